Context: an optimization exercise on an open-source flow, tuned for small area, a short achievable clock period and few clock cycles. The choices shown serve that exercise and are no tape-out recipe.
Where RTL was checked, it was by simulation tests only, not by an equivalence proof against the original.
The runs stand in the order in which they began. Some may have run side by side, so a run need not build on the results above it, and the first need not be the original design.
The series may have gaps, and a smaller design here may also do less where the tests do not look.
The RTL of run 10 was laid out without a check of its function.
No activity file was given, so power comes from the tool's default toggle rates.

<file path="design/flow/run.sh">
#!/bin/bash
# synth_recipe.tcl (not shown) runs the flow's synth.tcl, then flattens the netlist and writes it again
# the make line also repeats each setting of config.mk as NAME=value (left out here)
make -C /OpenROAD-flow-scripts/flow DESIGN_CONFIG=/design/flow/config.mk WORK_HOME=/design/flow/orfs CLKGATE_MAP_FILE= SYNTH_SCRIPT=/design/flow/synth_recipe.tcl finish
</file>
<file path="design/flow/config.mk">
export PLATFORM = sky130hd
export DESIGN_NAME = ipdc_window_engine
export DESIGN_NICKNAME = ipdc_window_engine
export VERILOG_FILES = /design/flow/design.v
export SDC_FILE = /design/flow/constraint.sdc
export NUM_CORES = 4
export LEC_CHECK = 0
export CAP_MARGIN = 20
export CORE_MARGIN = 2
export CORE_UTILIZATION = 40
export SLEW_MARGIN = 20
</file>
<file path="design/flow/constraint.sdc">
create_clock -name core_clock -period 5.5 [get_ports {i_clk}]
set_input_delay 1.1000 -clock core_clock [delete_from_list [all_inputs] [get_ports {i_clk}]]
set_output_delay 1.1000 -clock core_clock [all_outputs]
set_load 0.01 [all_outputs]
</file>
<file path="design/flow/design.v">
package ipdc_pkg;
  typedef enum logic [2:0] {
    OP_LOAD    = 3'b000,
    OP_RIGHT   = 3'b001,
    OP_DOWN    = 3'b010,
    OP_DEFAULT = 3'b011,
    OP_ZOOM    = 3'b100,
    OP_LEFT    = 3'b101,
    OP_UP      = 3'b110,
    OP_NOP     = 3'b111
  } ipdc_op_e;
  typedef enum logic [2:0] {
    S_IDLE,
    S_LOAD,
    S_UPDATE,
    S_NOP,
    S_DISP
  } ipdc_state_e;
  function automatic integer ipdc_width(input integer n);
    if (n > 1) ipdc_width = $clog2(n);
    else       ipdc_width = 1;
  endfunction
endpackage
import ipdc_pkg::*;
module ipdc_img_buf
#(
  parameter int unsigned DATA_W  = 24,
  parameter int unsigned IMG_DIM = 8
) (
  input  logic                                     i_clk,
  input  logic                                     i_we,
  input  logic [(((IMG_DIM*IMG_DIM) > 1) ? $clog2(IMG_DIM*IMG_DIM) : 1)-1:0]   i_waddr,
  input  logic [DATA_W-1:0]                        i_wdata,
  input  logic [(((IMG_DIM) > 1) ? $clog2(IMG_DIM) : 1)-1:0]           i_rd_row,
  input  logic [(((IMG_DIM) > 1) ? $clog2(IMG_DIM) : 1)-1:0]           i_rd_col,
  output logic [DATA_W-1:0]                        o_rd_data
);
  localparam int unsigned PIX_W = (((IMG_DIM*IMG_DIM) > 1) ? $clog2(IMG_DIM*IMG_DIM) : 1);
  logic [DATA_W-1:0] mem [IMG_DIM*IMG_DIM];
  logic [PIX_W-1:0]  rd_idx;
  always_ff @(posedge i_clk) begin
    if (i_we) mem[i_waddr] <= i_wdata;
  end
  assign rd_idx    = PIX_W'(int'(i_rd_row) * IMG_DIM + int'(i_rd_col));
  assign o_rd_data = mem[rd_idx];
endmodule
import ipdc_pkg::*;
module ipdc_window_engine
#(
  parameter int unsigned DATA_W  = 24,
  parameter int unsigned IMG_DIM = 8,
  parameter int unsigned WIN_DIM = 4
) (
  input  logic              i_clk,
  input  logic              i_rst,
  input  logic              i_op_valid,
  input  logic [2:0]        i_op_mode,
  input  logic              i_in_valid,
  input  logic [DATA_W-1:0] i_in_data,
  output logic              o_in_ready,
  input  logic              i_out_ready,
  output logic              o_out_valid,
  output logic [DATA_W-1:0] o_out_data
);
  localparam int unsigned COORD_W = (((IMG_DIM) > 1) ? $clog2(IMG_DIM) : 1);
  localparam int unsigned PIX_W   = (((IMG_DIM*IMG_DIM) > 1) ? $clog2(IMG_DIM*IMG_DIM) : 1);
  localparam int unsigned CNT_W   = (((WIN_DIM*WIN_DIM+1) > 1) ? $clog2(WIN_DIM*WIN_DIM+1) : 1);
  localparam int unsigned WIN_W   = (((WIN_DIM) > 1) ? $clog2(WIN_DIM) : 1);
  localparam logic [COORD_W-1:0] MAX_S1   = COORD_W'(IMG_DIM - WIN_DIM);
  localparam logic [COORD_W-1:0] MAX_S2   = COORD_W'(IMG_DIM - 2*WIN_DIM + 1);
  localparam logic [COORD_W-1:0] ZOOM_ORG = COORD_W'((IMG_DIM - WIN_DIM) / 2);
  localparam logic [PIX_W-1:0]   LAST_PIX = PIX_W'(IMG_DIM*IMG_DIM - 1);
  localparam logic [CNT_W-1:0]   LAST_WIN = CNT_W'(WIN_DIM*WIN_DIM - 1);
  localparam logic [WIN_W-1:0]   WIN_END  = WIN_W'(WIN_DIM - 1);
  ipdc_pkg::ipdc_state_e        state_q, state_nxt;
  logic [2:0]           op_q;
  logic [COORD_W-1:0]   row_q, col_q;
  logic                 stride_two_q;
  logic [PIX_W-1:0]     ld_idx_q;
  logic [CNT_W-1:0]     win_cnt_q;
  logic [WIN_W-1:0]     win_r_q, win_c_q, nxt_r, nxt_c;
  logic [COORD_W-1:0]   upd_row, upd_col, sh_max;
  logic                 upd_two;
  logic [COORD_W-1:0]   base_r, base_c, rd_row, rd_col;
  logic [WIN_W-1:0]     off_r, off_c;
  logic                 rd_two;
  logic [DATA_W-1:0]    rd_data;
  logic op_accept, ld_we, handshake, ld_last, win_last;
  assign op_accept = (state_q == S_IDLE) && i_op_valid;
  assign ld_we     = (state_q == S_LOAD) && i_in_valid && !i_rst;
  assign ld_last   = ld_idx_q == LAST_PIX;
  assign handshake = (state_q == S_DISP) && o_out_valid && i_out_ready;
  assign win_last  = win_cnt_q == LAST_WIN;
  ipdc_img_buf #(
    .DATA_W  (DATA_W),
    .IMG_DIM (IMG_DIM)
  ) u_img_buf (
    .i_clk     (i_clk),
    .i_we      (ld_we),
    .i_waddr   (ld_idx_q),
    .i_wdata   (i_in_data),
    .i_rd_row  (rd_row),
    .i_rd_col  (rd_col),
    .o_rd_data (rd_data)
  );
  always_comb begin
    upd_row = row_q;
    upd_col = col_q;
    upd_two = stride_two_q;
    sh_max  = stride_two_q ? MAX_S2 : MAX_S1;
    case (op_q)
      OP_RIGHT:   if (col_q < sh_max) upd_col = col_q + COORD_W'(1);
      OP_LEFT:    if (col_q != '0)    upd_col = col_q - COORD_W'(1);
      OP_DOWN:    if (row_q < sh_max) upd_row = row_q + COORD_W'(1);
      OP_UP:      if (row_q != '0)    upd_row = row_q - COORD_W'(1);
      OP_DEFAULT: begin
        upd_row = '0;
        upd_col = '0;
        upd_two = 1'b1;
      end
      OP_ZOOM: begin
        upd_row = ZOOM_ORG;
        upd_col = ZOOM_ORG;
        upd_two = 1'b0;
      end
      default: ;
    endcase
  end
  always_comb begin
    nxt_c = (win_c_q == WIN_END) ? '0 : win_c_q + WIN_W'(1);
    nxt_r = (win_c_q == WIN_END) ? win_r_q + WIN_W'(1) : win_r_q;
    if (state_q == S_UPDATE) begin
      base_r = upd_row;
      base_c = upd_col;
      rd_two = upd_two;
      off_r  = '0;
      off_c  = '0;
    end else begin
      base_r = row_q;
      base_c = col_q;
      rd_two = stride_two_q;
      off_r  = nxt_r;
      off_c  = nxt_c;
    end
    rd_row = base_r + (rd_two ? COORD_W'({off_r, 1'b0}) : COORD_W'(off_r));
    rd_col = base_c + (rd_two ? COORD_W'({off_c, 1'b0}) : COORD_W'(off_c));
  end
  always_ff @(posedge i_clk) begin
    if (i_rst) state_q <= S_IDLE;
    else       state_q <= state_nxt;
  end
  always_comb begin
    state_nxt = state_q;
    case (state_q)
      S_IDLE: begin
        if (i_op_valid) begin
          case (i_op_mode)
            OP_LOAD: state_nxt = S_LOAD;
            OP_NOP:  state_nxt = S_NOP;
            default: state_nxt = S_UPDATE;
          endcase
        end
      end
      S_LOAD:   if (i_in_valid && ld_last) state_nxt = S_IDLE;
      S_UPDATE: state_nxt = S_DISP;
      S_NOP:    state_nxt = S_IDLE;
      S_DISP:   if (handshake && win_last) state_nxt = S_IDLE;
      default:  state_nxt = S_IDLE;
    endcase
  end
  always_ff @(posedge i_clk) begin
    if (i_rst) begin
      o_in_ready   <= 1'b1;
      o_out_valid  <= 1'b0;
      o_out_data   <= '0;
      op_q         <= OP_NOP;
      row_q        <= '0;
      col_q        <= '0;
      stride_two_q <= 1'b1;
      ld_idx_q     <= '0;
      win_cnt_q    <= '0;
      win_r_q      <= '0;
      win_c_q      <= '0;
    end else begin
      o_in_ready <= (state_nxt == S_IDLE);
      if (op_accept) op_q <= i_op_mode;
      if (ld_we) ld_idx_q <= ld_last ? '0 : ld_idx_q + PIX_W'(1);
      if (state_q == S_UPDATE) begin
        row_q        <= upd_row;
        col_q        <= upd_col;
        stride_two_q <= upd_two;
        win_cnt_q    <= '0;
        win_r_q      <= '0;
        win_c_q      <= '0;
        o_out_valid  <= 1'b1;
        o_out_data   <= rd_data;
      end
      if (handshake) begin
        if (win_last) begin
          o_out_valid <= 1'b0;
        end else begin
          win_cnt_q  <= win_cnt_q + CNT_W'(1);
          win_r_q    <= nxt_r;
          win_c_q    <= nxt_c;
          o_out_data <= rd_data;
        end
      end
    end
  end
endmodule
</file>
==> results.yml, run 1 <==
status:
  status: "finished clean"
yosys:
  ys_warn_count: 2
  synth_flop_cell: "edfxtp_1"
  syn_inst: 2978
  yosysUniqueCellTypes: 63
  syn_area_um2: 61290
  ys_ff_latch: 1590
  async_reset_ff_frac: 0
  synth-edff-count: 1536
  synth_compound_area_frac: 0.02001
  seq_area_frac_synth: 0.7702
  synth_comb_area_leader: "multiplexers"
  synth_top_area_share: 0.7526
  yosys-mux-area-fraction: 0.1515
  synth.area.top_cells: "edfxtp_1, mux4_2, nand2_1, dfxtp_1, a32oi_1"
  synth_area_per_cell_um2: 20.58
  syn_nets: 3025
  synth_xor_area_frac: 0.001266
  synthAdderAreaFrac: 0.003307
  yosys.area_share.simple: 0.04120
  yosysTopAreaCell: "edfxtp_1"
worst_setup_path:
  crit_fanout: 60
  critPathRequiredTime_ns: 6.14
  rrSetupSlack_ns: 0.21
  critPathSlowestCell: "a32oi_1"
  critPathCapture: "o_out_data[17]"
  crit_path_max_incr_delay_ns: 0.64
  reg2reg_from: "col_q[1]"
  arrival_ns: 5.93
  crit_type: "reg -> reg"
  start_kind: "flop"
  path_cells: "or3b_1 -> a21oi_1 -> a21o_1 -> a21oi_1 -> o21ai_1 -> ha_4 -> inv_1 -> fa_4 -> a21boi_0 -> a211oi_1 -> buf_4 -> a211oi_2 -> nor2_4 -> buf_12 -> mux2i_1 -> a32oi_1 -> a32oi_1 -> nand2_1"
  timing.rr.end: "o_out_data[17]"
  critPathLaunch: "col_q[1]"
  end_kind: "flop"
  r2r_cells: 18
timing:
  min_period_over_period: 0.9612
  worstMarginPinSlew_ns: 0.9321
  fmax_mhz: 189.2
  rsz0062_at_grt: "false"
  slew_headroom: 0.3786
  hold_viol_final: 0
  final.min_clock_period_ns: 5.287
  finalClockSkew_ns: 0.02295
  finalMaxSlewViolations: 0
  fin_ws_ns: 0.2134
  setup_violations: 0
  setup-tns-final_ns: 0
finish:
  final_cell_mix: "edfxtp_1, mux4_2, nand2_1, clkbuf_16, buf_4"
  postLayoutCoreUtil: 0.4628
  areaGrowthSynthToFinish_pct: 14.84
  final_common_cell: "edfxtp_1"
  layout-drive-gt1-share: 0.2638
  fillers: 12626
  final_nets: 3244
  fin_area_um2: 70380
global_routing:
  grt_max_degree: 73
  antenna_found_initial: 5
  grt_pass1_wl_um: 227500
  grtUsageTotal: 0.2033
  overflow: 0
  grt_pass1_vias: 30165
place:
  gp_congestion: 0.8630
  dp_hpwl_um: 91760
  place_ws_ns: 0.06064
  io_buffers: 57
  place_area_um2: 65230
routing:
  drtAntennaViolNets: 0
  wirelength_um: 159000
  drt_iter0_markers: 4136
  vias: 30903
  via_per_inst: 5.767
  post_drt_wl_per_cell_um: 29.67
  drc: 0
  first_pass_iters: 5
flow_run:
  drv_cap: 0
clock_tree:
  post_cts_buffers: 0
  cts_root_buffer: "clkbuf_16"
  max-clock-path-buffers: 3
  cts_tree: "built"
  clk_pin_slew_ns: 0.06
  worstSkewPairLatency_ns: 0.79
  h-tree-depth: 4
  clock-sinks: 1590
  cts-hold-fix-buffers: 0
  cts_made_buffers: 165
  ctsResizeCount: 0
pwr:
  vdd_drop_max_mv: 0.3041
  powerDensity_nw_per_um2: 362.1
  total_leakage_power_uw: 0.02149
  power_uw: 25490
worst_hold_path:
  hp-class: "reg -> reg"
floorplan:
  die_area_um2: 156400
  die_w_um: 395.4
  start_util: 0.4030
  die_y_um: 395.4
  boundaryPins: 58
  rows: 143
  core-area_um2: 152100
-- cell usage after synthesis (22+ instances only) --
library cell	count
a31oi_1	22
a32oi_1	72
buf_2	34
clkbuf_1	117
dfxtp_1	54
edfxtp_1	1536
mux2i_1	58
mux4_2	386
nand2_1	320
nand3_1	72
nand4_1	31
nor2_1	100
-- registers in the layout, summed over array words and instances (netlist names) --
signal and count:
row_q 3, win_r_q 2, o_out_data 24, op_q 3, win_c_q 2, o_out_valid 1
ld_idx_q 6, u_img_buf.mem 1536, col_q 3, o_in_ready 1, stride_two_q 1, state_q 3
win_cnt_q 5
-- power by group --
part | total [µW] | switching, µW | internal (µW) | leakage [µW]
clock | 10600 | 4540 | 6090 | 0.00249
combinational | 1520 | 937 | 581 | 0.00476
sequential | 13300 | 44.1 | 13300 | 0.0142
total | 25500 | 5520 | 20000 | 0.0215
-- metal layers --
layer	track usage	wire, µm	up-vias
li1	-	-	12714
met1	0.3006	67170	16516
met2	0.3042	73250	1431
met3	0.04123	13670	240
met4	0.06389	4859	2
met5	0	13	-
-- critical path: cells and delay by family, from the launching register on --
kind,cells,cell delay (ns)
fa+ha+maj,2,0.68
simple gates,3,0.84
buf+inv,3,0.60
flops,1,0.34
mux,1,0.53
compound gates,9,2.00
-- cells by family (layout without fill, tap and decap cells) --
| logic type | after synthesis | after routing |
|---|---|---|
| DFF | 1590 | 1590 |
| and+or+nand+nor | 582 | 582 |
| muxes | 445 | 445 |
| buffers and inverters | 179 | 529 |
| AOI/OAI and AO/OA | 159 | 159 |
| adders and majority gates | 15 | 15 |
| xor gates and xnor gates | 8 | 8 |
| other | 0 | 1 |
-- how the worst min path moves through the flow --
stage                       startpoint           end  cells after the start
after global routing      win_cnt_q[4]  win_cnt_q[4]                      2
after global placement    win_cnt_q[4]  win_cnt_q[4]                      2
after floorplan           win_cnt_q[4]  win_cnt_q[4]                      2
final                     win_cnt_q[4]  win_cnt_q[4]                      2
after CTS                 win_cnt_q[4]  win_cnt_q[4]                      2
after detailed placement  win_cnt_q[4]  win_cnt_q[4]                      2
-- final cells by class --
type	instances	area, µm²	share of cell area
tap	2030	2540	0.03609
sequential	1590	47210	0.6707
clock buffer	223	4491	0.06380
timing repair buffer	217	1892	0.02688
inverter	14	52.55	0.0007466
clock inverter	75	625.6	0.008889
multi-input combinational	1209	13570	0.1929
antenna	1	2.502	0.00003555
-- stage by stage --
stage          instances  hold slack, ns
3_3_place_gp        5060          0.4234
4_1_cts             5358          0.4508
6_report            5359          0.4482
3_5_place_dp        5060          0.4402
5_1_grt             5358          0.4803
2_1_floorplan       2978          0.4103
Testbench counts, summed over its fixed seeds: cycles 17,791.
==> run 2: changes to the inputs <==
==> design/flow/design.v (replaced) <==
package ipdc_pkg;
  typedef enum logic [2:0] {
    OP_LOAD    = 3'b000,
    OP_RIGHT   = 3'b001,
    OP_DOWN    = 3'b010,
    OP_DEFAULT = 3'b011,
    OP_ZOOM    = 3'b100,
    OP_LEFT    = 3'b101,
    OP_UP      = 3'b110,
    OP_NOP     = 3'b111
  } ipdc_op_e;
endpackage
module ipdc_img_buf (
  input  logic                i_clk,
  input  logic                i_shift,
  input  logic [23:0]         i_wdata,
  input  logic [7:0]          i_rsel,
  input  logic [7:0]          i_csel,
  output logic [23:0]         o_rd_data
);
  logic [63:0][23:0] fb;
  logic [7:0][23:0]  rowd;
  always_ff @(posedge i_clk) begin
    if (i_shift) fb <= {i_wdata, fb[63:1]};
  end
  always_comb begin
    for (int r = 0; r < 8; r++) begin
      rowd[r] = '0;
      for (int c = 0; c < 8; c++)
        rowd[r] = rowd[r] | ({24{i_csel[c]}} & fb[r*8+c]);
    end
    o_rd_data = '0;
    for (int r = 0; r < 8; r++)
      o_rd_data = o_rd_data | ({24{i_rsel[r]}} & rowd[r]);
  end
endmodule
module ipdc_window_engine
#(
  parameter int unsigned DATA_W  = 24,
  parameter int unsigned IMG_DIM = 8,
  parameter int unsigned WIN_DIM = 4
) (
  input  logic              i_clk,
  input  logic              i_rst,
  input  logic              i_op_valid,
  input  logic [2:0]        i_op_mode,
  input  logic              i_in_valid,
  input  logic [DATA_W-1:0] i_in_data,
  output logic              o_in_ready,
  input  logic              i_out_ready,
  output logic              o_out_valid,
  output logic [DATA_W-1:0] o_out_data
);
  logic [4:0]  ro_q, co_q;
  logic        two_q;
  logic        act_q;
  logic [3:0]  n_q;
  logic [7:0]  rsel_q, csel_q;
  logic        ld_q;
  logic [5:0]  ld_cnt_q;
  logic        in_v_q;
  logic [23:0] in_q;
  logic        skid_v_q;
  logic [23:0] skid_q;
  logic        accept, acc_load, acc_disp, rd_fire, xfer, ld_done;
  logic [4:0]  ro_nx, co_nx, r_inc, r_dec, c_inc, c_dec;
  logic        two_nx;
  logic [23:0] rd_data;
  logic        act_nx, ld_nx, skid_v_nx, last_nx;
  logic [3:0]  n_nx;
  ipdc_img_buf u_img_buf (
    .i_clk     (i_clk),
    .i_shift   (in_v_q),
    .i_wdata   (in_q),
    .i_rsel    (rsel_q),
    .i_csel    (csel_q),
    .o_rd_data (rd_data)
  );
  assign accept   = i_op_valid && o_in_ready;
  assign acc_load = accept && (i_op_mode == 3'b000);
  assign acc_disp = accept && (i_op_mode != 3'b000) && (i_op_mode != 3'b111);
  assign rd_fire  = act_q && !skid_v_q;
  assign xfer     = o_out_valid && i_out_ready;
  assign ld_done  = ld_q && i_in_valid && (ld_cnt_q == 6'd63);
  assign r_inc = (two_q ? ro_q[0] : !ro_q[4]) ? {ro_q[3:0], 1'b0} : ro_q;
  assign c_inc = (two_q ? co_q[0] : !co_q[4]) ? {co_q[3:0], 1'b0} : co_q;
  assign r_dec = ro_q[0] ? ro_q : {1'b0, ro_q[4:1]};
  assign c_dec = co_q[0] ? co_q : {1'b0, co_q[4:1]};
  always_comb begin
    ro_nx  = ro_q;
    co_nx  = co_q;
    two_nx = two_q;
    case (i_op_mode)
      3'b001: co_nx = c_inc;
      3'b101: co_nx = c_dec;
      3'b010: ro_nx = r_inc;
      3'b110: ro_nx = r_dec;
      3'b011: begin ro_nx = 5'b00001; co_nx = 5'b00001; two_nx = 1'b1; end
      3'b100: begin ro_nx = 5'b00100; co_nx = 5'b00100; two_nx = 1'b0; end
      default: ;
    endcase
  end
  always_comb begin
    if (acc_disp) begin
      act_nx = 1'b1;
      n_nx   = 4'd0;
    end else if (rd_fire) begin
      act_nx = (n_q != 4'd15);
      n_nx   = n_q + 4'd1;
    end else begin
      act_nx = act_q;
      n_nx   = n_q;
    end
    ld_nx     = acc_load || (ld_q && !ld_done);
    skid_v_nx = (o_out_valid && !i_out_ready) && (skid_v_q || rd_fire);
    last_nx   = !act_nx || ((n_nx == 4'd15) && !skid_v_nx);
  end
  always_ff @(posedge i_clk) begin
    in_q <= i_in_data;
    if (i_rst) begin
      o_in_ready  <= 1'b1;
      ro_q        <= 5'b00001;
      co_q        <= 5'b00001;
      two_q       <= 1'b1;
      act_q       <= 1'b0;
      ld_q        <= 1'b0;
      in_v_q      <= 1'b0;
      skid_v_q    <= 1'b0;
      o_out_valid <= 1'b0;
    end else begin
      o_in_ready <= !ld_nx && last_nx;
      act_q      <= act_nx;
      ld_q       <= ld_nx;
      in_v_q     <= ld_q && i_in_valid;
      skid_v_q   <= skid_v_nx;
      if (!o_out_valid || i_out_ready)
        o_out_valid <= skid_v_q || rd_fire;
      if (acc_disp) begin
        ro_q  <= ro_nx;
        co_q  <= co_nx;
        two_q <= two_nx;
      end
    end
  end
  always_ff @(posedge i_clk) begin
    n_q <= n_nx;
    if (acc_load) ld_cnt_q <= '0;
    else if (ld_q && i_in_valid) ld_cnt_q <= ld_cnt_q + 6'd1;
    if (acc_disp) begin
      rsel_q <= {3'b000, ro_nx};
      csel_q <= {3'b000, co_nx};
    end else if (rd_fire) begin
      if (n_q[1:0] == 2'd3) begin
        csel_q <= {3'b000, co_q};
        rsel_q <= two_q ? {rsel_q[5:0], 2'b00} : {rsel_q[6:0], 1'b0};
      end else begin
        csel_q <= two_q ? {csel_q[5:0], 2'b00} : {csel_q[6:0], 1'b0};
      end
    end
    if (!o_out_valid || i_out_ready)
      o_out_data <= skid_v_q ? skid_q : rd_data;
    if (rd_fire && o_out_valid && !i_out_ready)
      skid_q <= rd_data;
  end
endmodule
==> run 2 against run 1 <==
- worst setup slack improved by 2.3 ns
- final cell count decreased by 0.82%
- die area decreased by 2.6%
==> results.yml, run 2 <==
timing:
  hold_viol_final: 0
  finalMaxSlewViolations: 0
  setup-tns-final_ns: 0
  finalClockSkew_ns: 0.01928
  min_period_over_period: 0.5520
  setup_violations: 0
  slew_headroom: 0.2673
  worstMarginPinSlew_ns: 1.099
  whs_ns: 0.4017
  rsz0062_at_grt: "false"
  fmax_mhz: 329.4
  final.min_clock_period_ns: 3.036
clock_tree:
  h-tree-depth: 4
  max-clock-path-buffers: 3
  worstSkewPairLatency_ns: 0.78
  clock-sinks: 1651
  clk_pin_slew_ns: 0.06
  ctsResizeCount: 0
  cts_made_buffers: 165
  cts-hold-fix-buffers: 0
  cts_tree: "built"
  post_cts_buffers: 0
  cts_root_buffer: "clkbuf_16"
global_routing:
  grt_pass1_wl_um: 194200
  overflow: 0
  grtUsageTotal: 0.1649
  grtUsageMet2: 0.2505
  grt_util_met1: 0.2460
  antenna_found_initial: 2
  grt_pass1_vias: 31052
  grt_max_degree: 184
  use_met3: 0.02815
  gr-max-usage-layer: "met2"
floorplan:
  die_area_um2: 152200
  boundaryPins: 58
  die_y_um: 390.2
  rows: 141
  die_w_um: 390.2
  start_util: 0.4035
  core-area_um2: 147800
worst_setup_path:
  critPathLaunch: "i_op_mode[0]"
  timing.rr.end: "o_out_data[15]"
  r2r_cells: 6
  arrival_ns: 3.62
  reg2reg_from: "csel_q[3]"
  start_kind: "input port"
  crit_fanout: 18
  critPathRequiredTime_ns: 6.09
  critPathCapture: "csel_q[4]"
  crit_type: "in -> reg"
  rrSetupSlack_ns: 2.68
  end_kind: "flop"
routing:
  first_pass_iters: 8
  drtAntennaViolNets: 0
  drc: 0
  vias: 31521
  post_drt_wl_per_cell_um: 24.22
  drt_iter0_markers: 3757
  wirelength_um: 128700
  via_per_inst: 5.931
flow_run:
  drv_cap: 0
finish:
  areaGrowthSynthToFinish_pct: 13.21
  regMostFlops: "u_img_buf.fb"
  fillers: 12458
  num_antenna_cells: 0
  final_cell_mix: "edfxtp_1, a22oi_1, nand4_1, clkbuf_16, clkdlybuf4s50_1"
  largest_reg_flops: 1536
  final_cells: 5315
  layout-drive-gt1-share: 0.1016
  final_common_cell: "edfxtp_1"
  final_nets: 3283
pwr:
  total_leakage_power_uw: 0.01947
  switchingPower_uw: 6395
  switching_share: 0.2334
  p_int_uw: 21000
  vdd_drop_max_mv: 0.3198
  power_uw: 27400
  p_seq_frac: 0.510
  powerDensity_nw_per_um2: 405.7
  p_clk_frac: 0.407
  comb_power_share: 0.083
worst_hold_path:
  hp-class: "reg -> reg"
  min_delay_path_depth: 0
yosys:
  seq_area_frac_synth: 0.8216
  syn_area_um2: 59650
  synth.area.top_cells: "edfxtp_1, a22oi_1, nand4_1, dfxtp_1, buf_2"
  synth_top_area_share: 0.8024
  synth_area_per_cell_um2: 18.68
  synth_flop_cell: "edfxtp_1"
  syn_inst: 3193
  async_reset_ff_frac: 0
  ys_warn_count: 2
  yosysTopAreaCell: "edfxtp_1"
  synthMostInstantiatedCell: "edfxtp_1"
  synth-edff-count: 1594
  yosysUniqueCellTypes: 58
  ys_ff_latch: 1651
  syn_nets: 3227
  synth.top_cells.by_count: "edfxtp_1, a22oi_1, nand4_1, buf_2, clkbuf_1"
place:
  place_inst: 5012
  io_buffers: 57
  gp_congestion: 0.7710
  dp_hpwl_um: 63480
status:
  status: "finished clean"
==> run 2: cell types whose count changed after synthesis, moves of 28 or more <==
cell and delta:
nand3_1 -64, nor2_1 -74, mux2_2 +28, mux4_2 -386, nand4_1 +186, nand2_1 -299
mux2i_1 -47, edfxtp_1 +58, a22oi_1 +865, a32oi_1 -72, buf_2 +80, clkbuf_1 -52
==> run 2: worst min path at each step <==
| stage | endpoint | slack (ns) | start |
|---|---|---|---|
| after floorplan | u_img_buf.fb[1512] | 0.39 | in_q[0] |
| after global placement | u_img_buf.fb[1515] | 0.39 | in_q[3] |
| after detailed placement | u_img_buf.fb[1535] | 0.39 | in_q[23] |
| after CTS | u_img_buf.fb[1535] | 0.40 | in_q[23] |
| after global routing | u_img_buf.fb[1535] | 0.41 | in_q[23] |
| final | u_img_buf.fb[1512] | 0.40 | in_q[0] |
==> run 2: power groups by stage <==
stage | logic, µW | registers [µW] | clock network [µW]
6_report | 2280 | 14000 | 11200
5_1_grt | 2470 | 14000 | 11900
4_1_cts | 2290 | 14000 | 11400
3_5_place_dp | 2290 | 14200 | 0
3_3_place_gp | 2260 | 14200 | 0
2_1_floorplan | 1550 | 14200 | 0
==> run 2: worst max-delay path, cell delays in order <==
cell,delay (ns)
clkdlybuf4s50_1,0.84
or2_1,0.39
o2111ai_2,0.46
a2111oi_0,0.64
a21oi_1,0.09
o31ai_1,0.10
==> run 2: kinds of logic (layout without fill, tap and decap cells) <==
group,after synthesis,after routing,synth area share
AOI/OAI and AO/OA,953,953,0.1190
xor gates and xnor gates,7,7,0.001028
adders and majority gates,2,2,0.0004194
buffers and inverters,233,425,0.02045
DFF,1651,1651,0.8216
muxes,41,41,0.007509
and+or+nand+nor,306,306,0.03002
==> run 2: stage by stage <==
stage,setup slack [ns],utilization,area [µm²]
after floorplan,-5.770,-,59650
after global placement,1.702,0.4202,62120
after detailed placement,1.758,0.4206,62180
after CTS,2.414,0.4568,67530
final,2.464,0.4568,67530
after global routing,2.356,0.4568,67530
==> run 2: cell type report <==
cell class	instances	area [µm²]	share of cell area
Tap cell	1930	2415	0.03576
Clock inverter	92	884.6	0.01310
Sequential cell	1651	49030	0.7259
Clock buffer	211	4468	0.06616
Multi-Input combinational cell	1309	9434	0.1397
Inverter	10	37.54	0.0005558
Timing Repair Buffer	112	1269	0.01879
==> run 2: routing by layer <==
metal  vias up  part of all wire
met5         -                 0
met4         0             0.018
met3       178             0.060
met2      1145              0.46
met1     16518              0.46
li1      13680                 -
Testbench counts for the RTL of run 2, summed over its fixed seeds: cycles 16,041.
==> run 3: changes to the inputs <==
--- a/design/flow/design.v
+++ b/design/flow/design.v
@@ -13,13 +13,19 @@
 module ipdc_img_buf (
-  input  logic                i_clk,
-  input  logic                i_shift,
-  input  logic [23:0]         i_wdata,
-  input  logic [7:0]          i_rsel,
-  input  logic [7:0]          i_csel,
-  output logic [23:0]         o_rd_data
+  input  logic        i_clk,
+  input  logic        i_we,
+  input  logic [3:0]  i_wring,
+  input  logic [23:0] i_wdata,
+  input  logic [7:0]  i_rsel,
+  input  logic [7:0]  i_psel,
+  output logic [23:0] o_rd_data
 );
-  logic [63:0][23:0] fb;
+  logic [63:0][23:0] fb;    
   logic [7:0][23:0]  rowd;
   always_ff @(posedge i_clk) begin
-    if (i_shift) fb <= {i_wdata, fb[63:1]};
+    for (int m = 0; m < 16; m++) begin
+      fb[4*m+0] <= fb[4*m+1];
+      fb[4*m+1] <= fb[4*m+2];
+      fb[4*m+2] <= fb[4*m+3];
+      fb[4*m+3] <= (i_we && i_wring == 4'(m)) ? i_wdata : fb[4*m+0];
+    end
   end
@@ -29,3 +35,3 @@
       for (int c = 0; c < 8; c++)
-        rowd[r] = rowd[r] | ({24{i_csel[c]}} & fb[r*8+c]);
+        rowd[r] = rowd[r] | ({24{i_psel[c]}} & fb[r*8+c]);
     end
@@ -57,21 +63,26 @@
   logic [3:0]  n_q;
-  logic [7:0]  rsel_q, csel_q;
-  logic        ld_q;
-  logic [5:0]  ld_cnt_q;
-  logic        in_v_q;
-  logic [23:0] in_q;
+  logic [7:0]  rsel_q, csl_q, psel_q;
+  logic        arr_q;
+  logic [5:0]  acnt_q, wk_q;
+  logic [3:0][23:0] dl_q;
+  logic [3:0]  v_q;
+  logic [1:0]  ph_q;
   logic        skid_v_q;
   logic [23:0] skid_q;
-  logic        accept, acc_load, acc_disp, rd_fire, xfer, ld_done;
+  logic        accept, acc_load, acc_disp, rd_fire, arr_last, we;
   logic [4:0]  ro_nx, co_nx, r_inc, r_dec, c_inc, c_dec;
   logic        two_nx;
-  logic [23:0] rd_data;
-  logic        act_nx, ld_nx, skid_v_nx, last_nx;
-  logic [3:0]  n_nx;
+  logic [23:0] rd_data, wdata;
+  logic        act_nx, arr_nx, skid_v_nx, rd_done_nx, ld_busy_nx;
+  logic [3:0]  n_nx, v_nx, take;
+  logic [5:0]  wk_nx;
+  logic [1:0]  ph_nx;
+  logic [7:0]  rsel_nx, csl_nx, psel_nx;
   ipdc_img_buf u_img_buf (
     .i_clk     (i_clk),
-    .i_shift   (in_v_q),
-    .i_wdata   (in_q),
+    .i_we      (we),
+    .i_wring   (wk_q[5:2]),
+    .i_wdata   (wdata),
     .i_rsel    (rsel_q),
-    .i_csel    (csel_q),
+    .i_psel    (psel_q),
     .o_rd_data (rd_data)
@@ -82,4 +93,20 @@
   assign rd_fire  = act_q && !skid_v_q;
-  assign xfer     = o_out_valid && i_out_ready;
-  assign ld_done  = ld_q && i_in_valid && (ld_cnt_q == 6'd63);
+  assign arr_last = arr_q && i_in_valid && (acnt_q == 6'd63);
+  always_comb begin
+    take = 4'b0000;
+    if (v_q[3])      take = 4'b1000;
+    else if (v_q[2]) take = 4'b0100;
+    else if (v_q[1]) take = 4'b0010;
+    else if (v_q[0]) take = 4'b0001;
+    wdata = ({24{take[0]}} & dl_q[0]) | ({24{take[1]}} & dl_q[1]) |
+            ({24{take[2]}} & dl_q[2]) | ({24{take[3]}} & dl_q[3]);
+  end
+  assign we = (v_q != 4'b0000) && (ph_q == wk_q[1:0]);
+  always_comb begin
+    v_nx  = {v_q[2:0] & ~(take[2:0] & {3{we}}), arr_q && i_in_valid};
+    wk_nx = acc_load ? 6'd0 : wk_q + 6'(we);
+    ph_nx = acc_load ? 2'd3 : ph_q + 2'd1;
+    arr_nx = acc_load || (arr_q && !arr_last);
+    ld_busy_nx = arr_nx || ((v_nx != 4'b0000) && !((wk_nx == 6'd63) && (ph_nx == 2'd3)));
+  end
   assign r_inc = (two_q ? ro_q[0] : !ro_q[4]) ? {ro_q[3:0], 1'b0} : ro_q;
@@ -103,5 +130,9 @@
   always_comb begin
+    rsel_nx = rsel_q;
+    csl_nx  = csl_q;
     if (acc_disp) begin
-      act_nx = 1'b1;
-      n_nx   = 4'd0;
+      act_nx  = 1'b1;
+      n_nx    = 4'd0;
+      rsel_nx = {3'b000, ro_nx};
+      csl_nx  = {3'b000, co_nx};
     end else if (rd_fire) begin
@@ -109,2 +140,8 @@
       n_nx   = n_q + 4'd1;
+      if (n_q[1:0] == 2'd3) begin
+        csl_nx  = {3'b000, co_q};
+        rsel_nx = two_q ? {rsel_q[5:0], 2'b00} : {rsel_q[6:0], 1'b0};
+      end else begin
+        csl_nx  = two_q ? {csl_q[5:0], 2'b00} : {csl_q[6:0], 1'b0};
+      end
     end else begin
@@ -113,8 +150,9 @@
     end
-    ld_nx     = acc_load || (ld_q && !ld_done);
-    skid_v_nx = (o_out_valid && !i_out_ready) && (skid_v_q || rd_fire);
-    last_nx   = !act_nx || ((n_nx == 4'd15) && !skid_v_nx);
+    for (int h = 0; h < 2; h++)
+      for (int p = 0; p < 4; p++)
+        psel_nx[4*h+p] = csl_nx[4*h + ((p + int'(ph_nx)) % 4)];
+    skid_v_nx  = (o_out_valid && !i_out_ready) && (skid_v_q || rd_fire);
+    rd_done_nx = !act_nx || ((n_nx == 4'd15) && !skid_v_nx);
   end
   always_ff @(posedge i_clk) begin
-    in_q <= i_in_data;
     if (i_rst) begin
@@ -125,4 +163,4 @@
       act_q       <= 1'b0;
-      ld_q        <= 1'b0;
-      in_v_q      <= 1'b0;
+      arr_q       <= 1'b0;
+      v_q         <= 4'b0000;
       skid_v_q    <= 1'b0;
@@ -130,6 +168,6 @@
     end else begin
-      o_in_ready <= !ld_nx && last_nx;
+      o_in_ready <= !ld_busy_nx && rd_done_nx;
       act_q      <= act_nx;
-      ld_q       <= ld_nx;
-      in_v_q     <= ld_q && i_in_valid;
+      arr_q      <= arr_nx;
+      v_q        <= v_nx;
       skid_v_q   <= skid_v_nx;
@@ -145,16 +183,11 @@
   always_ff @(posedge i_clk) begin
-    n_q <= n_nx;
-    if (acc_load) ld_cnt_q <= '0;
-    else if (ld_q && i_in_valid) ld_cnt_q <= ld_cnt_q + 6'd1;
-    if (acc_disp) begin
-      rsel_q <= {3'b000, ro_nx};
-      csel_q <= {3'b000, co_nx};
-    end else if (rd_fire) begin
-      if (n_q[1:0] == 2'd3) begin
-        csel_q <= {3'b000, co_q};
-        rsel_q <= two_q ? {rsel_q[5:0], 2'b00} : {rsel_q[6:0], 1'b0};
-      end else begin
-        csel_q <= two_q ? {csel_q[5:0], 2'b00} : {csel_q[6:0], 1'b0};
-      end
-    end
+    dl_q   <= {dl_q[2:0], i_in_data};
+    ph_q   <= ph_nx;
+    wk_q   <= wk_nx;
+    n_q    <= n_nx;
+    rsel_q <= rsel_nx;
+    csl_q  <= csl_nx;
+    psel_q <= psel_nx;
+    if (acc_load) acnt_q <= '0;
+    else if (arr_q && i_in_valid) acnt_q <= acnt_q + 6'd1;
     if (!o_out_valid || i_out_ready)
==> run 3 against run 2 <==
- clock skew up 0.0088 ns
- largest cell class unchanged
- fmax is 7.9% lower
- synthesized area decreased by 15%
- clock power rose by 5%
- design area is 13% lower
- global-route usage grew 5.0 points
- combinational power grew 28%
- routed wire length increased by 12%
- critical endpoint is now psel_q[0]
- sequential share of layout area down 12 points
- via count increased by 8.8%
- critical path depth is 1 higher
- final cell count up 14%
==> results.yml, run 3 <==
status:
  status: "finished clean"
timing:
  fin_ws_ns: 2.204
  rsz0062_at_grt: "false"
  setup_violations: 0
  fmax_mhz: 303.4
  worstMarginPinSlew_ns: 1.159
  finalMaxSlewViolations: 0
  min_period_over_period: 0.5994
  setup-tns-final_ns: 0
  finalClockSkew_ns: 0.02813
  slew_headroom: 0.2274
  hold_viol_final: 0
  final.min_clock_period_ns: 3.296
yosys:
  syn_inst: 4329
  syn_nets: 4366
  synth_area_per_cell_um2: 11.77
  synth.area.top_cells: "dfxtp_1, a22oi_1, edfxtp_1, nand4_1, a21oi_1"
  synth-edff-count: 53
  synth.top_cells.by_count: "dfxtp_1, a22oi_1, nor2_1, clkbuf_1, nand4_1"
  syn_area_um2: 50940
  synth_flop_cell: "dfxtp_1"
  ys_ff_latch: 1742
  seq_area_frac_synth: 0.6950
  async_reset_ff_frac: 0
  yosysTopAreaCell: "dfxtp_1"
  yosysUniqueCellTypes: 67
  synthMostInstantiatedCell: "dfxtp_1"
  synth_top_area_share: 0.6638
  ys_warn_count: 2
worst_setup_path:
  crit_fanout: 22
  critPathSlowestCell: "clkdlybuf4s50_1"
  crit_path_max_incr_delay_ns: 0.90
  end_kind: "flop"
  crit_type: "in -> reg"
  start_kind: "input port"
  arrival_ns: 3.93
  critPathRequiredTime_ns: 6.14
  path_cells: "clkdlybuf4s50_1 -> or3_1 -> and3b_1 -> o311a_1 -> a22oi_1 -> a221oi_1 -> o21ai_0"
finish:
  fillers: 11306
  final_cell_mix: "dfxtp_1, a22oi_1, nor2_1, nand4_1"
  areaGrowthSynthToFinish_pct: 15.28
  regMostFlops: "u_img_buf.fb"
  layout-drive-gt1-share: 0.09806
  final_common_cell: "dfxtp_1"
  reg_top3: "u_img_buf.fb: 1536 flops, dl_q: 96 flops"
  largest_reg_flops: 1536
  final_nets: 4326
  postLayoutCoreUtil: 0.4658
  num_antenna_cells: 0
  final_cells: 6076
place:
  gp_congestion: 0.7995
  dp_hpwl_um: 74330
  place_ws_ns: 1.465
  place_inst: 5772
  io_buffers: 57
floorplan:
  boundaryPins: 58
  die_area_um2: 130200
  core-area_um2: 126100
  die_w_um: 360.9
  rows: 130
  die_y_um: 360.9
  start_util: 0.4041
clock_tree:
  cts_made_buffers: 165
  clock-sinks: 1742
  cts_root_buffer: "clkbuf_16"
  post_cts_buffers: 0
  cts_tree: "built"
  cts-hold-fix-buffers: 0
  worstSkewPairLatency_ns: 0.78
  h-tree-depth: 4
  max-clock-path-buffers: 3
  ctsResizeCount: 0
  clk_pin_slew_ns: 0.06
pwr:
  vdd_drop_max_mv: 0.4522
  powerDensity_nw_per_um2: 484.8
  power_uw: 28470
  total_leakage_power_uw: 0.02142
flow_run:
  drv_cap: 0
global_routing:
  grt_max_degree: 96
  grtUsageTotal: 0.2149
  antenna_found_initial: 5
  grt_pass1_vias: 34035
  grt_pass1_wl_um: 213900
  overflow: 0
routing:
  post_drt_wl_per_cell_um: 23.66
  via_per_inst: 5.646
  drt_iter0_markers: 3232
  drc: 0
  wirelength_um: 143800
  drtAntennaViolNets: 0
  vias: 34307
  first_pass_iters: 6
worst_hold_path:
  hp-class: "reg -> reg"
run 3: changes by cell type after synthesis, sizes merged, moves of 7 or more:
cell and delta:
a21oi +191, a221oi +26, a22oi +35, and2 +7, buf -63, clkbuf +179
dfxtp +1632, edfxtp -1541, nand2 +194, nand3 +10, nand4 +8, nor2 +231
o21ai +200, xnor2 +7
run 3: path summary, 6_finish.rpt:
check | from | slack, ns | cells past startpoint | endpoint
max | i_op_mode[2] | 2.20 | 7 | psel_q[0]
min | u_img_buf.fb[1094] | 0.32 | 0 | u_img_buf.fb[1070]
max reg2reg | ph_q[1] | 2.20 | 6 | u_img_buf.fb[459]
min reg2reg | u_img_buf.fb[1094] | 0.32 | 0 | u_img_buf.fb[1070]
run 3: worst max-delay path, delay by kind of cell:
kind | cells | cell delay (ns)
compound gates | 4 | 0.95
buf+inv | 1 | 0.90
simple gates | 2 | 0.98
run 3: metal layers:
layer	vias to the layer above	wire [µm]	global-route usage
li1	15879	-	-
met1	16974	68320	0.3132
met2	1230	62730	0.3246
met3	224	9522	0.03679
met4	0	3201	0.06448
met5	-	0	0
run 3: through the flow:
| step | cell area, µm² | hold slack [ns] |
|---|---|---|
| 4_1_cts | 58720 | 0.3242 |
| 5_1_grt | 58720 | 0.3248 |
| 3_3_place_gp | 52980 | 0.3324 |
| 6_report | 58720 | 0.3249 |
| 3_5_place_dp | 53010 | 0.3358 |
| 2_1_floorplan | 50940 | 0.3311 |
run 3: logic make-up after synthesis:
| family | after synthesis | synth area share |
|---|---|---|
| flip-flops | 1742 | 0.6950 |
| AO/OA/AOI/OAI | 1397 | 0.1885 |
| AND/OR/NAND/NOR | 777 | 0.07352 |
| buffers and inverters | 347 | 0.02866 |
| multiplexers | 45 | 0.009997 |
| XOR/XNOR | 16 | 0.003046 |
| adder cells (fa/ha/maj) | 5 | 0.001228 |
run 3: area by class of cell:
class                           instances  area [µm²]  share of cell area
Timing Repair Buffer                  132        1291             0.02199
Clock inverter                         61       864.6             0.01472
Sequential cell                      1742       35440              0.6035
Tap cell                             1650        2064             0.03516
Clock buffer                          243        4847             0.08255
Multi-Input combinational cell       2240       14180              0.2415
Inverter                                8       30.03           0.0005114
run 3: report_power, final:
group	internal, µW	total, µW	switching (µW)	leakage (µW)
sequential	13000	13700	760	0.0142
clock	6910	11800	4910	0.00282
combinational	540	2920	2380	0.00437
Testbench counts for the RTL of run 3, summed over its fixed seeds: cycles 16,041.
==> run 4: changes to the inputs <==
--- a/design/flow/config.mk
+++ b/design/flow/config.mk
@@ -9,3 +9,4 @@
 export CORE_MARGIN = 2
-export CORE_UTILIZATION = 40
+export CORE_UTILIZATION = 55
+export SETUP_SLACK_MARGIN = 3.0
 export SLEW_MARGIN = 20
==> run 4 against run 3 <==
- fmax rose by 32%
- critical path type is now reg -> out
- critical path depth fell by 6
- power rose by 1.8%
- still clean
- clock-buffer cell count rose by 9
- via count rose by 4.6%
- die area fell by 27%
- combinational power rose by 35%
- sequential power barely moved
- clock power barely moved
- routed wire length rose by 11%
- worst setup slack improved by 0.79 ns
==> results.yml, run 4 <==
status:
  status: "finished clean"
timing:
  fin_ws_ns: 2.998
  setup_violations: 0
  hold_viol_final: 0
  setup-tns-final_ns: 0
  min_period_over_period: 0.4550
  finalMaxSlewViolations: 0
  final.min_clock_period_ns: 2.502
  rsz0062_at_grt: "true"
  fmax_mhz: 399.6
  whs_ns: 0.3247
  slew_headroom: 0.2701
  worstMarginPinSlew_ns: 1.092
  finalClockSkew_ns: 0.02950
worst_setup_path:
  cpLargestDelayFamily: "flip-flops"
  crit_fanout: 1
  end_kind: "primary output"
  start_kind: "flop"
  timing.rr.end: "o_out_data[4]"
  critPathRequiredTime_ns: 4.40
  crit_type: "reg -> out"
  arrival_ns: 1.40
  crit_path_max_incr_delay_ns: 0.45
  cp.depth: 1
  critPathSlowestCell: "edfxtp_1"
  critPathLaunch: "o_out_data[14]"
  critPathCapture: "o_out_data[14]"
  r2r_cells: 7
  path_cells: "buf_2"
  reg2reg_from: "psel_q[2]"
  crit_buf_inv: 1
  rrSetupSlack_ns: 3.03
floorplan:
  die_w_um: 308.3
  rows: 111
  boundaryPins: 58
  die_y_um: 308.3
  die_area_um2: 95070
  core-area_um2: 91660
  start_util: 0.5557
routing:
  wirelength_um: 159300
  drt_iter0_markers: 3994
  vias: 35879
  via_per_inst: 6.296
  first_pass_iters: 6
  drtAntennaViolNets: 0
  post_drt_wl_per_cell_um: 27.95
  drc: 0
pwr:
  total_leakage_power_uw: 0.02192
  comb_power_share: 0.136
  powerDensity_nw_per_um2: 489.1
  switching_share: 0.2906
  p_int_uw: 20550
  vdd_drop_max_mv: 0.4153
  p_seq_frac: 0.468
  switchingPower_uw: 8418
  power_uw: 28970
  p_clk_frac: 0.396
yosys:
  yosys-mux-area-fraction: 0.009997
  yosysTopAreaCell: "dfxtp_1"
  syn_inst: 4329
  synth_top_area_share: 0.6638
  synth_compound_area_frac: 0.1885
  ys_warn_count: 2
  synthMostInstantiatedCell: "dfxtp_1"
  yosys.area_share.simple: 0.07352
  ys_ff_latch: 1742
  synth_flop_cell: "dfxtp_1"
  synth_comb_area_leader: "compound AO/OA/AOI/OAI gates"
  synth_xor_area_frac: 0.003046
  syn_area_um2: 50940
  synth_area_per_cell_um2: 11.77
  syn_nets: 4366
  seq_area_frac_synth: 0.6950
  yosysUniqueCellTypes: 67
  async_reset_ff_frac: 0
  synth.top_cells.by_count: "dfxtp_1, a22oi_1, nor2_1, clkbuf_1, nand4_1"
  synth-edff-count: 53
  synth.area.top_cells: "dfxtp_1, a22oi_1, edfxtp_1, nand4_1, a21oi_1"
  synthAdderAreaFrac: 0.001228
finish:
  final_nets: 4412
  final_common_cell: "dfxtp_1"
  regMostFlops: "u_img_buf.fb"
  reg_top3: "u_img_buf.fb: 1536 flops, dl_q: 96 flops"
  largest_reg_flops: 1536
  final_cell_mix: "dfxtp_1, a22oi_1, nor2_1, nand4_1, a21oi_1"
  postLayoutCoreUtil: 0.6462
  layout-drive-gt1-share: 0.1262
  areaGrowthSynthToFinish_pct: 16.28
clock_tree:
  clock-sinks: 1742
  h-tree-depth: 4
  max-clock-path-buffers: 3
  cts_made_buffers: 166
  cts_root_buffer: "clkbuf_16"
  clk_pin_slew_ns: 0.07
  cts-hold-fix-buffers: 0
  worstSkewPairLatency_ns: 0.78
  cts_tree: "built"
place:
  dp_hpwl_um: 74240
  io_buffers: 57
  place_ws_ns: 1.492
  gp_congestion: 0.7846
flow_run:
  drv_cap: 0
global_routing:
  overflow: 0
  antenna_found_initial: 10
  grtUsageTotal: 0.3230
  grt_pass1_wl_um: 226800
  grt_max_degree: 93
  grt_pass1_vias: 34578
worst_hold_path:
  hp-class: "reg -> reg"
==> run 4: cell types whose count changed in the layout (fill, tap and decap cells not counted), moves of 8 or more <==
cell,before,now
nand3_4,0,14
bufinv_16,16,8
buf_4,63,94
buf_12,11,20
buf_6,0,9
buf_2,0,21
buf_16,1,10
clkdlybuf4s50_1,57,27
==> run 4: final cells by class <==
type	count	area [µm²]
Clock inverter	50	538.0
Timing Repair Buffer	199	2118
Inverter	8	32.53
Clock buffer	252	4996
Multi-Input combinational cell	2258	14600
Tap cell	1186	1484
Sequential cell	1742	35450
Fill cell	7206	32430
Antenna cell	4	10.01
==> run 4: how the worst min path moves through the flow <==
stage	slack, ns	to	start	cells past startpoint
6_report	0.32	u_img_buf.fb[1152]	u_img_buf.fb[1176]	0
4_1_cts	0.33	u_img_buf.fb[624]	u_img_buf.fb[648]	0
3_5_place_dp	0.34	u_img_buf.fb[829]	u_img_buf.fb[853]	0
3_3_place_gp	0.33	u_img_buf.fb[330]	u_img_buf.fb[354]	0
2_1_floorplan	0.33	u_img_buf.fb[22]	u_img_buf.fb[46]	0
5_1_grt	0.34	u_img_buf.fb[1152]	u_img_buf.fb[1176]	0
==> run 4: power by group through the flow <==
stage / Sequential [µW] / Combinational [µW] / Clock, µW
after floorplan: 13300 / 1870 / 0
final: 13600 / 3930 / 11500
after global placement: 14000 / 2850 / 0
after global routing: 13600 / 3970 / 12100
after CTS: 13600 / 3340 / 11600
after detailed placement: 14000 / 2840 / 0
==> run 4: metrics by stage <==
step           instance area [µm²]  cells
2_1_floorplan                51000   4329
3_3_place_gp                 52410   5309
3_5_place_dp                 52410   5309
4_1_cts                      58710   5661
5_1_grt                      59230   5696
6_report                     59230   5699
==> run 4: per-layer routing <==
layer / GRT usage / vias up / routed length, µm / share of wire
met2: 0.5067 / 1774 / 71040 / 0.45
met3: 0.04975 / 303 / 13920 / 0.087
met4: 0.1153 / 2 / 5621 / 0.035
met5: 0 / - / 7 / 0.000044
li1: - / 16095 / - / -
met1: 0.4542 / 17705 / 68730 / 0.43
==> run 4: kinds of logic after synthesis <==
group / after synthesis
flops: 1742
compound gates: 1397
mux: 45
fa+ha+maj: 5
buf+inv: 347
xor+xnor: 16
simple gates: 777
==> run 4: repair_timing <==
item	CTS	global route
pin swaps	19	8
gates cloned	18	5
hold endpoints to repair	0	0
setup endpoints to repair	406	139
setup buffers	32	29
gates resized for setup	157	43
==> run 5: changes to the inputs <==
--- a/design/flow/config.mk
+++ b/design/flow/config.mk
@@ -10,3 +10,3 @@
 export CORE_UTILIZATION = 55
-export SETUP_SLACK_MARGIN = 3.0
+export SETUP_SLACK_MARGIN = 3.4
 export SLEW_MARGIN = 20
==> run 5 against run 4 <==
- worst setup slack got worse by 0.14 ns
- power increased by 12%
- critical path depth unchanged
- synthesized cell count unchanged
- still clean on timing, DRC and antenna
- fmax decreased by 5.2%
- worst hold slack improved by 0.0038 ns
- utilization increased by 8.3 points
- sequential cell count unchanged
- largest power group unchanged
- via count increased by 10%
- clock skew increased by 0.0027 ns
- clock-buffer cell count increased by 9
- clock power about the same
==> results.yml, run 5 <==
status:
  status: "finished clean"
worst_hold_path:
  hold_path_end: "u_img_buf.fb[798]"
  hp-class: "reg -> reg"
  min_delay_path_depth: 0
  min_from: "u_img_buf.fb[822]"
place:
  place_area_um2: 52560
  place_inst: 5312
  gp_congestion: 0.7890
  dp_hpwl_um: 75870
  io_buffers: 57
global_routing:
  grt_pass1_vias: 36488
  grtUsageTotal: 0.3697
  overflow: 0
  grt_max_degree: 67
  antenna_found_initial: 13
  grt_pass1_wl_um: 254000
finish:
  multi_input_area_um2: 17100
  fillers: 6031
  ff_latch_area_um2: 35490
  fin_area_um2: 66840
  final_cells: 5973
  areaGrowthSynthToFinish_pct: 31.22
  final_nets: 4678
  final_cell_mix: "dfxtp_1, a22oi_1, a22oi_2, nand4_1, clkbuf_16"
  regMostFlops: "u_img_buf.fb"
  largest_reg_flops: 1536
  layout-drive-gt1-share: 0.2735
  final_common_cell: "dfxtp_1"
  reg_top3: "u_img_buf.fb: 1536 flops, dl_q: 96 flops"
  postLayoutCoreUtil: 0.7292
timing:
  finalMaxSlewViolations: 0
  fmax_mhz: 378.9
  hold_viol_final: 0
  slew_headroom: 0.3639
  rsz0062_at_grt: "true"
  setup-tns-final_ns: 0
  final.min_clock_period_ns: 2.639
  finalClockSkew_ns: 0.03221
  setup_violations: 0
  worstMarginPinSlew_ns: 0.9541
  min_period_over_period: 0.4798
yosys:
  synthMostInstantiatedCell: "dfxtp_1"
  seq_area_frac_synth: 0.6950
  synth.top_cells.by_count: "dfxtp_1, a22oi_1, nor2_1, clkbuf_1, nand4_1"
  yosys-mux-area-fraction: 0.009997
  syn_inst: 4329
  synth_xor_area_frac: 0.003046
  syn_nets: 4366
  yosysUniqueCellTypes: 67
  yosys.area_share.simple: 0.07352
  async_reset_ff_frac: 0
  synth.area.top_cells: "dfxtp_1, a22oi_1, edfxtp_1, nand4_1, a21oi_1"
  syn_area_um2: 50940
  ys_ff_latch: 1742
  synth-edff-count: 53
  synth_flop_cell: "dfxtp_1"
  synth_area_per_cell_um2: 11.77
  ys_warn_count: 2
  yosysTopAreaCell: "dfxtp_1"
  synth_top_area_share: 0.6638
  synthAdderAreaFrac: 0.001228
  synth_comb_area_leader: "compound AO/OA/AOI/OAI gates"
  synth_compound_area_frac: 0.1885
floorplan:
  core-area_um2: 91660
  boundaryPins: 58
  rows: 111
  die_w_um: 308.3
  start_util: 0.5557
  die_area_um2: 95070
  die_y_um: 308.3
routing:
  drc: 0
  drt_iter0_markers: 5780
  drtAntennaViolNets: 0
  via_per_inst: 6.613
  vias: 39501
  wirelength_um: 197900
  post_drt_wl_per_cell_um: 33.13
  first_pass_iters: 6
worst_setup_path:
  end_kind: "primary output"
  rrSetupSlack_ns: 3.15
  reg2reg_from: "v_q[0]"
  crit_fanout: 1
  arrival_ns: 1.54
  cpLargestDelayFamily: "flip-flops"
  path_cells: "buf_2"
  start_kind: "flop"
  crit_path_max_incr_delay_ns: 0.54
  crit_buf_inv: 1
  critPathLaunch: "o_out_data[4]"
  crit_type: "reg -> out"
  timing.rr.end: "u_img_buf.fb[1142]"
  r2r_cells: 11
  critPathRequiredTime_ns: 4.40
  critPathSlowestCell: "edfxtp_1"
clock_tree:
  cts_made_buffers: 165
  clock-sinks: 1742
  cts_root_buffer: "clkbuf_16"
  clk_pin_slew_ns: 0.07
  h-tree-depth: 4
  max-clock-path-buffers: 3
  worstSkewPairLatency_ns: 0.80
  cts-hold-fix-buffers: 0
  cts_tree: "built"
flow_run:
  drv_cap: 0
pwr:
  power_uw: 32360
  powerDensity_nw_per_um2: 484.1
  total_leakage_power_uw: 0.02469
  vdd_drop_max_mv: 0.4458
-- run 5: cell counts after synthesis --
No cell type changed its count.
-- run 5: cell type report --
class	instances	area share
Multi-Input combinational cell	2262	0.2558
Antenna cell	8	0.0002995
Clock inverter	44	0.007338
Inverter	8	0.0004867
Clock buffer	261	0.07480
Sequential cell	1742	0.5309
Tap cell	1186	0.02220
Timing Repair Buffer	462	0.1082
-- run 5: worst max-delay path by stage --
stage | to | slack (ns) | cells past startpoint
floorplan | o_in_ready | 2.73 | 10
global placement | psel_q[0] | 1.56 | 7
detailed placement | psel_q[0] | 1.55 | 7
CTS | o_out_data[12] | 2.90 | 1
global route | o_out_data[4] | 2.86 | 1
finish | o_out_data[4] | 2.86 | 1
-- run 5: cells by family after synthesis --
| logic type | count (synthesis) |
|---|---|
| AOI/OAI and AO/OA | 1397 |
| xor gates and xnor gates | 16 |
| adders and majority gates | 5 |
| buffers and inverters | 347 |
| DFF | 1742 |
| muxes | 45 |
| and+or+nand+nor | 777 |
-- run 5: power breakdown --
part	switching, µW	internal, µW
Clock	4910	6630
Sequential	373	13000
Combinational	4740	2730
-- run 5: routing by layer --
metal	track usage	wire, µm	up-vias
li1	-	-	16726
met2	0.5498	83550	2639
met3	0.07971	24310	589
met5	0	44	-
met4	0.1745	12640	6
met1	0.5145	77330	19541
-- run 5: what timing repair did --
action	in CTS	in global routing
setup buffers	147	80
gates resized for setup	484	634
cloned	66	55
endpoints found under the setup margin	541	348
pin swaps	180	243
-- run 5: per-stage QoR --
step | setup WS, ns | hold WS [ns]
CTS | 2.903 | 0.3322
floorplan | 2.730 | 0.3311
global route | 2.855 | 0.3375
detailed placement | 1.554 | 0.3355
global placement | 1.564 | 0.3323
finish | 2.861 | 0.3285
==> run 6: changes to the inputs <==
--- a/design/flow/design.v
+++ b/design/flow/design.v
@@ -14,4 +14,3 @@
   input  logic        i_clk,
-  input  logic        i_we,
-  input  logic [3:0]  i_wring,
+  input  logic [15:0] i_wring,
   input  logic [23:0] i_wdata,
@@ -28,3 +27,3 @@
       fb[4*m+2] <= fb[4*m+3];
-      fb[4*m+3] <= (i_we && i_wring == 4'(m)) ? i_wdata : fb[4*m+0];
+      fb[4*m+3] <= i_wring[m] ? i_wdata : fb[4*m+0];
     end
@@ -69,4 +68,8 @@
   logic [1:0]  ph_q;
+  logic        we_q;
+  logic [3:0]  take_q;
+  logic [15:0] wring_q;
   logic        skid_v_q;
   logic [23:0] skid_q;
+  logic [23:0] out_sh_q;
   logic        accept, acc_load, acc_disp, rd_fire, arr_last, we;
@@ -76,3 +79,4 @@
   logic        act_nx, arr_nx, skid_v_nx, rd_done_nx, ld_busy_nx;
-  logic [3:0]  n_nx, v_nx, take;
+  logic [3:0]  n_nx, v_nx, take_nx;
+  logic        we_nx;
   logic [5:0]  wk_nx;
@@ -82,4 +86,3 @@
     .i_clk     (i_clk),
-    .i_we      (we),
-    .i_wring   (wk_q[5:2]),
+    .i_wring   (wring_q),
     .i_wdata   (wdata),
@@ -94,16 +97,15 @@
   assign arr_last = arr_q && i_in_valid && (acnt_q == 6'd63);
-  always_comb begin
-    take = 4'b0000;
-    if (v_q[3])      take = 4'b1000;
-    else if (v_q[2]) take = 4'b0100;
-    else if (v_q[1]) take = 4'b0010;
-    else if (v_q[0]) take = 4'b0001;
-    wdata = ({24{take[0]}} & dl_q[0]) | ({24{take[1]}} & dl_q[1]) |
-            ({24{take[2]}} & dl_q[2]) | ({24{take[3]}} & dl_q[3]);
-  end
-  assign we = (v_q != 4'b0000) && (ph_q == wk_q[1:0]);
-  always_comb begin
-    v_nx  = {v_q[2:0] & ~(take[2:0] & {3{we}}), arr_q && i_in_valid};
+  assign we    = we_q;
+  assign wdata = ({24{take_q[0]}} & dl_q[0]) | ({24{take_q[1]}} & dl_q[1]) |
+                 ({24{take_q[2]}} & dl_q[2]) | ({24{take_q[3]}} & dl_q[3]);
+  always_comb begin
+    v_nx  = {v_q[2:0] & ~(take_q[2:0] & {3{we}}), arr_q && i_in_valid};
     wk_nx = acc_load ? 6'd0 : wk_q + 6'(we);
     ph_nx = acc_load ? 2'd3 : ph_q + 2'd1;
+    take_nx = 4'b0000;
+    if (v_nx[3])      take_nx = 4'b1000;
+    else if (v_nx[2]) take_nx = 4'b0100;
+    else if (v_nx[1]) take_nx = 4'b0010;
+    else if (v_nx[0]) take_nx = 4'b0001;
+    we_nx = (v_nx != 4'b0000) && (ph_nx == wk_nx[1:0]);
     arr_nx = acc_load || (arr_q && !arr_last);
@@ -165,2 +167,4 @@
       v_q         <= 4'b0000;
+      we_q        <= 1'b0;
+      wring_q     <= '0;
       skid_v_q    <= 1'b0;
@@ -172,2 +176,4 @@
       v_q        <= v_nx;
+      we_q       <= we_nx;
+      for (int m = 0; m < 16; m++) wring_q[m] <= we_nx && (wk_nx[5:2] == 4'(m));
       skid_v_q   <= skid_v_nx;
@@ -185,2 +191,3 @@
     ph_q   <= ph_nx;
+    take_q <= take_nx;
     wk_q   <= wk_nx;
@@ -192,4 +199,5 @@
     else if (arr_q && i_in_valid) acnt_q <= acnt_q + 6'd1;
-    if (!o_out_valid || i_out_ready)
-      o_out_data <= skid_v_q ? skid_q : rd_data;
+    o_out_data <= (!o_out_valid || i_out_ready) ? (skid_v_q ? skid_q : rd_data) : out_sh_q;
+    if ((!o_out_valid || i_out_ready) && (skid_v_q || rd_fire))
+      out_sh_q <= skid_v_q ? skid_q : rd_data;
     if (rd_fire && o_out_valid && !i_out_ready)
--- a/design/flow/config.mk
+++ b/design/flow/config.mk
@@ -10,3 +10,6 @@
 export CORE_UTILIZATION = 55
-export SETUP_SLACK_MARGIN = 3.4
+export CTS_BUF_LIST = sky130_fd_sc_hd__clkbuf_8
+export CTS_CLUSTER_DIAMETER = 45
+export CTS_CLUSTER_SIZE = 16
+export SETUP_SLACK_MARGIN = 3.0
 export SLEW_MARGIN = 20
==> run 6 against run 5 <==
- still clean
- worst hold slack got worse by 0.00057 ns
- design area fell by 13%
- sequential share of layout area rose by 9.6 points
- fmax rose by 5.4%
- power fell by 18%
- critical path type unchanged
- largest cell class unchanged
- largest power group unchanged
==> results.yml, run 6 <==
worst_setup_path:
  rrSetupSlack_ns: 3.01
  critPathLaunch: "o_out_data[5]"
  reg2reg_from: "psel_q[1]"
  path_cells: "buf_6"
  crit_path_max_incr_delay_ns: 0.42
  critPathCapture: "o_out_data[5]"
  critPathSlowestCell: "dfxtp_4"
  start_kind: "flop"
  critPathRequiredTime_ns: 4.40
  crit_buf_inv: 1
  arrival_ns: 1.40
  crit_type: "reg -> out"
  crit_fanout: 1
  timing.rr.end: "o_out_data[17]"
  cp.depth: 1
  cpLargestDelayFamily: "flip-flops"
  end_kind: "primary output"
  r2r_cells: 7
yosys:
  synth-edff-count: 53
  seq_area_frac_synth: 0.6942
  synth_flop_cell: "dfxtp_1"
  yosysUniqueCellTypes: 64
  syn_nets: 4536
  synthMostInstantiatedCell: "dfxtp_1"
  yosysTopAreaCell: "dfxtp_1"
  synth_area_per_cell_um2: 11.62
  syn_inst: 4499
  ys_ff_latch: 1786
  synth.top_cells.by_count: "dfxtp_1, a22oi_1, nor2_1, a21oi_1, clkbuf_1"
  ys_warn_count: 2
  synth.area.top_cells: "dfxtp_1, a22oi_1, a21oi_1, nor2_1, edfxtp_1"
  syn_area_um2: 52270
  synth_top_area_share: 0.6638
  async_reset_ff_frac: 0
pwr:
  p_int_uw: 18210
  vdd_drop_max_mv: 0.3451
  total_leakage_power_uw: 0.02170
  powerDensity_nw_per_um2: 457.6
  switching_share: 0.3144
  switchingPower_uw: 8347
  p_clk_frac: 0.302
  p_seq_frac: 0.527
  comb_power_share: 0.171
floorplan:
  core-area_um2: 94590
  start_util: 0.5526
  die_w_um: 312.3
  die_y_um: 312.3
  rows: 113
  boundaryPins: 58
  die_area_um2: 97510
timing:
  whs_ns: 0.3279
  hold_viol_final: 0
  finalClockSkew_ns: 0.04093
  worstMarginPinSlew_ns: 1.104
  fin_ws_ns: 2.997
  min_period_over_period: 0.4551
  slew_headroom: 0.2641
  finalMaxSlewViolations: 0
  fmax_mhz: 399.5
  setup-tns-final_ns: 0
  final.min_clock_period_ns: 2.503
  rsz0062_at_grt: "true"
  setup_violations: 0
global_routing:
  overflow: 0
  grt_pass1_wl_um: 223700
  grt_util_met1: 0.4353
  grtUsageTotal: 0.3053
  grt_pass1_vias: 34786
  grt_max_degree: 85
  gr-max-usage-layer: "met2"
  use_met3: 0.04818
  grtUsageMet2: 0.4777
  antenna_found_initial: 2
clock_tree:
  cts-hold-fix-buffers: 0
  cts_root_buffer: "clkbuf_8"
  clock-sinks: 1786
  cts_tree: "built"
  worstSkewPairLatency_ns: 0.87
  cts_made_buffers: 155
  max-clock-path-buffers: 3
  clk_pin_slew_ns: 0.09
  h-tree-depth: 4
status:
  status: "finished clean"
finish:
  regMostFlops: "u_img_buf.fb"
  final_cell_mix: "dfxtp_1, a22oi_1, nor2_1, a21oi_1, nand4_1"
  final_common_cell: "dfxtp_1"
  largest_reg_flops: 1536
  reg_top3: "u_img_buf.fb: 1536 flops, dl_q: 96 flops"
  layout-drive-gt1-share: 0.1135
  areaGrowthSynthToFinish_pct: 11.02
  final_nets: 4533
routing:
  post_drt_wl_per_cell_um: 25.86
  first_pass_iters: 6
  drc: 0
  vias: 35793
  drt_iter0_markers: 4088
  wirelength_um: 151900
  via_per_inst: 6.091
  drtAntennaViolNets: 0
worst_hold_path:
  hp-class: "reg -> reg"
place:
  place_ws_ns: 1.339
  dp_hpwl_um: 76920
  gp_congestion: 0.7889
  io_buffers: 57
flow_run:
  drv_cap: 0
[run 6: changes by cell type after synthesis, moves of 26 or more]
cell / change
a21oi_1: +189
a22o_1: +26
a22oi_1: -30
dfxtp_1: +44
inv_1: +29
nand2_1: -143
nand4_1: -28
nor2_1: +210
nor2b_1: +53
o21ai_0: -203
o31ai_1: +28
[run 6: cell type report]
cell class	count	area (µm²)
fillers	7704	36560
flip-flops and latches	1786	36400
multi-input cells	2332	14590
clock buffers	182	2505
repair buffers	181	2009
well taps	1265	1583
clock inverters	87	769.5
inverters	40	157.7
diodes	3	7.507
[run 6: cells by family after synthesis]
| group | share of synthesized area |
|---|---|
| adder cells (fa/ha/maj) | 0.001197 |
| buffers and inverters | 0.02897 |
| AND/OR/NAND/NOR | 0.07895 |
| flip-flops | 0.6942 |
| XOR/XNOR | 0.002346 |
| multiplexers | 0.006033 |
| AO/OA/AOI/OAI | 0.1883 |
[run 6: worst min path at each step]
stage | cells past startpoint | start | to | slack (ns)
floorplan | 0 | dl_q[53] | dl_q[77] | 0.33
global placement | 0 | u_img_buf.fb[955] | u_img_buf.fb[931] | 0.33
detailed placement | 0 | u_img_buf.fb[1522] | u_img_buf.fb[1498] | 0.34
CTS | 0 | u_img_buf.fb[925] | u_img_buf.fb[901] | 0.33
global route | 0 | u_img_buf.fb[925] | u_img_buf.fb[901] | 0.33
finish | 0 | u_img_buf.fb[925] | u_img_buf.fb[901] | 0.33
[run 6: through the flow]
step	instances	util	cell area [µm²]	total power, µW
after floorplan	4499	-	52350	16130
after global placement	5565	0.5708	53990	18000
after detailed placement	5565	0.5708	53990	18000
after CTS	5868	0.6124	57920	26530
after global routing	5875	0.6134	58020	27370
final	5876	0.6135	58020	26550
[run 6: repair_timing]
action                                  CTS  global route
pin swaps                                 1             1
resized for setup                       193            17
endpoints found under the setup margin  126            42
gates cloned                              1             1
setup buffers                            33             4
[run 6: routing by layer]
metal | share of wire | up-vias
met1 | 0.45 | 17646
met2 | 0.45 | 1483
li1 | - | 16410
met5 | 0 | -
met4 | 0.028 | 0
met3 | 0.073 | 254
[run 6: power by group through the flow]
stage	sequential, µW	clock [µW]	combinational [µW]
detailed placement	14700	0	3290
CTS	14000	8140	4400
finish	14000	8010	4540
global placement	14700	0	3280
floorplan	13900	0	2200
global route	14000	8670	4670
Testbench counts for the RTL of run 6, summed over its fixed seeds: cycles 16,041.
==> run 7: changes to the inputs <==
--- a/design/flow/config.mk
+++ b/design/flow/config.mk
@@ -10,5 +10,2 @@
 export CORE_UTILIZATION = 55
-export CTS_BUF_LIST = sky130_fd_sc_hd__clkbuf_8
-export CTS_CLUSTER_DIAMETER = 45
-export CTS_CLUSTER_SIZE = 16
 export SETUP_SLACK_MARGIN = 3.0
==> run 7 against run 6 <==
- still clean on timing, DRC and antenna
- synthesized cell count unchanged
- synthesized area did not move
- sequential power about the same
- clock skew decreased by 0.016 ns
- non-clock buffer count increased by 7
- sequential share of layout area down 2.6 points
- critical path depth unchanged
- first-iteration DRC count shrank 5.2%
- largest cell class unchanged
==> results.yml, run 7 <==
status:
  status: "finished clean"
global_routing:
  grtUsageTotal: 0.3075
  overflow: 0
  grt_pass1_vias: 35430
  antenna_found_initial: 2
  grt_max_degree: 85
  grt_pass1_wl_um: 226300
place:
  place_inst: 5565
  io_buffers: 57
  gp_congestion: 0.7889
  dp_hpwl_um: 76920
finish:
  final_cells: 5916
  final_cell_mix: "dfxtp_1, a22oi_1, nor2_1, a21oi_1, nand4_1"
  layout-drive-gt1-share: 0.1116
  num_antenna_cells: 0
  areaGrowthSynthToFinish_pct: 15.78
  regMostFlops: "u_img_buf.fb"
  final_common_cell: "dfxtp_1"
  final_nets: 4556
  largest_reg_flops: 1536
  reg_top3: "u_img_buf.fb: 1536 flops, dl_q: 96 flops"
pwr:
  vdd_drop_max_mv: 0.3653
  powerDensity_nw_per_um2: 502.5
  total_leakage_power_uw: 0.02281
clock_tree:
  max-clock-path-buffers: 3
  cts_tree: "built"
  h-tree-depth: 4
  cts_made_buffers: 171
  clk_pin_slew_ns: 0.06
  worstSkewPairLatency_ns: 0.76
  cts_root_buffer: "clkbuf_16"
  clock-sinks: 1786
routing:
  drc: 0
  first_pass_iters: 6
  drtAntennaViolNets: 0
  post_drt_wl_per_cell_um: 25.86
  wirelength_um: 153000
  drt_iter0_markers: 3876
  via_per_inst: 6.105
  vias: 36119
worst_setup_path:
  end_kind: "primary output"
  r2r_cells: 8
  crit_path_max_incr_delay_ns: 0.39
  critPathSlowestCell: "dfxtp_4"
  cp.depth: 1
  cpLargestDelayFamily: "flip-flops"
  arrival_ns: 1.36
  critPathRequiredTime_ns: 4.40
  path_cells: "clkdlybuf4s15_2"
  crit_buf_inv: 1
  crit_type: "reg -> out"
  crit_fanout: 1
  start_kind: "flop"
timing:
  setup-tns-final_ns: 0
  finalMaxSlewViolations: 0
  worstMarginPinSlew_ns: 1.100
  hold_viol_final: 0
  final.min_clock_period_ns: 2.457
  finalClockSkew_ns: 0.02495
  min_period_over_period: 0.4467
  rsz0062_at_grt: "true"
  slew_headroom: 0.2669
  setup_violations: 0
  fmax_mhz: 407.1
floorplan:
  die_area_um2: 97510
  die_y_um: 312.3
  rows: 113
  die_w_um: 312.3
  start_util: 0.5526
  boundaryPins: 58
  core-area_um2: 94590
yosys:
  seq_area_frac_synth: 0.6942
  synthMostInstantiatedCell: "dfxtp_1"
  yosysTopAreaCell: "dfxtp_1"
  synth-edff-count: 53
  synth.top_cells.by_count: "dfxtp_1, a22oi_1, nor2_1, a21oi_1, clkbuf_1"
  ys_ff_latch: 1786
  ys_warn_count: 2
  synth_flop_cell: "dfxtp_1"
  yosysUniqueCellTypes: 64
  synth_top_area_share: 0.6638
  async_reset_ff_frac: 0
  syn_inst: 4499
  syn_nets: 4536
  syn_area_um2: 52270
  synth.area.top_cells: "dfxtp_1, a22oi_1, a21oi_1, nor2_1, edfxtp_1"
  synth_area_per_cell_um2: 11.62
flow_run:
  drv_cap: 0
worst_hold_path:
  hp-class: "reg -> reg"
  min_delay_path_depth: 0
==> run 7: cell counts after synthesis <==
Identical to the previous run, type by type.
==> run 7: metal layers <==
layer | global-route usage | up-vias | routed length [µm]
li1 | - | 16491 | -
met2 | 0.4854 | 1507 | 69530
met1 | 0.4339 | 17860 | 68220
met3 | 0.05076 | 259 | 11060
met4 | 0.09659 | 2 | 4172
met5 | 0 | - | 13
==> run 7: final cells by class <==
| class | instances | area [µm²] |
|---|---|---|
| inverter | 40 | 160.2 |
| timing repair buffer | 188 | 2042 |
| sequential | 1786 | 36380 |
| tap | 1265 | 1583 |
| fill | 7455 | 34070 |
| clock inverter | 37 | 391.6 |
| multi-input combinational | 2332 | 14600 |
| clock buffer | 268 | 5360 |
==> run 7: repair_timing <==
item	CTS	global route
hold buffers	0	0
setup buffers	34	10
setup endpoints to repair	131	25
gates cloned	1	1
pin swaps	2	2
gates resized for setup	127	19
==> run 7: logic make-up after synthesis <==
| family | synth area share |
|---|---|
| adders and majority gates | 0.001197 |
| AOI/OAI and AO/OA | 0.1883 |
| DFF | 0.6942 |
| muxes | 0.006033 |
| xor gates and xnor gates | 0.002346 |
| and+or+nand+nor | 0.07895 |
| buffers and inverters | 0.02897 |
==> run 7: report_power, final <==
part | switching [µW] | internal [µW] | leakage (µW)
Clock | 4840 | 7000 | 0.00284
Sequential | 510 | 13500 | 0.0145
Combinational | 3340 | 1230 | 0.00542
Total | 8690 | 21700 | 0.0228
==> run 7: path summary, 6_finish.rpt <==
| path | end | slack (ns) | from |
|---|---|---|---|
| setup / recovery | o_out_data[20] | 3.04 | o_out_data[20] |
| setup reg to reg | out_sh_q[15] | 3.06 | psel_q[2] |
| hold / removal | u_img_buf.fb[730] | 0.33 | u_img_buf.fb[754] |
| hold reg to reg | u_img_buf.fb[730] | 0.33 | u_img_buf.fb[754] |
==> run 7: through the flow <==
stage	instance area (µm²)	utilization	hold slack [ns]	total power, µW	setup slack [ns]
after detailed placement	53990	0.5708	0.3355	18000	1.339
after floorplan	52350	-	0.3308	16130	2.825
final	60510	0.6398	0.3269	30410	3.043
after global routing	60510	0.6398	0.3395	31240	2.987
after CTS	60400	0.6386	0.3295	30390	2.967
after global placement	53990	0.5708	0.3322	18000	1.395
==> run 8: changes to the inputs <==
==> design/flow/design.v: back to that of run 3 <==
--- a/design/flow/config.mk
+++ b/design/flow/config.mk
@@ -10,2 +10,5 @@
 export CORE_UTILIZATION = 55
+export CTS_BUF_LIST = sky130_fd_sc_hd__clkbuf_4 sky130_fd_sc_hd__clkbuf_8
+export CTS_CLUSTER_DIAMETER = 45
+export CTS_CLUSTER_SIZE = 20
 export SETUP_SLACK_MARGIN = 3.0
==> run 8 against run 7 <==
- still clean on timing, DRC and antenna
- largest cell class unchanged
- highest routed layer unchanged
- clock skew increased by 0.018 ns
- sequential power decreased by 4%
- first-iteration DRC count increased by 6.4%
==> results.yml, run 8 <==
pwr:
  vdd_drop_max_mv: 0.3513
  powerDensity_nw_per_um2: 447.5
  total_leakage_power_uw: 0.02091
yosys:
  synth-edff-count: 53
  synth_flop_cell: "dfxtp_1"
  syn_nets: 4366
  yosysTopAreaCell: "dfxtp_1"
  synth_top_area_share: 0.6638
  yosysUniqueCellTypes: 67
  syn_area_um2: 50940
  ys_ff_latch: 1742
  syn_inst: 4329
  synth.top_cells.by_count: "dfxtp_1, a22oi_1, nor2_1, clkbuf_1, nand4_1"
  ys_warn_count: 2
  seq_area_frac_synth: 0.6950
  async_reset_ff_frac: 0
  synth.area.top_cells: "dfxtp_1, a22oi_1, edfxtp_1, nand4_1, a21oi_1"
  synthMostInstantiatedCell: "dfxtp_1"
  synth_area_per_cell_um2: 11.77
timing:
  min_period_over_period: 0.4842
  setup-tns-final_ns: 0
  setup_violations: 0
  finalClockSkew_ns: 0.04265
  finalMaxSlewViolations: 0
  rsz0062_at_grt: "true"
  hold_viol_final: 0
  whs_ns: 0.3192
  final.min_clock_period_ns: 2.663
  slew_headroom: 0.1669
  worstMarginPinSlew_ns: 1.250
  fmax_mhz: 375.5
global_routing:
  overflow: 0
  antenna_found_initial: 11
  grtUsageTotal: 0.3128
  grt_pass1_vias: 34016
  grt_max_degree: 93
  grt_pass1_wl_um: 220700
routing:
  wirelength_um: 158400
  post_drt_wl_per_cell_um: 27.92
  via_per_inst: 6.251
  drc: 0
  drt_iter0_markers: 4126
  first_pass_iters: 6
  drtAntennaViolNets: 0
  vias: 35468
clock_tree:
  cts_tree: "built"
  worstSkewPairLatency_ns: 0.87
  h-tree-depth: 4
  clock-sinks: 1742
  cts_made_buffers: 145
  max-clock-path-buffers: 3
  cts_root_buffer: "clkbuf_8"
  clk_pin_slew_ns: 0.11
finish:
  largest_reg_flops: 1536
  final_cell_mix: "dfxtp_1, a22oi_1, nor2_1, nand4_1"
  areaGrowthSynthToFinish_pct: 12.01
  regMostFlops: "u_img_buf.fb"
  final_common_cell: "dfxtp_1"
  final_nets: 4400
  layout-drive-gt1-share: 0.1290
  fillers: 7435
  reg_top3: "u_img_buf.fb: 1536 flops, dl_q: 96 flops"
worst_setup_path:
  crit_path_max_incr_delay_ns: 0.73
  path_cells: "buf_6 -> nor4_4 -> nor4b_4 -> buf_4 -> and2b_2 -> and2_2 -> a21oi_1"
  rrSetupSlack_ns: 2.84
  crit_fanout: 29
  critPathSlowestCell: "and2_2"
  start_kind: "flop"
  reg2reg_from: "v_q[2]"
  critPathRequiredTime_ns: 6.20
  timing.rr.end: "u_img_buf.fb[1032]"
  arrival_ns: 3.36
  r2r_cells: 7
  crit_buf_inv: 2
  critPathLaunch: "v_q[2]"
  cpLargestDelayFamily: "simple AND/OR/NAND/NOR gates"
  crit_type: "reg -> reg"
  end_kind: "flop"
place:
  dp_hpwl_um: 74240
  gp_congestion: 0.7846
  io_buffers: 57
worst_hold_path:
  hp-class: "reg -> reg"
  min_from: "u_img_buf.fb[816]"
  hold_path_end: "u_img_buf.fb[792]"
  min_delay_path_depth: 0
floorplan:
  start_util: 0.5557
  die_y_um: 308.3
  die_w_um: 308.3
  boundaryPins: 58
  rows: 111
  die_area_um2: 95070
  core-area_um2: 91660
flow_run:
  drv_cap: 0
status:
  status: "finished clean"
==> run 8: power breakdown <==
part           switching (µW)  internal, µW  leakage, µW
registers                 496         13000       0.0142
logic                    3070           946      0.00503
clock network            4580          3480      0.00166
==> run 8: worst max path at each step <==
| stage | end | cells past startpoint |
|---|---|---|
| 2_1_floorplan | o_in_ready | 10 |
| 3_3_place_gp | psel_q[2] | 7 |
| 3_5_place_dp | psel_q[7] | 6 |
| 4_1_cts | u_img_buf.fb[1040] | 9 |
| 5_1_grt | o_out_data[14] | 1 |
| 6_report | u_img_buf.fb[1032] | 7 |
==> run 8: per-stage QoR <==
stage               std cells  worst slack, ns    util  area, µm²  total power, µW
floorplan                4329            2.730       -      51000            15210
global placement         5309            1.541  0.5718      52410            16850
detailed placement       5309            1.492  0.5718      52410            16850
CTS                      5615            2.813  0.6143      56310            25100
global route             5671            2.825  0.6224      57050            26170
finish                   5674            2.837  0.6224      57050            25530
==> run 8: final cells by class <==
cell class / instances / area [µm²] / share of cell area
Clock inverter: 91 / 982.2 / 0.01721
Sequential cell: 1742 / 35450 / 0.6214
Multi-Input combinational cell: 2258 / 14570 / 0.2554
Inverter: 8 / 32.53 / 0.0005702
Tap cell: 1186 / 1484 / 0.02601
Timing Repair Buffer: 208 / 2181 / 0.03822
Antenna cell: 6 / 15.01 / 0.0002632
Clock buffer: 175 / 2340 / 0.04101
==> run 8: repair_timing <==
action / 4_1_cts / 5_1_grt
hold buffers: 0 / 0
gates cloned: 10 / 12
setup endpoints to repair: 401 / 200
resized for setup: 162 / 33
setup buffers: 30 / 41
pin swaps: 24 / 10
==> run 8: cell families (layout without fill, tap and decap cells) <==
| group | count (synthesis) | count (layout) | synth area share |
|---|---|---|---|
| buffers and inverters | 347 | 482 | 0.02866 |
| other | 0 | 6 | 0 |
| adders and majority gates | 5 | 5 | 0.001228 |
| muxes | 45 | 45 | 0.009997 |
| AOI/OAI and AO/OA | 1397 | 1397 | 0.1885 |
| xor gates and xnor gates | 16 | 16 | 0.003046 |
| DFF | 1742 | 1742 | 0.6950 |
| and+or+nand+nor | 777 | 795 | 0.07352 |
==> run 8: metal layers <==
metal  up-vias  share of wire  global-route usage  routed length (µm)
met4         2          0.030             0.09699                4700
met1     17595           0.44              0.4409               69390
li1      16027              -                   -                   -
met3       242          0.079             0.04844               12460
met5         -       0.000082                   0                  13
met2      1602           0.45              0.4965               71830
==> run 8: worst reg2reg max path: cells and delay by family, from the launching register on <==
| kind | cells | cell delay [ns] |
|---|---|---|
| AO/OA/AOI/OAI | 1 | 0.18 |
| buffers and inverters | 2 | 0.51 |
| flip-flops | 1 | 0.33 |
| AND/OR/NAND/NOR | 4 | 1.50 |
Testbench counts for the RTL of run 8, summed over its fixed seeds: cycles 16,041.
==> run 9: changes to the inputs <==
--- a/design/flow/config.mk
+++ b/design/flow/config.mk
@@ -10,5 +10,5 @@
 export CORE_UTILIZATION = 55
-export CTS_BUF_LIST = sky130_fd_sc_hd__clkbuf_4 sky130_fd_sc_hd__clkbuf_8
+export CTS_BUF_LIST = sky130_fd_sc_hd__clkbuf_8
 export CTS_CLUSTER_DIAMETER = 45
-export CTS_CLUSTER_SIZE = 20
+export CTS_CLUSTER_SIZE = 16
 export SETUP_SLACK_MARGIN = 3.0
==> run 9 against run 8 <==
- non-clock buffer count is 10 lower
- final cell count is 0.30% lower
- combinational power is 2% lower
- still clean on timing, DRC and antenna
==> results.yml, run 9 <==
status:
  status: "finished clean"
worst_setup_path:
  reg2reg_from: "wk_q[2]"
  cpLargestDelayFamily: "flip-flops"
  arrival_ns: 1.50
  r2r_cells: 3
  timing.rr.end: "u_img_buf.fb[73]"
  crit_buf_inv: 1
  critPathRequiredTime_ns: 4.40
  crit_fanout: 1
  path_cells: "buf_2"
  start_kind: "flop"
  critPathLaunch: "o_out_data[14]"
  crit_path_max_incr_delay_ns: 0.47
  crit_type: "reg -> out"
  rrSetupSlack_ns: 3.04
  end_kind: "primary output"
  critPathSlowestCell: "edfxtp_1"
yosys:
  synth_flop_cell: "dfxtp_1"
  synth.top_cells.by_count: "dfxtp_1, a22oi_1, nor2_1, clkbuf_1, nand4_1"
  seq_area_frac_synth: 0.6950
  syn_inst: 4329
  ys_ff_latch: 1742
  synthMostInstantiatedCell: "dfxtp_1"
  syn_area_um2: 50940
  yosysTopAreaCell: "dfxtp_1"
  ys_warn_count: 2
  synth.area.top_cells: "dfxtp_1, a22oi_1, edfxtp_1, nand4_1, a21oi_1"
  yosysUniqueCellTypes: 67
  synth_area_per_cell_um2: 11.77
  synth_top_area_share: 0.6638
  synth-edff-count: 53
  async_reset_ff_frac: 0
  syn_nets: 4366
finish:
  final_nets: 4390
  final_cells: 5657
  largest_reg_flops: 1536
  layout-drive-gt1-share: 0.1198
  final_cell_mix: "dfxtp_1, a22oi_1, nor2_1, nand4_1"
  areaGrowthSynthToFinish_pct: 11.24
  regMostFlops: "u_img_buf.fb"
  final_common_cell: "dfxtp_1"
  reg_top3: "u_img_buf.fb: 1536 flops, dl_q: 96 flops"
pwr:
  vdd_drop_max_mv: 0.3371
  power_uw: 25090
  total_leakage_power_uw: 0.02080
  powerDensity_nw_per_um2: 442.8
floorplan:
  die_area_um2: 95070
  start_util: 0.5557
  die_w_um: 308.3
  boundaryPins: 58
  core-area_um2: 91660
  die_y_um: 308.3
  rows: 111
global_routing:
  antenna_found_initial: 10
  overflow: 0
  grtUsageTotal: 0.3138
  grt_pass1_wl_um: 221100
  grt_pass1_vias: 34082
  grt_max_degree: 93
place:
  gp_congestion: 0.7846
  dp_hpwl_um: 74240
  place_inst: 5309
  io_buffers: 57
timing:
  min_period_over_period: 0.4736
  fmax_mhz: 383.9
  setup_violations: 0
  worstMarginPinSlew_ns: 1.136
  slew_headroom: 0.2425
  whs_ns: 0.3157
  finalClockSkew_ns: 0.04296
  finalMaxSlewViolations: 0
  hold_viol_final: 0
  setup-tns-final_ns: 0
  final.min_clock_period_ns: 2.605
  rsz0062_at_grt: "true"
routing:
  wirelength_um: 156400
  vias: 35283
  drtAntennaViolNets: 0
  post_drt_wl_per_cell_um: 27.64
  first_pass_iters: 6
  drc: 0
  drt_iter0_markers: 4142
  via_per_inst: 6.237
clock_tree:
  max-clock-path-buffers: 3
  cts_tree: "built"
  cts_made_buffers: 148
  cts-hold-fix-buffers: 0
  h-tree-depth: 4
  clk_pin_slew_ns: 0.10
  worstSkewPairLatency_ns: 0.87
  clock-sinks: 1742
  cts_root_buffer: "clkbuf_8"
worst_hold_path:
  hold_path_end: "u_img_buf.fb[1189]"
  min_delay_path_depth: 0
  hp-class: "reg -> reg"
  min_from: "u_img_buf.fb[1213]"
flow_run:
  drv_cap: 0
## run 9: layer usage
layer / part of all wire / vias to the layer above / wire (µm) / global-route usage
met5: 0 / - / 0 / 0
met4: 0.029 / 0 / 4539 / 0.09960
met3: 0.075 / 272 / 11740 / 0.04267
met2: 0.45 / 1553 / 71140 / 0.4965
met1: 0.44 / 17450 / 68950 / 0.4465
li1: - / 16008 / - / -
## run 9: cell type report
| class | instances | area [µm²] |
|---|---|---|
| antenna | 12 | 30.03 |
| clock buffer | 167 | 2298 |
| clock inverter | 89 | 785.8 |
| fill | 7477 | 35000 |
| inverter | 8 | 32.53 |
| multi-input combinational | 2255 | 14530 |
| sequential | 1742 | 35450 |
| tap | 1186 | 1484 |
| timing repair buffer | 198 | 2051 |
## run 9: cells by family (layout without fill, tap and decap cells)
| family | count (synthesis) | in the layout | share of synthesized area |
|---|---|---|---|
| other cells | 0 | 12 | 0 |
| compound gates | 1397 | 1397 | 0.1885 |
| mux | 45 | 45 | 0.009997 |
| buf+inv | 347 | 462 | 0.02866 |
| fa+ha+maj | 5 | 5 | 0.001228 |
| flops | 1742 | 1742 | 0.6950 |
| simple gates | 777 | 792 | 0.07352 |
| xor+xnor | 16 | 16 | 0.003046 |
## run 9: power by group
part	switching, µW	internal [µW]
clock	4390	3300
sequential	516	13000
combinational	3010	919
## run 9: stage by stage
step / instance area [µm²] / setup slack [ns] / util
floorplan: 51000 / 2.730 / -
global placement: 52410 / 1.541 / 0.5718
detailed placement: 52410 / 1.492 / 0.5718
CTS: 56090 / 2.800 / 0.6119
global route: 56650 / 2.820 / 0.6180
finish: 56660 / 2.895 / 0.6182
## run 9: worst max-delay path by stage
stage                                    end  cells past startpoint
after floorplan                   o_in_ready                     10
after global placement             psel_q[2]                      7
after detailed placement           psel_q[7]                      6
after CTS                 u_img_buf.fb[1151]                      9
after global routing          o_out_data[14]                      1
final                         o_out_data[14]                      1
## run 9: repair_timing
action,CTS,global route
pin swaps,24,6
gates resized for setup,160,37
setup buffers,33,28
setup endpoints to repair,398,235
gates cloned,11,8
==> run 10: changes to the inputs <==
--- a/design/flow/design.v
+++ b/design/flow/design.v
@@ -66,3 +66,3 @@
   logic [5:0]  acnt_q, wk_q;
-  logic [3:0][23:0] dl_q;
+  logic [2:0][23:0] dl_q;
   logic [3:0]  v_q;
@@ -96,14 +96,14 @@
     take = 4'b0000;
-    if (v_q[3])      take = 4'b1000;
-    else if (v_q[2]) take = 4'b0100;
-    else if (v_q[1]) take = 4'b0010;
-    else if (v_q[0]) take = 4'b0001;
-    wdata = ({24{take[0]}} & dl_q[0]) | ({24{take[1]}} & dl_q[1]) |
-            ({24{take[2]}} & dl_q[2]) | ({24{take[3]}} & dl_q[3]);
+    if (v_q[2])                    take = 4'b1000;
+    else if (v_q[1])               take = 4'b0100;
+    else if (v_q[0])               take = 4'b0010;
+    else if (arr_q && i_in_valid)  take = 4'b0001;
+    wdata = ({24{take[0]}} & i_in_data) | ({24{take[1]}} & dl_q[0]) |
+            ({24{take[2]}} & dl_q[1])   | ({24{take[3]}} & dl_q[2]);
   end
-  assign we = (v_q != 4'b0000) && (ph_q == wk_q[1:0]);
+  assign we = (take != 4'b0000) && (ph_q == wk_q[1:0]);
   always_comb begin
-    v_nx  = {v_q[2:0] & ~(take[2:0] & {3{we}}), arr_q && i_in_valid};
+    v_nx  = {1'b0, v_q[1:0] & ~(take[2:1] & {2{we}}), arr_q && i_in_valid && !(take[0] && we)};
     wk_nx = acc_load ? 6'd0 : wk_q + 6'(we);
-    ph_nx = acc_load ? 2'd3 : ph_q + 2'd1;
+    ph_nx = acc_load ? 2'd0 : ph_q + 2'd1;
     arr_nx = acc_load || (arr_q && !arr_last);
@@ -183,3 +183,3 @@
   always_ff @(posedge i_clk) begin
-    dl_q   <= {dl_q[2:0], i_in_data};
+    dl_q   <= {dl_q[1:0], i_in_data};
     ph_q   <= ph_nx;
==> run 10 against run 9 <==
- clock-buffer cell count is 5 higher
- worst hold slack better by 0.014 ns
- routed wire length hardly changed
- critical path type is now in -> reg
==> results.yml, run 10 <==
global_routing:
  antenna_found_initial: 7
  grtUsageTotal: 0.3179
  overflow: 0
  grt_pass1_vias: 33873
  grt_pass1_wl_um: 223500
  grt_max_degree: 68
pwr:
  total_leakage_power_uw: 0.02090
  p_clk_frac: 0.316
  p_seq_frac: 0.514
  p_int_uw: 17890
  vdd_drop_max_mv: 0.3919
  switchingPower_uw: 8070
  powerDensity_nw_per_um2: 451.5
  comb_power_share: 0.171
  switching_share: 0.3108
flow_run:
  drv_cap: 0
timing:
  rsz0062_at_grt: "true"
  worstMarginPinSlew_ns: 0.7996
  slew_headroom: 0.4613
  setup_violations: 0
  min_period_over_period: 0.4853
  finalMaxSlewViolations: 0
  fmax_mhz: 374.6
  final.min_clock_period_ns: 2.669
  hold_viol_final: 0
  setup-tns-final_ns: 0
  finalClockSkew_ns: 0.03761
worst_setup_path:
  arrival_ns: 3.40
  r2r_cells: 6
  reg2reg_from: "psel_q[6]"
  timing.rr.end: "o_out_data[12]"
  end_kind: "flop"
  crit_type: "in -> reg"
  rrSetupSlack_ns: 3.01
  critPathRequiredTime_ns: 6.23
  start_kind: "input port"
  crit_fanout: 24
routing:
  drt_iter0_markers: 4008
  first_pass_iters: 6
  post_drt_wl_per_cell_um: 27.19
  drc: 0
  vias: 35311
  via_per_inst: 6.143
  drtAntennaViolNets: 0
  wirelength_um: 156300
clock_tree:
  h-tree-depth: 4
  clock-sinks: 1717
  max-clock-path-buffers: 3
  cts_tree: "built"
  clk_pin_slew_ns: 0.09
  worstSkewPairLatency_ns: 0.87
  cts_root_buffer: "clkbuf_8"
  cts_made_buffers: 151
floorplan:
  core-area_um2: 91940
  die_y_um: 308.9
  die_w_um: 308.9
  boundaryPins: 58
  start_util: 0.5562
  rows: 111
  die_area_um2: 95430
worst_hold_path:
  hold_path_end: "dl_q[29]"
  min_delay_path_depth: 0
  min_from: "dl_q[5]"
  hp-class: "reg -> reg"
yosys:
  syn_area_um2: 51130
  syn_nets: 4398
  synth_top_area_share: 0.6515
  synth-edff-count: 53
  ys_ff_latch: 1717
  seq_area_frac_synth: 0.6826
  synth.top_cells.by_count: "dfxtp_1, a22oi_1, nand2_1, o21ai_0, nand4_1"
  synthMostInstantiatedCell: "dfxtp_1"
  synth.area.top_cells: "dfxtp_1, a22oi_1, edfxtp_1, nand4_1, nand2_1"
  ys_warn_count: 2
  yosysUniqueCellTypes: 70
  synth_flop_cell: "dfxtp_1"
  yosysTopAreaCell: "dfxtp_1"
  syn_inst: 4361
  async_reset_ff_frac: 0
  synth_area_per_cell_um2: 11.73
place:
  dp_hpwl_um: 75140
  gp_congestion: 0.8081
  io_buffers: 57
  place_inst: 5377
finish:
  fillers: 7417
  final_common_cell: "dfxtp_1"
  reg_top3: "u_img_buf.fb: 1536 flops, dl_q: 72 flops"
  areaGrowthSynthToFinish_pct: 12.45
  largest_reg_flops: 1536
  final_cells: 5748
  final_nets: 4421
  final_cell_mix: "dfxtp_1, a22oi_1, nand2_1, o21ai_0, nand4_1"
  layout-drive-gt1-share: 0.1238
  regMostFlops: "u_img_buf.fb"
status:
  status: "finished clean"
==> run 10: changes by cell type in the layout (fill, tap and decap cells not counted), sizes merged, moves of 7 or more <==
cell / previous run / this run
a22oi: 902 / 869
nand3: 26 / 34
bufbuf: 1 / 10
nor2: 258 / 177
o21ai: 217 / 314
nand2: 215 / 348
a21oi: 215 / 147
dfxtp: 1689 / 1664
diode: 12 / 4
bufinv: 9 / 16
==> run 10: worst max-delay path by stage <==
stage / start / end / slack [ns] / depth (start not counted)
after global routing: i_in_valid / u_img_buf.fb[667] / 2.81 / 8
after floorplan: i_op_mode[0] / psel_q[3] / 2.80 / 9
final: i_in_valid / u_img_buf.fb[658] / 2.83 / 8
after detailed placement: i_in_valid / u_img_buf.fb[466] / 1.59 / 6
after global placement: i_in_valid / u_img_buf.fb[1043] / 1.67 / 6
after CTS: o_out_data[14] / o_out_data[14] / 2.86 / 1
==> run 10: logic make-up (layout without fill, tap and decap cells) <==
kind of cell,count (synthesis),after routing,synth area share
other,0,4,0
DFF,1717,1717,0.6826
xor gates and xnor gates,15,15,0.002716
adders and majority gates,5,5,0.001223
and+or+nand+nor,828,837,0.07693
buffers and inverters,350,481,0.03399
AOI/OAI and AO/OA,1398,1398,0.1924
muxes,48,48,0.01013
==> run 10: critical path: stages <==
cell	delay, ns
clkdlybuf4s50_1	0.50
nand2_2	0.12
a2111oi_4	0.36
buf_4	0.30
buf_12	0.18
nand3_4	0.52
nand2_1	0.23
o21ai_1	0.08
==> run 10: layer usage <==
| layer | up-vias | part of all wire | global-route usage |
|---|---|---|---|
| li1 | 16074 | - | - |
| met1 | 17298 | 0.45 | 0.4667 |
| met2 | 1660 | 0.43 | 0.4744 |
| met3 | 275 | 0.091 | 0.05686 |
| met4 | 4 | 0.033 | 0.1061 |
| met5 | - | 0.00017 | 0 |
==> run 10: area by class of cell <==
| cell class | count | area [µm²] | share of cell area |
|---|---|---|---|
| clock inverters | 98 | 1050 | 0.01826 |
| diodes | 4 | 10.01 | 0.0001741 |
| flip-flops and latches | 1717 | 34950 | 0.6079 |
| inverters | 9 | 41.29 | 0.0007181 |
| multi-input cells | 2303 | 14850 | 0.2583 |
| clock buffers | 172 | 2367 | 0.04117 |
| well taps | 1243 | 1555 | 0.02705 |
| repair buffers | 202 | 2674 | 0.04650 |
==> run 10: metrics by stage <==
stage                     power, µW  area [µm²]  worst slack [ns]    util  hold slack, ns
after global routing          26630       57500             2.805  0.6254          0.3259
final                         25960       57500             2.831  0.6254          0.3294
after CTS                     25660       56830             2.863  0.6182          0.3285
after detailed placement      16980       52340             1.586  0.5693          0.3353
after global placement        16980       52310             1.667  0.5690          0.3317
after floorplan               15300       51200             2.803       -          0.3306
==> run 10: power by group through the flow <==
stage | combinational, µW | sequential (µW) | clock, µW
after detailed placement | 2980 | 14000 | 0
after global routing | 4490 | 13400 | 8760
after global placement | 2980 | 14000 | 0
after floorplan | 1920 | 13400 | 0
after CTS | 3820 | 13600 | 8290
final | 4430 | 13300 | 8190
==> run 10: timing repair <==
| action | CTS | global route |
|---|---|---|
| setup buffers | 35 | 43 |
| hold buffers | 0 | 0 |
| endpoints found under the setup margin | 469 | 197 |
| resized for setup | 156 | 18 |
| endpoints found under the hold margin | 0 | 0 |
| cloned | 17 | 2 |
| pin swaps | 26 | 7 |
==> run 11: changes to the inputs <==
--- a/design/flow/design.v
+++ b/design/flow/design.v
@@ -66,3 +66,3 @@
   logic [5:0]  acnt_q, wk_q;
-  logic [2:0][23:0] dl_q;
+  logic [3:0][23:0] dl_q;
   logic [3:0]  v_q;
@@ -96,14 +96,14 @@
     take = 4'b0000;
-    if (v_q[2])                    take = 4'b1000;
-    else if (v_q[1])               take = 4'b0100;
-    else if (v_q[0])               take = 4'b0010;
-    else if (arr_q && i_in_valid)  take = 4'b0001;
-    wdata = ({24{take[0]}} & i_in_data) | ({24{take[1]}} & dl_q[0]) |
-            ({24{take[2]}} & dl_q[1])   | ({24{take[3]}} & dl_q[2]);
+    if (v_q[3])      take = 4'b1000;
+    else if (v_q[2]) take = 4'b0100;
+    else if (v_q[1]) take = 4'b0010;
+    else if (v_q[0]) take = 4'b0001;
+    wdata = ({24{take[0]}} & dl_q[0]) | ({24{take[1]}} & dl_q[1]) |
+            ({24{take[2]}} & dl_q[2]) | ({24{take[3]}} & dl_q[3]);
   end
-  assign we = (take != 4'b0000) && (ph_q == wk_q[1:0]);
+  assign we = (v_q != 4'b0000) && (ph_q == wk_q[1:0]);
   always_comb begin
-    v_nx  = {1'b0, v_q[1:0] & ~(take[2:1] & {2{we}}), arr_q && i_in_valid && !(take[0] && we)};
+    v_nx  = {v_q[2:0] & ~(take[2:0] & {3{we}}), arr_q && i_in_valid};
     wk_nx = acc_load ? 6'd0 : wk_q + 6'(we);
-    ph_nx = acc_load ? 2'd0 : ph_q + 2'd1;
+    ph_nx = acc_load ? 2'd3 : ph_q + 2'd1;
     arr_nx = acc_load || (arr_q && !arr_last);
@@ -183,3 +183,3 @@
   always_ff @(posedge i_clk) begin
-    dl_q   <= {dl_q[1:0], i_in_data};
+    dl_q   <= {dl_q[2:0], i_in_data};
     ph_q   <= ph_nx;
--- a/design/flow/config.mk
+++ b/design/flow/config.mk
@@ -9,3 +9,3 @@
 export CORE_MARGIN = 2
-export CORE_UTILIZATION = 55
+export CORE_UTILIZATION = 70
 export CTS_BUF_LIST = sky130_fd_sc_hd__clkbuf_8
==> run 11 against run 10 <==
- synthesized cell count down 0.73%
- utilization up 15 points
- synthesized area down 0.38%
- via count up 1.3%
- design area down 2.7%
- worst hold slack better by 0.0067 ns
- largest power group unchanged
- highest routed layer unchanged
==> results.yml, run 11 <==
worst_setup_path:
  rrSetupSlack_ns: 2.99
  reg2reg_from: "psel_q[1]"
  cpLargestDelayFamily: "flip-flops"
  critPathRequiredTime_ns: 4.40
  crit_path_max_incr_delay_ns: 0.53
  start_kind: "flop"
  crit_type: "reg -> out"
  critPathLaunch: "o_out_data[3]"
  critPathCapture: "o_out_data[3]"
  critPathSlowestCell: "edfxtp_1"
  r2r_cells: 6
  arrival_ns: 1.55
  crit_fanout: 1
  crit_buf_inv: 1
  cp.depth: 1
  timing.rr.end: "o_out_data[9]"
  end_kind: "primary output"
  path_cells: "buf_2"
timing:
  slew_headroom: 0.2241
  fin_ws_ns: 2.851
  setup_violations: 0
  worstMarginPinSlew_ns: 1.161
  finalClockSkew_ns: 0.02441
  whs_ns: 0.3360
  min_period_over_period: 0.4816
  fmax_mhz: 377.5
  setup-tns-final_ns: 0
  rsz0062_at_grt: "true"
  final.min_clock_period_ns: 2.649
  finalMaxSlewViolations: 0
  hold_viol_final: 0
yosys:
  synth_flop_cell: "dfxtp_1"
  syn_area_um2: 50940
  yosysUniqueCellTypes: 67
  synthMostInstantiatedCell: "dfxtp_1"
  synth.top_cells.by_count: "dfxtp_1, a22oi_1, nor2_1, clkbuf_1, nand4_1"
  syn_nets: 4366
  ys_ff_latch: 1742
  synth_area_per_cell_um2: 11.77
  synth-edff-count: 53
  ys_warn_count: 2
  syn_inst: 4329
  synth.area.top_cells: "dfxtp_1, a22oi_1, edfxtp_1, nand4_1, a21oi_1"
  seq_area_frac_synth: 0.6950
  yosysTopAreaCell: "dfxtp_1"
  synth_top_area_share: 0.6638
  async_reset_ff_frac: 0
status:
  status: "finished clean"
place:
  io_buffers: 57
  dp_hpwl_um: 71060
  place_ws_ns: 1.606
  place_inst: 5066
  gp_congestion: 0.8170
routing:
  first_pass_iters: 8
  wirelength_um: 144700
  highest_layer: "met5"
  drc: 0
  wl_met2_um: 64640
  via_per_inst: 6.674
  drtAntennaViolNets: 0
  wl_met3_um: 14800
  vias: 35781
  wl_met1_um: 60220
  post_drt_wl_per_cell_um: 26.99
  drt_iter0_markers: 4590
global_routing:
  antenna_found_initial: 6
  grt_pass1_wl_um: 209800
  grtUsageTotal: 0.3708
  grt_pass1_vias: 34642
  overflow: 0
  grt_max_degree: 123
clock_tree:
  clk_pin_slew_ns: 0.10
  max-clock-path-buffers: 3
  cts_made_buffers: 142
  cts_root_buffer: "clkbuf_8"
  cts_tree: "built"
  worstSkewPairLatency_ns: 0.83
  clock-sinks: 1742
  h-tree-depth: 4
worst_hold_path:
  hp-class: "reg -> reg"
  min_from: "u_img_buf.fb[436]"
  min_delay_path_depth: 0
finish:
  final_nets: 4345
  final_common_cell: "dfxtp_1"
  regMostFlops: "u_img_buf.fb"
  layout-drive-gt1-share: 0.1095
  fillers: 4629
  largest_reg_flops: 1536
  areaGrowthSynthToFinish_pct: 9.869
  reg_top3: "u_img_buf.fb: 1536 flops, dl_q: 96 flops"
  final_cells: 5361
  final_cell_mix: "dfxtp_1, a22oi_1, nor2_1, nand4_1"
pwr:
  powerDensity_nw_per_um2: 441.6
  vdd_drop_max_mv: 0.6117
  total_leakage_power_uw: 0.02063
floorplan:
  rows: 98
  die_y_um: 273.8
  start_util: 0.7101
  die_area_um2: 74940
  boundaryPins: 58
  die_w_um: 273.8
  core-area_um2: 71730
flow_run:
  drv_cap: 0
==> run 11: repair_timing <==
item | 4_1_cts | 5_1_grt
cloned | 7 | 6
endpoints found under the setup margin | 376 | 152
hold buffers | 0 | 0
resized for setup | 152 | 45
pin swaps | 5 | 5
setup buffers | 18 | 17
==> run 11: logic make-up after synthesis <==
family	after synthesis	synth area share
adder cells (fa/ha/maj)	5	0.001228
AO/OA/AOI/OAI	1397	0.1885
buffers and inverters	347	0.02866
XOR/XNOR	16	0.003046
flip-flops	1742	0.6950
AND/OR/NAND/NOR	777	0.07352
multiplexers	45	0.009997
==> run 11: layout make-up <==
cell class | instances | area, µm² | area share
Clock inverter | 75 | 753.2 | 0.01346
Antenna cell | 8 | 20.02 | 0.0003577
Multi-Input combinational cell | 2245 | 14390 | 0.2570
Timing Repair Buffer | 169 | 1867 | 0.03336
Inverter | 8 | 32.53 | 0.0005813
Tap cell | 950 | 1189 | 0.02124
Clock buffer | 164 | 2257 | 0.04033
Sequential cell | 1742 | 35460 | 0.6336
==> run 11: metrics by stage <==
stage | cell area [µm²] | total power (µW) | util
finish | 55970 | 24720 | 0.7802
CTS | 55430 | 24160 | 0.7728
global placement | 52050 | 16650 | 0.7257
global route | 55950 | 25230 | 0.7800
floorplan | 51000 | 15210 | -
detailed placement | 52050 | 16650 | 0.7257
==> run 11: worst min path at each step <==
stage,endpoint,slack [ns]
after CTS,u_img_buf.fb[412],0.34
after global placement,u_img_buf.fb[1022],0.33
final,u_img_buf.fb[412],0.34
after global routing,u_img_buf.fb[23],0.34
after floorplan,u_img_buf.fb[22],0.33
after detailed placement,u_img_buf.fb[1019],0.34
==> run 11: power by group <==
group	internal, µW	switching (µW)
Combinational	808	2760
Clock	3390	4170
Sequential	13000	638
==> run 11: per-layer routing <==
metal / track usage / up-vias
li1: - / 15858
met1: 0.5249 / 17526
met2: 0.5736 / 2083
met3: 0.06070 / 308
met4: 0.1454 / 6
met5: 0 / -
Testbench counts for the RTL of run 11, summed over its fixed seeds: cycles 16,041.
==> run 12: changes to the inputs <==
--- a/design/flow/config.mk
+++ b/design/flow/config.mk
@@ -9,6 +9,6 @@
 export CORE_MARGIN = 2
-export CORE_UTILIZATION = 70
-export CTS_BUF_LIST = sky130_fd_sc_hd__clkbuf_8
-export CTS_CLUSTER_DIAMETER = 45
-export CTS_CLUSTER_SIZE = 16
+export CORE_UTILIZATION = 55
+export CTS_BUF_LIST = sky130_fd_sc_hd__clkbuf_16
+export CTS_CLUSTER_DIAMETER = 60
+export CTS_CLUSTER_SIZE = 30
 export SETUP_SLACK_MARGIN = 3.0
==> run 12 against run 11 <==
- final cell count grew 4.4%
- critical path depth grew 6
- utilization down 15 points
- first-iteration DRC count is 11% lower
- register-to-register slack got worse by 0.08 ns
- sequential share of layout area down 2.1 points
- power is 8.6% higher
- largest power group unchanged
==> results.yml, run 12 <==
status:
  status: "finished clean"
timing:
  fin_ws_ns: 2.912
  fmax_mhz: 386.4
  finalClockSkew_ns: 0.03823
  setup_violations: 0
  whs_ns: 0.3201
  slew_headroom: 0.2836
  setup-tns-final_ns: 0
  worstMarginPinSlew_ns: 1.072
  min_period_over_period: 0.4705
  finalMaxSlewViolations: 0
  final.min_clock_period_ns: 2.588
  hold_viol_final: 0
  rsz0062_at_grt: "true"
flow_run:
  drv_cap: 0
finish:
  layout-drive-gt1-share: 0.1136
  largest_reg_flops: 1536
  final_common_cell: "dfxtp_1"
  areaGrowthSynthToFinish_pct: 13.66
  regMostFlops: "u_img_buf.fb"
  final_cell_mix: "dfxtp_1, a22oi_1, nor2_1, nand4_1, nand2_1"
  reg_top3: "u_img_buf.fb: 1536 flops, dl_q: 96 flops"
  final_nets: 4355
  final_cells: 5598
  fillers: 7296
global_routing:
  antenna_found_initial: 11
  overflow: 0
  grt_pass1_vias: 33710
  grt_pass1_wl_um: 221300
  grt_max_degree: 93
  grtUsageTotal: 0.3136
place:
  dp_hpwl_um: 74240
  io_buffers: 57
  place_inst: 5309
  place_ws_ns: 1.492
  gp_congestion: 0.7846
routing:
  vias: 35336
  first_pass_iters: 6
  via_per_inst: 6.312
  post_drt_wl_per_cell_um: 28.12
  wirelength_um: 157400
  drc: 0
  drt_iter0_markers: 4097
  drtAntennaViolNets: 0
clock_tree:
  cts_tree: "built"
  cts_made_buffers: 106
  h-tree-depth: 3
  cts-hold-fix-buffers: 0
  clk_pin_slew_ns: 0.11
  max-clock-path-buffers: 3
  cts_root_buffer: "clkbuf_16"
  worstSkewPairLatency_ns: 0.75
  clock-sinks: 1742
worst_setup_path:
  arrival_ns: 3.16
  crit_fanout: 29
  rrSetupSlack_ns: 2.91
  critPathRequiredTime_ns: 6.07
  end_kind: "flop"
  crit_buf_inv: 2
  start_kind: "flop"
  path_cells: "buf_6 -> nor4_4 -> nor4b_4 -> buf_4 -> and2b_4 -> and2_2 -> a21oi_1"
  crit_path_max_incr_delay_ns: 0.68
  critPathSlowestCell: "and2_2"
  cpLargestDelayFamily: "simple AND/OR/NAND/NOR gates"
  crit_type: "reg -> reg"
floorplan:
  rows: 111
  die_y_um: 308.3
  boundaryPins: 58
  start_util: 0.5557
  die_w_um: 308.3
  core-area_um2: 91660
  die_area_um2: 95070
yosys:
  synth_top_area_share: 0.6638
  synth_flop_cell: "dfxtp_1"
  yosysTopAreaCell: "dfxtp_1"
  synth.area.top_cells: "dfxtp_1, a22oi_1, edfxtp_1, nand4_1, a21oi_1"
  async_reset_ff_frac: 0
  syn_nets: 4366
  synth.top_cells.by_count: "dfxtp_1, a22oi_1, nor2_1, clkbuf_1, nand4_1"
  syn_area_um2: 50940
  synth-edff-count: 53
  synthMostInstantiatedCell: "dfxtp_1"
  ys_ff_latch: 1742
  seq_area_frac_synth: 0.6950
  yosysUniqueCellTypes: 67
  synth_area_per_cell_um2: 11.77
  syn_inst: 4329
  ys_warn_count: 2
pwr:
  powerDensity_nw_per_um2: 463.7
  power_uw: 26850
  vdd_drop_max_mv: 0.3750
  total_leakage_power_uw: 0.02119
worst_hold_path:
  hp-class: "reg -> reg"
run 12: metal layers:
layer	up-vias	global-route usage	share of wire
met3	249	0.04700	0.082
met2	1578	0.4965	0.46
met4	0	0.09348	0.028
met1	17548	0.4455	0.43
li1	15961	-	-
met5	-	0	0
run 12: through the flow:
stage | utilization | area (µm²)
final | 0.6316 | 57900
after global routing | 0.6316 | 57890
after CTS | 0.6246 | 57250
after detailed placement | 0.5718 | 52410
after global placement | 0.5718 | 52410
after floorplan | - | 51000
run 12: cell families after synthesis:
group                    share of synthesized area
multiplexers                              0.009997
buffers and inverters                      0.02866
adder cells (fa/ha/maj)                   0.001228
AND/OR/NAND/NOR                            0.07352
XOR/XNOR                                  0.003046
flip-flops                                  0.6950
AO/OA/AOI/OAI                               0.1885
run 12: worst register-to-register path: cells and delay by family, from the launching register on:
family          cells  cell delay, ns
buf+inv             2            0.53
compound gates      1            0.20
flops               1            0.34
simple gates        4            1.36
run 12: report_power, final:
group / total [µW] / internal [µW] / switching, µW
Sequential: 13500 / 13000 / 562
Clock: 9440 / 4270 / 5180
Combinational: 3890 / 904 / 2990
Total: 26800 / 18100 / 8730
run 12: final timing paths:
check                                         from                  to  cells past startpoint
worst min register to register  u_img_buf.fb[1188]  u_img_buf.fb[1164]                      0
worst max register to register              v_q[2]  u_img_buf.fb[1032]                      7
worst max-delay path                        v_q[2]  u_img_buf.fb[1032]                      7
worst min-delay path            u_img_buf.fb[1188]  u_img_buf.fb[1164]                      0
run 12: what timing repair did:
item	CTS	global route
endpoints found under the setup margin	411	195
setup buffers	31	34
pin swaps	22	7
hold endpoints to repair	0	0
gates resized for setup	124	55
cloned	13	9
run 12: cell type report:
cell class / instances / area, µm² / area share
Sequential cell: 1742 / 35450 / 0.6124
Tap cell: 1186 / 1484 / 0.02563
Inverter: 8 / 32.53 / 0.0005619
Multi-Input combinational cell: 2258 / 14600 / 0.2522
Timing Repair Buffer: 202 / 2183 / 0.03771
Clock buffer: 110 / 2753 / 0.04754
Antenna cell: 1 / 2.502 / 0.00004322
Clock inverter: 91 / 1385 / 0.02392
==> run 13: changes to the inputs <==
--- a/design/flow/config.mk
+++ b/design/flow/config.mk
@@ -10,5 +10,5 @@
 export CORE_UTILIZATION = 55
-export CTS_BUF_LIST = sky130_fd_sc_hd__clkbuf_16
-export CTS_CLUSTER_DIAMETER = 60
-export CTS_CLUSTER_SIZE = 30
+export CTS_BUF_LIST = sky130_fd_sc_hd__clkbuf_8
+export CTS_CLUSTER_DIAMETER = 30
+export CTS_CLUSTER_SIZE = 12
 export SETUP_SLACK_MARGIN = 3.0
==> run 13 against run 12 <==
- still clean on timing, DRC and antenna
- sequential share of layout area decreased by 2.4 points
- first-iteration DRC count is 1.6% higher
- fmax fell by 4.3%
- synthesized area did not move
- register-to-register slack better by 0.06 ns
- worst hold slack worse by 0.0030 ns
- combinational power about the same
- final cell count grew 5.6%
- sequential power about the same
- critical path type is now reg -> out
- largest cell class unchanged
==> results.yml, run 13 <==
status:
  status: "finished clean"
pwr:
  vdd_drop_max_mv: 0.3430
  total_leakage_power_uw: 0.02260
  powerDensity_nw_per_um2: 498.6
finish:
  final_cell_mix: "dfxtp_1, a22oi_1, clkbuf_8, nor2_1, nand4_1"
  layout-drive-gt1-share: 0.1685
  final_cells: 5914
  areaGrowthSynthToFinish_pct: 18.30
  largest_reg_flops: 1536
  final_nets: 4547
  final_common_cell: "dfxtp_1"
  regMostFlops: "u_img_buf.fb"
  reg_top3: "u_img_buf.fb: 1536 flops, dl_q: 96 flops"
  postLayoutCoreUtil: 0.6574
yosys:
  synth_top_area_share: 0.6638
  ys_ff_latch: 1742
  synth_flop_cell: "dfxtp_1"
  yosysUniqueCellTypes: 67
  ys_warn_count: 2
  seq_area_frac_synth: 0.6950
  yosysTopAreaCell: "dfxtp_1"
  synth.top_cells.by_count: "dfxtp_1, a22oi_1, nor2_1, clkbuf_1, nand4_1"
  synth-edff-count: 53
  syn_inst: 4329
  synth.area.top_cells: "dfxtp_1, a22oi_1, edfxtp_1, nand4_1, a21oi_1"
  syn_area_um2: 50940
  synth_area_per_cell_um2: 11.77
  async_reset_ff_frac: 0
  syn_nets: 4366
  synthMostInstantiatedCell: "dfxtp_1"
timing:
  min_period_over_period: 0.4915
  final.min_clock_period_ns: 2.703
  setup-tns-final_ns: 0
  hold_viol_final: 0
  fin_ws_ns: 2.797
  setup_violations: 0
  rsz0062_at_grt: "true"
  worstMarginPinSlew_ns: 1.080
  finalClockSkew_ns: 0.06282
  whs_ns: 0.3171
  fmax_mhz: 369.9
  finalMaxSlewViolations: 0
  slew_headroom: 0.2786
routing:
  first_pass_iters: 6
  via_per_inst: 6.219
  post_drt_wl_per_cell_um: 27.48
  drtAntennaViolNets: 0
  vias: 36779
  wirelength_um: 162500
  drt_iter0_markers: 4162
  drc: 0
place:
  place_inst: 5309
  io_buffers: 57
  dp_hpwl_um: 74240
  place_ws_ns: 1.492
  gp_congestion: 0.7846
worst_setup_path:
  critPathLaunch: "o_out_data[14]"
  cpLargestDelayFamily: "flip-flops"
  crit_fanout: 1
  path_cells: "buf_2"
  r2r_cells: 8
  arrival_ns: 1.60
  rrSetupSlack_ns: 2.97
  start_kind: "flop"
  crit_buf_inv: 1
  critPathSlowestCell: "edfxtp_1"
  timing.rr.end: "u_img_buf.fb[648]"
  critPathRequiredTime_ns: 4.40
  end_kind: "primary output"
  crit_path_max_incr_delay_ns: 0.48
  crit_type: "reg -> out"
  reg2reg_from: "wk_q[3]"
clock_tree:
  max-clock-path-buffers: 4
  clock-sinks: 1742
  cts_made_buffers: 292
  worstSkewPairLatency_ns: 0.95
  cts_tree: "built"
  cts-hold-fix-buffers: 0
  h-tree-depth: 5
  cts_root_buffer: "clkbuf_8"
  clk_pin_slew_ns: 0.07
floorplan:
  die_y_um: 308.3
  boundaryPins: 58
  die_w_um: 308.3
  start_util: 0.5557
  rows: 111
  die_area_um2: 95070
  core-area_um2: 91660
global_routing:
  overflow: 0
  grt_max_degree: 93
  antenna_found_initial: 15
  grt_pass1_wl_um: 231700
  grt_pass1_vias: 35931
  grtUsageTotal: 0.3300
worst_hold_path:
  min_delay_path_depth: 0
  hold_path_end: "u_img_buf.fb[246]"
  hp-class: "reg -> reg"
  min_from: "u_img_buf.fb[270]"
flow_run:
  drv_cap: 0
==> run 13: final cells by class <==
type | instances | area, µm²
clock inverters | 170 | 1819
inverters | 8 | 32.53
clock buffers | 337 | 4638
fillers | 7171 | 31400
diodes | 5 | 12.51
flip-flops and latches | 1742 | 35460
well taps | 1186 | 1484
repair buffers | 207 | 2227
multi-input cells | 2259 | 14590
==> run 13: worst max-delay path by stage <==
stage / slack (ns) / depth (start not counted) / endpoint
floorplan: 2.73 / 10 / o_in_ready
global placement: 1.54 / 7 / psel_q[2]
detailed placement: 1.49 / 6 / psel_q[7]
CTS: 2.77 / 1 / o_out_data[14]
global route: 2.78 / 1 / o_out_data[14]
finish: 2.80 / 1 / o_out_data[14]
==> run 13: routing by layer <==
metal  part of all wire  global-route usage  up-vias  wire length [µm]
met1               0.43              0.4547    18128             69320
met5           0.000080                   0        -                13
met3              0.088             0.05806      386             14320
li1                   -                   -    16424                 -
met4              0.037              0.1409        2              5978
met2               0.45              0.5127     1839             72870
==> run 13: worst reg2reg max path: stages (launching register included) <==
cell	delay, ns
dfxtp_1	0.76
inv_1	0.23
nor2_4	0.18
buf_12	0.17
buf_4	0.18
buf_4	0.16
nand3_4	0.38
nand2_1	0.21
o21ai_0	0.12
==> run 13: repair_timing <==
item,CTS,global route
cloned,20,6
setup buffers,40,27
pin swaps,25,7
setup endpoints to repair,397,187
gates resized for setup,170,40
==> run 13: where the power goes <==
part	switching [µW]	internal (µW)	leakage (µW)
Combinational	2980	905	0.00504
Clock	5400	7190	0.00334
Sequential	609	13000	0.0142
Total	8990	21100	0.0226
==> run 13: logic make-up after synthesis <==
kind of cell,synth area share
buffers and inverters,0.02866
XOR/XNOR,0.003046
AO/OA/AOI/OAI,0.1885
AND/OR/NAND/NOR,0.07352
adder cells (fa/ha/maj),0.001228
multiplexers,0.009997
flip-flops,0.6950
==> run 13: metrics by stage <==
stage	power [µW]	instance area (µm²)
after global placement	16850	52410
final	30050	60260
after detailed placement	16850	52410
after floorplan	15210	51000
after CTS	29640	59650
after global routing	30780	60250
==> run 14: changes to the inputs <==
==> design/flow/design.v: back to that of run 6 <==
--- a/design/flow/config.mk
+++ b/design/flow/config.mk
@@ -11,5 +11,5 @@
 export CTS_BUF_LIST = sky130_fd_sc_hd__clkbuf_8
-export CTS_CLUSTER_DIAMETER = 30
-export CTS_CLUSTER_SIZE = 12
-export SETUP_SLACK_MARGIN = 3.0
+export CTS_CLUSTER_DIAMETER = 45
+export CTS_CLUSTER_SIZE = 16
+export SETUP_SLACK_MARGIN = 3.15
 export SLEW_MARGIN = 20
==> run 14 against run 13 <==
- synthesized cell count rose by 3.9%
- highest routed layer is now met4
- synthesized area rose by 2.6%
- largest cell class unchanged
- still clean
- die area grew 2.6%
- clock-buffer cell count fell by 170
==> results.yml, run 14 <==
clock_tree:
  clock-sinks: 1786
  max-clock-path-buffers: 3
  cts_root_buffer: "clkbuf_8"
  cts-hold-fix-buffers: 0
  cts_made_buffers: 153
  cts_tree: "built"
  clk_pin_slew_ns: 0.10
  h-tree-depth: 4
  worstSkewPairLatency_ns: 0.88
floorplan:
  rows: 113
  die_area_um2: 97510
  core-area_um2: 94590
  boundaryPins: 58
  die_y_um: 312.3
  start_util: 0.5526
  die_w_um: 312.3
place:
  dp_hpwl_um: 77720
  io_buffers: 57
  gp_congestion: 0.8077
  place_inst: 5570
finish:
  regMostFlops: "u_img_buf.fb"
  reg_top3: "u_img_buf.fb: 1536 flops, dl_q: 96 flops"
  layout-drive-gt1-share: 0.1258
  final_cells: 5902
  areaGrowthSynthToFinish_pct: 12.48
  final_cell_mix: "dfxtp_1, a22oi_1, nor2_1, a21oi_1, nand4_1"
  final_common_cell: "dfxtp_1"
  postLayoutCoreUtil: 0.6215
  final_nets: 4560
  largest_reg_flops: 1536
timing:
  final.min_clock_period_ns: 2.510
  finalMaxSlewViolations: 0
  setup-tns-final_ns: 0
  whs_ns: 0.3309
  min_period_over_period: 0.4564
  hold_viol_final: 0
  fmax_mhz: 398.3
  rsz0062_at_grt: "true"
  finalClockSkew_ns: 0.03629
  worstMarginPinSlew_ns: 1.083
  slew_headroom: 0.2780
  setup_violations: 0
yosys:
  synthMostInstantiatedCell: "dfxtp_1"
  async_reset_ff_frac: 0
  synth-edff-count: 53
  ys_warn_count: 2
  synth_top_area_share: 0.6638
  seq_area_frac_synth: 0.6942
  syn_nets: 4536
  yosysUniqueCellTypes: 64
  ys_ff_latch: 1786
  synth.area.top_cells: "dfxtp_1, a22oi_1, a21oi_1, nor2_1, edfxtp_1"
  syn_area_um2: 52270
  syn_inst: 4499
  yosysTopAreaCell: "dfxtp_1"
  synth_area_per_cell_um2: 11.62
  synth_flop_cell: "dfxtp_1"
  synth.top_cells.by_count: "dfxtp_1, a22oi_1, nor2_1, a21oi_1, clkbuf_1"
pwr:
  comb_power_share: 0.185
  switching_share: 0.3096
  total_leakage_power_uw: 0.02205
  p_int_uw: 18800
  vdd_drop_max_mv: 0.3031
  powerDensity_nw_per_um2: 463.1
  p_seq_frac: 0.510
  switchingPower_uw: 8429
  p_clk_frac: 0.306
global_routing:
  grt_pass1_vias: 34980
  grt_pass1_wl_um: 222200
  grt_max_degree: 71
  overflow: 0
  grtUsageTotal: 0.3032
  antenna_found_initial: 4
worst_setup_path:
  crit_fanout: 1
  cp.depth: 1
  arrival_ns: 1.41
  cpLargestDelayFamily: "flip-flops"
  crit_path_max_incr_delay_ns: 0.41
  path_cells: "buf_6"
  crit_buf_inv: 1
  start_kind: "flop"
  r2r_cells: 8
  critPathSlowestCell: "dfxtp_4"
  end_kind: "primary output"
  critPathRequiredTime_ns: 4.40
  crit_type: "reg -> out"
routing:
  drtAntennaViolNets: 0
  post_drt_wl_per_cell_um: 25.79
  via_per_inst: 6.053
  first_pass_iters: 8
  wirelength_um: 152200
  drc: 0
  vias: 35725
  drt_iter0_markers: 3778
status:
  status: "finished clean"
worst_hold_path:
  hp-class: "reg -> reg"
  min_delay_path_depth: 0
flow_run:
  drv_cap: 0
==> run 14: final timing paths <==
path                     startpoint                 to  slack (ns)
setup / recovery      o_out_data[5]      o_out_data[5]        2.99
hold / removal    u_img_buf.fb[716]  u_img_buf.fb[692]        0.33
setup reg to reg          psel_q[7]      o_out_data[0]        3.12
hold reg to reg   u_img_buf.fb[716]  u_img_buf.fb[692]        0.33
==> run 14: per-stage QoR <==
stage                     total power, µW  instance area, µm²  setup slack [ns]
after floorplan                     16130               52370             2.825
after global placement              17970               54010             1.513
after detailed placement            17980               54010             1.487
after CTS                           26990               58370             2.929
after global routing                28010               58790             2.941
final                               27230               58790             2.990
==> run 14: cell type report <==
class	count	area, µm²
tap	1265	1583
sequential	1786	36410
clock buffer	167	2298
timing repair buffer	210	2430
antenna	2	5.005
fill	7642	35800
inverter	40	160.2
clock inverter	100	1112
multi-input combinational	2332	14790
==> run 14: layer usage <==
metal  part of all wire  vias to the layer above  global-route usage
met5                  0                        -                   0
li1                   -                    16467                   -
met2               0.45                     1382              0.4724
met3              0.066                      274             0.04625
met4              0.031                        0              0.1117
met1               0.45                    17602              0.4292
==> run 14: timing repair <==
| action | 4_1_cts | 5_1_grt |
|---|---|---|
| cloned | 2 | 6 |
| pin swaps | 4 | 8 |
| setup endpoints to repair | 154 | 89 |
| resized for setup | 215 | 76 |
| setup buffers | 49 | 6 |
==> run 14: logic make-up (layout without fill, tap and decap cells) <==
family                     Yosys count  after routing  synth area share
AOI/OAI and AO/OA                 1418           1418            0.1883
xor gates and xnor gates            14             14          0.002346
adders and majority gates            5              5          0.001197
buffers and inverters              381            517           0.02897
DFF                               1786           1786            0.6942
muxes                               28             28          0.006033
other                                0              2                 0
and+or+nand+nor                    867            867           0.07895
==> run 14: power groups by stage <==
stage | clock [µW] | combinational (µW) | sequential [µW]
after global placement | 0 | 3220 | 14700
final | 8320 | 5030 | 13900
after floorplan | 0 | 2210 | 13900
after CTS | 8430 | 4720 | 13800
after global routing | 8950 | 5140 | 13900
after detailed placement | 0 | 3230 | 14800
Testbench counts for the RTL of run 14, summed over its fixed seeds: cycles 16,041.
==> run 15: changes to the inputs <==
--- a/design/flow/config.mk
+++ b/design/flow/config.mk
@@ -10,3 +10,3 @@
 export CORE_UTILIZATION = 55
-export CTS_BUF_LIST = sky130_fd_sc_hd__clkbuf_8
+export CTS_BUF_LIST = sky130_fd_sc_hd__clkbuf_8 sky130_fd_sc_hd__clkbuf_16
 export CTS_CLUSTER_DIAMETER = 45
==> run 15 against run 14 <==
- worst setup slack gained 0.053 ns
- worst hold slack gained 0.0013 ns
- still clean
- routed wire length shrank 0.23%
- critical path depth grew 4
- sequential cell count is the same
- clock power grew 33%
- synthesized cell count is the same
- final cell count is essentially flat
- via count grew 0.82%
- first-iteration DRC count shrank 2.3%
- largest cell class unchanged
- critical endpoint is now o_out_data[0]
- design area grew 2.9%
- critical path type is now in -> reg
==> results.yml, run 15 <==
status:
  status: "finished clean"
global_routing:
  antenna_found_initial: 3
  use_met3: 0.05083
  overflow: 0
  grtUsageMet2: 0.4818
  grt_pass1_wl_um: 223700
  grt_pass1_vias: 35061
  gr-max-usage-layer: "met2"
  grtUsageTotal: 0.3048
  grt_util_met1: 0.4294
  grt_max_degree: 71
yosys:
  syn_area_um2: 52270
  synthMostInstantiatedCell: "dfxtp_1"
  synth.top_cells.by_count: "dfxtp_1, a22oi_1, nor2_1, a21oi_1, clkbuf_1"
  ys_ff_latch: 1786
  synth-edff-count: 53
  syn_nets: 4536
  yosys.area_share.simple: 0.07895
  synth_xor_area_frac: 0.002346
  yosysUniqueCellTypes: 64
  yosys-mux-area-fraction: 0.006033
  synth_area_per_cell_um2: 11.62
  yosysTopAreaCell: "dfxtp_1"
  synth_flop_cell: "dfxtp_1"
  syn_inst: 4499
  async_reset_ff_frac: 0
  synth_top_area_share: 0.6638
  synth.area.top_cells: "dfxtp_1, a22oi_1, a21oi_1, nor2_1, edfxtp_1"
  synth_compound_area_frac: 0.1883
  synthAdderAreaFrac: 0.001197
  synth_comb_area_leader: "compound AO/OA/AOI/OAI gates"
  seq_area_frac_synth: 0.6942
  ys_warn_count: 2
worst_setup_path:
  critPathRequiredTime_ns: 6.10
  r2r_cells: 8
  crit_fanout: 30
  path_cells: "clkdlybuf4s50_1 -> nor2b_4 -> buf_4 -> nand2_1 -> o31ai_4"
  critPathLaunch: "i_out_ready"
  crit_path_max_incr_delay_ns: 0.70
  crit_type: "in -> reg"
  critPathSlowestCell: "nor2b_4"
  rrSetupSlack_ns: 3.13
  reg2reg_from: "psel_q[2]"
  start_kind: "input port"
  arrival_ns: 3.06
  timing.rr.end: "o_out_data[15]"
  end_kind: "flop"
floorplan:
  boundaryPins: 58
  die_area_um2: 97510
  die_y_um: 312.3
  start_util: 0.5526
  die_w_um: 312.3
  rows: 113
  core-area_um2: 94590
routing:
  drtAntennaViolNets: 0
  vias: 36017
  wirelength_um: 151800
  via_per_inst: 6.099
  drt_iter0_markers: 3691
  post_drt_wl_per_cell_um: 25.71
  drc: 0
  first_pass_iters: 7
clock_tree:
  cts-hold-fix-buffers: 0
  h-tree-depth: 4
  max-clock-path-buffers: 3
  clk_pin_slew_ns: 0.07
  cts_root_buffer: "clkbuf_16"
  worstSkewPairLatency_ns: 0.77
  cts_tree: "built"
  clock-sinks: 1786
  cts_made_buffers: 153
timing:
  slew_headroom: 0.2904
  finalClockSkew_ns: 0.03203
  min_period_over_period: 0.4469
  rsz0062_at_grt: "true"
  setup_violations: 0
  hold_viol_final: 0
  finalMaxSlewViolations: 0
  final.min_clock_period_ns: 2.458
  fmax_mhz: 406.9
  worstMarginPinSlew_ns: 1.064
  setup-tns-final_ns: 0
pwr:
  total_leakage_power_uw: 0.02286
  vdd_drop_max_mv: 0.3476
  power_uw: 29910
  powerDensity_nw_per_um2: 494.5
finish:
  layout-drive-gt1-share: 0.1274
  reg_top3: "u_img_buf.fb: 1536 flops, dl_q: 96 flops"
  final_nets: 4563
  final_cell_mix: "dfxtp_1, a22oi_1, nor2_1, a21oi_1, nand4_1"
  largest_reg_flops: 1536
  areaGrowthSynthToFinish_pct: 15.74
  final_common_cell: "dfxtp_1"
  regMostFlops: "u_img_buf.fb"
worst_hold_path:
  hp-class: "reg -> reg"
  min_delay_path_depth: 0
  min_from: "u_img_buf.fb[63]"
  hold_path_end: "u_img_buf.fb[39]"
place:
  dp_hpwl_um: 77720
  io_buffers: 57
  gp_congestion: 0.8077
flow_run:
  drv_cap: 0
[run 15: final cells by class]
class / instances / area, µm²
Tap cell: 1265 / 1583
Multi-Input combinational cell: 2333 / 14820
Inverter: 40 / 160.2
Fill cell: 7403 / 34100
Clock inverter: 97 / 1040
Antenna cell: 2 / 5.005
Timing Repair Buffer: 212 / 2325
Sequential cell: 1786 / 36410
Clock buffer: 170 / 4153
[run 15: where the power goes]
part / switching, µW / internal (µW) / total, µW
registers: 382 / 13500 / 13900
logic: 3490 / 1420 / 4920
clock network: 4850 / 6280 / 11100
total: 8730 / 21200 / 29900
[run 15: metal layers]
metal | wire length (µm) | part of all wire
met1 | 68030 | 0.45
met2 | 69140 | 0.46
met3 | 10850 | 0.071
met4 | 3811 | 0.025
met5 | 10 | 0.000066
[run 15: through the flow]
step | cell area, µm² | cells | setup WS (ns) | util | hold WS [ns]
2_1_floorplan | 52370 | 4499 | 2.825 | - | 0.3308
3_3_place_gp | 54010 | 5570 | 1.513 | 0.5710 | 0.3318
3_5_place_dp | 54010 | 5570 | 1.487 | 0.5710 | 0.3359
4_1_cts | 60290 | 5900 | 3.084 | 0.6374 | 0.3343
5_1_grt | 60490 | 5903 | 2.985 | 0.6395 | 0.3361
6_report | 60490 | 5905 | 3.042 | 0.6395 | 0.3322
[run 15: how the worst max path moves through the flow]
stage | slack [ns] | to | cells after the start
2_1_floorplan | 2.82 | o_in_ready | 9
6_report | 3.04 | o_out_data[0] | 5
4_1_cts | 3.08 | o_out_data[12] | 1
5_1_grt | 2.98 | o_out_data[15] | 5
3_3_place_gp | 1.51 | o_in_ready | 9
3_5_place_dp | 1.49 | o_in_ready | 9
[run 15: critical path: cells and delay by family]
kind / cells / cell delay, ns
AO/OA/AOI/OAI: 1 / 0.14
AND/OR/NAND/NOR: 2 / 0.86
buffers and inverters: 2 / 0.94
[run 15: logic make-up (layout without fill, tap and decap cells)]
group / after synthesis / in the layout
compound gates: 1418 / 1418
xor+xnor: 14 / 14
fa+ha+maj: 5 / 5
buf+inv: 381 / 519
flops: 1786 / 1786
mux: 28 / 28
other cells: 0 / 2
simple gates: 867 / 868
[run 15: timing repair]
action,CTS,global route
cloned,4,1
setup buffers,59,2
gates resized for setup,221,63
endpoints found under the setup margin,180,94
pin swaps,6,6
==> run 16: changes to the inputs <==
==> design/flow/design.v: back to that of run 3 <==
--- a/design/flow/config.mk
+++ b/design/flow/config.mk
@@ -13,3 +13,3 @@
 export CTS_CLUSTER_SIZE = 16
-export SETUP_SLACK_MARGIN = 3.15
+export SETUP_SLACK_MARGIN = 3.0
 export SLEW_MARGIN = 20
==> run 16 against run 15 <==
- power shrank 6.6%
- final cell count shrank 4.2%
- clock-buffer cell count down 2
- register-to-register slack got worse by 0.16 ns
- synthesized cell count decreased by 3.8%
- sequential power down 3%
- via count decreased by 0.91%
- critical path depth is 3 higher
- worst hold slack worse by 0.0029 ns
- design area decreased by 3.2%
- sequential cell count shrank 44
- sequential share of layout area up 0.36 points
- critical endpoint is now u_img_buf.fb[1054]
==> results.yml, run 16 <==
status:
  status: "finished clean"
finish:
  multi_input_area_um2: 14600
  final_nets: 4396
  final_common_cell: "dfxtp_1"
  final_cell_mix: "dfxtp_1, a22oi_1, nor2_1, nand4_1, a21oi_1"
  areaGrowthSynthToFinish_pct: 14.96
  ff_latch_area_um2: 35450
  regMostFlops: "u_img_buf.fb"
  reg_top3: "u_img_buf.fb: 1536 flops, dl_q: 96 flops"
  postLayoutCoreUtil: 0.6388
  fillers: 7274
  largest_reg_flops: 1536
  layout-drive-gt1-share: 0.1205
routing:
  post_drt_wl_per_cell_um: 28.10
  first_pass_iters: 6
  via_per_inst: 6.309
  vias: 35689
  drc: 0
  drt_iter0_markers: 4238
  wirelength_um: 159000
  drtAntennaViolNets: 0
worst_setup_path:
  end_kind: "flop"
  start_kind: "flop"
  critPathRequiredTime_ns: 6.18
  crit_fanout: 29
  arrival_ns: 3.21
  crit_type: "reg -> reg"
clock_tree:
  h-tree-depth: 4
  worstSkewPairLatency_ns: 0.77
  cts_made_buffers: 148
  max-clock-path-buffers: 3
  cts_root_buffer: "clkbuf_16"
  cts_tree: "built"
  clk_pin_slew_ns: 0.07
  clock-sinks: 1742
  cts-hold-fix-buffers: 0
global_routing:
  grt_max_degree: 93
  grtUsageTotal: 0.3185
  overflow: 0
  grt_pass1_vias: 34295
  grt_pass1_wl_um: 224100
  antenna_found_initial: 7
timing:
  worstMarginPinSlew_ns: 1.080
  hold_viol_final: 0
  finalClockSkew_ns: 0.02478
  min_period_over_period: 0.4604
  finalMaxSlewViolations: 0
  rsz0062_at_grt: "true"
  setup_violations: 0
  setup-tns-final_ns: 0
  fmax_mhz: 394.9
  whs_ns: 0.3293
  final.min_clock_period_ns: 2.532
  slew_headroom: 0.2782
yosys:
  synth_flop_cell: "dfxtp_1"
  seq_area_frac_synth: 0.6950
  ys_ff_latch: 1742
  synth.area.top_cells: "dfxtp_1, a22oi_1, edfxtp_1, nand4_1, a21oi_1"
  syn_nets: 4366
  synth.top_cells.by_count: "dfxtp_1, a22oi_1, nor2_1, clkbuf_1, nand4_1"
  synthMostInstantiatedCell: "dfxtp_1"
  yosysUniqueCellTypes: 67
  yosysTopAreaCell: "dfxtp_1"
  syn_area_um2: 50940
  syn_inst: 4329
  async_reset_ff_frac: 0
  synth-edff-count: 53
  ys_warn_count: 2
  synth_top_area_share: 0.6638
  synth_area_per_cell_um2: 11.77
pwr:
  powerDensity_nw_per_um2: 477.2
  vdd_drop_max_mv: 0.3698
  total_leakage_power_uw: 0.02165
floorplan:
  die_w_um: 308.3
  boundaryPins: 58
  rows: 111
  die_area_um2: 95070
  start_util: 0.5557
  die_y_um: 308.3
  core-area_um2: 91660
place:
  gp_congestion: 0.7846
  io_buffers: 57
  dp_hpwl_um: 74240
worst_hold_path:
  hp-class: "reg -> reg"
flow_run:
  drv_cap: 0
## run 16: cell count changes in the layout (fill, tap and decap cells not counted), moves of 13 or more
cell     previous run  this run
nand3_4             0        13
o31ai_1            22         2
inv_1              57        30
o21ai_0            12       214
nor2_1            464       254
nand2_1            71       214
nand4_1           196       224
buf_6              34        11
a21oi_1           404       215
nor2b_1            50         2
a22oi_1           856       898
mux2_2              6        27
a22o_1             26         0
dfxtp_2            28         7
## run 16: area by class of cell
cell class                 count  share of cell area
antenna                        6           0.0002564
clock buffer                 168             0.06891
clock inverter                88             0.01346
inverter                       8           0.0005555
multi-input combinational   2258              0.2492
sequential                  1742              0.6054
tap                         1186             0.02534
timing repair buffer         201             0.03679
## run 16: through the flow
step | setup slack, ns | instances | total power, µW | cell area (µm²)
global route | 2.951 | 5652 | 28600 | 58550
floorplan | 2.730 | 4329 | 15210 | 51000
detailed placement | 1.492 | 5309 | 16850 | 52410
CTS | 2.808 | 5617 | 27550 | 58020
global placement | 1.541 | 5309 | 16850 | 52410
finish | 2.968 | 5657 | 27950 | 58560
## run 16: power breakdown
group / switching [µW] / total [µW] / internal [µW]
logic: 3070 / 4020 / 952
clock network: 4760 / 10500 / 5690
registers: 514 / 13500 / 13000
## run 16: worst paths after layout
path,to,cells after the start,slack (ns),from
max,u_img_buf.fb[1054],8,2.97,v_q[2]
min,u_img_buf.fb[1189],0,0.33,u_img_buf.fb[1213]
max reg2reg,u_img_buf.fb[1054],8,2.97,v_q[2]
min reg2reg,u_img_buf.fb[1189],0,0.33,u_img_buf.fb[1213]
## run 16: logic make-up after synthesis
group | after synthesis | synth area share
DFF | 1742 | 0.6950
AOI/OAI and AO/OA | 1397 | 0.1885
and+or+nand+nor | 777 | 0.07352
buffers and inverters | 347 | 0.02866
muxes | 45 | 0.009997
xor gates and xnor gates | 16 | 0.003046
adders and majority gates | 5 | 0.001228
## run 16: per-layer routing
| metal | vias up | wire length [µm] | part of all wire | global-route usage |
|---|---|---|---|---|
| met3 | 304 | 13300 | 0.084 | 0.05160 |
| met5 | - | 0 | 0 | 0 |
| met1 | 17686 | 69000 | 0.43 | 0.4484 |
| li1 | 16053 | - | - | - |
| met4 | 0 | 5286 | 0.033 | 0.1082 |
| met2 | 1646 | 71370 | 0.45 | 0.4999 |
## run 16: worst max-delay path, cell delays in order (launching register included)
cell and delay [ns]:
dfxtp_1 0.32, buf_6 0.26, nor4_4 0.09, nor4b_4 0.26, buf_4 0.28, and2b_4 0.33, and2_2 0.67, nor2_1 0.10
a21oi_1 0.13
## run 16: repair_timing
item | in CTS | in global routing
pin swaps | 23 | 4
gates cloned | 14 | 9
gates resized for setup | 136 | 51
hold endpoints to repair | 0 | 0
setup buffers | 38 | 25
setup endpoints to repair | 405 | 161
Testbench counts for the RTL of run 16, summed over its fixed seeds: cycles 16,041.
==> run 17: changes to the inputs <==
--- a/design/flow/config.mk
+++ b/design/flow/config.mk
@@ -10,5 +10,5 @@
 export CORE_UTILIZATION = 55
-export CTS_BUF_LIST = sky130_fd_sc_hd__clkbuf_8 sky130_fd_sc_hd__clkbuf_16
+export CTS_BUF_LIST = sky130_fd_sc_hd__clkbuf_8
 export CTS_CLUSTER_DIAMETER = 45
-export CTS_CLUSTER_SIZE = 16
+export CTS_CLUSTER_SIZE = 20
 export SETUP_SLACK_MARGIN = 3.0
==> run 17 against run 16 <==
- still clean
- utilization shrank 1.8 points
- non-clock buffer count down 3
- power shrank 9.0%
- clock-buffer cell count decreased by 4
- sequential cell count unchanged
- clock power down 24%
- synthesized area unchanged
- final cell count is essentially flat
- fmax is 5.6% lower
- critical path type unchanged
- largest power group unchanged
==> results.yml, run 17 <==
place:
  dp_hpwl_um: 74240
  io_buffers: 57
  gp_congestion: 0.7846
yosys:
  synth_comb_area_leader: "compound AO/OA/AOI/OAI gates"
  yosys.area_share.simple: 0.07352
  synth_area_per_cell_um2: 11.77
  synth_flop_cell: "dfxtp_1"
  synthAdderAreaFrac: 0.001228
  synth.top_cells.by_count: "dfxtp_1, a22oi_1, nor2_1, clkbuf_1, nand4_1"
  yosys-mux-area-fraction: 0.009997
  ys_ff_latch: 1742
  synth-edff-count: 53
  syn_nets: 4366
  synthMostInstantiatedCell: "dfxtp_1"
  synth_xor_area_frac: 0.003046
  synth.area.top_cells: "dfxtp_1, a22oi_1, edfxtp_1, nand4_1, a21oi_1"
  ys_warn_count: 2
  syn_area_um2: 50940
  synth_top_area_share: 0.6638
  async_reset_ff_frac: 0
  yosysUniqueCellTypes: 67
  synth_compound_area_frac: 0.1885
  syn_inst: 4329
  seq_area_frac_synth: 0.6950
  yosysTopAreaCell: "dfxtp_1"
worst_setup_path:
  start_kind: "flop"
  arrival_ns: 3.45
  crit_buf_inv: 1
  critPathRequiredTime_ns: 6.26
  crit_path_max_incr_delay_ns: 0.75
  cpLargestDelayFamily: "simple AND/OR/NAND/NOR gates"
  path_cells: "inv_1 -> nor2_4 -> nand3_2 -> o21ai_0"
  end_kind: "flop"
  crit_type: "reg -> reg"
  critPathSlowestCell: "nand3_2"
  crit_fanout: 12
timing:
  min_period_over_period: 0.4875
  worstMarginPinSlew_ns: 1.232
  setup-tns-final_ns: 0
  rsz0062_at_grt: "true"
  hold_viol_final: 0
  finalClockSkew_ns: 0.04180
  final.min_clock_period_ns: 2.681
  finalMaxSlewViolations: 0
  fmax_mhz: 373.0
  setup_violations: 0
  whs_ns: 0.3199
  slew_headroom: 0.1789
routing:
  wirelength_um: 157600
  drt_iter0_markers: 4097
  vias: 35446
  via_per_inst: 6.261
  drc: 0
  drtAntennaViolNets: 0
  first_pass_iters: 6
  post_drt_wl_per_cell_um: 27.84
finish:
  largest_reg_flops: 1536
  regMostFlops: "u_img_buf.fb"
  layout-drive-gt1-share: 0.1244
  ff_latch_area_um2: 35450
  areaGrowthSynthToFinish_pct: 11.70
  final_cell_mix: "dfxtp_1, a22oi_1, nor2_1, nand4_1"
  final_nets: 4389
  reg_top3: "u_img_buf.fb: 1536 flops, dl_q: 96 flops"
  multi_input_area_um2: 14550
  final_common_cell: "dfxtp_1"
  fillers: 7457
clock_tree:
  h-tree-depth: 4
  cts-hold-fix-buffers: 0
  clock-sinks: 1742
  worstSkewPairLatency_ns: 0.88
  cts_tree: "built"
  cts_made_buffers: 145
  max-clock-path-buffers: 3
  cts_root_buffer: "clkbuf_8"
  clk_pin_slew_ns: 0.11
global_routing:
  grtUsageTotal: 0.3130
  grt_pass1_wl_um: 220700
  grt_max_degree: 93
  overflow: 0
  grt_pass1_vias: 33997
  antenna_found_initial: 8
worst_hold_path:
  hp-class: "reg -> reg"
floorplan:
  core-area_um2: 91660
  die_w_um: 308.3
  die_y_um: 308.3
  boundaryPins: 58
  rows: 111
  die_area_um2: 95070
  start_util: 0.5557
pwr:
  power_uw: 25430
  powerDensity_nw_per_um2: 447.0
  vdd_drop_max_mv: 0.3494
  total_leakage_power_uw: 0.02086
flow_run:
  drv_cap: 0
status:
  status: "finished clean"
run 17: cell types whose count changed in the layout (fill, tap and decap cells not counted), sizes merged:
cell	delta
bufinv	+2
nand3	-1
clkbuf	-12
dlymetal6s2s	+1
dlygate4sd2	-1
diode	-2
buf	+11
clkdlybuf4s15	-6
clkinvlp	+12
run 17: stage by stage:
stage          worst slack, ns  std cells  cell area (µm²)    util
3_5_place_dp             1.492       5309            52410  0.5718
5_1_grt                  2.827       5660            56890  0.6207
2_1_floorplan            2.730       4329            51000       -
6_report                 2.819       5661            56900  0.6207
4_1_cts                  2.813       5614            56280  0.6140
3_3_place_gp             1.541       5309            52410  0.5718
run 17: per-layer routing:
layer	up-vias	wire length, µm	track usage
met4	2	4808	0.09745
met1	17620	68870	0.4413
met2	1575	71450	0.4967
li1	16005	-	-
met3	244	12470	0.04803
met5	-	13	0
run 17: power breakdown:
group	switching, µW	internal, µW
logic	3070	932
registers	497	13000
clock network	4570	3410
total	8140	17300
run 17: path summary, 6_finish.rpt:
check                                  startpoint                end  slack [ns]  cells past startpoint
worst max register to register            wk_q[3]  u_img_buf.fb[652]        2.82                      4
worst min register to register  u_img_buf.fb[816]  u_img_buf.fb[792]        0.32                      0
worst min-delay path            u_img_buf.fb[816]  u_img_buf.fb[792]        0.32                      0
worst max-delay path                      wk_q[3]  u_img_buf.fb[652]        2.82                      4
run 17: logic make-up after synthesis:
family                   count (synthesis)
flip-flops                            1742
AO/OA/AOI/OAI                         1397
AND/OR/NAND/NOR                        777
buffers and inverters                  347
multiplexers                            45
XOR/XNOR                                16
adder cells (fa/ha/maj)                  5
run 17: timing repair:
item / in CTS / in global routing
endpoints found under the setup margin: 401 / 189
resized for setup: 163 / 31
setup buffers: 29 / 32
cloned: 10 / 11
pin swaps: 24 / 9
run 17: cell type report:
| type | count | area share |
|---|---|---|
| Antenna cell | 4 | 0.0001759 |
| Clock inverter | 102 | 0.01799 |
| Timing Repair Buffer | 198 | 0.03679 |
| Tap cell | 1186 | 0.02608 |
| Clock buffer | 164 | 0.03967 |
| Sequential cell | 1742 | 0.6231 |
| Inverter | 8 | 0.0005718 |
| Multi-Input combinational cell | 2257 | 0.2556 |
==> run 18: changes to the inputs <==
--- a/design/flow/config.mk
+++ b/design/flow/config.mk
@@ -11,4 +11,4 @@
 export CTS_BUF_LIST = sky130_fd_sc_hd__clkbuf_8
-export CTS_CLUSTER_DIAMETER = 45
-export CTS_CLUSTER_SIZE = 20
+export CTS_CLUSTER_DIAMETER = 60
+export CTS_CLUSTER_SIZE = 16
 export SETUP_SLACK_MARGIN = 3.0
==> run 18 against run 17 <==
- design area decreased by 1.3%
- clock-buffer cell count decreased by 19
- register-to-register slack better by 0.19 ns
- critical endpoint is now o_out_data[14]
- sequential cell count unchanged
- critical path type is now reg -> out
- critical path depth fell by 3
- synthesized area unchanged
- via count shrank 0.17%
- global-route usage rose by 0.38 points
==> results.yml, run 18 <==
timing:
  fmax_mhz: 387.2
  whs_ns: 0.3180
  finalMaxSlewViolations: 0
  rsz0062_at_grt: "true"
  setup_violations: 0
  final.min_clock_period_ns: 2.582
  min_period_over_period: 0.4695
  finalClockSkew_ns: 0.05483
  setup-tns-final_ns: 0
  hold_viol_final: 0
  worstMarginPinSlew_ns: 1.083
  slew_headroom: 0.2765
place:
  dp_hpwl_um: 74240
  gp_congestion: 0.7846
  place_area_um2: 52410
  io_buffers: 57
floorplan:
  die_w_um: 308.3
  start_util: 0.5557
  die_y_um: 308.3
  die_area_um2: 95070
  core-area_um2: 91660
  boundaryPins: 58
  rows: 111
finish:
  largest_reg_flops: 1536
  regMostFlops: "u_img_buf.fb"
  multi_input_area_um2: 14600
  final_nets: 4382
  ff_latch_area_um2: 35460
  fillers: 7522
  areaGrowthSynthToFinish_pct: 10.27
  reg_top3: "u_img_buf.fb: 1536 flops, dl_q: 96 flops"
  fin_area_um2: 56170
  layout-drive-gt1-share: 0.1078
  final_common_cell: "dfxtp_1"
  final_cell_mix: "dfxtp_1, a22oi_1, nor2_1, nand4_1, a21oi_1"
routing:
  drt_iter0_markers: 4133
  vias: 35387
  wl_met2_um: 71220
  drtAntennaViolNets: 0
  post_drt_wl_per_cell_um: 28.36
  wl_met1_um: 69110
  drc: 0
  wirelength_um: 158500
  wl_met3_um: 13570
  highest_layer: "met5"
  via_per_inst: 6.330
  first_pass_iters: 6
yosys:
  synth_top_area_share: 0.6638
  yosysUniqueCellTypes: 67
  seq_area_frac_synth: 0.6950
  synth.area.top_cells: "dfxtp_1, a22oi_1, edfxtp_1, nand4_1, a21oi_1"
  synth_flop_cell: "dfxtp_1"
  syn_area_um2: 50940
  synth.top_cells.by_count: "dfxtp_1, a22oi_1, nor2_1, clkbuf_1, nand4_1"
  ys_warn_count: 2
  synthMostInstantiatedCell: "dfxtp_1"
  yosysTopAreaCell: "dfxtp_1"
  ys_ff_latch: 1742
  syn_nets: 4366
  synth_area_per_cell_um2: 11.77
  synth-edff-count: 53
  async_reset_ff_frac: 0
  syn_inst: 4329
worst_setup_path:
  rrSetupSlack_ns: 3.01
  cp.depth: 1
  start_kind: "flop"
  critPathSlowestCell: "edfxtp_1"
  critPathRequiredTime_ns: 4.40
  crit_type: "reg -> out"
  crit_buf_inv: 1
  arrival_ns: 1.48
  path_cells: "buf_2"
  crit_fanout: 1
  crit_path_max_incr_delay_ns: 0.47
  r2r_cells: 8
  end_kind: "primary output"
  cpLargestDelayFamily: "flip-flops"
status:
  status: "finished clean"
global_routing:
  overflow: 0
  grt_max_degree: 93
  grt_pass1_vias: 33865
  grt_pass1_wl_um: 222400
  grtUsageTotal: 0.3168
  antenna_found_initial: 14
pwr:
  total_leakage_power_uw: 0.02054
  powerDensity_nw_per_um2: 432.2
  vdd_drop_max_mv: 0.3841
  power_uw: 24280
clock_tree:
  cts_tree: "built"
  h-tree-depth: 4
  cts_made_buffers: 132
  max-clock-path-buffers: 3
  clock-sinks: 1742
  clk_pin_slew_ns: 0.10
  cts_root_buffer: "clkbuf_8"
  worstSkewPairLatency_ns: 0.85
worst_hold_path:
  hp-class: "reg -> reg"
  min_delay_path_depth: 0
flow_run:
  drv_cap: 0
==> run 18: cell counts after synthesis <==
No cell type changed its count.
==> run 18: layout make-up <==
type                    instances  share of cell area
repair buffers                201             0.03840
flip-flops and latches       1742              0.6313
diodes                          8           0.0003564
clock inverters                40            0.007462
well taps                    1186             0.02642
clock buffers                 145             0.03553
inverters                       8           0.0005792
multi-input cells            2260              0.2600
==> run 18: cell families after synthesis <==
logic type / synth area share
flops: 0.6950
compound gates: 0.1885
simple gates: 0.07352
buf+inv: 0.02866
mux: 0.009997
xor+xnor: 0.003046
fa+ha+maj: 0.001228
==> run 18: power breakdown <==
part | internal, µW | total (µW) | switching (µW)
combinational | 910 | 3910 | 3000
clock | 2840 | 6850 | 4020
sequential | 13000 | 13500 | 560
total | 16700 | 24300 | 7580
==> run 18: final timing paths <==
| check | start | end |
|---|---|---|
| max reg2reg | v_q[2] | u_img_buf.fb[1045] |
| max | o_out_data[14] | o_out_data[14] |
| min reg2reg | u_img_buf.fb[1392] | u_img_buf.fb[1368] |
| min | u_img_buf.fb[1392] | u_img_buf.fb[1368] |
==> run 18: per-stage QoR <==
step                        util  std cells  setup slack (ns)
final                     0.6128       5590             2.918
after global routing      0.6127       5586             2.868
after CTS                 0.6051       5536             2.776
after detailed placement  0.5718       5309             1.492
after global placement    0.5718       5309             1.541
after floorplan                -       4329             2.730
==> run 18: what timing repair did <==
item                                    4_1_cts  5_1_grt
hold buffers                                  0        0
gates resized for setup                     168       41
setup buffers                                27       37
endpoints found under the setup margin      406      181
gates cloned                                 15        9
pin swaps                                    19       15
==> run 18: worst reg2reg max path, delay by kind of cell (launching register included) <==
family | cells | cell delay [ns]
compound gates | 1 | 0.16
flops | 1 | 0.35
buf+inv | 2 | 0.47
simple gates | 5 | 1.45
==> run 18: per-layer routing <==
| layer | track usage | up-vias |
|---|---|---|
| li1 | - | 15938 |
| met1 | 0.4455 | 17450 |
| met2 | 0.5006 | 1714 |
| met3 | 0.05167 | 283 |
| met4 | 0.1013 | 2 |
| met5 | 0 | - |
==> run 19: changes to the inputs <==
==> design/flow/design.v: back to that of run 6 <==
--- a/design/flow/config.mk
+++ b/design/flow/config.mk
@@ -13,3 +13,3 @@
 export CTS_CLUSTER_SIZE = 16
-export SETUP_SLACK_MARGIN = 3.0
+export SETUP_SLACK_MARGIN = 3.15
 export SLEW_MARGIN = 20
==> run 19 against run 18 <==
- still clean on timing, DRC and antenna
- critical path depth stayed put
- sequential power is 3% higher
- routed wire length is 5.0% lower
- synthesized area is 2.6% higher
- fmax is 4.2% higher
- final cell count is 4.2% higher
- sequential share of layout area hardly changed
- clock power is 3% lower
- global-route usage is 1.5 points lower
- power is 4.9% higher
- via count is 0.60% higher
- highest routed layer is now met4
==> results.yml, run 19 <==
clock_tree:
  clock-sinks: 1786
  h-tree-depth: 4
  cts-hold-fix-buffers: 0
  worstSkewPairLatency_ns: 0.85
  clk_pin_slew_ns: 0.11
  max-clock-path-buffers: 3
  cts_tree: "built"
  cts_root_buffer: "clkbuf_8"
  cts_made_buffers: 135
worst_setup_path:
  cpLargestDelayFamily: "flip-flops"
  reg2reg_from: "psel_q[2]"
  critPathRequiredTime_ns: 4.40
  arrival_ns: 1.38
  r2r_cells: 8
  timing.rr.end: "o_out_data[2]"
  crit_buf_inv: 1
  crit_fanout: 1
  crit_type: "reg -> out"
  rrSetupSlack_ns: 3.16
  start_kind: "flop"
  path_cells: "buf_6"
  crit_path_max_incr_delay_ns: 0.41
  end_kind: "primary output"
  critPathSlowestCell: "dfxtp_4"
yosys:
  synth-edff-count: 53
  async_reset_ff_frac: 0
  syn_inst: 4499
  ys_ff_latch: 1786
  syn_area_um2: 52270
  seq_area_frac_synth: 0.6942
  synth_area_per_cell_um2: 11.62
  ys_warn_count: 2
  syn_nets: 4536
  synthMostInstantiatedCell: "dfxtp_1"
  synth.top_cells.by_count: "dfxtp_1, a22oi_1, nor2_1, a21oi_1, clkbuf_1"
  yosysTopAreaCell: "dfxtp_1"
  synth_top_area_share: 0.6638
  yosysUniqueCellTypes: 64
  synth.area.top_cells: "dfxtp_1, a22oi_1, a21oi_1, nor2_1, edfxtp_1"
  synth_flop_cell: "dfxtp_1"
timing:
  finalClockSkew_ns: 0.03499
  whs_ns: 0.3297
  hold_viol_final: 0
  slew_headroom: 0.2806
  min_period_over_period: 0.4505
  rsz0062_at_grt: "true"
  fmax_mhz: 403.6
  worstMarginPinSlew_ns: 1.079
  final.min_clock_period_ns: 2.478
  setup_violations: 0
  finalMaxSlewViolations: 0
  setup-tns-final_ns: 0
routing:
  drc: 0
  drt_iter0_markers: 3910
  wirelength_um: 150600
  first_pass_iters: 9
  vias: 35598
  drtAntennaViolNets: 0
  via_per_inst: 6.112
  post_drt_wl_per_cell_um: 25.86
global_routing:
  grt_pass1_wl_um: 221600
  grtUsageTotal: 0.3022
  overflow: 0
  antenna_found_initial: 4
  grt_max_degree: 71
  grt_pass1_vias: 34703
pwr:
  vdd_drop_max_mv: 0.2878
  total_leakage_power_uw: 0.02153
  powerDensity_nw_per_um2: 441.9
  power_uw: 25470
floorplan:
  die_w_um: 312.3
  start_util: 0.5526
  core-area_um2: 94590
  die_area_um2: 97510
  die_y_um: 312.3
  boundaryPins: 58
  rows: 113
place:
  io_buffers: 57
  gp_congestion: 0.8077
  dp_hpwl_um: 77720
worst_hold_path:
  min_delay_path_depth: 0
  min_from: "u_img_buf.fb[816]"
  hold_path_end: "u_img_buf.fb[792]"
  hp-class: "reg -> reg"
finish:
  final_nets: 4539
  final_cell_mix: "dfxtp_1, a22oi_1, nor2_1, a21oi_1, nand4_1"
  reg_top3: "u_img_buf.fb: 1536 flops, dl_q: 96 flops"
  layout-drive-gt1-share: 0.1109
  regMostFlops: "u_img_buf.fb"
  areaGrowthSynthToFinish_pct: 10.28
  largest_reg_flops: 1536
  final_common_cell: "dfxtp_1"
status:
  status: "finished clean"
flow_run:
  drv_cap: 0
[run 19: cell types whose count changed after synthesis, sizes merged, moves of 23 or more]
cell	change
nor2b	+53
inv	+31
a21oi	+189
nand4	-29
and4	+23
o31ai	+28
nor2	+210
dfxtp	+44
nand2	-143
a22oi	-30
a22o	+26
o21ai	-199
[run 19: report_power, final]
part | switching [µW] | internal, µW | total (µW)
clock | 4050 | 2610 | 6660
combinational | 3510 | 1450 | 4950
sequential | 380 | 13500 | 13900
[run 19: cell type report]
cell class | count | area [µm²]
Antenna cell | 6 | 15.01
Clock buffer | 148 | 2037
Clock inverter | 40 | 281.5
Fill cell | 7716 | 36950
Inverter | 40 | 160.2
Multi-Input combinational cell | 2332 | 14790
Sequential cell | 1786 | 36410
Tap cell | 1265 | 1583
Timing Repair Buffer | 207 | 2360
[run 19: through the flow]
step | util | std cells | setup slack, ns | area (µm²)
finish | 0.6094 | 5824 | 3.022 | 57640
global route | 0.6094 | 5824 | 2.967 | 57640
CTS | 0.6057 | 5810 | 2.956 | 57290
detailed placement | 0.5710 | 5570 | 1.487 | 54010
global placement | 0.5710 | 5570 | 1.513 | 54010
floorplan | - | 4499 | 2.825 | 52370
[run 19: worst max path at each step]
stage,end,start,depth (start not counted),slack (ns)
after global routing,o_out_data[12],o_out_data[12],1,2.97
after CTS,o_out_data[12],o_out_data[12],1,2.96
final,o_out_data[5],o_out_data[5],1,3.02
after floorplan,o_in_ready,i_op_mode[2],9,2.82
after global placement,o_in_ready,i_op_mode[2],9,1.51
after detailed placement,o_in_ready,i_op_mode[2],9,1.49
[run 19: routing by layer]
| metal | wire length (µm) | vias to the layer above | part of all wire | GRT usage |
|---|---|---|---|---|
| li1 | - | 16370 | - | - |
| met1 | 68190 | 17624 | 0.45 | 0.4308 |
| met2 | 68400 | 1384 | 0.45 | 0.4769 |
| met3 | 10270 | 220 | 0.068 | 0.04565 |
| met4 | 3752 | 0 | 0.025 | 0.09135 |
| met5 | 0 | - | 0 | 0 |
[run 19: kinds of logic (layout without fill, tap and decap cells)]
group,count (synthesis),in the layout,share of synthesized area
AO/OA/AOI/OAI,1418,1418,0.1883
XOR/XNOR,14,14,0.002346
adder cells (fa/ha/maj),5,5,0.001197
buffers and inverters,381,435,0.02897
flip-flops,1786,1786,0.6942
multiplexers,28,28,0.006033
other,0,6,0
AND/OR/NAND/NOR,867,867,0.07895
[run 19: repair_timing]
item	4_1_cts	5_1_grt
gates cloned	2	3
gates resized for setup	219	70
setup buffers	50	5
pin swaps	4	8
endpoints found under the setup margin	158	112
Testbench counts for the RTL of run 19, summed over its fixed seeds: cycles 16,041.
==> run 20: changes to the inputs <==
--- a/design/flow/config.mk
+++ b/design/flow/config.mk
@@ -11,3 +11,3 @@
 export CTS_BUF_LIST = sky130_fd_sc_hd__clkbuf_8
-export CTS_CLUSTER_DIAMETER = 60
+export CTS_CLUSTER_DIAMETER = 80
 export CTS_CLUSTER_SIZE = 16
==> run 20 against run 19 <==
- still clean
- global-route usage barely moved
- die area did not move
- worst setup slack improved by 0.013 ns
- utilization fell by 0.49 points
- clock-buffer cell count fell by 25
- non-clock buffer count rose by 6
- highest routed layer unchanged
==> results.yml, run 20 <==
timing:
  slew_headroom: 0.2790
  worstMarginPinSlew_ns: 1.079
  fin_ws_ns: 3.035
  hold_viol_final: 0
  fmax_mhz: 405.7
  finalClockSkew_ns: 0.04160
  final.min_clock_period_ns: 2.465
  rsz0062_at_grt: "true"
  min_period_over_period: 0.4481
  setup-tns-final_ns: 0
  finalMaxSlewViolations: 0
  setup_violations: 0
routing:
  wirelength_um: 151300
  wl_met3_um: 10690
  first_pass_iters: 6
  wl_met1_um: 67600
  drtAntennaViolNets: 0
  wl_met2_um: 68450
  post_drt_wl_per_cell_um: 26.14
  vias: 35399
  drc: 0
  highest_layer: "met4"
  via_per_inst: 6.117
  drt_iter0_markers: 3828
finish:
  reg_top3: "u_img_buf.fb: 1536 flops, dl_q: 96 flops"
  regMostFlops: "u_img_buf.fb"
  areaGrowthSynthToFinish_pct: 9.384
  final_nets: 4531
  final_common_cell: "dfxtp_1"
  largest_reg_flops: 1536
  fillers: 7755
  layout-drive-gt1-share: 0.1058
  final_cell_mix: "dfxtp_1, a22oi_1, nor2_1, a21oi_1, nand4_1"
yosys:
  ys_ff_latch: 1786
  ys_warn_count: 2
  synth.top_cells.by_count: "dfxtp_1, a22oi_1, nor2_1, a21oi_1, clkbuf_1"
  async_reset_ff_frac: 0
  yosysTopAreaCell: "dfxtp_1"
  seq_area_frac_synth: 0.6942
  synth_top_area_share: 0.6638
  synth_flop_cell: "dfxtp_1"
  syn_inst: 4499
  yosysUniqueCellTypes: 64
  synth_area_per_cell_um2: 11.62
  syn_area_um2: 52270
  syn_nets: 4536
  synth-edff-count: 53
  synth.area.top_cells: "dfxtp_1, a22oi_1, a21oi_1, nor2_1, edfxtp_1"
  synthMostInstantiatedCell: "dfxtp_1"
clock_tree:
  clock-sinks: 1786
  cts-hold-fix-buffers: 0
  worstSkewPairLatency_ns: 0.82
  max-clock-path-buffers: 3
  cts_made_buffers: 121
  clk_pin_slew_ns: 0.10
  h-tree-depth: 3
  cts_root_buffer: "clkbuf_8"
  cts_tree: "built"
pwr:
  switching_share: 0.3159
  p_seq_frac: 0.559
  p_int_uw: 16960
  p_clk_frac: 0.239
  switchingPower_uw: 7833
  comb_power_share: 0.202
  vdd_drop_max_mv: 0.3526
  total_leakage_power_uw: 0.02130
  powerDensity_nw_per_um2: 433.7
global_routing:
  grtUsageTotal: 0.3027
  antenna_found_initial: 3
  grt_max_degree: 71
  grt_pass1_vias: 34498
  grt_pass1_wl_um: 222100
  overflow: 0
worst_setup_path:
  arrival_ns: 1.36
  critPathSlowestCell: "dfxtp_4"
  crit_fanout: 1
  cpLargestDelayFamily: "flip-flops"
  crit_path_max_incr_delay_ns: 0.42
  crit_type: "reg -> out"
  start_kind: "flop"
  critPathRequiredTime_ns: 4.40
  path_cells: "buf_6"
  end_kind: "primary output"
  crit_buf_inv: 1
floorplan:
  die_w_um: 312.3
  start_util: 0.5526
  die_area_um2: 97510
  die_y_um: 312.3
  rows: 113
  core-area_um2: 94590
  boundaryPins: 58
place:
  gp_congestion: 0.8077
  io_buffers: 57
  dp_hpwl_um: 77720
  place_ws_ns: 1.487
status:
  status: "finished clean"
flow_run:
  drv_cap: 0
worst_hold_path:
  hp-class: "reg -> reg"
==> run 20: timing repair <==
| action | 4_1_cts | 5_1_grt |
|---|---|---|
| setup buffers | 51 | 9 |
| pin swaps | 6 | 8 |
| hold endpoints to repair | 0 | 0 |
| setup endpoints to repair | 160 | 107 |
| cloned | 4 | 2 |
| resized for setup | 224 | 71 |
==> run 20: area by class of cell <==
class	count	area [µm²]	share of cell area
Sequential cell	1786	36410	0.6368
Clock inverter	26	113.9	0.001992
Clock buffer	123	1693	0.02961
Multi-Input combinational cell	2332	14830	0.2594
Antenna cell	2	5.005	0.00008754
Timing Repair Buffer	213	2375	0.04154
Inverter	40	160.2	0.002801
Tap cell	1265	1583	0.02768
==> run 20: routing by layer <==
metal,global-route usage,up-vias
met5,0,-
met4,0.08905,0
met1,0.4332,17492
met2,0.4793,1330
met3,0.04234,260
li1,-,16317
==> run 20: logic make-up after synthesis <==
logic type,share of synthesized area
xor gates and xnor gates,0.002346
and+or+nand+nor,0.07895
DFF,0.6942
muxes,0.006033
AOI/OAI and AO/OA,0.1883
adders and majority gates,0.001197
buffers and inverters,0.02897
==> run 20: worst paths after layout <==
check	slack, ns	start	endpoint	depth (start not counted)
max	3.04	o_out_data[5]	o_out_data[5]	1
min	0.33	u_img_buf.fb[1080]	u_img_buf.fb[1056]	0
max reg2reg	3.13	psel_q[2]	o_out_data[15]	8
min reg2reg	0.33	u_img_buf.fb[1080]	u_img_buf.fb[1056]	0
==> run 20: metrics by stage <==
stage | hold WS, ns | power, µW | area, µm² | util | std cells
3_3_place_gp | 0.3318 | 17970 | 54010 | 0.5710 | 5570
4_1_cts | 0.3238 | 24710 | 56850 | 0.6010 | 5774
2_1_floorplan | 0.3308 | 16130 | 52370 | - | 4499
3_5_place_dp | 0.3359 | 17980 | 54010 | 0.5710 | 5570
6_report | 0.3310 | 24790 | 57170 | 0.6044 | 5787
5_1_grt | 0.3380 | 25560 | 57170 | 0.6044 | 5786
==> run 20: power groups by stage <==
stage / logic [µW] / clock network, µW / registers (µW)
final: 5000 / 5930 / 13900
after global routing: 5120 / 6530 / 13900
after CTS: 4810 / 6050 / 13900
after detailed placement: 3230 / 0 / 14800
after global placement: 3220 / 0 / 14700
after floorplan: 2210 / 0 / 13900

## static timing again, ports no longer ideal
How much do the figures lean on ideal ports? The routed layouts below were timed once more, with nothing changed but the port constraints.
Step 1 assumes that a clkbuf_16 drives the clock port and a buf_2 every other input.
Step 2, shift: input delay + t, output delay - t, t = (earliest + latest rising clock arrival at the registers) / 2. This alone moves slack from input paths to output paths.
Slacks: no drivers / after step 1 / after step 2; pairs: no drivers / after step 1.
run	shift t [ns]	slack for setup (ns)	worst slew at a driven data input, ns
run 1	0.855	0.213 / 0.213 / 0.213	0.07
run 2	0.843	2.464 / 2.435 / 1.674	0.05
run 3	0.845	2.204 / 2.204 / 1.412	0.06
run 4	0.834	2.998 / 2.926 / 2.261	0.12
run 5	0.855	2.861 / 2.785 / 2.422	0.14
run 6	0.909	2.997 / 2.932 / 2.220	0.07
run 7	0.810	3.043 / 2.975 / 2.282	0.06
run 8	0.917	2.837 / 2.805 / 2.235	0.11
run 9	0.911	2.895 / 2.830 / 2.230	0.12
run 10	0.916	2.831 / 2.864 / 1.948	0.11
run 11	0.882	2.851 / 2.783 / 2.187	0.06
run 12	0.805	2.912 / 2.912 / 2.272	0.12
run 13	0.990	2.797 / 2.731 / 2.204	0.11
run 14	0.928	2.990 / 2.920 / 2.271	0.11
run 15	0.823	3.042 / 3.049 / 2.270	0.11
run 16	0.828	2.968 / 2.924 / 2.268	0.11
run 17	0.914	2.819 / 2.815 / 2.235	0.11
run 18	0.891	2.918 / 2.851 / 2.240	0.12
run 19	0.896	3.022 / 2.955 / 2.279	0.10
run 20	0.863	3.035 / 2.969 / 2.242	0.10
After both steps every run listed still meets setup and hold. The setup slack of run 10, which loses most, moves by +0.033 ns with the drivers and by -0.883 ns with both steps.
